This design comes from an exercise in tuning for a short achievable clock period and few clock cycles per item on the open sky130 flow, not from production work.
At most, simulation tests tie the RTL to the original design; equivalence was not proved.
Order is by start time. A run may have started before the one above it ended, and the first run may already hold edits.
The series may have gaps, and a smaller design here may also do less where the tests do not look.
For run 2, only the layout was checked, not whether the RTL still works.
Power is estimated from default activity; no workload was simulated.

`design/flow/config.mk`:
```
export PLATFORM = sky130hd
export DESIGN_NAME = int_core_top
export DESIGN_NICKNAME = int_core_top
export VERILOG_FILES = /design/flow/design.v
export SDC_FILE = /design/flow/constraint.sdc
export NUM_CORES = 4
export LEC_CHECK = 0
export CAP_MARGIN = 20
export CORE_MARGIN = 2
export CORE_UTILIZATION = 40
export SETUP_SLACK_MARGIN = 1.0
export SLEW_MARGIN = 20
```
`design/flow/constraint.sdc`:
```
create_clock -name core_clock -period 5.2 [get_ports {clk}]
set_input_delay 1.0400 -clock core_clock [delete_from_list [all_inputs] [get_ports {clk}]]
set_output_delay 1.0400 -clock core_clock [all_outputs]
set_load 0.01 [all_outputs]
```
`design/flow/design.v`:
```
`default_nettype none
package core_pkg;
    localparam int DATA_W     = 32;
    localparam int REG_ADDR_W = 5;
    localparam int NUM_REGS   = 32;
    typedef logic [DATA_W-1:0]     data_t;
    typedef logic [REG_ADDR_W-1:0] reg_addr_t;
    typedef logic [31:0]           inst_word_t;
    typedef logic [4:0]            alu_op_t;
    localparam alu_op_t ALU_ADD  = 5'h00;
    localparam alu_op_t ALU_SUB  = 5'h01;
    localparam alu_op_t ALU_SLT  = 5'h02;
    localparam alu_op_t ALU_SLTU = 5'h03;
    localparam alu_op_t ALU_AND  = 5'h04;
    localparam alu_op_t ALU_OR   = 5'h05;
    localparam alu_op_t ALU_NOR  = 5'h06;
    localparam alu_op_t ALU_XOR  = 5'h07;
    localparam alu_op_t ALU_SLL  = 5'h08;
    localparam alu_op_t ALU_SRL  = 5'h09;
    localparam alu_op_t ALU_SRA  = 5'h0a;
    localparam alu_op_t ALU_LUI  = 5'h0b;
    localparam logic [16:0] OPC17_ADD  = 17'h00020;
    localparam logic [16:0] OPC17_SUB  = 17'h00022;
    localparam logic [16:0] OPC17_SLT  = 17'h00024;
    localparam logic [16:0] OPC17_SLTU = 17'h00025;
    localparam logic [16:0] OPC17_NOR  = 17'h00028;
    localparam logic [16:0] OPC17_AND  = 17'h00029;
    localparam logic [16:0] OPC17_OR   = 17'h0002a;
    localparam logic [16:0] OPC17_XOR  = 17'h0002b;
    localparam logic [16:0] OPC17_SLL  = 17'h0002e;
    localparam logic [16:0] OPC17_SRL  = 17'h0002f;
    localparam logic [16:0] OPC17_SRA  = 17'h00030;
    localparam logic [16:0] OPC17_SLLI = 17'h00081;
    localparam logic [16:0] OPC17_SRLI = 17'h00089;
    localparam logic [16:0] OPC17_SRAI = 17'h00091;
    localparam logic [9:0] OPC10_SLTI  = 10'h008;
    localparam logic [9:0] OPC10_SLTUI = 10'h009;
    localparam logic [9:0] OPC10_ADDI  = 10'h00a;
    localparam logic [9:0] OPC10_ANDI  = 10'h00d;
    localparam logic [9:0] OPC10_ORI   = 10'h00e;
    localparam logic [9:0] OPC10_XORI  = 10'h00f;
    localparam logic [6:0] OPC7_LU12I = 7'h0a;
endpackage
`default_nettype wire
`timescale 1ns/100ps
`default_nettype none
module reg_file (
    input  logic                clk,
    input  core_pkg::reg_addr_t i_raddr0,
    input  core_pkg::reg_addr_t i_raddr1,
    output core_pkg::data_t     o_rdata0,
    output core_pkg::data_t     o_rdata1,
    input  logic                i_we,
    input  core_pkg::reg_addr_t i_waddr,
    input  core_pkg::data_t     i_wdata
);
    core_pkg::data_t regs [1:core_pkg::NUM_REGS-1];
    function automatic core_pkg::data_t read_port(input core_pkg::reg_addr_t addr);
        core_pkg::data_t val;
        if (addr == '0) begin
            val = '0;
        end else if (i_we && addr == i_waddr) begin
            val = i_wdata;
        end else begin
            val = regs[addr];
        end
        read_port = val;
    endfunction
    always_comb begin
        o_rdata0 = read_port(i_raddr0);
        o_rdata1 = read_port(i_raddr1);
    end
    always_ff @(posedge clk) begin
        if (i_we && i_waddr != '0) begin
            regs[i_waddr] <= i_wdata;
        end
    end
endmodule
`default_nettype wire
`timescale 1ns/100ps
`default_nettype none
module inst_decode (
    input  logic                 clk,
    input  logic                 rstn,
    input  logic                 i_advance,
    input  logic                 i_inst_valid,
    input  core_pkg::inst_word_t i_inst,
    output core_pkg::reg_addr_t  o_rs1,
    output core_pkg::reg_addr_t  o_rs2,
    input  core_pkg::data_t      i_rs1_data,
    input  core_pkg::data_t      i_rs2_data,
    output logic                 o_valid,
    output core_pkg::alu_op_t    o_op,
    output core_pkg::reg_addr_t  o_rd,
    output core_pkg::reg_addr_t  o_rs1_q,
    output core_pkg::reg_addr_t  o_rs2_q,
    output core_pkg::data_t      o_rs1_data,
    output core_pkg::data_t      o_rs2_data,
    output core_pkg::data_t      o_imm,
    output logic                 o_use_imm
);
    logic [16:0] op17;
    logic [9:0]  op10;
    logic [6:0]  op7;
    logic        matched;
    core_pkg::alu_op_t     dec_op;
    core_pkg::data_t       dec_imm;
    logic        dec_use_imm;
    assign op17  = i_inst[31:15];
    assign op10  = i_inst[31:22];
    assign op7   = i_inst[31:25];
    assign o_rs1 = i_inst[9:5];
    assign o_rs2 = i_inst[14:10];
    always_comb begin
        matched     = 1'b1;
        dec_op      = core_pkg::ALU_ADD;
        dec_imm     = '0;
        dec_use_imm = 1'b0;
        case (op17)
            core_pkg::OPC17_ADD:  dec_op = core_pkg::ALU_ADD;
            core_pkg::OPC17_SUB:  dec_op = core_pkg::ALU_SUB;
            core_pkg::OPC17_SLT:  dec_op = core_pkg::ALU_SLT;
            core_pkg::OPC17_SLTU: dec_op = core_pkg::ALU_SLTU;
            core_pkg::OPC17_NOR:  dec_op = core_pkg::ALU_NOR;
            core_pkg::OPC17_AND:  dec_op = core_pkg::ALU_AND;
            core_pkg::OPC17_OR:   dec_op = core_pkg::ALU_OR;
            core_pkg::OPC17_XOR:  dec_op = core_pkg::ALU_XOR;
            core_pkg::OPC17_SLL:  dec_op = core_pkg::ALU_SLL;
            core_pkg::OPC17_SRL:  dec_op = core_pkg::ALU_SRL;
            core_pkg::OPC17_SRA:  dec_op = core_pkg::ALU_SRA;
            core_pkg::OPC17_SLLI, core_pkg::OPC17_SRLI, core_pkg::OPC17_SRAI: begin
                dec_use_imm = 1'b1;
                dec_imm     = {27'd0, i_inst[14:10]};
                if (op17 == core_pkg::OPC17_SLLI) begin
                    dec_op = core_pkg::ALU_SLL;
                end else if (op17 == core_pkg::OPC17_SRLI) begin
                    dec_op = core_pkg::ALU_SRL;
                end else begin
                    dec_op = core_pkg::ALU_SRA;
                end
            end
            default: begin
                dec_use_imm = 1'b1;
                case (op10)
                    core_pkg::OPC10_ADDI, core_pkg::OPC10_SLTI, core_pkg::OPC10_SLTUI: begin
                        dec_imm = {{20{i_inst[21]}}, i_inst[21:10]};
                        if (op10 == core_pkg::OPC10_ADDI) begin
                            dec_op = core_pkg::ALU_ADD;
                        end else if (op10 == core_pkg::OPC10_SLTI) begin
                            dec_op = core_pkg::ALU_SLT;
                        end else begin
                            dec_op = core_pkg::ALU_SLTU;
                        end
                    end
                    core_pkg::OPC10_ANDI: begin
                        dec_op  = core_pkg::ALU_AND;
                        dec_imm = {20'd0, i_inst[21:10]};
                    end
                    core_pkg::OPC10_ORI: begin
                        dec_op  = core_pkg::ALU_OR;
                        dec_imm = {20'd0, i_inst[21:10]};
                    end
                    core_pkg::OPC10_XORI: begin
                        dec_op  = core_pkg::ALU_XOR;
                        dec_imm = {20'd0, i_inst[21:10]};
                    end
                    default: begin
                        dec_op  = core_pkg::ALU_LUI;
                        dec_imm = {i_inst[24:5], 12'd0};
                        matched = (op7 == core_pkg::OPC7_LU12I);
                    end
                endcase
            end
        endcase
    end
    always_ff @(posedge clk) begin
        if (!rstn) begin
            o_valid <= 1'b0;
        end else if (i_advance) begin
            o_valid <= i_inst_valid & matched;
        end
    end
    always_ff @(posedge clk) begin
        if (i_advance) begin
            o_op       <= dec_op;
            o_rd       <= i_inst[4:0];
            o_rs1_q    <= o_rs1;
            o_rs2_q    <= o_rs2;
            o_rs1_data <= i_rs1_data;
            o_rs2_data <= i_rs2_data;
            o_imm      <= dec_imm;
            o_use_imm  <= dec_use_imm;
        end
    end
endmodule
`default_nettype wire
`timescale 1ns/100ps
`default_nettype none
module alu_execute (
    input  logic                clk,
    input  logic                rstn,
    input  logic                i_advance,
    input  logic                i_valid,
    input  core_pkg::alu_op_t   i_op,
    input  core_pkg::reg_addr_t i_rd,
    input  core_pkg::reg_addr_t i_rs1,
    input  core_pkg::reg_addr_t i_rs2,
    input  core_pkg::data_t     i_rs1_data,
    input  core_pkg::data_t     i_rs2_data,
    input  core_pkg::data_t     i_imm,
    input  logic                i_use_imm,
    input  logic                i_w_valid,
    input  core_pkg::reg_addr_t i_w_rd,
    input  core_pkg::data_t     i_w_data,
    output logic                o_valid,
    output core_pkg::reg_addr_t o_rd,
    output core_pkg::data_t     o_data
);
    core_pkg::data_t    src1;
    core_pkg::data_t    src2;
    core_pkg::data_t    result;
    logic [4:0] shamt;
    function automatic core_pkg::data_t forward(input core_pkg::reg_addr_t rs, input core_pkg::data_t rf_data);
        core_pkg::data_t val;
        if (rs == '0) begin
            val = '0;
        end else if (o_valid && o_rd == rs) begin
            val = o_data;
        end else if (i_w_valid && i_w_rd == rs) begin
            val = i_w_data;
        end else begin
            val = rf_data;
        end
        forward = val;
    endfunction
    always_comb begin
        src1 = forward(i_rs1, i_rs1_data);
        if (i_use_imm) begin
            src2 = i_imm;
        end else begin
            src2 = forward(i_rs2, i_rs2_data);
        end
    end
    assign shamt = src2[4:0];
    always_comb begin
        case (i_op)
            core_pkg::ALU_ADD:  result = src1 + src2;
            core_pkg::ALU_SUB:  result = src1 - src2;
            core_pkg::ALU_SLT:  result = {31'd0, $signed(src1) < $signed(src2)};
            core_pkg::ALU_SLTU: result = {31'd0, src1 < src2};
            core_pkg::ALU_AND:  result = src1 & src2;
            core_pkg::ALU_OR:   result = src1 | src2;
            core_pkg::ALU_NOR:  result = ~(src1 | src2);
            core_pkg::ALU_XOR:  result = src1 ^ src2;
            core_pkg::ALU_SLL:  result = src1 << shamt;
            core_pkg::ALU_SRL:  result = src1 >> shamt;
            core_pkg::ALU_SRA:  result = core_pkg::data_t'($signed(src1) >>> shamt);
            core_pkg::ALU_LUI:  result = i_imm;
            default:  result = '0;
        endcase
    end
    always_ff @(posedge clk) begin
        if (!rstn) begin
            o_valid <= 1'b0;
        end else if (i_advance) begin
            o_valid <= i_valid;
        end
    end
    always_ff @(posedge clk) begin
        if (i_advance) begin
            o_rd   <= i_rd;
            o_data <= result;
        end
    end
endmodule
`default_nettype wire
`timescale 1ns/100ps
`default_nettype none
module writeback_stage (
    input  logic                clk,
    input  logic                rstn,
    input  logic                i_advance,
    input  logic                i_valid,
    input  core_pkg::reg_addr_t i_rd,
    input  core_pkg::data_t     i_data,
    input  logic                i_ready_out,
    output logic                o_valid,
    output core_pkg::reg_addr_t o_rd,
    output core_pkg::data_t     o_data,
    output logic                o_rf_we,
    output core_pkg::reg_addr_t o_rf_waddr,
    output core_pkg::data_t     o_rf_wdata
);
    always_ff @(posedge clk) begin
        if (!rstn) begin
            o_valid <= 1'b0;
        end else if (i_advance) begin
            o_valid <= i_valid;
        end
    end
    always_ff @(posedge clk) begin
        if (i_advance) begin
            o_rd   <= i_rd;
            o_data <= (i_rd == core_pkg::reg_addr_t'(0)) ? core_pkg::data_t'(0) : i_data;
        end
    end
    assign o_rf_we    = o_valid & i_ready_out;
    assign o_rf_waddr = o_rd;
    assign o_rf_wdata = o_data;
endmodule
`default_nettype wire
`timescale 1ns/100ps
`default_nettype none
module int_core_top (
    input  logic                 clk,
    input  logic                 rstn,
    input  logic                 i_inst_valid,
    input  core_pkg::inst_word_t i_inst,
    output logic                 o_inst_ready,
    output logic                 o_wb_valid,
    output core_pkg::reg_addr_t  o_wb_rd,
    output core_pkg::data_t      o_wb_data,
    input  logic                 i_wb_ready
);
    logic      advance;
    core_pkg::reg_addr_t rs1;
    core_pkg::reg_addr_t rs2;
    core_pkg::data_t     rs1_data;
    core_pkg::data_t     rs2_data;
    logic      d_valid;
    core_pkg::alu_op_t   d_op;
    core_pkg::reg_addr_t d_rd;
    core_pkg::reg_addr_t d_rs1;
    core_pkg::reg_addr_t d_rs2;
    core_pkg::data_t     d_rs1_data;
    core_pkg::data_t     d_rs2_data;
    core_pkg::data_t     d_imm;
    logic      d_use_imm;
    logic      e_valid;
    core_pkg::reg_addr_t e_rd;
    core_pkg::data_t     e_data;
    logic      w_valid;
    core_pkg::reg_addr_t w_rd;
    core_pkg::data_t     w_data;
    logic      rf_we;
    core_pkg::reg_addr_t rf_waddr;
    core_pkg::data_t     rf_wdata;
    assign advance      = ~(w_valid & ~i_wb_ready);
    assign o_inst_ready = advance;
    assign o_wb_valid   = w_valid;
    assign o_wb_rd      = w_rd;
    assign o_wb_data    = w_data;
    inst_decode u_decode (
        .clk          (clk),
        .rstn         (rstn),
        .i_advance    (advance),
        .i_inst_valid (i_inst_valid),
        .i_inst       (i_inst),
        .o_rs1        (rs1),
        .o_rs2        (rs2),
        .i_rs1_data   (rs1_data),
        .i_rs2_data   (rs2_data),
        .o_valid      (d_valid),
        .o_op         (d_op),
        .o_rd         (d_rd),
        .o_rs1_q      (d_rs1),
        .o_rs2_q      (d_rs2),
        .o_rs1_data   (d_rs1_data),
        .o_rs2_data   (d_rs2_data),
        .o_imm        (d_imm),
        .o_use_imm    (d_use_imm)
    );
    reg_file u_regs (
        .clk      (clk),
        .i_raddr0 (rs1),
        .i_raddr1 (rs2),
        .o_rdata0 (rs1_data),
        .o_rdata1 (rs2_data),
        .i_we     (rf_we),
        .i_waddr  (rf_waddr),
        .i_wdata  (rf_wdata)
    );
    alu_execute u_execute (
        .clk        (clk),
        .rstn       (rstn),
        .i_advance  (advance),
        .i_valid    (d_valid),
        .i_op       (d_op),
        .i_rd       (d_rd),
        .i_rs1      (d_rs1),
        .i_rs2      (d_rs2),
        .i_rs1_data (d_rs1_data),
        .i_rs2_data (d_rs2_data),
        .i_imm      (d_imm),
        .i_use_imm  (d_use_imm),
        .i_w_valid  (w_valid),
        .i_w_rd     (w_rd),
        .i_w_data   (w_data),
        .o_valid    (e_valid),
        .o_rd       (e_rd),
        .o_data     (e_data)
    );
    writeback_stage u_writeback (
        .clk         (clk),
        .rstn        (rstn),
        .i_advance   (advance),
        .i_valid     (e_valid),
        .i_rd        (e_rd),
        .i_data      (e_data),
        .i_ready_out (i_wb_ready),
        .o_valid     (w_valid),
        .o_rd        (w_rd),
        .o_data      (w_data),
        .o_rf_we     (rf_we),
        .o_rf_waddr  (rf_waddr),
        .o_rf_wdata  (rf_wdata)
    );
endmodule
`default_nettype wire
```
`design/flow/run.sh`:
```
#!/bin/bash
# synth_recipe.tcl (not shown) runs the flow's synth.tcl, then flattens the netlist and writes it again
# the make line also repeats each setting of config.mk as NAME=value (left out here)
make -C /OpenROAD-flow-scripts/flow DESIGN_CONFIG=/design/flow/config.mk WORK_HOME=/design/flow/orfs CLKGATE_MAP_FILE= SYNTH_SCRIPT=/design/flow/synth_recipe.tcl finish
```
==> qor.txt, run 1 <==
YOSYS
--------------------------------------------------------------------------------
Dominant cells by area after synthesis                              sky130_fd_sc_hd__edfxtp_1 55%, sky130_fd_sc_hd__mux4_2 17%, sky130_fd_sc_hd__mux2i_1 5.9%, sky130_fd_sc_hd__nor2_1 2.3%, sky130_fd_sc_hd__ha_1 1.9%
Most used flip-flop cell after synthesis                            sky130_fd_sc_hd__edfxtp_1
Most frequent cells after synthesis                                 1182 x sky130_fd_sc_hd__edfxtp_1, 478 x sky130_fd_sc_hd__mux4_2, 386 x sky130_fd_sc_hd__nor2_1
Cell type contributing the most total cell area after synthesis     sky130_fd_sc_hd__edfxtp_1
Synth async-reset ratio                                                       0%
Post-synthesis cell count                                                   4530
Share of Yosys cell area claimed by the top area cell type                 55.2%
Number of enable flip-flop cells after synthesis                            1182
Fraction of the yosys area taken by sequential cells                       55.3%
Number of flip-flops and latches in the synthesized netlist                 1185
Most frequent cell after synthesis                                  sky130_fd_sc_hd__edfxtp_1
Yosys synthesis warning count                                                  4
Netlist area before placement                                         64200 um^2
Syn avg cell area                                                      14.2 um^2
Cell variety after synth                                                      94

DRT
--------------------------------------------------------------------------------
DRC violations left                                                            0
Total via count in the routed design                                       45682
Number of DRC violations after detailed-routing iteration 0                 6317
Highest layer used for signal routing                                       met5
Number of nets with antenna violations after detailed routing                  0
Total wirelength of the detailed-routed design                            238 mm
Routed WL per cell                                                       34.0 um
Wire length on met1                                                      95.0 mm
Average via count per standard cell                                         6.52
Pre-Repair DR Iteration Count                                                  6
Routed length on met2                                                     111 mm
Wire length on met3                                                      21.5 mm

TIMING
--------------------------------------------------------------------------------
Unrepaired setup endpoints after global routing                             true
Minimum clock period                                                     4710 ps
Transition time at the pin with the least slew margin                    1060 ps
Ratio of final minimum period to clock period                              90.5%
Final max-slew violation count                                                 0
Total Negative Setup Slacks                                                 0 ps
Final setup violation count                                                    0
Max_slew headroom                                                          29.6%
Final hold violation count                                                     0
Achievable frequency                                                     212 MHz
Worst-case clock skew                                                    54.9 ps

MIN PATH
--------------------------------------------------------------------------------
WHS Endpoint                                                        u_decode.o_valid
Worst hold path depth                                                          2
Start point of the worst min-delay path                             u_decode.o_valid
Type of the most critical hold path                                   reg -> reg

FLOORPLAN
--------------------------------------------------------------------------------
# rows                                                                       147
Top-level port count                                                          75
Initial core utilization                                                   40.1%
DIE HEIGHT                                                                405 um
Die ar.                                                              164000 um^2
Die span in x                                                             405 um
Core Box Area                                                        160000 um^2

POWER
--------------------------------------------------------------------------------
Total power per unit cell area                                       312 nW/um^2
Gate power share                                                           14.7%
Pwr Total                                                               23600 uW
Sequential share of power                                                  46.5%
VDD IR max                                                                380 uV
Clk network pwr share                                                      38.8%
Static Leak                                                            0.0256 uW
Internal cell power                                                     17300 uW
Net switching share of the total power                                     26.5%
Net switching power                                                      6270 uW

CRITICAL PATH
--------------------------------------------------------------------------------
Slowest CP cell                                                     sky130_fd_sc_hd__edfxtp_1
Endpoint of the most critical register-to-register path             u_execute.o_data[29]
CP top delay family                                                 compound AO/OA/AOI/OAI gates
Signal arrival time at the worst endpoint                                5200 ps
Required time worst endpoint                                             5690 ps
Worst R2R Setup Slack                                                     490 ps
Slowest cell delay on critical path                                       470 ps
Maximum fanout count along the critical path                                   6
R2r worst-path depth                                                          19
Buffer and inverter count on the worst path                                    2
CP Class                                                              reg -> reg
Kind of capture point of the worst setup path                           register
Kind of launch point of the worst setup path                            register
Launch instance of the worst register-to-register path              u_writeback.o_rd[4]
Worst-path cell chain                                               xnor2_2 > nand4_1 > buf_4 > o21ai_1 > nand3_1 > a32oi_4 > ha_4 > o21bai_4 > a21oi_2 > nor2_2 > or3_4 > a311oi_2 > buf_4 > o21ai_4 > a2111oi_4 > a211oi_2 > o31a_1 > a221oi_2 > o21ai_1

CELLS AND AREA
--------------------------------------------------------------------------------
Layout Utilization                                                         47.3%
Layout cell share with drive strength beyond 1                             28.0%
Cell Count, Final, Fillers Out                                              7010
Diode count                                                                    0
NumNets Final                                                               4957
Final cell area excluding filler cells                                75700 um^2
Layout area overhead                                                       17.8%

PLACEMENT
--------------------------------------------------------------------------------
Estimated wirelength of the detail-placed design                          156 mm
Cell area after placement                                             69800 um^2
Count of input and output buffers                                             74
Placed Cells                                                                6703
Global placer's final weighted congestion                                   1.02

CLOCK NETWORK
--------------------------------------------------------------------------------
Maximum level of the CTS H-tree                                                4
Clock tree from TritonCTS                                                   done
Max clock buf depth                                                            3
CTS clock-pin slew for the worst setup and hold paths                      60 ps
Worst skew pair latency                                                   800 ps
Number of buffers added to fix hold violations after cts                       0
Clock root buffer                                                   sky130_fd_sc_hd__clkbuf_16
CTS Buf Count                                                                131
CTS Sinks                                                                   1185

FLOW RUN
--------------------------------------------------------------------------------
Number of maximum-capacitance constraint violations                            0

GLOBAL ROUTE
--------------------------------------------------------------------------------
Maximum number of pins on one net before global-route repair                  83
Total routing usage reported by global routing                             28.7%
Total global routing overflow                                                  0
Vias in the first global route                                             44415
First-pass GRT wire length                                                334 mm
Number of antenna violations at the first check in global routing              5

OUTCOME
--------------------------------------------------------------------------------
Result of the run                                                   finished clean

placed cells by master (no fill, tap or decap), types with 18 or more instances in the layout:
cell                                 n
sky130_fd_sc_hd__nor2_1            339
sky130_fd_sc_hd__buf_12             34
sky130_fd_sc_hd__ha_1               79
sky130_fd_sc_hd__clkbuf_16         132
sky130_fd_sc_hd__a22oi_1            18
sky130_fd_sc_hd__a22o_1             29
sky130_fd_sc_hd__o21a_1             22
sky130_fd_sc_hd__buf_6              26
sky130_fd_sc_hd__o22ai_1            69
sky130_fd_sc_hd__clkdlybuf4s50_1    64
sky130_fd_sc_hd__mux4_2            478
sky130_fd_sc_hd__a21o_1             30
sky130_fd_sc_hd__mux2i_1           366
sky130_fd_sc_hd__o211ai_1           50
sky130_fd_sc_hd__a221oi_1           18
sky130_fd_sc_hd__nor2b_1            44
sky130_fd_sc_hd__buf_4             381
sky130_fd_sc_hd__nand3_1            83
sky130_fd_sc_hd__edfxtp_1         1182
sky130_fd_sc_hd__clkinv_2           20
sky130_fd_sc_hd__o21ai_1            35
sky130_fd_sc_hd__a31oi_1            23
sky130_fd_sc_hd__nand4_1            23
sky130_fd_sc_hd__clkinv_1           37
sky130_fd_sc_hd__o21ai_0           147
sky130_fd_sc_hd__inv_1              85
sky130_fd_sc_hd__xnor2_1            24
sky130_fd_sc_hd__ha_4               19
sky130_fd_sc_hd__a21oi_2            23
sky130_fd_sc_hd__nor3_1             48
sky130_fd_sc_hd__nor2_4             41
sky130_fd_sc_hd__a211oi_1          103
sky130_fd_sc_hd__o221ai_1           48
sky130_fd_sc_hd__a21oi_1           218
sky130_fd_sc_hd__nand2_1           172
repair_timing:
action                                  CTS  global route
endpoints found under the hold margin     0             0
pin swaps                                70            71
endpoints found under the setup margin   30            32
resized for setup                       160            90
setup buffers                            42            27
gates cloned                              1             0
worst min-delay path, stage by stage (launching register included):
cell and delay (ps):
sky130_fd_sc_hd__dfxtp_1 310, sky130_fd_sc_hd__a21oi_1 120, sky130_fd_sc_hd__nor2b_1 50
power by group through the flow:
stage,sequential (uW),clock (uW),combinational [uW]
after global routing,11000,9650,3660
after global placement,11200,0,3160
after detailed placement,11200,0,3160
after floorplan,11200,0,1720
after CTS,11000,9310,3310
final,11000,9160,3480
layer usage:
metal  vias up  track usage, %
met5         -               0
met2      2597            45.4
li1      18926               -
met1     23654            39.6
met3       503            4.89
met4         2            11.4
logic make-up after synthesis:
group                      count (synthesis)  share of synthesized area, %
DFF                                     1185                          55.3
AOI/OAI and AO/OA                       1006                          10.4
and+or+nand+nor                          878                          6.16
muxes                                    862                          22.8
buffers and inverters                    458                          2.81
adders and majority gates                101                          1.99
xor gates and xnor gates                  40                         0.557
worst max path at each step:
| stage | start | to | slack [ps] | cells after the start |
|---|---|---|---|---|
| after detailed placement | u_execute.o_rd[4] | u_execute.o_data[26] | 90 | 21 |
| final | u_writeback.o_rd[4] | u_execute.o_data[29] | 490 | 19 |
| after CTS | u_execute.o_rd[1] | u_execute.o_data[26] | 530 | 24 |
| after floorplan | u_writeback.o_rd[0] | u_execute.o_data[29] | 540 | 21 |
| after global routing | u_decode.o_rs1_q[3] | u_execute.o_data[26] | 340 | 21 |
| after global placement | u_execute.o_rd[4] | u_execute.o_data[26] | 60 | 21 |
final cells by class:
type                            instances  area, um^2
Fill cell                           13842       84300
Sequential cell                      1185       35600
Multi-Input combinational cell       2887       28300
Timing Repair Buffer                  514        4610
Clock buffer                          150        3380
Tap cell                             2086        2610
Clock inverter                         87         800
Inverter                              101         389
registers in the layout (all words and copies together) (netlist names):
register and count:
u_decode.o_rs2_data 32, u_decode.o_valid 1, u_decode.o_op 4, u_execute.o_rd 5
u_decode.o_imm 32, u_writeback.o_valid 1, u_execute.o_data 32, u_decode.o_rd 5
u_decode.o_rs2_q 5, u_regs.regs 992, u_execute.o_valid 1, u_decode.o_use_imm 1
u_decode.o_rs1_data 32, u_decode.o_rs1_q 5, u_writeback.o_data 32, u_writeback.o_rd 5
through the flow:
step	worst slack, ps	hold WS, ps
global placement	59.5	523
detailed placement	92.4	512
floorplan	544	400
global route	341	548
CTS	535	520
finish	494	520
Testbench counts, summed over its fixed seeds: cycles 17,674, items 16,000.
==> run 2, diff against run 1 <==
==> design/flow/design.v (replaced) <==
`default_nettype none
package core_pkg;
    localparam int DATA_W     = 32;
    localparam int REG_ADDR_W = 5;
    localparam int NUM_REGS   = 32;
    typedef logic [DATA_W-1:0]     data_t;
    typedef logic [REG_ADDR_W-1:0] reg_addr_t;
    typedef logic [31:0]           inst_word_t;
    typedef logic [4:0]            alu_op_t;
    localparam alu_op_t ALU_ADD  = 5'h00;
    localparam alu_op_t ALU_SUB  = 5'h01;
    localparam alu_op_t ALU_SLT  = 5'h02;
    localparam alu_op_t ALU_SLTU = 5'h03;
    localparam alu_op_t ALU_AND  = 5'h04;
    localparam alu_op_t ALU_OR   = 5'h05;
    localparam alu_op_t ALU_NOR  = 5'h06;
    localparam alu_op_t ALU_XOR  = 5'h07;
    localparam alu_op_t ALU_SLL  = 5'h08;
    localparam alu_op_t ALU_SRL  = 5'h09;
    localparam alu_op_t ALU_SRA  = 5'h0a;
    localparam alu_op_t ALU_LUI  = 5'h0b;
    localparam logic [16:0] OPC17_ADD  = 17'h00020;
    localparam logic [16:0] OPC17_SUB  = 17'h00022;
    localparam logic [16:0] OPC17_SLT  = 17'h00024;
    localparam logic [16:0] OPC17_SLTU = 17'h00025;
    localparam logic [16:0] OPC17_NOR  = 17'h00028;
    localparam logic [16:0] OPC17_AND  = 17'h00029;
    localparam logic [16:0] OPC17_OR   = 17'h0002a;
    localparam logic [16:0] OPC17_XOR  = 17'h0002b;
    localparam logic [16:0] OPC17_SLL  = 17'h0002e;
    localparam logic [16:0] OPC17_SRL  = 17'h0002f;
    localparam logic [16:0] OPC17_SRA  = 17'h00030;
    localparam logic [16:0] OPC17_SLLI = 17'h00081;
    localparam logic [16:0] OPC17_SRLI = 17'h00089;
    localparam logic [16:0] OPC17_SRAI = 17'h00091;
    localparam logic [9:0] OPC10_SLTI  = 10'h008;
    localparam logic [9:0] OPC10_SLTUI = 10'h009;
    localparam logic [9:0] OPC10_ADDI  = 10'h00a;
    localparam logic [9:0] OPC10_ANDI  = 10'h00d;
    localparam logic [9:0] OPC10_ORI   = 10'h00e;
    localparam logic [9:0] OPC10_XORI  = 10'h00f;
    localparam logic [6:0] OPC7_LU12I = 7'h0a;
endpackage
`default_nettype wire
`timescale 1ns/100ps
`default_nettype none
module reg_file (
    input  logic                clk,
    input  logic [31:1]         i_rsel0,
    input  logic                i_bsel0,
    input  logic [31:1]         i_rsel1,
    input  logic                i_bsel1,
    input  core_pkg::data_t     i_bdata,
    input  core_pkg::data_t     i_or1,
    output core_pkg::data_t     o_rdata0,
    output core_pkg::data_t     o_rdata1,
    input  logic                i_we,
    input  core_pkg::reg_addr_t i_waddr,
    input  core_pkg::data_t     i_wdata
);
    logic [31:1][31:0] regs;
    always_ff @(posedge clk) begin
        for (int k = 1; k < 32; k++) begin
            if (i_we && i_waddr == core_pkg::reg_addr_t'(k)) begin
                regs[k] <= i_wdata;
            end
        end
    end
    logic [31:0] sel0, sel1;
    logic [31:0][31:0] ent;
    assign sel0 = {i_rsel0, i_bsel0};
    assign sel1 = {i_rsel1, i_bsel1};
    assign ent  = {regs, i_bdata};
    for (genvar i = 0; i < 32; i++) begin : g_bit
        logic [31:0] col;
        for (genvar k = 0; k < 32; k++) begin : g_col
            assign col[k] = ent[k][i];
        end
        rf_read_bit0 u_r0 (.i_sel(sel0), .i_d(col), .o_y(o_rdata0[i]));
        logic orn;
        cg_inv u_orn (.a(i_or1[i]), .y(orn));
        rf_read_bit u_r1 (.i_sel(sel1), .i_d(col), .i_orn(orn), .o_y(o_rdata1[i]));
    end
endmodule
module rf_read_bit (
    input  logic [31:0] i_sel,
    input  logic [31:0] i_d,
    input  logic        i_orn,
    output logic        o_y
);
    logic [15:0] l1;
    logic [3:0]  l2;
    logic [1:0]  l3;
    for (genvar k = 0; k < 16; k++) begin : g_l1
        cg_a22oi u (.a1(i_sel[2*k]), .a2(i_d[2*k]), .b1(i_sel[2*k+1]), .b2(i_d[2*k+1]), .y(l1[k]));
    end
    for (genvar k = 0; k < 4; k++) begin : g_l2
        cg_nand4 u (.a(l1[4*k]), .b(l1[4*k+1]), .c(l1[4*k+2]), .d(l1[4*k+3]), .y(l2[k]));
    end
    for (genvar k = 0; k < 2; k++) begin : g_l3
        cg_nor2 u (.a(l2[2*k]), .b(l2[2*k+1]), .y(l3[k]));
    end
    cg_nand3 u_l4 (.a(l3[0]), .b(l3[1]), .c(i_orn), .y(o_y));
endmodule
module rf_read_bit0 (
    input  logic [31:0] i_sel,
    input  logic [31:0] i_d,
    output logic        o_y
);
    logic [15:0] l1;
    logic [3:0]  l2;
    logic [1:0]  l3;
    for (genvar k = 0; k < 16; k++) begin : g_l1
        cg_a22oi u (.a1(i_sel[2*k]), .a2(i_d[2*k]), .b1(i_sel[2*k+1]), .b2(i_d[2*k+1]), .y(l1[k]));
    end
    for (genvar k = 0; k < 4; k++) begin : g_l2
        cg_nand4 u (.a(l1[4*k]), .b(l1[4*k+1]), .c(l1[4*k+2]), .d(l1[4*k+3]), .y(l2[k]));
    end
    for (genvar k = 0; k < 2; k++) begin : g_l3
        cg_nor2 u (.a(l2[2*k]), .b(l2[2*k+1]), .y(l3[k]));
    end
    cg_nand2 u_l4 (.a(l3[0]), .b(l3[1]), .y(o_y));
endmodule
`default_nettype wire
`timescale 1ns/100ps
`default_nettype none
module inst_decode (
    input  core_pkg::inst_word_t i_inst,
    output logic                 o_matched,
    output core_pkg::reg_addr_t  o_rd,
    output logic                 o_wr,         
    output logic                 o_use_rj,     
    output logic                 o_use_rk,     
    output core_pkg::data_t      o_imm,        
    output logic                 o_add,        
    output logic                 o_sub,        
    output logic                 o_lt,         
    output logic                 o_signed,     
    output logic [3:0]           o_lut,        
    output logic                 o_sll,
    output logic                 o_sr,
    output logic                 o_arith
);
    logic [16:0] op17;
    logic [9:0]  op10;
    logic [6:0]  op7;
    logic        add, sub, slt, sltu, sll, sr, arith, use_rj, use_rk;
    logic [3:0]  lut;
    core_pkg::data_t imm;
    assign op17 = i_inst[31:15];
    assign op10 = i_inst[31:22];
    assign op7  = i_inst[31:25];
    always_comb begin
        o_matched = 1'b1;
        add    = 1'b0;
        sub    = 1'b0;
        slt    = 1'b0;
        sltu   = 1'b0;
        sll    = 1'b0;
        sr     = 1'b0;
        arith  = 1'b0;
        lut    = 4'b0000;
        use_rj = 1'b1;
        use_rk = 1'b0;
        imm    = '0;
        case (op17)
            core_pkg::OPC17_ADD:  begin add  = 1'b1; use_rk = 1'b1; end
            core_pkg::OPC17_SUB:  begin add  = 1'b1; sub = 1'b1; use_rk = 1'b1; end
            core_pkg::OPC17_SLT:  begin slt  = 1'b1; sub = 1'b1; use_rk = 1'b1; end
            core_pkg::OPC17_SLTU: begin sltu = 1'b1; sub = 1'b1; use_rk = 1'b1; end
            core_pkg::OPC17_NOR:  begin lut  = 4'b0001; use_rk = 1'b1; end
            core_pkg::OPC17_AND:  begin lut  = 4'b1000; use_rk = 1'b1; end
            core_pkg::OPC17_OR:   begin lut  = 4'b1110; use_rk = 1'b1; end
            core_pkg::OPC17_XOR:  begin lut  = 4'b0110; use_rk = 1'b1; end
            core_pkg::OPC17_SLL:  begin sll  = 1'b1; use_rk = 1'b1; end
            core_pkg::OPC17_SRL:  begin sr   = 1'b1; use_rk = 1'b1; end
            core_pkg::OPC17_SRA:  begin sr   = 1'b1; arith = 1'b1; use_rk = 1'b1; end
            core_pkg::OPC17_SLLI: begin sll  = 1'b1; imm = {27'd0, i_inst[14:10]}; end
            core_pkg::OPC17_SRLI: begin sr   = 1'b1; imm = {27'd0, i_inst[14:10]}; end
            core_pkg::OPC17_SRAI: begin sr   = 1'b1; arith = 1'b1; imm = {27'd0, i_inst[14:10]}; end
            default: begin
                case (op10)
                    core_pkg::OPC10_ADDI:  begin add  = 1'b1; imm = {{20{i_inst[21]}}, i_inst[21:10]}; end
                    core_pkg::OPC10_SLTI:  begin slt  = 1'b1; sub = 1'b1; imm = {{20{i_inst[21]}}, i_inst[21:10]}; end
                    core_pkg::OPC10_SLTUI: begin sltu = 1'b1; sub = 1'b1; imm = {{20{i_inst[21]}}, i_inst[21:10]}; end
                    core_pkg::OPC10_ANDI:  begin lut  = 4'b1000; imm = {20'd0, i_inst[21:10]}; end
                    core_pkg::OPC10_ORI:   begin lut  = 4'b1110; imm = {20'd0, i_inst[21:10]}; end
                    core_pkg::OPC10_XORI:  begin lut  = 4'b0110; imm = {20'd0, i_inst[21:10]}; end
                    default: begin
                        add       = 1'b1;
                        use_rj    = 1'b0;
                        imm       = {i_inst[24:5], 12'd0};
                        o_matched = (op7 == core_pkg::OPC7_LU12I);
                    end
                endcase
            end
        endcase
    end
    assign o_rd     = i_inst[4:0];
    assign o_wr     = |i_inst[4:0];
    assign o_use_rj = use_rj;
    assign o_use_rk = use_rk;
    assign o_imm    = imm;
    assign o_add    = add   & o_wr;
    assign o_sub    = sub;
    assign o_lt     = (slt | sltu) & o_wr;
    assign o_signed = slt;
    assign o_lut    = lut   & {4{o_wr}};
    assign o_sll    = sll   & o_wr;
    assign o_sr     = sr    & o_wr;
    assign o_arith  = arith;
endmodule
`default_nettype wire
`timescale 1ns/100ps
`default_nettype none
module alu_execute (
    input  core_pkg::data_t i_a,
    input  core_pkg::data_t i_b,
    input  core_pkg::data_t i_bx,       
    input  logic [4:0]      i_sh,       
    input  logic            i_sub,      
    input  logic            i_kadd,     
    input  logic            i_klt,      
    input  logic            i_signed,   
    input  logic [3:0]      i_lut,      
    input  logic            i_ksll,
    input  logic            i_ksr,
    input  logic            i_arith,
    input  logic            i_ea,
    input  core_pkg::data_t i_oa,
    input  logic            i_eb,
    input  logic            i_invb,     
    input  logic            i_nsh,      
    input  core_pkg::data_t i_ob,
    output core_pkg::data_t o_result,
    output core_pkg::data_t o_a_next,
    output core_pkg::data_t o_b_next,
    output core_pkg::data_t o_bx_next,
    output logic [4:0]      o_sh_next
);
    logic [31:0]     p;         
    logic [31:0]     pn;
    logic [31:0]     c;         
    core_pkg::data_t bitwise;
    core_pkg::data_t sll2;      
    core_pkg::data_t sr2;       
    logic            fill;
    alu_carry u_carry (
        .i_a   (i_a),
        .i_bx  (i_bx),
        .i_sub (i_sub),
        .o_p   (p),
        .o_pn  (pn),
        .o_c   (c)
    );
    always_comb begin
        for (int i = 0; i < 32; i++) begin
            bitwise[i] = i_lut[{i_a[i], i_b[i]}];
        end
    end
    assign fill = i_arith & i_a[31];
    logic [9:0] d_shl, d_shr;    
    always_comb begin
        for (int j = 0; j < 4; j++) begin
            d_shl[j]   = i_ksll & (i_sh[1:0] == 2'(j));
            d_shl[4+j] = i_ksll & (i_sh[3:2] == 2'(j));
            d_shr[j]   = i_ksr  & (i_sh[1:0] == 2'(j));
            d_shr[4+j] = i_ksr  & (i_sh[3:2] == 2'(j));
        end
        d_shl[8] = i_ksll & ~i_sh[4];
        d_shl[9] = i_ksll &  i_sh[4];
        d_shr[8] = i_ksr  & ~i_sh[4];
        d_shr[9] = i_ksr  &  i_sh[4];
    end
    alu_sll u_sll (.i_a(i_a), .i_d1(d_shl[3:0]), .i_d2(d_shl[7:4]), .o_y(sll2));
    alu_srx u_sr  (.i_a(i_a), .i_d1(d_shr[3:0]), .i_d2(d_shr[7:4]), .i_fill(fill), .o_y(sr2));
    logic bx31, gsel, lt_hi, lt_lo, s0;
    assign bx31  = i_bx[31];
    assign gsel  = i_signed ? (~i_a[31] & ~bx31) : (i_a[31] & bx31);
    assign lt_hi = i_klt & ~gsel & ~p[31];
    assign lt_lo = i_klt & ~gsel;
    assign s0    = p[0] ^ i_sub;
    logic ad_x, ad_a, ad_b;
    logic [1:0] fl_x, fl_a, fl_b, fr_x, fr_a, fr_b;
    assign ad_x = i_kadd;
    assign ad_a = i_ea & i_kadd;
    assign ad_b = i_eb & i_kadd;
    assign fl_x = d_shl[9:8];
    assign fl_a = d_shl[9:8] & {2{i_ea}};
    assign fl_b = d_shl[9:8] & {2{i_eb}};
    assign fr_x = d_shr[9:8];
    assign fr_a = d_shr[9:8] & {2{i_ea}};
    assign fr_b = d_shr[9:8] & {2{i_eb}};
    logic es, ad_s;
    logic [1:0] fl_s, fr_s;
    assign es   = i_eb & i_nsh;
    assign ad_s = es & i_kadd;
    assign fl_s = d_shl[9:8] & {2{es}};
    assign fr_s = d_shr[9:8] & {2{es}};
    logic [31:0] tlo_x, thi_x, tlo_a, thi_a, tlo_b, thi_b;
    logic [4:0]  tlo_s, thi_s;
    logic [31:0] csel;
    assign tlo_x[0] = ~((ad_x & s0) | lt_lo);
    assign thi_x[0] = ~((ad_x & s0) | lt_hi);
    assign tlo_a[0] = ~((ad_a & s0) | (i_ea & lt_lo));
    assign thi_a[0] = ~((ad_a & s0) | (i_ea & lt_hi));
    assign tlo_b[0] = ~((ad_b & s0) | (i_eb & lt_lo));
    assign thi_b[0] = ~((ad_b & s0) | (i_eb & lt_hi));
    assign tlo_s[0] = ~((ad_s & s0) | (es & lt_lo));
    assign thi_s[0] = ~((ad_s & s0) | (es & lt_hi));
    assign csel[0]  = c[31];
    for (genvar i = 1; i < 32; i++) begin : g_t
        cg_nand2 u_tlo_x (.a(ad_x), .b(p[i]),  .y(tlo_x[i]));
        cg_nand2 u_thi_x (.a(ad_x), .b(pn[i]), .y(thi_x[i]));
        cg_nand2 u_tlo_a (.a(ad_a), .b(p[i]),  .y(tlo_a[i]));
        cg_nand2 u_thi_a (.a(ad_a), .b(pn[i]), .y(thi_a[i]));
        cg_nand2 u_tlo_b (.a(ad_b), .b(p[i]),  .y(tlo_b[i]));
        cg_nand2 u_thi_b (.a(ad_b), .b(pn[i]), .y(thi_b[i]));
        assign csel[i] = c[i];
    end
    for (genvar i = 1; i < 5; i++) begin : g_ts
        cg_nand2 u_tlo_s (.a(ad_s), .b(p[i]),  .y(tlo_s[i]));
        cg_nand2 u_thi_s (.a(ad_s), .b(pn[i]), .y(thi_s[i]));
    end
    for (genvar i = 0; i < 5; i++) begin : g_ms
        alu_merge_n u_s (
            .i_c(csel[i]), .i_tlo(tlo_s[i]), .i_thi(thi_s[i]),
            .i_fl0(fl_s[0]), .i_sl0(sll2[i]),
            .i_fr0(fr_s[0]), .i_sr0(sr2[i]), .i_fr1(fr_s[1]), .i_sr1(sr2[i+16]),
            .i_bwe(es), .i_bw(bitwise[i]), .i_o(i_ob[i] & i_nsh), .o_y(o_sh_next[i]));
    end
    for (genvar i = 0; i < 32; i++) begin : g_m
        logic sr_hi;
        if (i < 16) begin : g_lo
            assign sr_hi = sr2[i+16];
            alu_merge_xn u_x (
                .i_c(csel[i]), .i_tlo(tlo_x[i]), .i_thi(thi_x[i]),
                .i_fl0(fl_x[0]), .i_sl0(sll2[i]),
                .i_fr0(fr_x[0]), .i_sr0(sr2[i]), .i_fr1(fr_x[1]), .i_sr1(sr_hi),
                .i_bw(bitwise[i]), .o_y(o_result[i]));
            alu_merge_n u_a (
                .i_c(csel[i]), .i_tlo(tlo_a[i]), .i_thi(thi_a[i]),
                .i_fl0(fl_a[0]), .i_sl0(sll2[i]),
                .i_fr0(fr_a[0]), .i_sr0(sr2[i]), .i_fr1(fr_a[1]), .i_sr1(sr_hi),
                .i_bwe(i_ea), .i_bw(bitwise[i]), .i_o(i_oa[i]), .o_y(o_a_next[i]));
            alu_merge_bn u_b (
                .i_c(csel[i]), .i_tlo(tlo_b[i]), .i_thi(thi_b[i]),
                .i_fl0(fl_b[0]), .i_sl0(sll2[i]),
                .i_fr0(fr_b[0]), .i_sr0(sr2[i]), .i_fr1(fr_b[1]), .i_sr1(sr_hi),
                .i_bwe(i_eb), .i_bw(bitwise[i]), .i_o(i_ob[i]), .i_inv(i_invb),
                .o_y(o_b_next[i]), .o_yx(o_bx_next[i]));
        end else begin : g_hi
            assign sr_hi = fill;
            alu_merge_x u_x (
                .i_c(csel[i]), .i_tlo(tlo_x[i]), .i_thi(thi_x[i]),
                .i_fl0(fl_x[0]), .i_sl0(sll2[i]), .i_fl1(fl_x[1]), .i_sl1(sll2[i-16]),
                .i_fr0(fr_x[0]), .i_sr0(sr2[i]), .i_fr1(fr_x[1]), .i_sr1(sr_hi),
                .i_bw(bitwise[i]), .o_y(o_result[i]));
            alu_merge u_a (
                .i_c(csel[i]), .i_tlo(tlo_a[i]), .i_thi(thi_a[i]),
                .i_fl0(fl_a[0]), .i_sl0(sll2[i]), .i_fl1(fl_a[1]), .i_sl1(sll2[i-16]),
                .i_fr0(fr_a[0]), .i_sr0(sr2[i]), .i_fr1(fr_a[1]), .i_sr1(sr_hi),
                .i_bwe(i_ea), .i_bw(bitwise[i]), .i_o(i_oa[i]), .o_y(o_a_next[i]));
            alu_merge_b u_b (
                .i_c(csel[i]), .i_tlo(tlo_b[i]), .i_thi(thi_b[i]),
                .i_fl0(fl_b[0]), .i_sl0(sll2[i]), .i_fl1(fl_b[1]), .i_sl1(sll2[i-16]),
                .i_fr0(fr_b[0]), .i_sr0(sr2[i]), .i_fr1(fr_b[1]), .i_sr1(sr_hi),
                .i_bwe(i_eb), .i_bw(bitwise[i]), .i_o(i_ob[i]), .i_inv(i_invb),
                .o_y(o_b_next[i]), .o_yx(o_bx_next[i]));
        end
    end
endmodule
module alu_merge (
    input  logic i_c,
    input  logic i_tlo,
    input  logic i_thi,
    input  logic i_fl0,
    input  logic i_sl0,
    input  logic i_fl1,
    input  logic i_sl1,
    input  logic i_fr0,
    input  logic i_sr0,
    input  logic i_fr1,
    input  logic i_sr1,
    input  logic i_bwe,
    input  logic i_bw,
    input  logic i_o,
    output logic o_y
);
    logic n1, n2, n3, lo_n, hi_n;
    cg_a22oi u_n1 (.a1(i_fl0), .a2(i_sl0), .b1(i_fl1), .b2(i_sl1), .y(n1));
    cg_a22oi u_n2 (.a1(i_fr0), .a2(i_sr0), .b1(i_fr1), .b2(i_sr1), .y(n2));
    cg_a21oi u_n3 (.a1(i_bwe), .a2(i_bw), .b1(i_o), .y(n3));
    cg_and4  u_lo (.a(n1), .b(n2), .c(n3), .d(i_tlo), .y(lo_n));
    cg_and4  u_hi (.a(n1), .b(n2), .c(n3), .d(i_thi), .y(hi_n));
    cg_mux2i u_y  (.s(i_c), .d0(lo_n), .d1(hi_n), .y(o_y));
endmodule
module alu_merge_n (
    input  logic i_c,
    input  logic i_tlo,
    input  logic i_thi,
    input  logic i_fl0,
    input  logic i_sl0,
    input  logic i_fr0,
    input  logic i_sr0,
    input  logic i_fr1,
    input  logic i_sr1,
    input  logic i_bwe,
    input  logic i_bw,
    input  logic i_o,
    output logic o_y
);
    logic n1, n2, n3, lo_n, hi_n;
    cg_nand2 u_n1 (.a(i_fl0), .b(i_sl0), .y(n1));
    cg_a22oi u_n2 (.a1(i_fr0), .a2(i_sr0), .b1(i_fr1), .b2(i_sr1), .y(n2));
    cg_a21oi u_n3 (.a1(i_bwe), .a2(i_bw), .b1(i_o), .y(n3));
    cg_and4  u_lo (.a(n1), .b(n2), .c(n3), .d(i_tlo), .y(lo_n));
    cg_and4  u_hi (.a(n1), .b(n2), .c(n3), .d(i_thi), .y(hi_n));
    cg_mux2i u_y  (.s(i_c), .d0(lo_n), .d1(hi_n), .y(o_y));
endmodule
module alu_merge_b (
    input  logic i_c,
    input  logic i_tlo,
    input  logic i_thi,
    input  logic i_fl0,
    input  logic i_sl0,
    input  logic i_fl1,
    input  logic i_sl1,
    input  logic i_fr0,
    input  logic i_sr0,
    input  logic i_fr1,
    input  logic i_sr1,
    input  logic i_bwe,
    input  logic i_bw,
    input  logic i_o,
    input  logic i_inv,
    output logic o_y,
    output logic o_yx
);
    logic n1, n2, n3, lo_n, hi_n, lox_n, hix_n;
    cg_a22oi u_n1 (.a1(i_fl0), .a2(i_sl0), .b1(i_fl1), .b2(i_sl1), .y(n1));
    cg_a22oi u_n2 (.a1(i_fr0), .a2(i_sr0), .b1(i_fr1), .b2(i_sr1), .y(n2));
    cg_a21oi u_n3 (.a1(i_bwe), .a2(i_bw), .b1(i_o), .y(n3));
    cg_and4  u_lo (.a(n1), .b(n2), .c(n3), .d(i_tlo), .y(lo_n));
    cg_and4  u_hi (.a(n1), .b(n2), .c(n3), .d(i_thi), .y(hi_n));
    cg_xor2  u_lox (.a(lo_n), .b(i_inv), .y(lox_n));
    cg_xor2  u_hix (.a(hi_n), .b(i_inv), .y(hix_n));
    cg_mux2i u_y  (.s(i_c), .d0(lo_n), .d1(hi_n), .y(o_y));
    cg_mux2i u_yx (.s(i_c), .d0(lox_n), .d1(hix_n), .y(o_yx));
endmodule
module alu_merge_bn (
    input  logic i_c,
    input  logic i_tlo,
    input  logic i_thi,
    input  logic i_fl0,
    input  logic i_sl0,
    input  logic i_fr0,
    input  logic i_sr0,
    input  logic i_fr1,
    input  logic i_sr1,
    input  logic i_bwe,
    input  logic i_bw,
    input  logic i_o,
    input  logic i_inv,
    output logic o_y,
    output logic o_yx
);
    logic n1, n2, n3, lo_n, hi_n, lox_n, hix_n;
    cg_nand2 u_n1 (.a(i_fl0), .b(i_sl0), .y(n1));
    cg_a22oi u_n2 (.a1(i_fr0), .a2(i_sr0), .b1(i_fr1), .b2(i_sr1), .y(n2));
    cg_a21oi u_n3 (.a1(i_bwe), .a2(i_bw), .b1(i_o), .y(n3));
    cg_and4  u_lo (.a(n1), .b(n2), .c(n3), .d(i_tlo), .y(lo_n));
    cg_and4  u_hi (.a(n1), .b(n2), .c(n3), .d(i_thi), .y(hi_n));
    cg_xor2  u_lox (.a(lo_n), .b(i_inv), .y(lox_n));
    cg_xor2  u_hix (.a(hi_n), .b(i_inv), .y(hix_n));
    cg_mux2i u_y  (.s(i_c), .d0(lo_n), .d1(hi_n), .y(o_y));
    cg_mux2i u_yx (.s(i_c), .d0(lox_n), .d1(hix_n), .y(o_yx));
endmodule
module alu_merge_x (
    input  logic i_c,
    input  logic i_tlo,
    input  logic i_thi,
    input  logic i_fl0,
    input  logic i_sl0,
    input  logic i_fl1,
    input  logic i_sl1,
    input  logic i_fr0,
    input  logic i_sr0,
    input  logic i_fr1,
    input  logic i_sr1,
    input  logic i_bw,
    output logic o_y
);
    logic n1, n2, n3, lo_n, hi_n;
    cg_a22oi u_n1 (.a1(i_fl0), .a2(i_sl0), .b1(i_fl1), .b2(i_sl1), .y(n1));
    cg_a22oi u_n2 (.a1(i_fr0), .a2(i_sr0), .b1(i_fr1), .b2(i_sr1), .y(n2));
    cg_inv   u_n3 (.a(i_bw), .y(n3));
    cg_and4  u_lo (.a(n1), .b(n2), .c(n3), .d(i_tlo), .y(lo_n));
    cg_and4  u_hi (.a(n1), .b(n2), .c(n3), .d(i_thi), .y(hi_n));
    cg_mux2i u_y  (.s(i_c), .d0(lo_n), .d1(hi_n), .y(o_y));
endmodule
module alu_merge_xn (
    input  logic i_c,
    input  logic i_tlo,
    input  logic i_thi,
    input  logic i_fl0,
    input  logic i_sl0,
    input  logic i_fr0,
    input  logic i_sr0,
    input  logic i_fr1,
    input  logic i_sr1,
    input  logic i_bw,
    output logic o_y
);
    logic n1, n2, n3, lo_n, hi_n;
    cg_nand2 u_n1 (.a(i_fl0), .b(i_sl0), .y(n1));
    cg_a22oi u_n2 (.a1(i_fr0), .a2(i_sr0), .b1(i_fr1), .b2(i_sr1), .y(n2));
    cg_inv   u_n3 (.a(i_bw), .y(n3));
    cg_and4  u_lo (.a(n1), .b(n2), .c(n3), .d(i_tlo), .y(lo_n));
    cg_and4  u_hi (.a(n1), .b(n2), .c(n3), .d(i_thi), .y(hi_n));
    cg_mux2i u_y  (.s(i_c), .d0(lo_n), .d1(hi_n), .y(o_y));
endmodule
module alu_sh4 (
    input  logic [3:0] i_d,
    input  logic       i_x0,
    input  logic       i_x1,
    input  logic       i_x2,
    input  logic       i_x3,
    output logic       o_y
);
    logic n0, n1;
    cg_a22oi u_n0 (.a1(i_d[0]), .a2(i_x0), .b1(i_d[1]), .b2(i_x1), .y(n0));
    cg_a22oi u_n1 (.a1(i_d[2]), .a2(i_x2), .b1(i_d[3]), .b2(i_x3), .y(n1));
    cg_nand2 u_y  (.a(n0), .b(n1), .y(o_y));
endmodule
module alu_sll (
    input  core_pkg::data_t i_a,
    input  logic [3:0]      i_d1,
    input  logic [3:0]      i_d2,
    output core_pkg::data_t o_y
);
    logic [34:0] a;      
    logic [43:0] l1;     
    assign a  = {i_a, 3'b000};
    assign l1[11:0] = '0;
    for (genvar i = 0; i < 32; i++) begin : g_i
        if (i >= 3) begin : g_a
            alu_sh4 u1 (.i_d(i_d1), .i_x0(a[i+3]), .i_x1(a[i+2]), .i_x2(a[i+1]), .i_x3(a[i]), .o_y(l1[i+12]));
        end else begin : g_b
            assign l1[i+12] = (i_d1[0] & a[i+3]) | (i_d1[1] & a[i+2]) | (i_d1[2] & a[i+1]) | (i_d1[3] & a[i]);
        end
        if (i >= 12) begin : g_c
            alu_sh4 u2 (.i_d(i_d2), .i_x0(l1[i+12]), .i_x1(l1[i+8]), .i_x2(l1[i+4]), .i_x3(l1[i]), .o_y(o_y[i]));
        end else begin : g_d
            logic [3:0] src;
            assign src = {l1[i], l1[i+4], l1[i+8], l1[i+12]};
            assign o_y[i] = |(i_d2 & src);
        end
    end
endmodule
module alu_srx (
    input  core_pkg::data_t i_a,
    input  logic [3:0]      i_d1,
    input  logic [3:0]      i_d2,
    input  logic            i_fill,
    output core_pkg::data_t o_y
);
    logic [34:0] a;      
    logic [43:0] l1;     
    assign a = {{3{i_fill}}, i_a};
    assign l1[43:32] = {12{i_fill}};
    for (genvar i = 0; i < 32; i++) begin : g_i
        alu_sh4 u1 (.i_d(i_d1), .i_x0(a[i]), .i_x1(a[i+1]), .i_x2(a[i+2]), .i_x3(a[i+3]), .o_y(l1[i]));
        alu_sh4 u2 (.i_d(i_d2), .i_x0(l1[i]), .i_x1(l1[i+4]), .i_x2(l1[i+8]), .i_x3(l1[i+12]), .o_y(o_y[i]));
    end
endmodule
module alu_carry (
    input  core_pkg::data_t i_a,
    input  core_pkg::data_t i_bx,
    input  logic            i_sub,
    output logic [31:0]     o_p,
    output logic [31:0]     o_pn,
    output logic [31:0]     o_c
);
    logic [31:0] bx;
    assign bx = i_bx;
    logic [31:0] g [0:5];
    logic [31:0] t [0:5];
    for (genvar k = 0; k < 32; k++) begin : g_pg
        cg_xor2  u_p  (.a(i_a[k]), .b(bx[k]), .y(o_p[k]));
        cg_xnor2 u_pn (.a(i_a[k]), .b(bx[k]), .y(o_pn[k]));
    end
    cg_inv u_cin (.a(i_sub), .y(g[0][0]));
    assign t[0][0] = 1'b1;
    for (genvar j = 1; j < 32; j++) begin : g_l0
        cg_nand2 u_g (.a(i_a[j-1]), .b(bx[j-1]), .y(g[0][j]));
        cg_nor2  u_t (.a(i_a[j-1]), .b(bx[j-1]), .y(t[0][j]));
    end
    for (genvar l = 1; l <= 5; l++) begin : g_lv
        localparam int D = 1 << (l - 1);
        for (genvar j = 0; j < 32; j++) begin : g_n
            if (j < D) begin : g_pass
                cg_inv u_g (.a(g[l-1][j]), .y(g[l][j]));
                assign t[l][j] = 1'b0;
            end else if (l % 2 == 1) begin : g_odd
                cg_o21ai u_g (.a1(t[l-1][j]), .a2(g[l-1][j-D]), .b1(g[l-1][j]), .y(g[l][j]));
                if (j >= 2 * D) begin : g_t
                    cg_nor2 u_t (.a(t[l-1][j]), .b(t[l-1][j-D]), .y(t[l][j]));
                end else begin : g_not
                    assign t[l][j] = 1'b0;
                end
            end else begin : g_even
                cg_a21oi u_g (.a1(t[l-1][j]), .a2(g[l-1][j-D]), .b1(g[l-1][j]), .y(g[l][j]));
                if (j >= 2 * D) begin : g_t
                    cg_nand2 u_t (.a(t[l-1][j]), .b(t[l-1][j-D]), .y(t[l][j]));
                end else begin : g_not
                    assign t[l][j] = 1'b0;
                end
            end
        end
    end
    assign o_c = g[5];
endmodule
module cg_inv (input logic a, output logic y);
    assign y = ~a;
endmodule
module cg_nand2 (input logic a, input logic b, output logic y);
    assign y = ~(a & b);
endmodule
module cg_nor2 (input logic a, input logic b, output logic y);
    assign y = ~(a | b);
endmodule
module cg_andn (input logic a, input logic b, output logic y);
    assign y = a & ~b;
endmodule
module cg_xor2 (input logic a, input logic b, output logic y);
    assign y = a ^ b;
endmodule
module cg_xnor2 (input logic a, input logic b, output logic y);
    assign y = ~(a ^ b);
endmodule
module cg_nand3 (input logic a, input logic b, input logic c, output logic y);
    assign y = ~(a & b & c);
endmodule
module cg_nand4 (input logic a, input logic b, input logic c, input logic d, output logic y);
    assign y = ~(a & b & c & d);
endmodule
module cg_a21oi (input logic a1, input logic a2, input logic b1, output logic y);
    assign y = ~((a1 & a2) | b1);
endmodule
module cg_o21ai (input logic a1, input logic a2, input logic b1, output logic y);
    assign y = ~((a1 | a2) & b1);
endmodule
module cg_a22oi (input logic a1, input logic a2, input logic b1, input logic b2, output logic y);
    assign y = ~((a1 & a2) | (b1 & b2));
endmodule
module cg_mux2 (input logic s, input logic d0, input logic d1, output logic y);
    assign y = s ? d1 : d0;
endmodule
module cg_mux2i (input logic s, input logic d0, input logic d1, output logic y);
    assign y = ~(s ? d1 : d0);
endmodule
module cg_and4 (input logic a, input logic b, input logic c, input logic d, output logic y);
    assign y = a & b & c & d;
endmodule
`default_nettype wire
`timescale 1ns/100ps
`default_nettype none
module writeback_stage #(
    parameter int DEPTH = 8,
    parameter int PW    = 3
) (
    input  logic                clk,
    input  logic                rstn,
    input  logic                i_valid,
    input  core_pkg::reg_addr_t i_rd,
    input  core_pkg::data_t     i_data,
    input  logic                i_ready_out,
    output logic                o_valid,
    output core_pkg::reg_addr_t o_rd,
    output core_pkg::data_t     o_data,
    output logic [PW:0]         o_count
);
    core_pkg::reg_addr_t q_rd   [DEPTH];
    core_pkg::data_t     q_data [DEPTH];
    logic [PW-1:0]       wr_ptr;
    logic [PW-1:0]       rd_ptr;
    logic [PW-1:0]       rd_ptr1;
    logic [PW:0]         count;
    logic                take;
    logic                c_ge1, c_ge2, c_is0, c_is1;
    core_pkg::reg_addr_t stay_rd, next_rd;
    core_pkg::data_t     stay_data, next_data;
    assign take    = o_valid & i_ready_out;
    assign rd_ptr1 = rd_ptr + 1'b1;
    assign c_is0   = (count == '0);
    assign c_is1   = (count == (PW+1)'(1));
    assign c_ge1   = ~c_is0;
    assign c_ge2   = ~c_is0 & ~c_is1;
    assign stay_rd   = c_is0 ? i_rd   : q_rd[rd_ptr];
    assign stay_data = c_is0 ? i_data : q_data[rd_ptr];
    assign next_rd   = c_is1 ? i_rd   : q_rd[rd_ptr1];
    assign next_data = c_is1 ? i_data : q_data[rd_ptr1];
    always_ff @(posedge clk) begin
        if (!rstn) begin
            wr_ptr  <= '0;
            rd_ptr  <= '0;
            count   <= '0;
            o_valid <= 1'b0;
        end else begin
            if (i_valid) wr_ptr <= wr_ptr + 1'b1;
            rd_ptr  <= take ? rd_ptr1 : rd_ptr;
            count   <= take ? (count + (PW+1)'(i_valid) - 1'b1) : (count + (PW+1)'(i_valid));
            o_valid <= take ? (c_ge2 | i_valid) : (c_ge1 | i_valid);
        end
    end
    always_ff @(posedge clk) begin
        if (i_valid) begin
            q_rd[wr_ptr]   <= i_rd;
            q_data[wr_ptr] <= i_data;
        end
        o_rd   <= take ? next_rd   : stay_rd;
        o_data <= take ? next_data : stay_data;
    end
    assign o_count = count;
endmodule
`default_nettype wire
`timescale 1ns/100ps
`default_nettype none
module int_core_top (
    input  logic                 clk,
    input  logic                 rstn,
    input  logic                 i_inst_valid,
    input  core_pkg::inst_word_t i_inst,
    output logic                 o_inst_ready,
    output logic                 o_wb_valid,
    output core_pkg::reg_addr_t  o_wb_rd,
    output core_pkg::data_t      o_wb_data,
    input  logic                 i_wb_ready
);
    localparam int QDEPTH = 8;
    localparam int QPW    = 3;
    localparam int CAP    = QDEPTH;
    logic                 ir_v;
    core_pkg::inst_word_t ir;
    logic                 ready_q;
    logic [31:1]          ir_ohA, ir_ohB;
    logic                 ir_anz, ir_bnz;
    logic                 ir_mA1, ir_mA2, ir_mB1, ir_mB2;
    core_pkg::reg_addr_t  rr_rd;
    always_ff @(posedge clk) begin
        ir_v   <= rstn & i_inst_valid & ready_q;
        ir     <= i_inst;
        for (int k = 1; k < 32; k++) begin
            ir_ohA[k] <= (i_inst[9:5]   == core_pkg::reg_addr_t'(k));
            ir_ohB[k] <= (i_inst[14:10] == core_pkg::reg_addr_t'(k));
        end
        ir_anz <= (i_inst[31:25] != core_pkg::OPC7_LU12I) & (i_inst[9:5] != '0);
        ir_bnz <= (i_inst[31:21] == '0) & (i_inst[14:10] != '0);
        ir_mA1 <= (i_inst[9:5]   == ir[4:0]);
        ir_mA2 <= (i_inst[9:5]   == rr_rd);
        ir_mB1 <= (i_inst[14:10] == ir[4:0]);
        ir_mB2 <= (i_inst[14:10] == rr_rd);
    end
    logic                matched;
    core_pkg::reg_addr_t dec_rd;
    logic                dec_wr, dec_use_rj, dec_use_rk;
    core_pkg::data_t     dec_imm;
    logic                dec_add, dec_sub, dec_lt, dec_signed, dec_sll, dec_sr, dec_arith;
    logic [3:0]          dec_lut;
    inst_decode u_decode (
        .i_inst    (ir),
        .o_matched (matched),
        .o_rd      (dec_rd),
        .o_wr      (dec_wr),
        .o_use_rj  (dec_use_rj),
        .o_use_rk  (dec_use_rk),
        .o_imm     (dec_imm),
        .o_add     (dec_add),
        .o_sub     (dec_sub),
        .o_lt      (dec_lt),
        .o_signed  (dec_signed),
        .o_lut     (dec_lut),
        .o_sll     (dec_sll),
        .o_sr      (dec_sr),
        .o_arith   (dec_arith)
    );
    logic                rr_v;
    logic                rr_wr;
    logic [31:1]         rr_selA, rr_selB;    
    logic                rr_eA, rr_eB;        
    logic                rr_xA, rr_xB;        
    core_pkg::data_t     rr_imm;
    logic                rr_add, rr_sub, rr_lt, rr_signed, rr_sll, rr_sr, rr_arith;
    logic [3:0]          rr_lut;
    logic                ex_v;
    core_pkg::reg_addr_t ex_rd;
    logic                ex_wr;
    core_pkg::data_t     ex_a, ex_b;
    core_pkg::data_t     ex_bx;               
    logic [4:0]          ex_sh;               
    logic                ex_add, ex_sub, ex_lt, ex_signed, ex_sll, ex_sr, ex_arith;
    logic [3:0]          ex_lut;
    logic                xr_v;
    core_pkg::reg_addr_t xr_rd;
    logic                xr_wr;
    core_pkg::data_t     xr_data;
    logic fwdA_e, fwdA_x, fwdB_e, fwdB_x;
    assign fwdA_e = ir_anz & ir_mA1 & rr_v & rr_wr;
    assign fwdA_x = ir_anz & ir_mA2 & ex_v & ex_wr;
    assign fwdB_e = ir_bnz & ir_mB1 & rr_v & rr_wr;
    assign fwdB_x = ir_bnz & ir_mB2 & ex_v & ex_wr;
    logic [31:1] ohA, ohB;
    assign ohA = ir_ohA & {31{ir_anz & ~fwdA_e & ~fwdA_x}};
    assign ohB = ir_ohB & {31{ir_bnz & ~fwdB_e & ~fwdB_x}};
    always_ff @(posedge clk) begin
        if (!rstn) begin
            rr_v <= 1'b0;
        end else begin
            rr_v <= ir_v & matched;
        end
    end
    always_ff @(posedge clk) begin
        rr_rd     <= dec_rd;
        rr_wr     <= dec_wr;
        rr_selA   <= ohA;
        rr_selB   <= ohB;
        rr_eA     <= fwdA_e;
        rr_eB     <= fwdB_e;
        rr_xA     <= fwdA_x & ~fwdA_e;
        rr_xB     <= fwdB_x & ~fwdB_e;
        rr_imm    <= dec_imm;
        rr_add    <= dec_add;
        rr_sub    <= dec_sub;
        rr_lt     <= dec_lt;
        rr_signed <= dec_signed;
        rr_lut    <= dec_lut;
        rr_sll    <= dec_sll;
        rr_sr     <= dec_sr;
        rr_arith  <= dec_arith;
    end
    core_pkg::data_t oa_early, ob_early;
    reg_file u_regs (
        .clk      (clk),
        .i_rsel0  (rr_selA),
        .i_bsel0  (rr_xA),
        .i_rsel1  (rr_selB),
        .i_bsel1  (rr_xB),
        .i_bdata  (xr_data),
        .i_or1    (rr_imm),
        .o_rdata0 (oa_early),
        .o_rdata1 (ob_early),
        .i_we     (xr_v & xr_wr),
        .i_waddr  (xr_rd),
        .i_wdata  (xr_data)
    );
    always_ff @(posedge clk) begin
        if (!rstn) begin
            ex_v <= 1'b0;
        end else begin
            ex_v <= rr_v;
        end
    end
    core_pkg::data_t result, a_next, b_next, bx_next;
    logic [4:0]      sh_next;
    always_ff @(posedge clk) begin
        ex_rd     <= rr_rd;
        ex_wr     <= rr_wr;
        ex_a      <= a_next;
        ex_b      <= b_next;
        ex_bx     <= bx_next;
        ex_sh     <= sh_next;
        ex_add    <= rr_add;
        ex_sub    <= rr_sub;
        ex_lt     <= rr_lt;
        ex_signed <= rr_signed;
        ex_lut    <= rr_lut;
        ex_sll    <= rr_sll;
        ex_sr     <= rr_sr;
        ex_arith  <= rr_arith;
    end
    alu_execute u_execute (
        .i_a        (ex_a),
        .i_b        (ex_b),
        .i_bx       (ex_bx),
        .i_sh       (ex_sh),
        .i_sub      (ex_sub),
        .i_kadd     (ex_add),
        .i_klt      (ex_lt),
        .i_signed   (ex_signed),
        .i_lut      (ex_lut),
        .i_ksll     (ex_sll),
        .i_ksr      (ex_sr),
        .i_arith    (ex_arith),
        .i_ea       (rr_eA),
        .i_oa       (oa_early),
        .i_eb       (rr_eB),
        .i_invb     (rr_sub),
        .i_nsh      (rr_sll | rr_sr),
        .i_ob       (ob_early),
        .o_result   (result),
        .o_a_next   (a_next),
        .o_b_next   (b_next),
        .o_bx_next  (bx_next),
        .o_sh_next  (sh_next)
    );
    always_ff @(posedge clk) begin
        if (!rstn) begin
            xr_v <= 1'b0;
        end else begin
            xr_v <= ex_v;
        end
    end
    always_ff @(posedge clk) begin
        xr_rd   <= ex_rd;
        xr_wr   <= ex_wr;
        xr_data <= result;
    end
    logic [QPW:0] q_count;
    writeback_stage #(.DEPTH(QDEPTH), .PW(QPW)) u_writeback (
        .clk         (clk),
        .rstn        (rstn),
        .i_valid     (xr_v),
        .i_rd        (xr_rd),
        .i_data      (xr_data),
        .i_ready_out (i_wb_ready),
        .o_valid     (o_wb_valid),
        .o_rd        (o_wb_rd),
        .o_data      (o_wb_data),
        .o_count     (q_count)
    );
    logic [5:0] held;
    assign held = 6'(ir_v) + 6'(rr_v) + 6'(ex_v) + 6'(xr_v) + 6'(q_count)
                + 6'(ready_q);
    always_ff @(posedge clk) begin
        if (!rstn) begin
            ready_q <= 1'b1;
        end else begin
            ready_q <= (held < 6'(CAP));
        end
    end
    assign o_inst_ready = ready_q;
endmodule
`default_nettype wire
--- a/design/flow/config.mk
+++ b/design/flow/config.mk
@@ -7,6 +7,8 @@
 export LEC_CHECK = 0
 export CAP_MARGIN = 20
 export CORE_MARGIN = 2
-export CORE_UTILIZATION = 40
-export SETUP_SLACK_MARGIN = 1.0
+export CORE_UTILIZATION = 30
+export SETUP_SLACK_MARGIN = 3.0
 export SLEW_MARGIN = 20
+export SYNTH_HIERARCHICAL = 1
+export SYNTH_MINIMUM_KEEP_SIZE = 0
==> run 2 against run 1 <==
Effect of this change: still clean; total power increased by 59%; maximum frequency increased by 80%; flip-flop and latch count increased by 530; non-clock buffer count increased by 78; die area increased by 74%; via count increased by 36%; routed wire length increased by 36%; largest cell class unchanged.
==> qor.txt, run 2 <==
OUTCOME
--------------------------------------------------------------------------------
Result of the run                                                   finished clean

CELLS AND AREA
--------------------------------------------------------------------------------
Layout cell share with drive strength beyond 1                             47.0%   +19 points
Largest registers in the final layout                               u_regs.regs: 992 flops, u_writeback.q_data: 256 flops, u_writeback.q_rd: 40 flops
Layout area overhead                                                       22.8%
Commonest cells after routing, fill and taps aside                  1403 x sky130_fd_sc_hd__a22oi_2, 1288 x sky130_fd_sc_hd__edfxtp_1, 384 x sky130_fd_sc_hd__nand2_1
Largest reg by FF count                                              u_regs.regs
NumNets Final                                                               6576   +33%
Number of flip-flops in the largest register                                 992   unchanged
Leading cell type in the layout, fill and taps excluded             sky130_fd_sc_hd__a22oi_2

PLACEMENT
--------------------------------------------------------------------------------
Global placer's final weighted congestion                                  0.978   -3.7%
Count of input and output buffers                                             74   unchanged
Estimated wirelength of the detail-placed design                          197 mm   +27%

TIMING
--------------------------------------------------------------------------------
Total Negative Setup Slacks                                                 0 ps   unchanged
Final hold violation count                                                     0   unchanged
Achievable frequency                                                     382 MHz   +80%
Worst-case clock skew                                                    59.6 ps   +4.66 ps
Max_slew headroom                                                          22.8%   -6.8 points
Final setup violation count                                                    0   unchanged
Unrepaired setup endpoints after global routing                             true
Final max-slew violation count                                                 0   unchanged
Minimum clock period                                                     2620 ps   -2090 ps
Ratio of final minimum period to clock period                              50.3%   -40 points
Transition time at the pin with the least slew margin                    1160 ps   +102 ps

POWER
--------------------------------------------------------------------------------
VDD IR max                                                                351 uV   -7.5%
Pwr Total                                                               37600 uW   +59%
Gate power share                                                           17.9%   +3.2 points
Internal cell power                                                     26300 uW   +51%
Total power per unit cell area                                       363 nW/um^2   +16%
Clk network pwr share                                                      35.2%   -3.6 points
Static Leak                                                            0.0313 uW   +23%
Net switching share of the total power                                     30.1%   +3.6 points
Sequential share of power                                                  46.9%   +0.4 points
Net switching power                                                     11300 uW   +81%

GLOBAL ROUTE
--------------------------------------------------------------------------------
Total routing usage reported by global routing                             21.7%   -7.0 points
Number of antenna violations at the first check in global routing             13   +8
First-pass GRT wire length                                                449 mm   +35%
Total global routing overflow                                                  0   unchanged
Vias in the first global route                                             59824   +35%
Maximum number of pins on one net before global-route repair                  75   -9.6%

FLOORPLAN
--------------------------------------------------------------------------------
# rows                                                                       194   +32%
DIE HEIGHT                                                                534 um   +32%
Die span in x                                                             534 um   +32%
Die ar.                                                              286000 um^2   +74%
Core Box Area                                                        280000 um^2   +75%
Initial core utilization                                                   30.2%   -10 points
Top-level port count                                                          75   unchanged

DRT
--------------------------------------------------------------------------------
Total via count in the routed design                                       61929   +36%
Number of nets with antenna violations after detailed routing                  0   unchanged
Total wirelength of the detailed-routed design                            325 mm   +36%
Pre-Repair DR Iteration Count                                                  9   +3
Average via count per standard cell                                         5.95   -8.8%
Number of DRC violations after detailed-routing iteration 0                 7394   +17%
DRC violations left                                                            0   unchanged
Routed WL per cell                                                       31.2 um   -8.2%

CRITICAL PATH
--------------------------------------------------------------------------------
Signal arrival time at the worst endpoint                                3330 ps   -1870 ps
Maximum fanout count along the critical path                                   8   +2
Required time worst endpoint                                             5910 ps   +220 ps
CP Class                                                              reg -> reg
Kind of launch point of the worst setup path                            register
Kind of capture point of the worst setup path                           register

YOSYS
--------------------------------------------------------------------------------
Post-synthesis cell count                                                   5848   +29%
Netlist area before placement                                         84400 um^2   +31%
Syn avg cell area                                                      14.4 um^2   +1.8%
Yosys synthesis warning count                                                 16   +12

CLOCK NETWORK
--------------------------------------------------------------------------------
Worst skew pair latency                                                   860 ps   +60 ps
Max clock buf depth                                                            3   unchanged
CTS clock-pin slew for the worst setup and hold paths                      70 ps   about the same
Clock root buffer                                                   sky130_fd_sc_hd__clkbuf_16
CTS Sinks                                                                   1715   +45%
Clock tree from TritonCTS                                                   done
CTS Buf Count                                                                182   +39%
Maximum level of the CTS H-tree                                                4   unchanged

MIN PATH
--------------------------------------------------------------------------------
Type of the most critical hold path                                   reg -> reg

FLOW RUN
--------------------------------------------------------------------------------
Number of maximum-capacitance constraint violations                            0   unchanged

## run 2: layout make-up
type                       count  area, um^2
tap                         3724        4660
fill                       26274      176000
antenna                       11        27.5
timing repair buffer         592        6580
clock buffer                 248        5110
sequential                  1715       47700
inverter                     112         420
clock inverter                86         968
multi-input combinational   3927       38200
## run 2: stage by stage
| step | setup WS, ps | hold WS, ps | cell area, um^2 | instances | util, % |
|---|---|---|---|---|---|
| 2_1_floorplan | 2030 | 310 | 84900 | 5848 | - |
| 3_3_place_gp | 1960 | 311 | 91400 | 9725 | 32.7 |
| 3_5_place_dp | 1960 | 312 | 91400 | 9725 | 32.7 |
| 4_1_cts | 2710 | 323 | 103000 | 10357 | 36.8 |
| 5_1_grt | 2550 | 326 | 104000 | 10407 | 37.0 |
| 6_report | 2580 | 321 | 104000 | 10415 | 37.1 |
## run 2: worst max-delay path: stages, from the launching register on
cell and delay, ps:
sky130_fd_sc_hd__dfxtp_4 370, sky130_fd_sc_hd__buf_8 150, sky130_fd_sc_hd__nor3b_4 410, sky130_fd_sc_hd__buf_6 200
sky130_fd_sc_hd__buf_6 110, sky130_fd_sc_hd__buf_16 110, sky130_fd_sc_hd__a22oi_2 70, sky130_fd_sc_hd__nand2_2 140
sky130_fd_sc_hd__buf_4 130, sky130_fd_sc_hd__a22oi_2 70, sky130_fd_sc_hd__nand2_2 170, sky130_fd_sc_hd__a22oi_2 110
sky130_fd_sc_hd__and4_1 220, sky130_fd_sc_hd__xor2_1 150, sky130_fd_sc_hd__mux2i_1 90
## run 2: layer usage
| metal | part of all wire [%] | wire, um | vias to the layer above | track usage (%) |
|---|---|---|---|---|
| li1 | - | - | 25472 | - |
| met3 | 9.9 | 32200 | 784 | 4.97 |
| met2 | 44 | 142000 | 3662 | 32.8 |
| met4 | 6.3 | 20500 | 0 | 12.4 |
| met1 | 40 | 130000 | 32011 | 28.6 |
| met5 | 0 | 0 | - | 0 |
## run 2: path summary, 6_finish.rpt
kind / startpoint / endpoint / slack (ps) / cells past startpoint
max: ex_sh[1] / ex_bx[22] / 2580 / 14
max reg2reg: ex_sh[1] / ex_bx[22] / 2580 / 14
min reg2reg: rr_add / ex_add / 320 / 0
min: rr_add / ex_add / 320 / 0
## run 2: timing repair
item	CTS	global route
hold endpoints to repair	0	0
pin swaps	274	102
setup endpoints to repair	1310	370
gates resized for setup	883	78
hold buffers	0	0
setup buffers	252	46
gates cloned	46	1
## run 2: power groups by stage
stage | registers [uW] | clock network, uW | logic (uW)
3_5_place_dp | 17800 | 0 | 6240
4_1_cts | 17600 | 13400 | 6530
6_report | 17600 | 13200 | 6720
2_1_floorplan | 17900 | 0 | 3040
5_1_grt | 17700 | 13900 | 7000
3_3_place_gp | 17800 | 0 | 6150
==> run 3, diff against run 2 <==
--- a/design/flow/design.v
+++ b/design/flow/design.v
@@ -47,8 +47,10 @@
 module reg_file (
     input  logic                clk,
     input  logic [31:1]         i_rsel0,
+    input  logic                i_kill0,
     input  logic                i_bsel0,
     input  logic [31:1]         i_rsel1,
+    input  logic                i_kill1,
     input  logic                i_bsel1,
     input  core_pkg::data_t     i_bdata,
     input  core_pkg::data_t     i_or1,
@@ -68,30 +70,35 @@
     end
     logic [31:0] sel0, sel1;
     logic [31:0][31:0] ent;
-    assign sel0 = {i_rsel0, i_bsel0};
-    assign sel1 = {i_rsel1, i_bsel1};
-    assign ent  = {regs, i_bdata};
+    assign sel0 = {i_rsel0, 1'b0};
+    assign sel1 = {i_rsel1, 1'b0};
+    assign ent  = {regs, 32'd0};
     for (genvar i = 0; i < 32; i++) begin : g_bit
-        logic [31:0] col;
-        for (genvar k = 0; k < 32; k++) begin : g_col
+        logic [31:1] col;
+        for (genvar k = 1; k < 32; k++) begin : g_col
             assign col[k] = ent[k][i];
         end
-        rf_read_bit0 u_r0 (.i_sel(sel0), .i_d(col), .o_y(o_rdata0[i]));
-        logic orn;
-        cg_inv u_orn (.a(i_or1[i]), .y(orn));
-        rf_read_bit u_r1 (.i_sel(sel1), .i_d(col), .i_orn(orn), .o_y(o_rdata1[i]));
+        rf_read_bit u_r0 (.i_sel(i_rsel0), .i_d(col), .i_kill(i_kill0), .i_bsel(i_bsel0),
+                          .i_bd(i_bdata[i]), .i_or(1'b0), .o_y(o_rdata0[i]));
+        rf_read_bit u_r1 (.i_sel(i_rsel1), .i_d(col), .i_kill(i_kill1), .i_bsel(i_bsel1),
+                          .i_bd(i_bdata[i]), .i_or(i_or1[i]), .o_y(o_rdata1[i]));
     end
 endmodule
 module rf_read_bit (
-    input  logic [31:0] i_sel,
-    input  logic [31:0] i_d,
-    input  logic        i_orn,
+    input  logic [31:1] i_sel,
+    input  logic [31:1] i_d,
+    input  logic        i_kill,
+    input  logic        i_bsel,
+    input  logic        i_bd,
+    input  logic        i_or,
     output logic        o_y
 );
     logic [15:0] l1;
     logic [3:0]  l2;
     logic [1:0]  l3;
-    for (genvar k = 0; k < 16; k++) begin : g_l1
+    logic        l4;
+    cg_nand2 u_l1_0 (.a(i_sel[1]), .b(i_d[1]), .y(l1[0]));
+    for (genvar k = 1; k < 16; k++) begin : g_l1
         cg_a22oi u (.a1(i_sel[2*k]), .a2(i_d[2*k]), .b1(i_sel[2*k+1]), .b2(i_d[2*k+1]), .y(l1[k]));
     end
     for (genvar k = 0; k < 4; k++) begin : g_l2
@@ -100,26 +107,8 @@
     for (genvar k = 0; k < 2; k++) begin : g_l3
         cg_nor2 u (.a(l2[2*k]), .b(l2[2*k+1]), .y(l3[k]));
     end
-    cg_nand3 u_l4 (.a(l3[0]), .b(l3[1]), .c(i_orn), .y(o_y));
-endmodule
-module rf_read_bit0 (
-    input  logic [31:0] i_sel,
-    input  logic [31:0] i_d,
-    output logic        o_y
-);
-    logic [15:0] l1;
-    logic [3:0]  l2;
-    logic [1:0]  l3;
-    for (genvar k = 0; k < 16; k++) begin : g_l1
-        cg_a22oi u (.a1(i_sel[2*k]), .a2(i_d[2*k]), .b1(i_sel[2*k+1]), .b2(i_d[2*k+1]), .y(l1[k]));
-    end
-    for (genvar k = 0; k < 4; k++) begin : g_l2
-        cg_nand4 u (.a(l1[4*k]), .b(l1[4*k+1]), .c(l1[4*k+2]), .d(l1[4*k+3]), .y(l2[k]));
-    end
-    for (genvar k = 0; k < 2; k++) begin : g_l3
-        cg_nor2 u (.a(l2[2*k]), .b(l2[2*k+1]), .y(l3[k]));
-    end
-    cg_nand2 u_l4 (.a(l3[0]), .b(l3[1]), .y(o_y));
+    cg_a21oi u_l4 (.a1(l3[0]), .a2(l3[1]), .b1(i_kill), .y(l4));
+    cg_a211o u_l5 (.a1(i_bsel), .a2(i_bd), .b1(l4), .c1(i_or), .y(o_y));
 endmodule
 `default_nettype wire
 `timescale 1ns/100ps
@@ -217,7 +206,8 @@
     input  core_pkg::data_t i_a,
     input  core_pkg::data_t i_b,
     input  core_pkg::data_t i_bx,       
-    input  logic [4:0]      i_sh,       
+    input  logic [9:0]      i_dl,       
+    input  logic [9:0]      i_dr,       
     input  logic            i_sub,      
     input  logic            i_kadd,     
     input  logic            i_klt,      
@@ -227,16 +217,20 @@
     input  logic            i_ksr,
     input  logic            i_arith,
     input  logic            i_ea,
-    input  core_pkg::data_t i_oa,
+    input  logic            i_xa,       
+    input  core_pkg::data_t i_pa,       
     input  logic            i_eb,
     input  logic            i_invb,     
-    input  logic            i_nsh,      
-    input  core_pkg::data_t i_ob,
+    input  logic            i_xb,
+    input  core_pkg::data_t i_pb,       
+    input  core_pkg::data_t i_xd,       
     output core_pkg::data_t o_result,
     output core_pkg::data_t o_a_next,
     output core_pkg::data_t o_b_next,
     output core_pkg::data_t o_bx_next,
-    output logic [4:0]      o_sh_next
+    output logic            o_b0_lon,   
+    output logic            o_b0_hin,   
+    output logic            o_c31
 );
     logic [31:0]     p;         
     logic [31:0]     pn;
@@ -259,19 +253,9 @@
         end
     end
     assign fill = i_arith & i_a[31];
-    logic [9:0] d_shl, d_shr;    
-    always_comb begin
-        for (int j = 0; j < 4; j++) begin
-            d_shl[j]   = i_ksll & (i_sh[1:0] == 2'(j));
-            d_shl[4+j] = i_ksll & (i_sh[3:2] == 2'(j));
-            d_shr[j]   = i_ksr  & (i_sh[1:0] == 2'(j));
-            d_shr[4+j] = i_ksr  & (i_sh[3:2] == 2'(j));
-        end
-        d_shl[8] = i_ksll & ~i_sh[4];
-        d_shl[9] = i_ksll &  i_sh[4];
-        d_shr[8] = i_ksr  & ~i_sh[4];
-        d_shr[9] = i_ksr  &  i_sh[4];
-    end
+    logic [9:0] d_shl, d_shr;
+    assign d_shl = i_dl;
+    assign d_shr = i_dr;
     alu_sll u_sll (.i_a(i_a), .i_d1(d_shl[3:0]), .i_d2(d_shl[7:4]), .o_y(sll2));
     alu_srx u_sr  (.i_a(i_a), .i_d1(d_shr[3:0]), .i_d2(d_shr[7:4]), .i_fill(fill), .o_y(sr2));
     logic bx31, gsel, lt_hi, lt_lo, s0;
@@ -291,14 +275,7 @@
     assign fr_x = d_shr[9:8];
     assign fr_a = d_shr[9:8] & {2{i_ea}};
     assign fr_b = d_shr[9:8] & {2{i_eb}};
-    logic es, ad_s;
-    logic [1:0] fl_s, fr_s;
-    assign es   = i_eb & i_nsh;
-    assign ad_s = es & i_kadd;
-    assign fl_s = d_shl[9:8] & {2{es}};
-    assign fr_s = d_shr[9:8] & {2{es}};
     logic [31:0] tlo_x, thi_x, tlo_a, thi_a, tlo_b, thi_b;
-    logic [4:0]  tlo_s, thi_s;
     logic [31:0] csel;
     assign tlo_x[0] = ~((ad_x & s0) | lt_lo);
     assign thi_x[0] = ~((ad_x & s0) | lt_hi);
@@ -306,9 +283,8 @@
     assign thi_a[0] = ~((ad_a & s0) | (i_ea & lt_hi));
     assign tlo_b[0] = ~((ad_b & s0) | (i_eb & lt_lo));
     assign thi_b[0] = ~((ad_b & s0) | (i_eb & lt_hi));
-    assign tlo_s[0] = ~((ad_s & s0) | (es & lt_lo));
-    assign thi_s[0] = ~((ad_s & s0) | (es & lt_hi));
     assign csel[0]  = c[31];
+    assign o_c31    = c[31];
     for (genvar i = 1; i < 32; i++) begin : g_t
         cg_nand2 u_tlo_x (.a(ad_x), .b(p[i]),  .y(tlo_x[i]));
         cg_nand2 u_thi_x (.a(ad_x), .b(pn[i]), .y(thi_x[i]));
@@ -318,17 +294,9 @@
         cg_nand2 u_thi_b (.a(ad_b), .b(pn[i]), .y(thi_b[i]));
         assign csel[i] = c[i];
     end
-    for (genvar i = 1; i < 5; i++) begin : g_ts
-        cg_nand2 u_tlo_s (.a(ad_s), .b(p[i]),  .y(tlo_s[i]));
-        cg_nand2 u_thi_s (.a(ad_s), .b(pn[i]), .y(thi_s[i]));
-    end
-    for (genvar i = 0; i < 5; i++) begin : g_ms
-        alu_merge_n u_s (
-            .i_c(csel[i]), .i_tlo(tlo_s[i]), .i_thi(thi_s[i]),
-            .i_fl0(fl_s[0]), .i_sl0(sll2[i]),
-            .i_fr0(fr_s[0]), .i_sr0(sr2[i]), .i_fr1(fr_s[1]), .i_sr1(sr2[i+16]),
-            .i_bwe(es), .i_bw(bitwise[i]), .i_o(i_ob[i] & i_nsh), .o_y(o_sh_next[i]));
-    end
+    logic [31:0] b_lon, b_hin;
+    assign o_b0_lon = b_lon[0];
+    assign o_b0_hin = b_hin[0];
     for (genvar i = 0; i < 32; i++) begin : g_m
         logic sr_hi;
         if (i < 16) begin : g_lo
@@ -342,13 +310,13 @@
                 .i_c(csel[i]), .i_tlo(tlo_a[i]), .i_thi(thi_a[i]),
                 .i_fl0(fl_a[0]), .i_sl0(sll2[i]),
                 .i_fr0(fr_a[0]), .i_sr0(sr2[i]), .i_fr1(fr_a[1]), .i_sr1(sr_hi),
-                .i_bwe(i_ea), .i_bw(bitwise[i]), .i_o(i_oa[i]), .o_y(o_a_next[i]));
+                .i_bwe(i_ea), .i_bw(bitwise[i]), .i_xe(i_xa), .i_xd(i_xd[i]), .i_pre(i_pa[i]), .o_y(o_a_next[i]));
             alu_merge_bn u_b (
                 .i_c(csel[i]), .i_tlo(tlo_b[i]), .i_thi(thi_b[i]),
                 .i_fl0(fl_b[0]), .i_sl0(sll2[i]),
                 .i_fr0(fr_b[0]), .i_sr0(sr2[i]), .i_fr1(fr_b[1]), .i_sr1(sr_hi),
-                .i_bwe(i_eb), .i_bw(bitwise[i]), .i_o(i_ob[i]), .i_inv(i_invb),
-                .o_y(o_b_next[i]), .o_yx(o_bx_next[i]));
+                .i_bwe(i_eb), .i_bw(bitwise[i]), .i_xe(i_xb), .i_xd(i_xd[i]), .i_pre(i_pb[i]), .i_inv(i_invb),
+                .o_y(o_b_next[i]), .o_yx(o_bx_next[i]), .o_lon(b_lon[i]), .o_hin(b_hin[i]));
         end else begin : g_hi
             assign sr_hi = fill;
             alu_merge_x u_x (
@@ -360,13 +328,13 @@
                 .i_c(csel[i]), .i_tlo(tlo_a[i]), .i_thi(thi_a[i]),
                 .i_fl0(fl_a[0]), .i_sl0(sll2[i]), .i_fl1(fl_a[1]), .i_sl1(sll2[i-16]),
                 .i_fr0(fr_a[0]), .i_sr0(sr2[i]), .i_fr1(fr_a[1]), .i_sr1(sr_hi),
-                .i_bwe(i_ea), .i_bw(bitwise[i]), .i_o(i_oa[i]), .o_y(o_a_next[i]));
+                .i_bwe(i_ea), .i_bw(bitwise[i]), .i_xe(i_xa), .i_xd(i_xd[i]), .i_pre(i_pa[i]), .o_y(o_a_next[i]));
             alu_merge_b u_b (
                 .i_c(csel[i]), .i_tlo(tlo_b[i]), .i_thi(thi_b[i]),
                 .i_fl0(fl_b[0]), .i_sl0(sll2[i]), .i_fl1(fl_b[1]), .i_sl1(sll2[i-16]),
                 .i_fr0(fr_b[0]), .i_sr0(sr2[i]), .i_fr1(fr_b[1]), .i_sr1(sr_hi),
-                .i_bwe(i_eb), .i_bw(bitwise[i]), .i_o(i_ob[i]), .i_inv(i_invb),
-                .o_y(o_b_next[i]), .o_yx(o_bx_next[i]));
+                .i_bwe(i_eb), .i_bw(bitwise[i]), .i_xe(i_xb), .i_xd(i_xd[i]), .i_pre(i_pb[i]), .i_inv(i_invb),
+                .o_y(o_b_next[i]), .o_yx(o_bx_next[i]), .o_lon(b_lon[i]), .o_hin(b_hin[i]));
         end
     end
 endmodule
@@ -384,13 +352,15 @@
     input  logic i_sr1,
     input  logic i_bwe,
     input  logic i_bw,
-    input  logic i_o,
+    input  logic i_xe,
+    input  logic i_xd,
+    input  logic i_pre,
     output logic o_y
 );
     logic n1, n2, n3, lo_n, hi_n;
     cg_a22oi u_n1 (.a1(i_fl0), .a2(i_sl0), .b1(i_fl1), .b2(i_sl1), .y(n1));
     cg_a22oi u_n2 (.a1(i_fr0), .a2(i_sr0), .b1(i_fr1), .b2(i_sr1), .y(n2));
-    cg_a21oi u_n3 (.a1(i_bwe), .a2(i_bw), .b1(i_o), .y(n3));
+    cg_a221oi u_n3 (.a1(i_bwe), .a2(i_bw), .b1(i_xe), .b2(i_xd), .c1(i_pre), .y(n3));
     cg_and4  u_lo (.a(n1), .b(n2), .c(n3), .d(i_tlo), .y(lo_n));
     cg_and4  u_hi (.a(n1), .b(n2), .c(n3), .d(i_thi), .y(hi_n));
     cg_mux2i u_y  (.s(i_c), .d0(lo_n), .d1(hi_n), .y(o_y));
@@ -407,13 +377,15 @@
     input  logic i_sr1,
     input  logic i_bwe,
     input  logic i_bw,
-    input  logic i_o,
+    input  logic i_xe,
+    input  logic i_xd,
+    input  logic i_pre,
     output logic o_y
 );
     logic n1, n2, n3, lo_n, hi_n;
     cg_nand2 u_n1 (.a(i_fl0), .b(i_sl0), .y(n1));
     cg_a22oi u_n2 (.a1(i_fr0), .a2(i_sr0), .b1(i_fr1), .b2(i_sr1), .y(n2));
-    cg_a21oi u_n3 (.a1(i_bwe), .a2(i_bw), .b1(i_o), .y(n3));
+    cg_a221oi u_n3 (.a1(i_bwe), .a2(i_bw), .b1(i_xe), .b2(i_xd), .c1(i_pre), .y(n3));
     cg_and4  u_lo (.a(n1), .b(n2), .c(n3), .d(i_tlo), .y(lo_n));
     cg_and4  u_hi (.a(n1), .b(n2), .c(n3), .d(i_thi), .y(hi_n));
     cg_mux2i u_y  (.s(i_c), .d0(lo_n), .d1(hi_n), .y(o_y));
@@ -432,21 +404,27 @@
     input  logic i_sr1,
     input  logic i_bwe,
     input  logic i_bw,
-    input  logic i_o,
+    input  logic i_xe,
+    input  logic i_xd,
+    input  logic i_pre,
     input  logic i_inv,
     output logic o_y,
-    output logic o_yx
+    output logic o_yx,
+    output logic o_lon,
+    output logic o_hin
 );
     logic n1, n2, n3, lo_n, hi_n, lox_n, hix_n;
     cg_a22oi u_n1 (.a1(i_fl0), .a2(i_sl0), .b1(i_fl1), .b2(i_sl1), .y(n1));
     cg_a22oi u_n2 (.a1(i_fr0), .a2(i_sr0), .b1(i_fr1), .b2(i_sr1), .y(n2));
-    cg_a21oi u_n3 (.a1(i_bwe), .a2(i_bw), .b1(i_o), .y(n3));
+    cg_a221oi u_n3 (.a1(i_bwe), .a2(i_bw), .b1(i_xe), .b2(i_xd), .c1(i_pre), .y(n3));
     cg_and4  u_lo (.a(n1), .b(n2), .c(n3), .d(i_tlo), .y(lo_n));
     cg_and4  u_hi (.a(n1), .b(n2), .c(n3), .d(i_thi), .y(hi_n));
     cg_xor2  u_lox (.a(lo_n), .b(i_inv), .y(lox_n));
     cg_xor2  u_hix (.a(hi_n), .b(i_inv), .y(hix_n));
     cg_mux2i u_y  (.s(i_c), .d0(lo_n), .d1(hi_n), .y(o_y));
     cg_mux2i u_yx (.s(i_c), .d0(lox_n), .d1(hix_n), .y(o_yx));
+    assign o_lon = lo_n;
+    assign o_hin = hi_n;
 endmodule
 module alu_merge_bn (
     input  logic i_c,
@@ -460,21 +438,27 @@
     input  logic i_sr1,
     input  logic i_bwe,
     input  logic i_bw,
-    input  logic i_o,
+    input  logic i_xe,
+    input  logic i_xd,
+    input  logic i_pre,
     input  logic i_inv,
     output logic o_y,
-    output logic o_yx
+    output logic o_yx,
+    output logic o_lon,
+    output logic o_hin
 );
     logic n1, n2, n3, lo_n, hi_n, lox_n, hix_n;
     cg_nand2 u_n1 (.a(i_fl0), .b(i_sl0), .y(n1));
     cg_a22oi u_n2 (.a1(i_fr0), .a2(i_sr0), .b1(i_fr1), .b2(i_sr1), .y(n2));
-    cg_a21oi u_n3 (.a1(i_bwe), .a2(i_bw), .b1(i_o), .y(n3));
+    cg_a221oi u_n3 (.a1(i_bwe), .a2(i_bw), .b1(i_xe), .b2(i_xd), .c1(i_pre), .y(n3));
     cg_and4  u_lo (.a(n1), .b(n2), .c(n3), .d(i_tlo), .y(lo_n));
     cg_and4  u_hi (.a(n1), .b(n2), .c(n3), .d(i_thi), .y(hi_n));
     cg_xor2  u_lox (.a(lo_n), .b(i_inv), .y(lox_n));
     cg_xor2  u_hix (.a(hi_n), .b(i_inv), .y(hix_n));
     cg_mux2i u_y  (.s(i_c), .d0(lo_n), .d1(hi_n), .y(o_y));
     cg_mux2i u_yx (.s(i_c), .d0(lox_n), .d1(hix_n), .y(o_yx));
+    assign o_lon = lo_n;
+    assign o_hin = hi_n;
 endmodule
 module alu_merge_x (
     input  logic i_c,
@@ -539,25 +523,50 @@
     input  logic [3:0]      i_d2,
     output core_pkg::data_t o_y
 );
-    logic [34:0] a;      
-    logic [43:0] l1;     
-    assign a  = {i_a, 3'b000};
-    assign l1[11:0] = '0;
+    logic [31:0] l1;
     for (genvar i = 0; i < 32; i++) begin : g_i
-        if (i >= 3) begin : g_a
-            alu_sh4 u1 (.i_d(i_d1), .i_x0(a[i+3]), .i_x1(a[i+2]), .i_x2(a[i+1]), .i_x3(a[i]), .o_y(l1[i+12]));
-        end else begin : g_b
-            assign l1[i+12] = (i_d1[0] & a[i+3]) | (i_d1[1] & a[i+2]) | (i_d1[2] & a[i+1]) | (i_d1[3] & a[i]);
-        end
-        if (i >= 12) begin : g_c
-            alu_sh4 u2 (.i_d(i_d2), .i_x0(l1[i+12]), .i_x1(l1[i+8]), .i_x2(l1[i+4]), .i_x3(l1[i]), .o_y(o_y[i]));
-        end else begin : g_d
-            logic [3:0] src;
-            assign src = {l1[i], l1[i+4], l1[i+8], l1[i+12]};
-            assign o_y[i] = |(i_d2 & src);
+        if (i >= 3) begin : g_a4
+            alu_sh4 u1 (.i_d(i_d1), .i_x0(i_a[i]), .i_x1(i_a[i-1]), .i_x2(i_a[i-2]), .i_x3(i_a[i-3]), .o_y(l1[i]));
+        end else if (i == 2) begin : g_a3
+            alu_sh3 u1 (.i_d(i_d1[2:0]), .i_x0(i_a[2]), .i_x1(i_a[1]), .i_x2(i_a[0]), .o_y(l1[i]));
+        end else if (i == 1) begin : g_a2
+            alu_sh2 u1 (.i_d(i_d1[1:0]), .i_x0(i_a[1]), .i_x1(i_a[0]), .o_y(l1[i]));
+        end else begin : g_a1
+            cg_and2 u1 (.a(i_d1[0]), .b(i_a[0]), .y(l1[i]));
+        end
+        if (i >= 12) begin : g_b4
+            alu_sh4 u2 (.i_d(i_d2), .i_x0(l1[i]), .i_x1(l1[i-4]), .i_x2(l1[i-8]), .i_x3(l1[i-12]), .o_y(o_y[i]));
+        end else if (i >= 8) begin : g_b3
+            alu_sh3 u2 (.i_d(i_d2[2:0]), .i_x0(l1[i]), .i_x1(l1[i-4]), .i_x2(l1[i-8]), .o_y(o_y[i]));
+        end else if (i >= 4) begin : g_b2
+            alu_sh2 u2 (.i_d(i_d2[1:0]), .i_x0(l1[i]), .i_x1(l1[i-4]), .o_y(o_y[i]));
+        end else begin : g_b1
+            cg_and2 u2 (.a(i_d2[0]), .b(l1[i]), .y(o_y[i]));
         end
     end
 endmodule
+module alu_sh3 (
+    input  logic [2:0] i_d,
+    input  logic       i_x0,
+    input  logic       i_x1,
+    input  logic       i_x2,
+    output logic       o_y
+);
+    logic n0, n1;
+    cg_a22oi u_n0 (.a1(i_d[0]), .a2(i_x0), .b1(i_d[1]), .b2(i_x1), .y(n0));
+    cg_nand2 u_n1 (.a(i_d[2]), .b(i_x2), .y(n1));
+    cg_nand2 u_y  (.a(n0), .b(n1), .y(o_y));
+endmodule
+module alu_sh2 (
+    input  logic [1:0] i_d,
+    input  logic       i_x0,
+    input  logic       i_x1,
+    output logic       o_y
+);
+    logic n0;
+    cg_a22oi u_n0 (.a1(i_d[0]), .a2(i_x0), .b1(i_d[1]), .b2(i_x1), .y(n0));
+    cg_inv   u_y  (.a(n0), .y(o_y));
+endmodule
 module alu_srx (
     input  core_pkg::data_t i_a,
     input  logic [3:0]      i_d1,
@@ -624,6 +633,9 @@
 module cg_inv (input logic a, output logic y);
     assign y = ~a;
 endmodule
+module cg_and2 (input logic a, input logic b, output logic y);
+    assign y = a & b;
+endmodule
 module cg_nand2 (input logic a, input logic b, output logic y);
     assign y = ~(a & b);
 endmodule
@@ -651,6 +663,12 @@
 module cg_o21ai (input logic a1, input logic a2, input logic b1, output logic y);
     assign y = ~((a1 | a2) & b1);
 endmodule
+module cg_a211o (input logic a1, input logic a2, input logic b1, input logic c1, output logic y);
+    assign y = (a1 & a2) | b1 | c1;
+endmodule
+module cg_a221oi (input logic a1, input logic a2, input logic b1, input logic b2, input logic c1, output logic y);
+    assign y = ~((a1 & a2) | (b1 & b2) | c1);
+endmodule
 module cg_a22oi (input logic a1, input logic a2, input logic b1, input logic b2, output logic y);
     assign y = ~((a1 & a2) | (b1 & b2));
 endmodule
@@ -746,8 +764,9 @@
     logic                 ready_q;
     logic [31:1]          ir_ohA, ir_ohB;
     logic                 ir_anz, ir_bnz;
-    logic                 ir_mA1, ir_mA2, ir_mB1, ir_mB2;
+    logic                 ir_mA1, ir_mA2, ir_mA3, ir_mB1, ir_mB2, ir_mB3;
     core_pkg::reg_addr_t  rr_rd;
+    core_pkg::reg_addr_t  ex_rd;
     always_ff @(posedge clk) begin
         ir_v   <= rstn & i_inst_valid & ready_q;
         ir     <= i_inst;
@@ -761,6 +780,8 @@
         ir_mA2 <= (i_inst[9:5]   == rr_rd);
         ir_mB1 <= (i_inst[14:10] == ir[4:0]);
         ir_mB2 <= (i_inst[14:10] == rr_rd);
+        ir_mA3 <= (i_inst[9:5]   == ex_rd);
+        ir_mB3 <= (i_inst[14:10] == ex_rd);
     end
     logic                matched;
     core_pkg::reg_addr_t dec_rd;
@@ -787,32 +808,46 @@
     );
     logic                rr_v;
     logic                rr_wr;
-    logic [31:1]         rr_selA, rr_selB;    
+    core_pkg::data_t     rr_preA, rr_preB;    
     logic                rr_eA, rr_eB;        
     logic                rr_xA, rr_xB;        
-    core_pkg::data_t     rr_imm;
     logic                rr_add, rr_sub, rr_lt, rr_signed, rr_sll, rr_sr, rr_arith;
     logic [3:0]          rr_lut;
     logic                ex_v;
-    core_pkg::reg_addr_t ex_rd;
     logic                ex_wr;
     core_pkg::data_t     ex_a, ex_b;
     core_pkg::data_t     ex_bx;               
-    logic [4:0]          ex_sh;               
+    logic [9:0]          ex_dl, ex_dr;        
     logic                ex_add, ex_sub, ex_lt, ex_signed, ex_sll, ex_sr, ex_arith;
     logic [3:0]          ex_lut;
     logic                xr_v;
     core_pkg::reg_addr_t xr_rd;
     logic                xr_wr;
     core_pkg::data_t     xr_data;
-    logic fwdA_e, fwdA_x, fwdB_e, fwdB_x;
+    logic fwdA_e, fwdA_x, fwdA_w, fwdB_e, fwdB_x, fwdB_w;
     assign fwdA_e = ir_anz & ir_mA1 & rr_v & rr_wr;
-    assign fwdA_x = ir_anz & ir_mA2 & ex_v & ex_wr;
+    assign fwdA_x = ir_anz & ir_mA2 & ex_v & ex_wr & ~fwdA_e;
+    assign fwdA_w = ir_anz & ir_mA3 & xr_v & xr_wr & ~fwdA_e & ~fwdA_x;
     assign fwdB_e = ir_bnz & ir_mB1 & rr_v & rr_wr;
-    assign fwdB_x = ir_bnz & ir_mB2 & ex_v & ex_wr;
-    logic [31:1] ohA, ohB;
-    assign ohA = ir_ohA & {31{ir_anz & ~fwdA_e & ~fwdA_x}};
-    assign ohB = ir_ohB & {31{ir_bnz & ~fwdB_e & ~fwdB_x}};
+    assign fwdB_x = ir_bnz & ir_mB2 & ex_v & ex_wr & ~fwdB_e;
+    assign fwdB_w = ir_bnz & ir_mB3 & xr_v & xr_wr & ~fwdB_e & ~fwdB_x;
+    core_pkg::data_t pre_a, pre_b;
+    reg_file u_regs (
+        .clk      (clk),
+        .i_rsel0  (ir_ohA),
+        .i_kill0  (~ir_anz | fwdA_e | fwdA_x | fwdA_w),
+        .i_bsel0  (fwdA_w),
+        .i_rsel1  (ir_ohB),
+        .i_kill1  (~ir_bnz | fwdB_e | fwdB_x | fwdB_w),
+        .i_bsel1  (fwdB_w),
+        .i_bdata  (xr_data),
+        .i_or1    (dec_imm),
+        .o_rdata0 (pre_a),
+        .o_rdata1 (pre_b),
+        .i_we     (xr_v & xr_wr),
+        .i_waddr  (xr_rd),
+        .i_wdata  (xr_data)
+    );
     always_ff @(posedge clk) begin
         if (!rstn) begin
             rr_v <= 1'b0;
@@ -823,13 +858,12 @@
     always_ff @(posedge clk) begin
         rr_rd     <= dec_rd;
         rr_wr     <= dec_wr;
-        rr_selA   <= ohA;
-        rr_selB   <= ohB;
+        rr_preA   <= pre_a;
+        rr_preB   <= pre_b;
         rr_eA     <= fwdA_e;
         rr_eB     <= fwdB_e;
-        rr_xA     <= fwdA_x & ~fwdA_e;
-        rr_xB     <= fwdB_x & ~fwdB_e;
-        rr_imm    <= dec_imm;
+        rr_xA     <= fwdA_x;
+        rr_xB     <= fwdB_x;
         rr_add    <= dec_add;
         rr_sub    <= dec_sub;
         rr_lt     <= dec_lt;
@@ -839,21 +873,6 @@
         rr_sr     <= dec_sr;
         rr_arith  <= dec_arith;
     end
-    core_pkg::data_t oa_early, ob_early;
-    reg_file u_regs (
-        .clk      (clk),
-        .i_rsel0  (rr_selA),
-        .i_bsel0  (rr_xA),
-        .i_rsel1  (rr_selB),
-        .i_bsel1  (rr_xB),
-        .i_bdata  (xr_data),
-        .i_or1    (rr_imm),
-        .o_rdata0 (oa_early),
-        .o_rdata1 (ob_early),
-        .i_we     (xr_v & xr_wr),
-        .i_waddr  (xr_rd),
-        .i_wdata  (xr_data)
-    );
     always_ff @(posedge clk) begin
         if (!rstn) begin
             ex_v <= 1'b0;
@@ -862,14 +881,16 @@
         end
     end
     core_pkg::data_t result, a_next, b_next, bx_next;
-    logic [4:0]      sh_next;
+    logic [9:0]      dl_next, dr_next;
+    logic            b0_lon, b0_hin, c31;
     always_ff @(posedge clk) begin
         ex_rd     <= rr_rd;
         ex_wr     <= rr_wr;
         ex_a      <= a_next;
         ex_b      <= b_next;
         ex_bx     <= bx_next;
-        ex_sh     <= sh_next;
+        ex_dl     <= dl_next;
+        ex_dr     <= dr_next;
         ex_add    <= rr_add;
         ex_sub    <= rr_sub;
         ex_lt     <= rr_lt;
@@ -883,7 +904,8 @@
         .i_a        (ex_a),
         .i_b        (ex_b),
         .i_bx       (ex_bx),
-        .i_sh       (ex_sh),
+        .i_dl       (ex_dl),
+        .i_dr       (ex_dr),
         .i_sub      (ex_sub),
         .i_kadd     (ex_add),
         .i_klt      (ex_lt),
@@ -893,17 +915,42 @@
         .i_ksr      (ex_sr),
         .i_arith    (ex_arith),
         .i_ea       (rr_eA),
-        .i_oa       (oa_early),
+        .i_xa       (rr_xA),
+        .i_pa       (rr_preA),
         .i_eb       (rr_eB),
         .i_invb     (rr_sub),
-        .i_nsh      (rr_sll | rr_sr),
-        .i_ob       (ob_early),
+        .i_xb       (rr_xB),
+        .i_pb       (rr_preB),
+        .i_xd       (xr_data),
         .o_result   (result),
         .o_a_next   (a_next),
         .o_b_next   (b_next),
         .o_bx_next  (bx_next),
-        .o_sh_next  (sh_next)
+        .o_b0_lon   (b0_lon),
+        .o_b0_hin   (b0_hin),
+        .o_c31      (c31)
     );
+    function automatic logic [9:0] onehot_amount(input logic [4:0] sh, input logic en);
+        logic [9:0] d;
+        for (int j = 0; j < 4; j++) begin
+            d[j]   = en & (sh[1:0] == 2'(j));
+            d[4+j] = en & (sh[3:2] == 2'(j));
+        end
+        d[8] = en & ~sh[4];
+        d[9] = en & sh[4];
+        onehot_amount = d;
+    endfunction
+    logic [9:0] dl_lo, dl_hi, dr_lo, dr_hi;
+    assign dl_lo = onehot_amount({b_next[4:1], ~b0_lon}, rr_sll);
+    assign dl_hi = onehot_amount({b_next[4:1], ~b0_hin}, rr_sll);
+    assign dr_lo = onehot_amount({b_next[4:1], ~b0_lon}, rr_sr);
+    assign dr_hi = onehot_amount({b_next[4:1], ~b0_hin}, rr_sr);
+    for (genvar j = 0; j < 4; j++) begin : g_d0
+        cg_mux2 u_l (.s(c31), .d0(dl_lo[j]), .d1(dl_hi[j]), .y(dl_next[j]));
+        cg_mux2 u_r (.s(c31), .d0(dr_lo[j]), .d1(dr_hi[j]), .y(dr_next[j]));
+    end
+    assign dl_next[9:4] = dl_lo[9:4];
+    assign dr_next[9:4] = dr_lo[9:4];
     always_ff @(posedge clk) begin
         if (!rstn) begin
             xr_v <= 1'b0;
--- a/design/flow/config.mk
+++ b/design/flow/config.mk
@@ -8,6 +8,8 @@
 export CAP_MARGIN = 20
 export CORE_MARGIN = 2
 export CORE_UTILIZATION = 30
+export CTS_CLUSTER_DIAMETER = 120
+export CTS_CLUSTER_SIZE = 25
 export SETUP_SLACK_MARGIN = 3.0
 export SLEW_MARGIN = 20
 export SYNTH_HIERARCHICAL = 1
==> run 3 against run 2 <==
Effect of this change: core utilization is 1.6 points lower; non-clock buffer count is 32 lower; clock power is 43% lower; critical path type unchanged; critical endpoint is now ex_dl[0]; largest cell class unchanged; highest routed layer is now met5.
==> qor.txt, run 3 <==
OUTCOME
--------------------------------------------------------------------------------
Result of the run                                                   finished clean

CLOCK NETWORK
--------------------------------------------------------------------------------
Number of buffers added to fix hold violations after cts                       0   unchanged
Max clock buf depth                                                            3   unchanged
Clock tree from TritonCTS                                                   done
Worst skew pair latency                                                   790 ps   -70 ps
Maximum level of the CTS H-tree                                                3   -1
Clock root buffer                                                   sky130_fd_sc_hd__clkbuf_16
CTS Sinks                                                                   1700   -0.87%
CTS clock-pin slew for the worst setup and hold paths                     110 ps   +40 ps
CTS Buf Count                                                                 80   -56%

YOSYS
--------------------------------------------------------------------------------
Syn avg cell area                                                      14.5 um^2   +0.75%
Post-synthesis cell count                                                   5792   -0.96%
Yosys synthesis warning count                                                 16   unchanged
Netlist area before placement                                         84200 um^2   -0.22%

CELLS AND AREA
--------------------------------------------------------------------------------
NumNets Final                                                               6423   -2.3%
Largest registers in the final layout                               u_regs.regs: 992 flops, u_writeback.q_data: 256 flops, u_writeback.q_rd: 40 flops
Layout cell share with drive strength beyond 1                             45.8%   -1.1 points
Final cell area excluding filler cells                                99000 um^2   -4.5%
Layout area overhead                                                       17.5%
Number of flip-flops in the largest register                                 992   unchanged
Commonest cells after routing, fill and taps aside                  1340 x sky130_fd_sc_hd__a22oi_2, 1288 x sky130_fd_sc_hd__edfxtp_1, 442 x sky130_fd_sc_hd__nand2_1
Largest reg by FF count                                              u_regs.regs
Leading cell type in the layout, fill and taps excluded             sky130_fd_sc_hd__a22oi_2

CRITICAL PATH
--------------------------------------------------------------------------------
Worst-path cell chain                                               and2_4 > nand2_1 > and4_4 > mux2i_4 > nand2b_4 > nor2_1 > mux2_4
Required time worst endpoint                                             5840 ps   -70 ps
Slowest cell delay on critical path                                       620 ps   +210 ps
Kind of launch point of the worst setup path                            register
Maximum fanout count along the critical path                                  15   +7
Kind of capture point of the worst setup path                           register
Buffer and inverter count on the worst path                                    0   -5
CP Class                                                              reg -> reg
CP top delay family                                                 simple AND/OR/NAND/NOR gates
Slowest CP cell                                                     sky130_fd_sc_hd__dfxtp_4
Signal arrival time at the worst endpoint                                3000 ps   -330 ps

GLOBAL ROUTE
--------------------------------------------------------------------------------
Vias in the first global route                                             58622   -2.0%
Maximum number of pins on one net before global-route repair                  46   -39%
Number of antenna violations at the first check in global routing             28   +15
First-pass GRT wire length                                                450 mm   about the same
Total routing usage reported by global routing                             21.9%   +0.18 points
Total global routing overflow                                                  0   unchanged

FLOORPLAN
--------------------------------------------------------------------------------
DIE HEIGHT                                                                534 um   -0.11%
Die ar.                                                              285000 um^2   -0.22%
Die span in x                                                             534 um   -0.11%
# rows                                                                       194   unchanged
Core Box Area                                                        279000 um^2   about the same
Initial core utilization                                                   30.1%   -0.040 points
Top-level port count                                                          75   unchanged

TIMING
--------------------------------------------------------------------------------
Max_slew headroom                                                          20.1%   -2.7 points
Unrepaired setup endpoints after global routing                             true
Worst-case clock skew                                                    47.2 ps   -12.4 ps
Final hold violation count                                                     0   unchanged
Final setup violation count                                                    0   unchanged
Ratio of final minimum period to clock period                              45.5%   -4.8 points
Total Negative Setup Slacks                                                 0 ps   unchanged
Achievable frequency                                                     423 MHz   +11%
Final max-slew violation count                                                 0   unchanged
Minimum clock period                                                     2370 ps   -252 ps
Transition time at the pin with the least slew margin                    1200 ps   +39.9 ps

DRT
--------------------------------------------------------------------------------
Pre-Repair DR Iteration Count                                                  8   -1
Routed WL per cell                                                       32.4 um   +3.9%
Average via count per standard cell                                         5.98   +0.65%
Total wirelength of the detailed-routed design                            330 mm   +1.4%
Number of nets with antenna violations after detailed routing                  0   unchanged
Total via count in the routed design                                       60879   -1.7%
DRC violations left                                                            0   unchanged
Number of DRC violations after detailed-routing iteration 0                 7188   -2.8%

PLACEMENT
--------------------------------------------------------------------------------
Cell area after placement                                             91400 um^2   about the same
Count of input and output buffers                                             74   unchanged
Global placer's final weighted congestion                                   1.00   +2.4%
Estimated wirelength of the detail-placed design                          201 mm   +2.0%

POWER
--------------------------------------------------------------------------------
Net switching share of the total power                                     32.0%   +1.9 points
Total power per unit cell area                                       317 nW/um^2   -12%
Internal cell power                                                     21400 uW   -19%
Net switching power                                                     10100 uW   -11%
Clk network pwr share                                                      24.1%   -11 points
Sequential share of power                                                  54.8%   +7.9 points
Static Leak                                                            0.0297 uW   -5.3%
Gate power share                                                           21.1%   +3.2 points
VDD IR max                                                                273 uV   -22%

MIN PATH
--------------------------------------------------------------------------------
Type of the most critical hold path                                   reg -> reg

FLOW RUN
--------------------------------------------------------------------------------
Number of maximum-capacitance constraint violations                            0   unchanged

-- run 3: power groups by stage --
| stage | Sequential [uW] | Combinational, uW | Clock [uW] |
|---|---|---|---|
| global route | 17200 | 6870 | 8120 |
| floorplan | 17600 | 2580 | 0 |
| CTS | 17200 | 6290 | 7660 |
| global placement | 17500 | 5860 | 0 |
| finish | 17200 | 6630 | 7560 |
| detailed placement | 17500 | 5950 | 0 |
-- run 3: final cells by class --
cell class                      instances  area, um^2
Fill cell                           26542      180000
Tap cell                             3724        4660
Sequential cell                      1700       47400
Clock buffer                          122        2200
Inverter                               81         313
Timing Repair Buffer                  560        5740
Multi-Input combinational cell       3954       38500
Antenna cell                           19        47.5
Clock inverter                         12         161
-- run 3: worst paths after layout --
path,start,endpoint,slack (ps),cells past startpoint
worst max-delay path,rr_eB,ex_dl[0],2830,7
worst min-delay path,rr_lut[3],ex_lut[3],330,0
worst max register to register,rr_eB,ex_dl[0],2830,7
worst min register to register,rr_lut[3],ex_lut[3],330,0
-- run 3: what timing repair did --
item	CTS	global route
setup buffers	158	123
pin swaps	105	135
endpoints found under the setup margin	1418	668
gates resized for setup	625	216
gates cloned	23	8
-- run 3: worst register-to-register path, stage by stage (launching register included) --
cell	delay [ps]
sky130_fd_sc_hd__dfxtp_4	620
sky130_fd_sc_hd__and2_4	490
sky130_fd_sc_hd__nand2_1	140
sky130_fd_sc_hd__and4_4	230
sky130_fd_sc_hd__mux2i_4	240
sky130_fd_sc_hd__nand2b_4	200
sky130_fd_sc_hd__nor2_1	50
sky130_fd_sc_hd__mux2_4	270
-- run 3: per-layer routing --
metal	global-route usage, %	vias to the layer above	part of all wire (%)
met3	5.39	740	9.2
met2	34.7	3230	46
met5	0.616	-	0.097
li1	-	25104	-
met1	26.9	31793	38
met4	13.3	12	6.9
-- run 3: per-stage QoR --
step	setup WS, ps	cells	utilization (%)	hold WS [ps]	power (uW)
floorplan	2400	5823	-	310	20200
global placement	2020	9702	32.7	314	23300
detailed placement	1980	9707	32.7	312	23400
CTS	2800	10022	34.7	332	31200
global route	2820	10164	35.4	336	32200
finish	2830	10172	35.4	333	31400
Testbench counts for the RTL of run 3, summed over its fixed seeds: cycles 17,480, items 16,000.
==> run 4, diff against run 3 <==
--- a/design/flow/config.mk
+++ b/design/flow/config.mk
@@ -7,7 +7,7 @@
 export LEC_CHECK = 0
 export CAP_MARGIN = 20
 export CORE_MARGIN = 2
-export CORE_UTILIZATION = 30
+export CORE_UTILIZATION = 40
 export CTS_CLUSTER_DIAMETER = 120
 export CTS_CLUSTER_SIZE = 25
 export SETUP_SLACK_MARGIN = 3.0
==> run 4 against run 3 <==
Effect of this change: cell count decreased by 9.4%; design area fell by 1.4%; core utilization rose by 11 points; maximum frequency increased by 0.28%; via count decreased by 0.20%; critical path type unchanged; clock skew rose by 16 ps; count of clock-buffer cells in the layout is 1 higher; largest cell class unchanged; critical endpoint is now ex_dr[3]; sequential share of layout area grew 0.67 points.
==> qor.txt, run 4 <==
CRITICAL PATH
--------------------------------------------------------------------------------
Kind of launch point of the worst setup path                            register
Dominant cell type by count on the critical path                    sky130_fd_sc_hd__a22oi_2
CP Class                                                              reg -> reg
Signal arrival time at the worst endpoint                                3040 ps   +40 ps
CP top delay family                                                 simple AND/OR/NAND/NOR gates
Worst-path cell chain                                               buf_4 > buf_4 > a22oi_2 > nand2_1 > a22oi_2 > nand2_2 > a22oi_2 > and4_4 > mux2i_4 > nand2_2 > nor2_1 > mux2_4
Slowest CP cell                                                     sky130_fd_sc_hd__dfxtp_4
Kind of capture point of the worst setup path                           register
Required time worst endpoint                                             5880 ps   +40 ps
Maximum fanout count along the critical path                                   7   -8
Slowest cell delay on critical path                                       410 ps   -210 ps
Buffer and inverter count on the worst path                                    2   +2

CLOCK NETWORK
--------------------------------------------------------------------------------
CTS Sinks                                                                   1700   unchanged
Clock tree from TritonCTS                                                   done
CTS clock-pin slew for the worst setup and hold paths                     110 ps   about the same
Max clock buf depth                                                            3   unchanged
CTS Buf Count                                                                 80   unchanged
Worst skew pair latency                                                   800 ps   about the same
Number of buffers added to fix hold violations after cts                       0   unchanged
Maximum level of the CTS H-tree                                                3   unchanged
Clock root buffer                                                   sky130_fd_sc_hd__clkbuf_16

FLOORPLAN
--------------------------------------------------------------------------------
DIE HEIGHT                                                                463 um   -13%
Core Box Area                                                        209000 um^2   -25%
Die span in x                                                             463 um   -13%
# rows                                                                       168   -13%
Top-level port count                                                          75   unchanged
Initial core utilization                                                   40.2%   +10 points
Die ar.                                                              214000 um^2   -25%

PLACEMENT
--------------------------------------------------------------------------------
Global placer's final weighted congestion                                  0.965   -3.6%
Place WS                                                                 1860 ps   -117 ps
Estimated wirelength of the detail-placed design                          198 mm   -1.6%
Count of input and output buffers                                             74   unchanged

CELLS AND AREA
--------------------------------------------------------------------------------
NumNets Final                                                               6392   -0.48%
Largest registers in the final layout                               u_regs.regs: 992 flops, u_writeback.q_data: 256 flops, u_writeback.q_rd: 40 flops
Layout area overhead                                                       15.8%
Leading cell type in the layout, fill and taps excluded             sky130_fd_sc_hd__a22oi_2
Combined area of the multi-input logic cells                          38500 um^2   +0.11%
Combined flip-flop and latch cell area                                47300 um^2   about the same
Number of flip-flops in the largest register                                 992   unchanged
Layout cell share with drive strength beyond 1                             45.5%   -0.34 points
Largest reg by FF count                                              u_regs.regs
Commonest cells after routing, fill and taps aside                  1340 x sky130_fd_sc_hd__a22oi_2, 1288 x sky130_fd_sc_hd__edfxtp_1, 429 x sky130_fd_sc_hd__nand2_1
Total of fill cells in the finished design                                 18303   -31%

MIN PATH
--------------------------------------------------------------------------------
Type of the most critical hold path                                   reg -> reg

YOSYS
--------------------------------------------------------------------------------
Post-synthesis cell count                                                   5792   unchanged
Netlist area before placement                                         84200 um^2   unchanged
Yosys synthesis warning count                                                 16   unchanged
Syn avg cell area                                                      14.5 um^2   unchanged

GLOBAL ROUTE
--------------------------------------------------------------------------------
M2 GR Usage                                                                43.9%   +9.3 points
Met1 global-route usage                                                    38.5%   +12 points
Number of antenna violations at the first check in global routing             34   +21%
Vias in the first global route                                             57624   -1.7%
Routing layer with the top usage in global route                            met2
First-pass GRT wire length                                                443 mm   -1.5%
Total global routing overflow                                                  0   unchanged
Maximum number of pins on one net before global-route repair                  67   +46%
Grt met3 use                                                               6.48%   +1.1 points
Total routing usage reported by global routing                             28.8%   +6.9 points

TIMING
--------------------------------------------------------------------------------
Worst-case clock skew                                                    62.8 ps   +15.6 ps
Final max-slew violation count                                                 0   unchanged
Achievable frequency                                                     424 MHz   +0.28%
Worst setup slack after layout                                           2840 ps   +6.61 ps
Max_slew headroom                                                          38.5%   +18 points
Ratio of final minimum period to clock period                              45.4%   -0.13 points
Final hold violation count                                                     0   unchanged
Minimum clock period                                                     2360 ps   -6.61 ps
Final setup violation count                                                    0   unchanged
Unrepaired setup endpoints after global routing                             true
Total Negative Setup Slacks                                                 0 ps   unchanged
Final worst hold slack                                                    332 ps   -1.81 ps
Transition time at the pin with the least slew margin                     922 ps   -276 ps

OUTCOME
--------------------------------------------------------------------------------
Result of the run                                                   finished clean

DRT
--------------------------------------------------------------------------------
Number of nets with antenna violations after detailed routing                  0   unchanged
Pre-Repair DR Iteration Count                                                  6   -2
Total via count in the routed design                                       60759   -0.20%
Average via count per standard cell                                         6.59   +10%
Total wirelength of the detailed-routed design                            323 mm   -2.0%
Routed WL per cell                                                       35.0 um   +8.1%
DRC violations left                                                            0   unchanged
Number of DRC violations after detailed-routing iteration 0                 7634   +6.2%

POWER
--------------------------------------------------------------------------------
VDD IR max                                                                251 uV   -7.9%
Static Leak                                                            0.0295 uW   -0.71%
Total power per unit cell area                                       322 nW/um^2   +1.4%

FLOW RUN
--------------------------------------------------------------------------------
Number of maximum-capacitance constraint violations                            0   unchanged

-- run 4: worst paths after layout --
path	to	startpoint	slack, ps	cells past startpoint
max reg2reg	ex_dr[3]	ex_dr[0]	2840	12
max	ex_dr[3]	ex_dr[0]	2840	12
min	ex_arith	rr_arith	330	0
min reg2reg	ex_arith	rr_arith	330	0
-- run 4: through the flow --
step           power [uW]  utilization, %  area [um^2]  std cells
6_report            31400            46.6        97500       9220
3_3_place_gp        23300            43.1        90100       8785
3_5_place_dp        23400            43.1        90200       8789
2_1_floorplan       20200               -        84700       5823
4_1_cts             31000            45.5        95300       9077
5_1_grt             32200            46.6        97500       9217
-- run 4: layout make-up --
type	count	area share, %
repair buffers	533	5.52
diodes	12	0.0308
clock buffers	123	2.22
inverters	81	0.335
flip-flops and latches	1700	48.5
well taps	2805	3.60
multi-input cells	3950	39.5
clock inverters	16	0.283
-- run 4: power breakdown --
part	leakage (uW)	switching, uW	internal [uW]
clock network	0.00115	4570	3000
registers	0.0150	733	16200
logic	0.0133	4750	2180
-- run 4: repair_timing --
action,CTS,global route
setup endpoints to repair,1362,401
gates cloned,18,7
setup buffers,131,124
gates resized for setup,552,284
endpoints found under the hold margin,0,0
pin swaps,55,163
-- run 4: metal layers --
| metal | up-vias | share of wire (%) |
|---|---|---|
| li1 | 25052 | - |
| met1 | 31731 | 40 |
| met2 | 3316 | 44 |
| met3 | 654 | 9.9 |
| met4 | 6 | 5.8 |
| met5 | - | 0.011 |
==> run 5, diff against run 4 <==
--- a/design/flow/design.v
+++ b/design/flow/design.v
@@ -204,7 +204,6 @@
 `default_nettype none
 module alu_execute (
     input  core_pkg::data_t i_a,
-    input  core_pkg::data_t i_b,
     input  core_pkg::data_t i_bx,       
     input  logic [9:0]      i_dl,       
     input  logic [9:0]      i_dr,       
@@ -245,12 +244,16 @@
         .i_sub (i_sub),
         .o_p   (p),
         .o_pn  (pn),
+        .o_gn  (gn),
+        .o_tn  (tn),
         .o_c   (c)
     );
-    always_comb begin
-        for (int i = 0; i < 32; i++) begin
-            bitwise[i] = i_lut[{i_a[i], i_b[i]}];
-        end
+    logic [31:0] gn, tn;
+    for (genvar i = 0; i < 32; i++) begin : g_bw
+        logic t1, t2;
+        cg_a22oi  u_t1 (.a1(i_lut[1]), .a2(p[i]), .b1(i_lut[0]), .b2(tn[i]), .y(t1));
+        cg_nand2b u_t2 (.a_n(gn[i]), .b(i_lut[3]), .y(t2));
+        cg_nand2  u_bw (.a(t1), .b(t2), .y(bitwise[i]));
     end
     assign fill = i_arith & i_a[31];
     logic [9:0] d_shl, d_shr;
@@ -589,6 +592,8 @@
     input  logic            i_sub,
     output logic [31:0]     o_p,
     output logic [31:0]     o_pn,
+    output logic [31:0]     o_gn,       
+    output logic [31:0]     o_tn,       
     output logic [31:0]     o_c
 );
     logic [31:0] bx;
@@ -604,7 +609,11 @@
     for (genvar j = 1; j < 32; j++) begin : g_l0
         cg_nand2 u_g (.a(i_a[j-1]), .b(bx[j-1]), .y(g[0][j]));
         cg_nor2  u_t (.a(i_a[j-1]), .b(bx[j-1]), .y(t[0][j]));
+        assign o_gn[j-1] = g[0][j];
+        assign o_tn[j-1] = t[0][j];
     end
+    cg_nand2 u_g31 (.a(i_a[31]), .b(bx[31]), .y(o_gn[31]));
+    cg_nor2  u_t31 (.a(i_a[31]), .b(bx[31]), .y(o_tn[31]));
     for (genvar l = 1; l <= 5; l++) begin : g_lv
         localparam int D = 1 << (l - 1);
         for (genvar j = 0; j < 32; j++) begin : g_n
@@ -636,6 +645,9 @@
 module cg_and2 (input logic a, input logic b, output logic y);
     assign y = a & b;
 endmodule
+module cg_nand2b (input logic a_n, input logic b, output logic y);
+    assign y = ~(~a_n & b);
+endmodule
 module cg_nand2 (input logic a, input logic b, output logic y);
     assign y = ~(a & b);
 endmodule
@@ -760,29 +772,7 @@
     localparam int QPW    = 3;
     localparam int CAP    = QDEPTH;
     logic                 ir_v;
-    core_pkg::inst_word_t ir;
     logic                 ready_q;
-    logic [31:1]          ir_ohA, ir_ohB;
-    logic                 ir_anz, ir_bnz;
-    logic                 ir_mA1, ir_mA2, ir_mA3, ir_mB1, ir_mB2, ir_mB3;
-    core_pkg::reg_addr_t  rr_rd;
-    core_pkg::reg_addr_t  ex_rd;
-    always_ff @(posedge clk) begin
-        ir_v   <= rstn & i_inst_valid & ready_q;
-        ir     <= i_inst;
-        for (int k = 1; k < 32; k++) begin
-            ir_ohA[k] <= (i_inst[9:5]   == core_pkg::reg_addr_t'(k));
-            ir_ohB[k] <= (i_inst[14:10] == core_pkg::reg_addr_t'(k));
-        end
-        ir_anz <= (i_inst[31:25] != core_pkg::OPC7_LU12I) & (i_inst[9:5] != '0);
-        ir_bnz <= (i_inst[31:21] == '0) & (i_inst[14:10] != '0);
-        ir_mA1 <= (i_inst[9:5]   == ir[4:0]);
-        ir_mA2 <= (i_inst[9:5]   == rr_rd);
-        ir_mB1 <= (i_inst[14:10] == ir[4:0]);
-        ir_mB2 <= (i_inst[14:10] == rr_rd);
-        ir_mA3 <= (i_inst[9:5]   == ex_rd);
-        ir_mB3 <= (i_inst[14:10] == ex_rd);
-    end
     logic                matched;
     core_pkg::reg_addr_t dec_rd;
     logic                dec_wr, dec_use_rj, dec_use_rk;
@@ -790,7 +780,7 @@
     logic                dec_add, dec_sub, dec_lt, dec_signed, dec_sll, dec_sr, dec_arith;
     logic [3:0]          dec_lut;
     inst_decode u_decode (
-        .i_inst    (ir),
+        .i_inst    (i_inst),
         .o_matched (matched),
         .o_rd      (dec_rd),
         .o_wr      (dec_wr),
@@ -806,6 +796,44 @@
         .o_sr      (dec_sr),
         .o_arith   (dec_arith)
     );
+    core_pkg::reg_addr_t  ir_rd;
+    logic                 ir_wr;
+    core_pkg::data_t      ir_imm;
+    logic                 ir_add, ir_sub, ir_lt, ir_signed, ir_sll, ir_sr, ir_arith;
+    logic [3:0]           ir_lut;
+    logic [31:1]          ir_ohA, ir_ohB;
+    logic                 ir_anz, ir_bnz;
+    logic                 ir_mA1, ir_mA2, ir_mA3, ir_mB1, ir_mB2, ir_mB3;
+    core_pkg::reg_addr_t  rr_rd;
+    core_pkg::reg_addr_t  ex_rd;
+    always_ff @(posedge clk) begin
+        ir_v   <= rstn & i_inst_valid & ready_q & matched;
+    end
+    always_ff @(posedge clk) begin
+        ir_rd     <= dec_rd;
+        ir_wr     <= dec_wr;
+        ir_imm    <= dec_imm;
+        ir_add    <= dec_add;
+        ir_sub    <= dec_sub;
+        ir_lt     <= dec_lt;
+        ir_signed <= dec_signed;
+        ir_lut    <= dec_lut;
+        ir_sll    <= dec_sll;
+        ir_sr     <= dec_sr;
+        ir_arith  <= dec_arith;
+        for (int k = 1; k < 32; k++) begin
+            ir_ohA[k] <= (i_inst[9:5]   == core_pkg::reg_addr_t'(k));
+            ir_ohB[k] <= (i_inst[14:10] == core_pkg::reg_addr_t'(k));
+        end
+        ir_anz <= dec_use_rj & (i_inst[9:5] != '0);
+        ir_bnz <= dec_use_rk & (i_inst[14:10] != '0);
+        ir_mA1 <= (i_inst[9:5]   == ir_rd);
+        ir_mA2 <= (i_inst[9:5]   == rr_rd);
+        ir_mB1 <= (i_inst[14:10] == ir_rd);
+        ir_mB2 <= (i_inst[14:10] == rr_rd);
+        ir_mA3 <= (i_inst[9:5]   == ex_rd);
+        ir_mB3 <= (i_inst[14:10] == ex_rd);
+    end
     logic                rr_v;
     logic                rr_wr;
     core_pkg::data_t     rr_preA, rr_preB;    
@@ -815,7 +843,7 @@
     logic [3:0]          rr_lut;
     logic                ex_v;
     logic                ex_wr;
-    core_pkg::data_t     ex_a, ex_b;
+    core_pkg::data_t     ex_a;
     core_pkg::data_t     ex_bx;               
     logic [9:0]          ex_dl, ex_dr;        
     logic                ex_add, ex_sub, ex_lt, ex_signed, ex_sll, ex_sr, ex_arith;
@@ -841,7 +869,7 @@
         .i_kill1  (~ir_bnz | fwdB_e | fwdB_x | fwdB_w),
         .i_bsel1  (fwdB_w),
         .i_bdata  (xr_data),
-        .i_or1    (dec_imm),
+        .i_or1    (ir_imm),
         .o_rdata0 (pre_a),
         .o_rdata1 (pre_b),
         .i_we     (xr_v & xr_wr),
@@ -852,26 +880,26 @@
         if (!rstn) begin
             rr_v <= 1'b0;
         end else begin
-            rr_v <= ir_v & matched;
+            rr_v <= ir_v;
         end
     end
     always_ff @(posedge clk) begin
-        rr_rd     <= dec_rd;
-        rr_wr     <= dec_wr;
+        rr_rd     <= ir_rd;
+        rr_wr     <= ir_wr;
         rr_preA   <= pre_a;
         rr_preB   <= pre_b;
         rr_eA     <= fwdA_e;
         rr_eB     <= fwdB_e;
         rr_xA     <= fwdA_x;
         rr_xB     <= fwdB_x;
-        rr_add    <= dec_add;
-        rr_sub    <= dec_sub;
-        rr_lt     <= dec_lt;
-        rr_signed <= dec_signed;
-        rr_lut    <= dec_lut;
-        rr_sll    <= dec_sll;
-        rr_sr     <= dec_sr;
-        rr_arith  <= dec_arith;
+        rr_add    <= ir_add;
+        rr_sub    <= ir_sub;
+        rr_lt     <= ir_lt;
+        rr_signed <= ir_signed;
+        rr_lut    <= ir_lut;
+        rr_sll    <= ir_sll;
+        rr_sr     <= ir_sr;
+        rr_arith  <= ir_arith;
     end
     always_ff @(posedge clk) begin
         if (!rstn) begin
@@ -887,7 +915,6 @@
         ex_rd     <= rr_rd;
         ex_wr     <= rr_wr;
         ex_a      <= a_next;
-        ex_b      <= b_next;
         ex_bx     <= bx_next;
         ex_dl     <= dl_next;
         ex_dr     <= dr_next;
@@ -902,7 +929,6 @@
     end
     alu_execute u_execute (
         .i_a        (ex_a),
-        .i_b        (ex_b),
         .i_bx       (ex_bx),
         .i_dl       (ex_dl),
         .i_dr       (ex_dr),
==> run 5 against run 4 <==
Effect of this change: total power is 2.0% lower; worst hold slack worse by 1.9 ps; routed wire length grew 0.13%; critical path depth unchanged; synthesized cell count increased by 0.59%; highest routed layer is now met4; sequential share of layout area grew 0.11 points; sequential power barely moved; worst setup slack worse by 30 ps; core utilization is 0.11 points lower; design area down 1.0%; still clean.
==> qor.txt, run 5 <==
TIMING
--------------------------------------------------------------------------------
Achievable frequency                                                     419 MHz   -1.3%
Worst-case clock skew                                                    55.3 ps   -7.44 ps
Ratio of final minimum period to clock period                              45.9%   +0.58 points
Final setup violation count                                                    0   unchanged
Final hold violation count                                                     0   unchanged
Final max-slew violation count                                                 0   unchanged
Minimum clock period                                                     2390 ps   +29.9 ps
Worst setup slack after layout                                           2810 ps   -29.9 ps
Total Negative Setup Slacks                                                 0 ps   unchanged
Max_slew headroom                                                          25.5%   -13 points
Unrepaired setup endpoints after global routing                             true
Transition time at the pin with the least slew margin                    1120 ps   +196 ps

PLACEMENT
--------------------------------------------------------------------------------
Global placer's final weighted congestion                                   1.02   +5.9%
Count of input and output buffers                                             74   unchanged
Placed Cells                                                                8769   -0.23%
Estimated wirelength of the detail-placed design                          196 mm   -0.85%
Place WS                                                                 1520 ps   -341 ps

CLOCK NETWORK
--------------------------------------------------------------------------------
CTS clock-pin slew for the worst setup and hold paths                     110 ps   about the same
Maximum level of the CTS H-tree                                                3   unchanged
Clock root buffer                                                   sky130_fd_sc_hd__clkbuf_16
Max clock buf depth                                                            3   unchanged
CTS Buf Count                                                                 79   -1.3%
Clock tree from TritonCTS                                                   done
Worst skew pair latency                                                   800 ps   about the same
CTS Sinks                                                                   1682   -1.1%

YOSYS
--------------------------------------------------------------------------------
Post-synthesis cell count                                                   5826   +0.59%
Netlist area before placement                                         83800 um^2   -0.56%
Yosys synthesis warning count                                                 15   -1
Syn avg cell area                                                      14.4 um^2   -1.1%

CELLS AND AREA
--------------------------------------------------------------------------------
Largest reg by FF count                                              u_regs.regs
Leading cell type in the layout, fill and taps excluded             sky130_fd_sc_hd__a22oi_2
Largest registers in the final layout                               u_regs.regs: 992 flops, u_writeback.q_data: 256 flops, u_writeback.q_rd: 40 flops
Commonest cells after routing, fill and taps aside                  1372 x sky130_fd_sc_hd__a22oi_2, 1288 x sky130_fd_sc_hd__edfxtp_1, 476 x sky130_fd_sc_hd__nand2_1
Layout cell share with drive strength beyond 1                             44.4%   -1.1 points
NumNets Final                                                               6389   -0.047%
Cell Count, Final, Fillers Out                                              9209   -0.12%
Number of flip-flops in the largest register                                 992   unchanged
Total of fill cells in the finished design                                 18171   -0.72%
Layout Utilization                                                         46.5%   -0.11 points
Layout area overhead                                                       15.3%
Combined area of the multi-input logic cells                          38000 um^2   -1.4%
Combined flip-flop and latch cell area                                47000 um^2   -0.80%

FLOORPLAN
--------------------------------------------------------------------------------
Core Box Area                                                        208000 um^2   -0.79%
Die ar.                                                              213000 um^2   -0.56%
# rows                                                                       167   -0.60%
Initial core utilization                                                   40.3%   +0.094 points
Die span in x                                                             462 um   -0.28%
Top-level port count                                                          75   unchanged
DIE HEIGHT                                                                462 um   -0.28%

CRITICAL PATH
--------------------------------------------------------------------------------
Signal arrival time at the worst endpoint                                3050 ps   about the same
CP Class                                                              reg -> reg
Worst R2R Setup Slack                                                    2810 ps   -30 ps
Slowest cell delay on critical path                                       380 ps   -30 ps
Kind of capture point of the worst setup path                           register
Maximum fanout count along the critical path                                   4   -3
Worst-path cell chain                                               buf_6 > buf_6 > buf_4 > a22oi_2 > nand2_2 > a22oi_2 > nand2_4 > a22oi_2 > and4_4 > buf_6 > xor2_1 > mux2i_1
Required time worst endpoint                                             5860 ps   -20 ps
Kind of launch point of the worst setup path                            register
Slowest CP cell                                                     sky130_fd_sc_hd__dfxtp_4

GLOBAL ROUTE
--------------------------------------------------------------------------------
Vias in the first global route                                             57391   -0.40%
Number of antenna violations at the first check in global routing             13   -62%
Total global routing overflow                                                  0   unchanged
M2 GR Usage                                                                45.7%   +1.7 points
Met1 global-route usage                                                    38.6%   +0.14 points
First-pass GRT wire length                                                445 mm   +0.32%
Total routing usage reported by global routing                             29.4%   +0.62 points
Routing layer with the top usage in global route                            met2
Grt met3 use                                                               4.92%   -1.6 points
Maximum number of pins on one net before global-route repair                  75   +12%

OUTCOME
--------------------------------------------------------------------------------
Result of the run                                                   finished clean

MIN PATH
--------------------------------------------------------------------------------
Type of the most critical hold path                                   reg -> reg

DRT
--------------------------------------------------------------------------------
Pre-Repair DR Iteration Count                                                  6   unchanged
Average via count per standard cell                                         6.53   -0.87%
Routed WL per cell                                                       35.1 um   +0.25%
Number of DRC violations after detailed-routing iteration 0                 7513   -1.6%
Total via count in the routed design                                       60158   -0.99%
Total wirelength of the detailed-routed design                            323 mm   +0.13%
Number of nets with antenna violations after detailed routing                  0   unchanged
DRC violations left                                                            0   unchanged

POWER
--------------------------------------------------------------------------------
VDD IR max                                                                391 uV   +56%
Static Leak                                                            0.0290 uW   -1.6%
Total power per unit cell area                                       319 nW/um^2   -0.95%

FLOW RUN
--------------------------------------------------------------------------------
Number of maximum-capacitance constraint violations                            0   unchanged

[run 5: metal layers]
layer / routed length (um) / up-vias
met4: 21800 / 0
met1: 127000 / 31233
met2: 147000 / 3317
li1: - / 24992
met5: 0 / -
met3: 27700 / 616
[run 5: metrics by stage]
| stage | hold slack [ps] | area (um^2) | total power, uW |
|---|---|---|---|
| final | 330 | 96500 | 30800 |
| after global routing | 337 | 96500 | 31600 |
| after CTS | 330 | 95100 | 30500 |
| after detailed placement | 312 | 89400 | 23000 |
| after global placement | 310 | 89300 | 22900 |
| after floorplan | 310 | 84200 | 20000 |
[run 5: repair_timing]
| item | 4_1_cts | 5_1_grt |
|---|---|---|
| hold buffers | 0 | 0 |
| setup buffers | 182 | 74 |
| setup endpoints to repair | 1425 | 352 |
| resized for setup | 619 | 185 |
| cloned | 20 | 5 |
| pin swaps | 113 | 121 |
[run 5: area by class of cell]
class                      count  share of cell area, %
clock inverter                10                  0.163
sequential                  1682                   48.6
tap                         2788                   3.61
multi-input combinational   3987                   39.3
clock buffer                 130                   2.29
inverter                      81                  0.315
timing repair buffer         512                   5.58
antenna                       19                 0.0493
[run 5: worst paths after layout]
path,from,cells past startpoint,endpoint
min,rr_add,0,ex_add
min reg2reg,rr_add,0,ex_add
max reg2reg,ex_dr[0],12,ex_bx[3]
max,ex_dr[0],12,ex_bx[3]
[run 5: report_power, final]
| group | internal (uW) | total (uW) | switching [uW] |
|---|---|---|---|
| clock network | 3020 | 7480 | 4470 |
| registers | 15800 | 16700 | 899 |
| logic | 2060 | 6550 | 4490 |
| total | 20900 | 30800 | 9850 |
[run 5: critical path: cells and delay by family (launching register included)]
family,cells,cell delay [ps]
AOI/OAI and AO/OA,3,580
and+or+nand+nor,3,540
DFF,1,380
buffers and inverters,4,490
muxes,1,100
xor gates and xnor gates,1,160
Testbench counts for the RTL of run 5, summed over its fixed seeds: cycles 17,480, items 16,000.
==> run 6, diff against run 5 <==
--- a/design/flow/design.v
+++ b/design/flow/design.v
@@ -56,14 +56,13 @@
     input  core_pkg::data_t     i_or1,
     output core_pkg::data_t     o_rdata0,
     output core_pkg::data_t     o_rdata1,
-    input  logic                i_we,
-    input  core_pkg::reg_addr_t i_waddr,
+    input  logic [31:1]         i_we,       
     input  core_pkg::data_t     i_wdata
 );
     logic [31:1][31:0] regs;
     always_ff @(posedge clk) begin
         for (int k = 1; k < 32; k++) begin
-            if (i_we && i_waddr == core_pkg::reg_addr_t'(k)) begin
+            if (i_we[k]) begin
                 regs[k] <= i_wdata;
             end
         end
@@ -233,6 +232,8 @@
 );
     logic [31:0]     p;         
     logic [31:0]     pn;
+    logic [31:0]     gn;        
+    logic [31:0]     tn;        
     logic [31:0]     c;         
     core_pkg::data_t bitwise;
     core_pkg::data_t sll2;      
@@ -248,7 +249,6 @@
         .o_tn  (tn),
         .o_c   (c)
     );
-    logic [31:0] gn, tn;
     for (genvar i = 0; i < 32; i++) begin : g_bw
         logic t1, t2;
         cg_a22oi  u_t1 (.a1(i_lut[1]), .a2(p[i]), .b1(i_lut[0]), .b2(tn[i]), .y(t1));
@@ -256,7 +256,7 @@
         cg_nand2  u_bw (.a(t1), .b(t2), .y(bitwise[i]));
     end
     assign fill = i_arith & i_a[31];
-    logic [9:0] d_shl, d_shr;
+    logic [9:0] d_shl, d_shr;    
     assign d_shl = i_dl;
     assign d_shr = i_dr;
     alu_sll u_sll (.i_a(i_a), .i_d1(d_shl[3:0]), .i_d2(d_shl[7:4]), .o_y(sll2));
@@ -360,12 +360,15 @@
     input  logic i_pre,
     output logic o_y
 );
-    logic n1, n2, n3, lo_n, hi_n;
+    logic n1, n2, n3, s12, slo, shi, lo_n, hi_n;
     cg_a22oi u_n1 (.a1(i_fl0), .a2(i_sl0), .b1(i_fl1), .b2(i_sl1), .y(n1));
     cg_a22oi u_n2 (.a1(i_fr0), .a2(i_sr0), .b1(i_fr1), .b2(i_sr1), .y(n2));
     cg_a221oi u_n3 (.a1(i_bwe), .a2(i_bw), .b1(i_xe), .b2(i_xd), .c1(i_pre), .y(n3));
-    cg_and4  u_lo (.a(n1), .b(n2), .c(n3), .d(i_tlo), .y(lo_n));
-    cg_and4  u_hi (.a(n1), .b(n2), .c(n3), .d(i_thi), .y(hi_n));
+    cg_nand2 u_s12 (.a(n1), .b(n2), .y(s12));
+    cg_nand2 u_slo (.a(n3), .b(i_tlo), .y(slo));
+    cg_nand2 u_shi (.a(n3), .b(i_thi), .y(shi));
+    cg_nor2  u_lo (.a(s12), .b(slo), .y(lo_n));
+    cg_nor2  u_hi (.a(s12), .b(shi), .y(hi_n));
     cg_mux2i u_y  (.s(i_c), .d0(lo_n), .d1(hi_n), .y(o_y));
 endmodule
 module alu_merge_n (
@@ -385,12 +388,15 @@
     input  logic i_pre,
     output logic o_y
 );
-    logic n1, n2, n3, lo_n, hi_n;
+    logic n1, n2, n3, s12, slo, shi, lo_n, hi_n;
     cg_nand2 u_n1 (.a(i_fl0), .b(i_sl0), .y(n1));
     cg_a22oi u_n2 (.a1(i_fr0), .a2(i_sr0), .b1(i_fr1), .b2(i_sr1), .y(n2));
     cg_a221oi u_n3 (.a1(i_bwe), .a2(i_bw), .b1(i_xe), .b2(i_xd), .c1(i_pre), .y(n3));
-    cg_and4  u_lo (.a(n1), .b(n2), .c(n3), .d(i_tlo), .y(lo_n));
-    cg_and4  u_hi (.a(n1), .b(n2), .c(n3), .d(i_thi), .y(hi_n));
+    cg_nand2 u_s12 (.a(n1), .b(n2), .y(s12));
+    cg_nand2 u_slo (.a(n3), .b(i_tlo), .y(slo));
+    cg_nand2 u_shi (.a(n3), .b(i_thi), .y(shi));
+    cg_nor2  u_lo (.a(s12), .b(slo), .y(lo_n));
+    cg_nor2  u_hi (.a(s12), .b(shi), .y(hi_n));
     cg_mux2i u_y  (.s(i_c), .d0(lo_n), .d1(hi_n), .y(o_y));
 endmodule
 module alu_merge_b (
@@ -416,12 +422,15 @@
     output logic o_lon,
     output logic o_hin
 );
-    logic n1, n2, n3, lo_n, hi_n, lox_n, hix_n;
+    logic n1, n2, n3, s12, slo, shi, lo_n, hi_n, lox_n, hix_n;
     cg_a22oi u_n1 (.a1(i_fl0), .a2(i_sl0), .b1(i_fl1), .b2(i_sl1), .y(n1));
     cg_a22oi u_n2 (.a1(i_fr0), .a2(i_sr0), .b1(i_fr1), .b2(i_sr1), .y(n2));
     cg_a221oi u_n3 (.a1(i_bwe), .a2(i_bw), .b1(i_xe), .b2(i_xd), .c1(i_pre), .y(n3));
-    cg_and4  u_lo (.a(n1), .b(n2), .c(n3), .d(i_tlo), .y(lo_n));
-    cg_and4  u_hi (.a(n1), .b(n2), .c(n3), .d(i_thi), .y(hi_n));
+    cg_nand2 u_s12 (.a(n1), .b(n2), .y(s12));
+    cg_nand2 u_slo (.a(n3), .b(i_tlo), .y(slo));
+    cg_nand2 u_shi (.a(n3), .b(i_thi), .y(shi));
+    cg_nor2  u_lo (.a(s12), .b(slo), .y(lo_n));
+    cg_nor2  u_hi (.a(s12), .b(shi), .y(hi_n));
     cg_xor2  u_lox (.a(lo_n), .b(i_inv), .y(lox_n));
     cg_xor2  u_hix (.a(hi_n), .b(i_inv), .y(hix_n));
     cg_mux2i u_y  (.s(i_c), .d0(lo_n), .d1(hi_n), .y(o_y));
@@ -450,12 +459,15 @@
     output logic o_lon,
     output logic o_hin
 );
-    logic n1, n2, n3, lo_n, hi_n, lox_n, hix_n;
+    logic n1, n2, n3, s12, slo, shi, lo_n, hi_n, lox_n, hix_n;
     cg_nand2 u_n1 (.a(i_fl0), .b(i_sl0), .y(n1));
     cg_a22oi u_n2 (.a1(i_fr0), .a2(i_sr0), .b1(i_fr1), .b2(i_sr1), .y(n2));
     cg_a221oi u_n3 (.a1(i_bwe), .a2(i_bw), .b1(i_xe), .b2(i_xd), .c1(i_pre), .y(n3));
-    cg_and4  u_lo (.a(n1), .b(n2), .c(n3), .d(i_tlo), .y(lo_n));
-    cg_and4  u_hi (.a(n1), .b(n2), .c(n3), .d(i_thi), .y(hi_n));
+    cg_nand2 u_s12 (.a(n1), .b(n2), .y(s12));
+    cg_nand2 u_slo (.a(n3), .b(i_tlo), .y(slo));
+    cg_nand2 u_shi (.a(n3), .b(i_thi), .y(shi));
+    cg_nor2  u_lo (.a(s12), .b(slo), .y(lo_n));
+    cg_nor2  u_hi (.a(s12), .b(shi), .y(hi_n));
     cg_xor2  u_lox (.a(lo_n), .b(i_inv), .y(lox_n));
     cg_xor2  u_hix (.a(hi_n), .b(i_inv), .y(hix_n));
     cg_mux2i u_y  (.s(i_c), .d0(lo_n), .d1(hi_n), .y(o_y));
@@ -478,12 +490,15 @@
     input  logic i_bw,
     output logic o_y
 );
-    logic n1, n2, n3, lo_n, hi_n;
+    logic n1, n2, n3, s12, slo, shi, lo_n, hi_n;
     cg_a22oi u_n1 (.a1(i_fl0), .a2(i_sl0), .b1(i_fl1), .b2(i_sl1), .y(n1));
     cg_a22oi u_n2 (.a1(i_fr0), .a2(i_sr0), .b1(i_fr1), .b2(i_sr1), .y(n2));
     cg_inv   u_n3 (.a(i_bw), .y(n3));
-    cg_and4  u_lo (.a(n1), .b(n2), .c(n3), .d(i_tlo), .y(lo_n));
-    cg_and4  u_hi (.a(n1), .b(n2), .c(n3), .d(i_thi), .y(hi_n));
+    cg_nand2 u_s12 (.a(n1), .b(n2), .y(s12));
+    cg_nand2 u_slo (.a(n3), .b(i_tlo), .y(slo));
+    cg_nand2 u_shi (.a(n3), .b(i_thi), .y(shi));
+    cg_nor2  u_lo (.a(s12), .b(slo), .y(lo_n));
+    cg_nor2  u_hi (.a(s12), .b(shi), .y(hi_n));
     cg_mux2i u_y  (.s(i_c), .d0(lo_n), .d1(hi_n), .y(o_y));
 endmodule
 module alu_merge_xn (
@@ -499,12 +514,15 @@
     input  logic i_bw,
     output logic o_y
 );
-    logic n1, n2, n3, lo_n, hi_n;
+    logic n1, n2, n3, s12, slo, shi, lo_n, hi_n;
     cg_nand2 u_n1 (.a(i_fl0), .b(i_sl0), .y(n1));
     cg_a22oi u_n2 (.a1(i_fr0), .a2(i_sr0), .b1(i_fr1), .b2(i_sr1), .y(n2));
     cg_inv   u_n3 (.a(i_bw), .y(n3));
-    cg_and4  u_lo (.a(n1), .b(n2), .c(n3), .d(i_tlo), .y(lo_n));
-    cg_and4  u_hi (.a(n1), .b(n2), .c(n3), .d(i_thi), .y(hi_n));
+    cg_nand2 u_s12 (.a(n1), .b(n2), .y(s12));
+    cg_nand2 u_slo (.a(n3), .b(i_tlo), .y(slo));
+    cg_nand2 u_shi (.a(n3), .b(i_thi), .y(shi));
+    cg_nor2  u_lo (.a(s12), .b(slo), .y(lo_n));
+    cg_nor2  u_hi (.a(s12), .b(shi), .y(hi_n));
     cg_mux2i u_y  (.s(i_c), .d0(lo_n), .d1(hi_n), .y(o_y));
 endmodule
 module alu_sh4 (
@@ -852,6 +870,7 @@
     core_pkg::reg_addr_t xr_rd;
     logic                xr_wr;
     core_pkg::data_t     xr_data;
+    logic [31:1]         xr_we;               
     logic fwdA_e, fwdA_x, fwdA_w, fwdB_e, fwdB_x, fwdB_w;
     assign fwdA_e = ir_anz & ir_mA1 & rr_v & rr_wr;
     assign fwdA_x = ir_anz & ir_mA2 & ex_v & ex_wr & ~fwdA_e;
@@ -872,8 +891,7 @@
         .i_or1    (ir_imm),
         .o_rdata0 (pre_a),
         .o_rdata1 (pre_b),
-        .i_we     (xr_v & xr_wr),
-        .i_waddr  (xr_rd),
+        .i_we     (xr_we),
         .i_wdata  (xr_data)
     );
     always_ff @(posedge clk) begin
@@ -972,8 +990,8 @@
     assign dr_lo = onehot_amount({b_next[4:1], ~b0_lon}, rr_sr);
     assign dr_hi = onehot_amount({b_next[4:1], ~b0_hin}, rr_sr);
     for (genvar j = 0; j < 4; j++) begin : g_d0
-        cg_mux2 u_l (.s(c31), .d0(dl_lo[j]), .d1(dl_hi[j]), .y(dl_next[j]));
-        cg_mux2 u_r (.s(c31), .d0(dr_lo[j]), .d1(dr_hi[j]), .y(dr_next[j]));
+        cg_mux2i u_l (.s(c31), .d0(~dl_lo[j]), .d1(~dl_hi[j]), .y(dl_next[j]));
+        cg_mux2i u_r (.s(c31), .d0(~dr_lo[j]), .d1(~dr_hi[j]), .y(dr_next[j]));
     end
     assign dl_next[9:4] = dl_lo[9:4];
     assign dr_next[9:4] = dr_lo[9:4];
@@ -989,6 +1007,15 @@
         xr_wr   <= ex_wr;
         xr_data <= result;
     end
+    always_ff @(posedge clk) begin
+        if (!rstn) begin
+            xr_we <= '0;
+        end else begin
+            for (int k = 1; k < 32; k++) begin
+                xr_we[k] <= ex_v & (ex_rd == core_pkg::reg_addr_t'(k));
+            end
+        end
+    end
     logic [QPW:0] q_count;
     writeback_stage #(.DEPTH(QDEPTH), .PW(QPW)) u_writeback (
         .clk         (clk),
==> run 6 against run 5 <==
Effect of this change: cell count grew 2.9%; maximum frequency is 2.2% higher; first-iteration DRC count grew 2.1%; die area increased by 0.86%; register-to-register slack gained 99 ps; clock skew increased by 8.4 ps; routed wire length fell by 2.8%; combinational power fell by 6.1%; highest routed layer is now met5.
==> qor.txt, run 6 <==
TIMING
--------------------------------------------------------------------------------
Total Negative Setup Slacks                                                 0 ps   unchanged
Worst-case clock skew                                                    63.7 ps   +8.38 ps
Max_slew headroom                                                          21.9%   -3.6 points
Transition time at the pin with the least slew margin                    1170 ps   +53.8 ps
Achievable frequency                                                     428 MHz   +2.2%
Final setup violation count                                                    0   unchanged
Final max-slew violation count                                                 0   unchanged
Unrepaired setup endpoints after global routing                             true
Ratio of final minimum period to clock period                              44.9%   -0.99 points
Final hold violation count                                                     0   unchanged
Minimum clock period                                                     2340 ps   -51.3 ps

FLOORPLAN
--------------------------------------------------------------------------------
Die ar.                                                              215000 um^2   +0.86%
Die span in x                                                             464 um   +0.43%
Core Box Area                                                        210000 um^2   +1.0%
Initial core utilization                                                   40.3%   -0.055 points
DIE HEIGHT                                                                464 um   +0.43%
Top-level port count                                                          75   unchanged
# rows                                                                       168   +0.60%

CRITICAL PATH
--------------------------------------------------------------------------------
Required time worst endpoint                                             4160 ps   -1700 ps
Slowest CP cell                                                     sky130_fd_sc_hd__dfxtp_4
Kind of capture point of the worst setup path                        output port
CP top delay family                                                   flip-flops
Worst R2R Setup Slack                                                    2910 ps   +100 ps
Slowest cell delay on critical path                                       410 ps   +30 ps
Maximum fanout count along the critical path                                   2   -2
Kind of launch point of the worst setup path                            register
CP Class                                                              reg -> out
Buffer and inverter count on the worst path                                    1   -3
Worst-path cell chain                                                      buf_6
Signal arrival time at the worst endpoint                                1300 ps   -1750 ps

PLACEMENT
--------------------------------------------------------------------------------
Count of input and output buffers                                             74   unchanged
Estimated wirelength of the detail-placed design                          195 mm   -0.74%
Global placer's final weighted congestion                                  0.975   -4.6%
Cell area after placement                                             89700 um^2   +0.42%

DRT
--------------------------------------------------------------------------------
Routed length on met2                                                     143 mm   -2.2%
Routed WL per cell                                                       33.2 um   -5.5%
Average via count per standard cell                                         6.36   -2.6%
Pre-Repair DR Iteration Count                                                  6   unchanged
Wire length on met1                                                       126 mm   -1.1%
DRC violations left                                                            0   unchanged
Total wirelength of the detailed-routed design                            314 mm   -2.8%
Highest layer used for signal routing                                       met5
Wire length on met3                                                      25.7 mm   -7.3%
Total via count in the routed design                                       60282   +0.21%
Number of nets with antenna violations after detailed routing                  0   unchanged
Number of DRC violations after detailed-routing iteration 0                 7670   +2.1%

GLOBAL ROUTE
--------------------------------------------------------------------------------
Vias in the first global route                                             56428   -1.7%
Maximum number of pins on one net before global-route repair                  75   unchanged
Total routing usage reported by global routing                             28.0%   -1.4 points
Number of antenna violations at the first check in global routing             13   unchanged
First-pass GRT wire length                                                434 mm   -2.3%
Total global routing overflow                                                  0   unchanged

CELLS AND AREA
--------------------------------------------------------------------------------
NumNets Final                                                               6650   +4.1%
Largest registers in the final layout                               u_regs.regs: 992 flops, u_writeback.q_data: 256 flops, u_writeback.q_rd: 40 flops
Commonest cells after routing, fill and taps aside                  1372 x sky130_fd_sc_hd__a22oi_2, 1288 x sky130_fd_sc_hd__edfxtp_1, 731 x sky130_fd_sc_hd__nand2_1
Layout area overhead                                                       14.1%
Layout cell share with drive strength beyond 1                             42.2%   -2.2 points
Leading cell type in the layout, fill and taps excluded             sky130_fd_sc_hd__a22oi_2
Number of flip-flops in the largest register                                 992   unchanged
Final cell area excluding filler cells                                96400 um^2   -0.14%
Largest reg by FF count                                              u_regs.regs

YOSYS
--------------------------------------------------------------------------------
Post-synthesis cell count                                                   6146   +5.5%
Netlist area before placement                                         84500 um^2   +0.86%
Yosys synthesis warning count                                                 15   unchanged
Syn avg cell area                                                      13.7 um^2   -4.4%

MIN PATH
--------------------------------------------------------------------------------
Type of the most critical hold path                                   reg -> reg

CLOCK NETWORK
--------------------------------------------------------------------------------
CTS Sinks                                                                   1713   +1.8%
CTS Buf Count                                                                 79   unchanged
Maximum level of the CTS H-tree                                                3   unchanged
Clock tree from TritonCTS                                                   done
Worst skew pair latency                                                   780 ps   -20 ps
CTS clock-pin slew for the worst setup and hold paths                     100 ps   about the same
Max clock buf depth                                                            3   unchanged
Clock root buffer                                                   sky130_fd_sc_hd__clkbuf_16

OUTCOME
--------------------------------------------------------------------------------
Result of the run                                                   finished clean

POWER
--------------------------------------------------------------------------------
Total power per unit cell area                                       320 nW/um^2   +0.45%
Static Leak                                                            0.0302 uW   +4.1%
VDD IR max                                                                337 uV   -14%

FLOW RUN
--------------------------------------------------------------------------------
Number of maximum-capacitance constraint violations                            0   unchanged

==> run 6: worst register-to-register path, cell delays in order, from the launching register on <==
cell,delay [ps]
sky130_fd_sc_hd__dfxtp_4,420
sky130_fd_sc_hd__buf_8,170
sky130_fd_sc_hd__a22oi_2,200
sky130_fd_sc_hd__nand2_2,150
sky130_fd_sc_hd__a22oi_2,260
sky130_fd_sc_hd__nand2_4,140
sky130_fd_sc_hd__a22oi_2,170
sky130_fd_sc_hd__nand2_2,150
sky130_fd_sc_hd__nor2_4,170
sky130_fd_sc_hd__mux2i_4,140
sky130_fd_sc_hd__nor3b_2,220
==> run 6: power by group <==
part / total [uW] / switching [uW] / leakage, uW / internal (uW)
Sequential: 17200 / 1140 / 0.0152 / 16100
Combinational: 6150 / 4120 / 0.0139 / 2030
Clock: 7490 / 4500 / 0.00113 / 2990
==> run 6: path summary, 6_finish.rpt <==
path,end,cells past startpoint,from
hold reg to reg,ex_lut[1],0,rr_lut[1]
setup / recovery,o_wb_valid,1,u_writeback.o_valid
hold / removal,ex_lut[1],0,rr_lut[1]
setup reg to reg,ex_dr[4],10,ex_dr[0]
==> run 6: through the flow <==
step	util, %	hold WS (ps)	setup WS (ps)	cells	total power, uW
floorplan	-	310	2570	6177	20300
global route	46.0	335	2800	9472	31800
detailed placement	42.8	312	1750	9093	23100
finish	46.0	329	2860	9475	30900
CTS	45.1	326	2810	9333	30700
global placement	42.8	310	1720	9093	23000
==> run 6: layout make-up <==
type | count | area [um^2]
Antenna cell | 8 | 20.0
Clock buffer | 129 | 2190
Clock inverter | 10 | 188
Fill cell | 18569 | 113000
Inverter | 79 | 300
Multi-Input combinational cell | 4261 | 37800
Sequential cell | 1713 | 47700
Tap cell | 2805 | 3510
Timing Repair Buffer | 470 | 4690
==> run 6: metal layers <==
metal	GRT usage [%]	up-vias
met5	0	-
met4	15.6	2
met3	3.84	531
met2	43.6	3132
met1	37.8	31248
li1	-	25369
==> run 6: timing repair <==
| item | CTS | global route |
|---|---|---|
| hold buffers | 0 | 0 |
| cloned | 9 | 2 |
| pin swaps | 43 | 80 |
| endpoints found under the hold margin | 0 | 0 |
| setup buffers | 92 | 131 |
| gates resized for setup | 611 | 203 |
| setup endpoints to repair | 316 | 223 |
Testbench counts for the RTL of run 6, summed over its fixed seeds: cycles 17,480, items 16,000.
==> run 7, diff against run 6 <==
--- a/design/flow/design.v
+++ b/design/flow/design.v
@@ -224,11 +224,7 @@
     input  core_pkg::data_t i_xd,       
     output core_pkg::data_t o_result,
     output core_pkg::data_t o_a_next,
-    output core_pkg::data_t o_b_next,
-    output core_pkg::data_t o_bx_next,
-    output logic            o_b0_lon,   
-    output logic            o_b0_hin,   
-    output logic            o_c31
+    output core_pkg::data_t o_bx_next
 );
     logic [31:0]     p;         
     logic [31:0]     pn;
@@ -287,7 +283,6 @@
     assign tlo_b[0] = ~((ad_b & s0) | (i_eb & lt_lo));
     assign thi_b[0] = ~((ad_b & s0) | (i_eb & lt_hi));
     assign csel[0]  = c[31];
-    assign o_c31    = c[31];
     for (genvar i = 1; i < 32; i++) begin : g_t
         cg_nand2 u_tlo_x (.a(ad_x), .b(p[i]),  .y(tlo_x[i]));
         cg_nand2 u_thi_x (.a(ad_x), .b(pn[i]), .y(thi_x[i]));
@@ -297,9 +292,6 @@
         cg_nand2 u_thi_b (.a(ad_b), .b(pn[i]), .y(thi_b[i]));
         assign csel[i] = c[i];
     end
-    logic [31:0] b_lon, b_hin;
-    assign o_b0_lon = b_lon[0];
-    assign o_b0_hin = b_hin[0];
     for (genvar i = 0; i < 32; i++) begin : g_m
         logic sr_hi;
         if (i < 16) begin : g_lo
@@ -319,7 +311,7 @@
                 .i_fl0(fl_b[0]), .i_sl0(sll2[i]),
                 .i_fr0(fr_b[0]), .i_sr0(sr2[i]), .i_fr1(fr_b[1]), .i_sr1(sr_hi),
                 .i_bwe(i_eb), .i_bw(bitwise[i]), .i_xe(i_xb), .i_xd(i_xd[i]), .i_pre(i_pb[i]), .i_inv(i_invb),
-                .o_y(o_b_next[i]), .o_yx(o_bx_next[i]), .o_lon(b_lon[i]), .o_hin(b_hin[i]));
+                .o_yx(o_bx_next[i]));
         end else begin : g_hi
             assign sr_hi = fill;
             alu_merge_x u_x (
@@ -337,7 +329,7 @@
                 .i_fl0(fl_b[0]), .i_sl0(sll2[i]), .i_fl1(fl_b[1]), .i_sl1(sll2[i-16]),
                 .i_fr0(fr_b[0]), .i_sr0(sr2[i]), .i_fr1(fr_b[1]), .i_sr1(sr_hi),
                 .i_bwe(i_eb), .i_bw(bitwise[i]), .i_xe(i_xb), .i_xd(i_xd[i]), .i_pre(i_pb[i]), .i_inv(i_invb),
-                .o_y(o_b_next[i]), .o_yx(o_bx_next[i]), .o_lon(b_lon[i]), .o_hin(b_hin[i]));
+                .o_yx(o_bx_next[i]));
         end
     end
 endmodule
@@ -417,10 +409,7 @@
     input  logic i_xd,
     input  logic i_pre,
     input  logic i_inv,
-    output logic o_y,
-    output logic o_yx,
-    output logic o_lon,
-    output logic o_hin
+    output logic o_yx
 );
     logic n1, n2, n3, s12, slo, shi, lo_n, hi_n, lox_n, hix_n;
     cg_a22oi u_n1 (.a1(i_fl0), .a2(i_sl0), .b1(i_fl1), .b2(i_sl1), .y(n1));
@@ -433,10 +422,7 @@
     cg_nor2  u_hi (.a(s12), .b(shi), .y(hi_n));
     cg_xor2  u_lox (.a(lo_n), .b(i_inv), .y(lox_n));
     cg_xor2  u_hix (.a(hi_n), .b(i_inv), .y(hix_n));
-    cg_mux2i u_y  (.s(i_c), .d0(lo_n), .d1(hi_n), .y(o_y));
     cg_mux2i u_yx (.s(i_c), .d0(lox_n), .d1(hix_n), .y(o_yx));
-    assign o_lon = lo_n;
-    assign o_hin = hi_n;
 endmodule
 module alu_merge_bn (
     input  logic i_c,
@@ -454,10 +440,7 @@
     input  logic i_xd,
     input  logic i_pre,
     input  logic i_inv,
-    output logic o_y,
-    output logic o_yx,
-    output logic o_lon,
-    output logic o_hin
+    output logic o_yx
 );
     logic n1, n2, n3, s12, slo, shi, lo_n, hi_n, lox_n, hix_n;
     cg_nand2 u_n1 (.a(i_fl0), .b(i_sl0), .y(n1));
@@ -470,10 +453,7 @@
     cg_nor2  u_hi (.a(s12), .b(shi), .y(hi_n));
     cg_xor2  u_lox (.a(lo_n), .b(i_inv), .y(lox_n));
     cg_xor2  u_hix (.a(hi_n), .b(i_inv), .y(hix_n));
-    cg_mux2i u_y  (.s(i_c), .d0(lo_n), .d1(hi_n), .y(o_y));
     cg_mux2i u_yx (.s(i_c), .d0(lox_n), .d1(hix_n), .y(o_yx));
-    assign o_lon = lo_n;
-    assign o_hin = hi_n;
 endmodule
 module alu_merge_x (
     input  logic i_c,
@@ -824,33 +804,52 @@
     logic                 ir_mA1, ir_mA2, ir_mA3, ir_mB1, ir_mB2, ir_mB3;
     core_pkg::reg_addr_t  rr_rd;
     core_pkg::reg_addr_t  ex_rd;
+    logic acc, stall_next, ir_stall;
+    assign acc        = rstn & i_inst_valid & ready_q;
+    assign stall_next = acc & matched & dec_use_rk & (dec_sll | dec_sr)
+                      & (i_inst[14:10] != '0) & (i_inst[14:10] == ir_rd)
+                      & ir_v & ir_wr;
     always_ff @(posedge clk) begin
-        ir_v   <= rstn & i_inst_valid & ready_q & matched;
+        ir_stall <= stall_next;
+        if (!rstn) begin
+            ir_v <= 1'b0;
+        end else if (!ir_stall) begin
+            ir_v <= acc & matched;
+        end
     end
     always_ff @(posedge clk) begin
-        ir_rd     <= dec_rd;
-        ir_wr     <= dec_wr;
-        ir_imm    <= dec_imm;
-        ir_add    <= dec_add;
-        ir_sub    <= dec_sub;
-        ir_lt     <= dec_lt;
-        ir_signed <= dec_signed;
-        ir_lut    <= dec_lut;
-        ir_sll    <= dec_sll;
-        ir_sr     <= dec_sr;
-        ir_arith  <= dec_arith;
-        for (int k = 1; k < 32; k++) begin
-            ir_ohA[k] <= (i_inst[9:5]   == core_pkg::reg_addr_t'(k));
-            ir_ohB[k] <= (i_inst[14:10] == core_pkg::reg_addr_t'(k));
-        end
-        ir_anz <= dec_use_rj & (i_inst[9:5] != '0);
-        ir_bnz <= dec_use_rk & (i_inst[14:10] != '0);
-        ir_mA1 <= (i_inst[9:5]   == ir_rd);
-        ir_mA2 <= (i_inst[9:5]   == rr_rd);
-        ir_mB1 <= (i_inst[14:10] == ir_rd);
-        ir_mB2 <= (i_inst[14:10] == rr_rd);
-        ir_mA3 <= (i_inst[9:5]   == ex_rd);
-        ir_mB3 <= (i_inst[14:10] == ex_rd);
+        if (ir_stall) begin
+            ir_mA1 <= 1'b0;
+            ir_mA2 <= ir_mA1;
+            ir_mA3 <= ir_mA2;
+            ir_mB1 <= 1'b0;
+            ir_mB2 <= ir_mB1;
+            ir_mB3 <= ir_mB2;
+        end else begin
+            ir_rd     <= dec_rd;
+            ir_wr     <= dec_wr;
+            ir_imm    <= dec_imm;
+            ir_add    <= dec_add;
+            ir_sub    <= dec_sub;
+            ir_lt     <= dec_lt;
+            ir_signed <= dec_signed;
+            ir_lut    <= dec_lut;
+            ir_sll    <= dec_sll;
+            ir_sr     <= dec_sr;
+            ir_arith  <= dec_arith;
+            for (int k = 1; k < 32; k++) begin
+                ir_ohA[k] <= (i_inst[9:5]   == core_pkg::reg_addr_t'(k));
+                ir_ohB[k] <= (i_inst[14:10] == core_pkg::reg_addr_t'(k));
+            end
+            ir_anz <= dec_use_rj & (i_inst[9:5] != '0);
+            ir_bnz <= dec_use_rk & (i_inst[14:10] != '0);
+            ir_mA1 <= (i_inst[9:5]   == ir_rd);
+            ir_mA2 <= (i_inst[9:5]   == rr_rd);
+            ir_mA3 <= (i_inst[9:5]   == ex_rd);
+            ir_mB1 <= (i_inst[14:10] == ir_rd);
+            ir_mB2 <= (i_inst[14:10] == rr_rd);
+            ir_mB3 <= (i_inst[14:10] == ex_rd);
+        end
     end
     logic                rr_v;
     logic                rr_wr;
@@ -898,7 +897,7 @@
         if (!rstn) begin
             rr_v <= 1'b0;
         end else begin
-            rr_v <= ir_v;
+            rr_v <= ir_v & ~ir_stall;
         end
     end
     always_ff @(posedge clk) begin
@@ -926,9 +925,8 @@
             ex_v <= rr_v;
         end
     end
-    core_pkg::data_t result, a_next, b_next, bx_next;
+    core_pkg::data_t result, a_next, bx_next;
     logic [9:0]      dl_next, dr_next;
-    logic            b0_lon, b0_hin, c31;
     always_ff @(posedge clk) begin
         ex_rd     <= rr_rd;
         ex_wr     <= rr_wr;
@@ -968,11 +966,7 @@
         .i_xd       (xr_data),
         .o_result   (result),
         .o_a_next   (a_next),
-        .o_b_next   (b_next),
-        .o_bx_next  (bx_next),
-        .o_b0_lon   (b0_lon),
-        .o_b0_hin   (b0_hin),
-        .o_c31      (c31)
+        .o_bx_next  (bx_next)
     );
     function automatic logic [9:0] onehot_amount(input logic [4:0] sh, input logic en);
         logic [9:0] d;
@@ -984,17 +978,10 @@
         d[9] = en & sh[4];
         onehot_amount = d;
     endfunction
-    logic [9:0] dl_lo, dl_hi, dr_lo, dr_hi;
-    assign dl_lo = onehot_amount({b_next[4:1], ~b0_lon}, rr_sll);
-    assign dl_hi = onehot_amount({b_next[4:1], ~b0_hin}, rr_sll);
-    assign dr_lo = onehot_amount({b_next[4:1], ~b0_lon}, rr_sr);
-    assign dr_hi = onehot_amount({b_next[4:1], ~b0_hin}, rr_sr);
-    for (genvar j = 0; j < 4; j++) begin : g_d0
-        cg_mux2i u_l (.s(c31), .d0(~dl_lo[j]), .d1(~dl_hi[j]), .y(dl_next[j]));
-        cg_mux2i u_r (.s(c31), .d0(~dr_lo[j]), .d1(~dr_hi[j]), .y(dr_next[j]));
-    end
-    assign dl_next[9:4] = dl_lo[9:4];
-    assign dr_next[9:4] = dr_lo[9:4];
+    logic [4:0] sh_early;
+    assign sh_early = ({5{rr_xB}} & xr_data[4:0]) | rr_preB[4:0];
+    assign dl_next  = onehot_amount(sh_early, rr_sll);
+    assign dr_next  = onehot_amount(sh_early, rr_sr);
     always_ff @(posedge clk) begin
         if (!rstn) begin
             xr_v <= 1'b0;
@@ -1036,7 +1023,7 @@
         if (!rstn) begin
             ready_q <= 1'b1;
         end else begin
-            ready_q <= (held < 6'(CAP));
+            ready_q <= (held < 6'(CAP)) & ~stall_next;
         end
     end
     assign o_inst_ready = ready_q;
==> run 7 against run 6 <==
Effect of this change: critical path depth grew 8; sequential share of layout area is 0.38 points higher; first-iteration DRC count grew 0.99%; cell count is 0.33% lower; core utilization about the same; global-route usage decreased by 0.12 points; area after synthesis is 1.3% higher; synthesized cell count is 0.23% higher; routed wire length rose by 2.4%; worst setup slack got worse by 200 ps; largest power group unchanged; total power grew 1.6%; combinational power rose by 8.0%.
==> qor.txt, run 7 <==
CELLS AND AREA
--------------------------------------------------------------------------------
Leading cell type in the layout, fill and taps excluded             sky130_fd_sc_hd__edfxtp_1
Commonest cells after routing, fill and taps aside                  1400 x sky130_fd_sc_hd__edfxtp_1, 1372 x sky130_fd_sc_hd__a22oi_2, 741 x sky130_fd_sc_hd__nand2_1
Number of flip-flops in the largest register                                 992   unchanged
Total of fill cells in the finished design                                 18709   +0.75%
Layout cell share with drive strength beyond 1                             41.5%   -0.75 points
NumNets Final                                                               6606   -0.66%
Largest reg by FF count                                              u_regs.regs
Layout area overhead                                                       14.0%   about the same
Largest registers in the final layout                               u_regs.regs: 992 flops, u_writeback.q_data: 256 flops, u_writeback.q_rd: 40 flops

CLOCK NETWORK
--------------------------------------------------------------------------------
Maximum level of the CTS H-tree                                                3   unchanged
CTS Sinks                                                                   1714   +0.058%
Clock root buffer                                                   sky130_fd_sc_hd__clkbuf_16
Max clock buf depth                                                            3   unchanged
Number of buffers added to fix hold violations after cts                       0   unchanged
Worst skew pair latency                                                   780 ps   about the same
Clock tree from TritonCTS                                                   done
CTS clock-pin slew for the worst setup and hold paths                     100 ps   about the same
CTS Buf Count                                                                 82   +3.8%

GLOBAL ROUTE
--------------------------------------------------------------------------------
Total global routing overflow                                                  0   unchanged
First-pass GRT wire length                                                435 mm   +0.17%
Number of antenna violations at the first check in global routing             14   +1
Total routing usage reported by global routing                             27.9%   -0.12 points
Maximum number of pins on one net before global-route repair                  84   +12%
Vias in the first global route                                             57205   +1.4%

DRT
--------------------------------------------------------------------------------
Average via count per standard cell                                         6.47   +1.6%
DRC violations left                                                            0   unchanged
Total via count in the routed design                                       61066   +1.3%
Number of nets with antenna violations after detailed routing                  0   unchanged
Routed WL per cell                                                       34.1 um   +2.8%
Total wirelength of the detailed-routed design                            322 mm   +2.4%
Number of DRC violations after detailed-routing iteration 0                 7746   +0.99%
Pre-Repair DR Iteration Count                                                  6   unchanged

FLOORPLAN
--------------------------------------------------------------------------------
# rows                                                                       169   +0.60%
Core Box Area                                                        212000 um^2   +1.2%
Die ar.                                                              218000 um^2   +1.3%
DIE HEIGHT                                                                466 um   +0.63%
Die span in x                                                             466 um   +0.63%
Initial core utilization                                                   40.3%   about the same
Top-level port count                                                          75   unchanged

TIMING
--------------------------------------------------------------------------------
Ratio of final minimum period to clock period                              48.7%   +3.8 points
Total Negative Setup Slacks                                                 0 ps   unchanged
Final setup violation count                                                    0   unchanged
Achievable frequency                                                     395 MHz   -7.7%
Transition time at the pin with the least slew margin                    1250 ps   +80.0 ps
Final hold violation count                                                     0   unchanged
Worst-case clock skew                                                    62.1 ps   -1.63 ps
Max_slew headroom                                                          16.5%   -5.3 points
Final max-slew violation count                                                 0   unchanged
Unrepaired setup endpoints after global routing                             true
Final worst hold slack                                                    329 ps   +0.00100 ps
Minimum clock period                                                     2530 ps   +195 ps

CRITICAL PATH
--------------------------------------------------------------------------------
Required time worst endpoint                                             5820 ps   +1660 ps
Launch point of the worst path                                        i_inst[28]
Maximum fanout count along the critical path                                   2   unchanged
Kind of capture point of the worst setup path                           register
Signal arrival time at the worst endpoint                                3150 ps   +1850 ps
Kind of launch point of the worst setup path                           input pin
Launch instance of the worst register-to-register path                ir_ohB[18]
Endpoint of the most critical register-to-register path              rr_preB[21]
Worst R2R Setup Slack                                                    2770 ps   -140 ps
R2r worst-path depth                                                           9   -1
CP Class                                                               in -> reg

PLACEMENT
--------------------------------------------------------------------------------
Global placer's final weighted congestion                                  0.961   -1.4%
Estimated wirelength of the detail-placed design                          192 mm   -1.6%
Count of input and output buffers                                             74   unchanged

MIN PATH
--------------------------------------------------------------------------------
Type of the most critical hold path                                   reg -> reg
Start point of the worst min-delay path                                rr_lut[0]
Worst hold path depth                                                          0   unchanged
WHS Endpoint                                                           ex_lut[0]

YOSYS
--------------------------------------------------------------------------------
Yosys synthesis warning count                                                 15   unchanged
Netlist area before placement                                         85600 um^2   +1.3%
Syn avg cell area                                                      13.9 um^2   +1.0%
Post-synthesis cell count                                                   6160   +0.23%

OUTCOME
--------------------------------------------------------------------------------
Result of the run                                                   finished clean

POWER
--------------------------------------------------------------------------------
VDD IR max                                                                348 uV   +3.4%
Total power per unit cell area                                       322 nW/um^2   +0.46%
Static Leak                                                            0.0304 uW   +0.59%

FLOW RUN
--------------------------------------------------------------------------------
Number of maximum-capacitance constraint violations                            0   unchanged

run 7: changes by cell type in the layout (fill, tap and decap cells not counted), sizes merged, moves of 4 or more:
cell | previous run | this run
dlygate4sd2 | 7 | 1
dfxtp | 425 | 314
clkinv | 9 | 2
o41ai | 0 | 5
and2 | 45 | 51
nor3 | 35 | 43
mux2i | 147 | 134
buf | 432 | 369
nor2 | 537 | 542
a21oi | 128 | 135
edfxtp | 1288 | 1400
clkbuf | 135 | 143
dlymetal6s2s | 4 | 0
inv | 79 | 91
run 7: worst max path at each step:
| stage | to | cells past startpoint |
|---|---|---|
| 5_1_grt | ready_q | 9 |
| 4_1_cts | ready_q | 9 |
| 3_5_place_dp | ready_q | 9 |
| 6_report | ready_q | 9 |
| 3_3_place_gp | ready_q | 9 |
| 2_1_floorplan | ready_q | 8 |
run 7: metal layers:
| layer | wire length, um | global-route usage, % |
|---|---|---|
| met1 | 126000 | 36.8 |
| met2 | 145000 | 43.2 |
| met3 | 30600 | 5.90 |
| met4 | 20600 | 14.8 |
| met5 | 10 | 0 |
run 7: final cells by class:
cell class	instances	area (um^2)	area share [%]
Sequential cell	1714	48700	49.9
Multi-Input combinational cell	4272	38100	39.0
Timing Repair Buffer	407	4450	4.56
Tap cell	2821	3530	3.62
Clock buffer	127	2290	2.35
Inverter	83	315	0.323
Clock inverter	13	219	0.224
Antenna cell	7	17.5	0.0180
run 7: what timing repair did:
action,CTS,global route
resized for setup,617,350
cloned,5,21
pin swaps,30,220
setup endpoints to repair,390,264
setup buffers,50,110
run 7: stage by stage:
step                      worst slack [ps]  util (%)  std cells  instance area (um^2)  total power, uW
after CTS                             2670      44.8       9305                 95000            31100
final                                 2670      45.9       9444                 97500            31400
after global routing                  2600      45.9       9441                 97500            32200
after global placement                 978      42.7       9109                 90700            23200
after detailed placement               911      42.7       9110                 90800            23200
after floorplan                       2210         -       6191                 85900            20300
run 7: report_power, final:
part	switching (uW)	leakage (uW)	total, uW	internal [uW]
Sequential	795	0.0156	17000	16200
Combinational	4620	0.0136	6640	2020
Clock	4540	0.00120	7730	3200
Total	9950	0.0304	31400	21400
run 7: worst max-delay path, cell delays in order:
cell,delay (ps)
sky130_fd_sc_hd__buf_8,90
sky130_fd_sc_hd__or4_4,550
sky130_fd_sc_hd__nor4b_4,330
sky130_fd_sc_hd__a41oi_2,100
sky130_fd_sc_hd__nand2b_4,140
sky130_fd_sc_hd__nand3_4,80
sky130_fd_sc_hd__or3_4,380
sky130_fd_sc_hd__nor4bb_4,330
sky130_fd_sc_hd__o41ai_2,100
Testbench counts for the RTL of run 7, summed over its fixed seeds: cycles 17,537, items 16,000.
==> run 8, diff against run 7 <==
--- a/design/flow/design.v
+++ b/design/flow/design.v
@@ -203,6 +203,7 @@
 `default_nettype none
 module alu_execute (
     input  core_pkg::data_t i_a,
+    input  core_pkg::data_t i_as,       
     input  core_pkg::data_t i_bx,       
     input  logic [9:0]      i_dl,       
     input  logic [9:0]      i_dr,       
@@ -217,6 +218,7 @@
     input  logic            i_ea,
     input  logic            i_xa,       
     input  core_pkg::data_t i_pa,       
+    input  logic            i_nsh,      
     input  logic            i_eb,
     input  logic            i_invb,     
     input  logic            i_xb,
@@ -224,6 +226,7 @@
     input  core_pkg::data_t i_xd,       
     output core_pkg::data_t o_result,
     output core_pkg::data_t o_a_next,
+    output core_pkg::data_t o_as_next,
     output core_pkg::data_t o_bx_next
 );
     logic [31:0]     p;         
@@ -231,6 +234,7 @@
     logic [31:0]     gn;        
     logic [31:0]     tn;        
     logic [31:0]     c;         
+    logic            c31b;      
     core_pkg::data_t bitwise;
     core_pkg::data_t sll2;      
     core_pkg::data_t sr2;       
@@ -243,7 +247,8 @@
         .o_pn  (pn),
         .o_gn  (gn),
         .o_tn  (tn),
-        .o_c   (c)
+        .o_c   (c),
+        .o_c31b(c31b)
     );
     for (genvar i = 0; i < 32; i++) begin : g_bw
         logic t1, t2;
@@ -251,12 +256,12 @@
         cg_nand2b u_t2 (.a_n(gn[i]), .b(i_lut[3]), .y(t2));
         cg_nand2  u_bw (.a(t1), .b(t2), .y(bitwise[i]));
     end
-    assign fill = i_arith & i_a[31];
+    assign fill = i_arith & i_as[31];
     logic [9:0] d_shl, d_shr;    
     assign d_shl = i_dl;
     assign d_shr = i_dr;
-    alu_sll u_sll (.i_a(i_a), .i_d1(d_shl[3:0]), .i_d2(d_shl[7:4]), .o_y(sll2));
-    alu_srx u_sr  (.i_a(i_a), .i_d1(d_shr[3:0]), .i_d2(d_shr[7:4]), .i_fill(fill), .o_y(sr2));
+    alu_sll u_sll (.i_a(i_as), .i_d1(d_shl[3:0]), .i_d2(d_shl[7:4]), .o_y(sll2));
+    alu_srx u_sr  (.i_a(i_as), .i_d1(d_shr[3:0]), .i_d2(d_shr[7:4]), .i_fill(fill), .o_y(sr2));
     logic bx31, gsel, lt_hi, lt_lo, s0;
     assign bx31  = i_bx[31];
     assign gsel  = i_signed ? (~i_a[31] & ~bx31) : (i_a[31] & bx31);
@@ -282,7 +287,7 @@
     assign thi_a[0] = ~((ad_a & s0) | (i_ea & lt_hi));
     assign tlo_b[0] = ~((ad_b & s0) | (i_eb & lt_lo));
     assign thi_b[0] = ~((ad_b & s0) | (i_eb & lt_hi));
-    assign csel[0]  = c[31];
+    assign csel[0]  = c31b;
     for (genvar i = 1; i < 32; i++) begin : g_t
         cg_nand2 u_tlo_x (.a(ad_x), .b(p[i]),  .y(tlo_x[i]));
         cg_nand2 u_thi_x (.a(ad_x), .b(pn[i]), .y(thi_x[i]));
@@ -305,7 +310,8 @@
                 .i_c(csel[i]), .i_tlo(tlo_a[i]), .i_thi(thi_a[i]),
                 .i_fl0(fl_a[0]), .i_sl0(sll2[i]),
                 .i_fr0(fr_a[0]), .i_sr0(sr2[i]), .i_fr1(fr_a[1]), .i_sr1(sr_hi),
-                .i_bwe(i_ea), .i_bw(bitwise[i]), .i_xe(i_xa), .i_xd(i_xd[i]), .i_pre(i_pa[i]), .o_y(o_a_next[i]));
+                .i_bwe(i_ea), .i_bw(bitwise[i]), .i_xe(i_xa), .i_xd(i_xd[i]), .i_pre(i_pa[i]), .i_g(i_nsh),
+                .o_y(o_a_next[i]), .o_ys(o_as_next[i]));
             alu_merge_bn u_b (
                 .i_c(csel[i]), .i_tlo(tlo_b[i]), .i_thi(thi_b[i]),
                 .i_fl0(fl_b[0]), .i_sl0(sll2[i]),
@@ -323,7 +329,8 @@
                 .i_c(csel[i]), .i_tlo(tlo_a[i]), .i_thi(thi_a[i]),
                 .i_fl0(fl_a[0]), .i_sl0(sll2[i]), .i_fl1(fl_a[1]), .i_sl1(sll2[i-16]),
                 .i_fr0(fr_a[0]), .i_sr0(sr2[i]), .i_fr1(fr_a[1]), .i_sr1(sr_hi),
-                .i_bwe(i_ea), .i_bw(bitwise[i]), .i_xe(i_xa), .i_xd(i_xd[i]), .i_pre(i_pa[i]), .o_y(o_a_next[i]));
+                .i_bwe(i_ea), .i_bw(bitwise[i]), .i_xe(i_xa), .i_xd(i_xd[i]), .i_pre(i_pa[i]), .i_g(i_nsh),
+                .o_y(o_a_next[i]), .o_ys(o_as_next[i]));
             alu_merge_b u_b (
                 .i_c(csel[i]), .i_tlo(tlo_b[i]), .i_thi(thi_b[i]),
                 .i_fl0(fl_b[0]), .i_sl0(sll2[i]), .i_fl1(fl_b[1]), .i_sl1(sll2[i-16]),
@@ -350,9 +357,11 @@
     input  logic i_xe,
     input  logic i_xd,
     input  logic i_pre,
-    output logic o_y
+    input  logic i_g,
+    output logic o_y,
+    output logic o_ys       
 );
-    logic n1, n2, n3, s12, slo, shi, lo_n, hi_n;
+    logic n1, n2, n3, s12, slo, shi, lo_n, hi_n, glo_n, ghi_n;
     cg_a22oi u_n1 (.a1(i_fl0), .a2(i_sl0), .b1(i_fl1), .b2(i_sl1), .y(n1));
     cg_a22oi u_n2 (.a1(i_fr0), .a2(i_sr0), .b1(i_fr1), .b2(i_sr1), .y(n2));
     cg_a221oi u_n3 (.a1(i_bwe), .a2(i_bw), .b1(i_xe), .b2(i_xd), .c1(i_pre), .y(n3));
@@ -362,6 +371,9 @@
     cg_nor2  u_lo (.a(s12), .b(slo), .y(lo_n));
     cg_nor2  u_hi (.a(s12), .b(shi), .y(hi_n));
     cg_mux2i u_y  (.s(i_c), .d0(lo_n), .d1(hi_n), .y(o_y));
+    cg_o21ai u_glo (.a1(s12), .a2(slo), .b1(i_g), .y(glo_n));
+    cg_o21ai u_ghi (.a1(s12), .a2(shi), .b1(i_g), .y(ghi_n));
+    cg_mux2i u_ys (.s(i_c), .d0(glo_n), .d1(ghi_n), .y(o_ys));
 endmodule
 module alu_merge_n (
     input  logic i_c,
@@ -378,9 +390,11 @@
     input  logic i_xe,
     input  logic i_xd,
     input  logic i_pre,
-    output logic o_y
+    input  logic i_g,
+    output logic o_y,
+    output logic o_ys       
 );
-    logic n1, n2, n3, s12, slo, shi, lo_n, hi_n;
+    logic n1, n2, n3, s12, slo, shi, lo_n, hi_n, glo_n, ghi_n;
     cg_nand2 u_n1 (.a(i_fl0), .b(i_sl0), .y(n1));
     cg_a22oi u_n2 (.a1(i_fr0), .a2(i_sr0), .b1(i_fr1), .b2(i_sr1), .y(n2));
     cg_a221oi u_n3 (.a1(i_bwe), .a2(i_bw), .b1(i_xe), .b2(i_xd), .c1(i_pre), .y(n3));
@@ -390,6 +404,9 @@
     cg_nor2  u_lo (.a(s12), .b(slo), .y(lo_n));
     cg_nor2  u_hi (.a(s12), .b(shi), .y(hi_n));
     cg_mux2i u_y  (.s(i_c), .d0(lo_n), .d1(hi_n), .y(o_y));
+    cg_o21ai u_glo (.a1(s12), .a2(slo), .b1(i_g), .y(glo_n));
+    cg_o21ai u_ghi (.a1(s12), .a2(shi), .b1(i_g), .y(ghi_n));
+    cg_mux2i u_ys (.s(i_c), .d0(glo_n), .d1(ghi_n), .y(o_ys));
 endmodule
 module alu_merge_b (
     input  logic i_c,
@@ -592,7 +609,8 @@
     output logic [31:0]     o_pn,
     output logic [31:0]     o_gn,       
     output logic [31:0]     o_tn,       
-    output logic [31:0]     o_c
+    output logic [31:0]     o_c,
+    output logic            o_c31b      
 );
     logic [31:0] bx;
     assign bx = i_bx;
@@ -636,6 +654,7 @@
         end
     end
     assign o_c = g[5];
+    cg_o21ai u_c31b (.a1(t[4][31]), .a2(g[4][15]), .b1(g[4][31]), .y(o_c31b));
 endmodule
 module cg_inv (input logic a, output logic y);
     assign y = ~a;
@@ -806,7 +825,10 @@
     core_pkg::reg_addr_t  ex_rd;
     logic acc, stall_next, ir_stall;
     assign acc        = rstn & i_inst_valid & ready_q;
-    assign stall_next = acc & matched & dec_use_rk & (dec_sll | dec_sr)
+    logic reg_shift;
+    assign reg_shift  = (i_inst[31:15] == core_pkg::OPC17_SLL) | (i_inst[31:15] == core_pkg::OPC17_SRL)
+                      | (i_inst[31:15] == core_pkg::OPC17_SRA);
+    assign stall_next = acc & reg_shift & (i_inst[4:0] != '0)
                       & (i_inst[14:10] != '0) & (i_inst[14:10] == ir_rd)
                       & ir_v & ir_wr;
     always_ff @(posedge clk) begin
@@ -861,6 +883,7 @@
     logic                ex_v;
     logic                ex_wr;
     core_pkg::data_t     ex_a;
+    core_pkg::data_t     ex_as;               
     core_pkg::data_t     ex_bx;               
     logic [9:0]          ex_dl, ex_dr;        
     logic                ex_add, ex_sub, ex_lt, ex_signed, ex_sll, ex_sr, ex_arith;
@@ -925,12 +948,13 @@
             ex_v <= rr_v;
         end
     end
-    core_pkg::data_t result, a_next, bx_next;
+    core_pkg::data_t result, a_next, as_next, bx_next;
     logic [9:0]      dl_next, dr_next;
     always_ff @(posedge clk) begin
         ex_rd     <= rr_rd;
         ex_wr     <= rr_wr;
         ex_a      <= a_next;
+        ex_as     <= as_next;
         ex_bx     <= bx_next;
         ex_dl     <= dl_next;
         ex_dr     <= dr_next;
@@ -945,6 +969,7 @@
     end
     alu_execute u_execute (
         .i_a        (ex_a),
+        .i_as       (ex_as),
         .i_bx       (ex_bx),
         .i_dl       (ex_dl),
         .i_dr       (ex_dr),
@@ -959,6 +984,7 @@
         .i_ea       (rr_eA),
         .i_xa       (rr_xA),
         .i_pa       (rr_preA),
+        .i_nsh      (rr_sll | rr_sr),
         .i_eb       (rr_eB),
         .i_invb     (rr_sub),
         .i_xb       (rr_xB),
@@ -966,6 +992,7 @@
         .i_xd       (xr_data),
         .o_result   (result),
         .o_a_next   (a_next),
+        .o_as_next  (as_next),
         .o_bx_next  (bx_next)
     );
     function automatic logic [9:0] onehot_amount(input logic [4:0] sh, input logic en);
==> run 8 against run 7 <==
Effect of this change: routed wire length rose by 0.19%; clock power hardly changed; global-route usage down 0.51 points; via count grew 1.4%; combinational power rose by 4.5%; area after synthesis up 1.5%; count of clock-buffer cells in the layout is 11 higher; worst hold slack better by 2.1 ps; flip-flop and latch count increased by 32; highest routed layer unchanged.
==> qor.txt, run 8 <==
CRITICAL PATH
--------------------------------------------------------------------------------
Crit. path cell count                                                          1   -8
Endpoint of the most critical register-to-register path                  ready_q
Buffer and inverter count on the worst path                                    1   unchanged
Required time worst endpoint                                             4160 ps   -1660 ps
Launch instance of the worst register-to-register path                      ir_v
Worst R2R Setup Slack                                                    2840 ps   +70 ps
Slowest CP cell                                                     sky130_fd_sc_hd__dfxtp_4
Worst-path cell chain                                                      buf_4
CP top delay family                                                   flip-flops
Maximum fanout count along the critical path                                   3   +1
Kind of launch point of the worst setup path                            register
Slowest cell delay on critical path                                       380 ps   -170 ps
Kind of capture point of the worst setup path                        output port
CP Class                                                              reg -> out
Signal arrival time at the worst endpoint                                1350 ps   -1800 ps
R2r worst-path depth                                                           9   unchanged

GLOBAL ROUTE
--------------------------------------------------------------------------------
First-pass GRT wire length                                                438 mm   +0.67%
Total routing usage reported by global routing                             27.4%   -0.51 points
Total global routing overflow                                                  0   unchanged
Number of antenna violations at the first check in global routing             18   +4
Vias in the first global route                                             57591   +0.67%
Maximum number of pins on one net before global-route repair                  75   -11%

MIN PATH
--------------------------------------------------------------------------------
Type of the most critical hold path                                   reg -> reg
Start point of the worst min-delay path                                rr_lut[0]
Worst hold path depth                                                          0   unchanged
WHS Endpoint                                                           ex_lut[0]

CELLS AND AREA
--------------------------------------------------------------------------------
Leading cell type in the layout, fill and taps excluded             sky130_fd_sc_hd__edfxtp_1
Largest reg by FF count                                              u_regs.regs
Final cell area excluding filler cells                                99300 um^2   +1.8%
NumNets Final                                                               6799   +2.9%
Layout cell share with drive strength beyond 1                             41.9%   +0.37 points
Total of fill cells in the finished design                                 19139   +2.3%
Layout area overhead                                                       14.3%
Number of flip-flops in the largest register                                 992   unchanged
Largest registers in the final layout                               u_regs.regs: 992 flops, u_writeback.q_data: 256 flops, u_writeback.q_rd: 40 flops
Commonest cells after routing, fill and taps aside                  1400 x sky130_fd_sc_hd__edfxtp_1, 1372 x sky130_fd_sc_hd__a22oi_2, 717 x sky130_fd_sc_hd__nand2_1

PLACEMENT
--------------------------------------------------------------------------------
Global placer's final weighted congestion                                   1.02   +5.8%
Count of input and output buffers                                             74   unchanged
Cell area after placement                                             92200 um^2   +1.6%
Estimated wirelength of the detail-placed design                          191 mm   -0.23%

TIMING
--------------------------------------------------------------------------------
Final setup violation count                                                    0   unchanged
Unrepaired setup endpoints after global routing                             true
Max_slew headroom                                                          21.6%   +5.0 points
Transition time at the pin with the least slew margin                    1180 ps   -75.3 ps
Minimum clock period                                                     2390 ps   -147 ps
Worst-case clock skew                                                    46.1 ps   -15.9 ps
Achievable frequency                                                     419 MHz   +6.2%
Final max-slew violation count                                                 0   unchanged
Final hold violation count                                                     0   unchanged
Total Negative Setup Slacks                                                 0 ps   unchanged
Ratio of final minimum period to clock period                              45.9%   -2.8 points

CLOCK NETWORK
--------------------------------------------------------------------------------
Max clock buf depth                                                            3   unchanged
CTS Sinks                                                                   1746   +1.9%
CTS Buf Count                                                                 81   -1.2%
CTS clock-pin slew for the worst setup and hold paths                     100 ps   about the same
Clock tree from TritonCTS                                                   done
Maximum level of the CTS H-tree                                                3   unchanged
Worst skew pair latency                                                   810 ps   +30 ps
Clock root buffer                                                   sky130_fd_sc_hd__clkbuf_16

DRT
--------------------------------------------------------------------------------
Pre-Repair DR Iteration Count                                                  8   +2
Average via count per standard cell                                         6.39   -1.2%
Number of DRC violations after detailed-routing iteration 0                 7317   -5.5%
Total wirelength of the detailed-routed design                            323 mm   +0.19%
Routed WL per cell                                                       33.3 um   -2.3%
DRC violations left                                                            0   unchanged
Number of nets with antenna violations after detailed routing                  0   unchanged
Total via count in the routed design                                       61901   +1.4%

POWER
--------------------------------------------------------------------------------
VDD IR max                                                                315 uV   -9.4%
Static Leak                                                            0.0310 uW   +1.9%
Total power per unit cell area                                       318 nW/um^2   -0.99%

FLOW RUN
--------------------------------------------------------------------------------
Number of maximum-capacitance constraint violations                            0   unchanged

FLOORPLAN
--------------------------------------------------------------------------------
Die span in x                                                             470 um   +0.75%
Initial core utilization                                                   40.1%   -0.18 points
# rows                                                                       171   +1.2%
Top-level port count                                                          75   unchanged
Die ar.                                                              221000 um^2   +1.5%
Core Box Area                                                        217000 um^2   +2.0%
DIE HEIGHT                                                                470 um   +0.75%

YOSYS
--------------------------------------------------------------------------------
Yosys synthesis warning count                                                 15   unchanged
Syn avg cell area                                                      13.8 um^2   -0.68%
Netlist area before placement                                         86900 um^2   +1.5%
Post-synthesis cell count                                                   6297   +2.2%

OUTCOME
--------------------------------------------------------------------------------
Result of the run                                                   finished clean

run 8: how the worst max path moves through the flow:
| stage | from | end | slack, ps |
|---|---|---|---|
| after floorplan | i_inst[28] | ir_imm[19] | 2460 |
| after global placement | i_inst[26] | ir_anz | 1260 |
| after global routing | u_writeback.o_valid | o_wb_valid | 2770 |
| after detailed placement | i_inst[24] | ir_imm[30] | 1550 |
| after CTS | u_writeback.o_valid | o_wb_valid | 2700 |
| final | u_writeback.o_valid | o_wb_valid | 2810 |
run 8: final cells by class:
| cell class | count | area [um^2] | share of cell area, % |
|---|---|---|---|
| repair buffers | 457 | 4770 | 4.80 |
| clock inverters | 13 | 175 | 0.176 |
| clock buffers | 138 | 2270 | 2.29 |
| multi-input cells | 4382 | 38900 | 39.1 |
| repair inverters | 1 | 5.00 | 0.00504 |
| flip-flops and latches | 1746 | 49300 | 49.6 |
| inverters | 84 | 319 | 0.321 |
| diodes | 13 | 32.5 | 0.0328 |
| well taps | 2854 | 3570 | 3.60 |
run 8: report_power, final:
| part | total [uW] | switching [uW] | internal (uW) | leakage, uW |
|---|---|---|---|---|
| clock | 7710 | 4620 | 3090 | 0.00117 |
| sequential | 17000 | 533 | 16400 | 0.0158 |
| combinational | 6940 | 4730 | 2220 | 0.0140 |
| total | 31600 | 9880 | 21700 | 0.0310 |
run 8: what timing repair did:
item | CTS | global route
pin swaps | 39 | 132
gates cloned | 12 | 17
hold buffers | 0 | 0
endpoints found under the setup margin | 464 | 291
gates resized for setup | 574 | 409
setup buffers | 61 | 140
run 8: per-stage QoR:
stage	util (%)	setup WS, ps	cells	power, uW	hold slack, ps
floorplan	-	2460	6328	20500	310
global route	45.9	2770	9682	32500	337
CTS	44.6	2700	9517	31200	332
finish	45.9	2810	9688	31600	331
global placement	42.6	1260	9292	23200	311
detailed placement	42.6	1550	9293	23300	312
run 8: routing by layer:
metal / GRT usage [%] / wire, um
met1: 36.2 / 128000
met2: 42.7 / 148000
met3: 5.70 / 28900
met4: 13.7 / 17900
met5: 0 / 141
run 8: worst reg2reg max path, stage by stage, from the launching register on:
cell	delay (ps)
sky130_fd_sc_hd__dfxtp_4	380
sky130_fd_sc_hd__fa_1	550
sky130_fd_sc_hd__inv_2	40
sky130_fd_sc_hd__fa_2	330
sky130_fd_sc_hd__inv_2	80
sky130_fd_sc_hd__ha_4	200
sky130_fd_sc_hd__nand2_2	50
sky130_fd_sc_hd__o21bai_1	70
sky130_fd_sc_hd__a211oi_2	390
sky130_fd_sc_hd__o32a_1	200
Testbench counts for the RTL of run 8, summed over its fixed seeds: cycles 17,537, items 16,000.
==> run 9, diff against run 8 <==
--- a/design/flow/design.v
+++ b/design/flow/design.v
@@ -203,7 +203,6 @@
 `default_nettype none
 module alu_execute (
     input  core_pkg::data_t i_a,
-    input  core_pkg::data_t i_as,       
     input  core_pkg::data_t i_bx,       
     input  logic [9:0]      i_dl,       
     input  logic [9:0]      i_dr,       
@@ -218,7 +217,6 @@
     input  logic            i_ea,
     input  logic            i_xa,       
     input  core_pkg::data_t i_pa,       
-    input  logic            i_nsh,      
     input  logic            i_eb,
     input  logic            i_invb,     
     input  logic            i_xb,
@@ -226,15 +224,18 @@
     input  core_pkg::data_t i_xd,       
     output core_pkg::data_t o_result,
     output core_pkg::data_t o_a_next,
-    output core_pkg::data_t o_as_next,
-    output core_pkg::data_t o_bx_next
+    output core_pkg::data_t o_b_next,
+    output logic [15:0]     o_b2_next,  
+    output core_pkg::data_t o_bx_next,
+    output logic            o_b0_lon,   
+    output logic            o_b0_hin,   
+    output logic            o_c31
 );
     logic [31:0]     p;         
     logic [31:0]     pn;
     logic [31:0]     gn;        
     logic [31:0]     tn;        
     logic [31:0]     c;         
-    logic            c31b;      
     core_pkg::data_t bitwise;
     core_pkg::data_t sll2;      
     core_pkg::data_t sr2;       
@@ -247,8 +248,7 @@
         .o_pn  (pn),
         .o_gn  (gn),
         .o_tn  (tn),
-        .o_c   (c),
-        .o_c31b(c31b)
+        .o_c   (c)
     );
     for (genvar i = 0; i < 32; i++) begin : g_bw
         logic t1, t2;
@@ -256,12 +256,12 @@
         cg_nand2b u_t2 (.a_n(gn[i]), .b(i_lut[3]), .y(t2));
         cg_nand2  u_bw (.a(t1), .b(t2), .y(bitwise[i]));
     end
-    assign fill = i_arith & i_as[31];
+    assign fill = i_arith & i_a[31];
     logic [9:0] d_shl, d_shr;    
     assign d_shl = i_dl;
     assign d_shr = i_dr;
-    alu_sll u_sll (.i_a(i_as), .i_d1(d_shl[3:0]), .i_d2(d_shl[7:4]), .o_y(sll2));
-    alu_srx u_sr  (.i_a(i_as), .i_d1(d_shr[3:0]), .i_d2(d_shr[7:4]), .i_fill(fill), .o_y(sr2));
+    alu_sll u_sll (.i_a(i_a), .i_d1(d_shl[3:0]), .i_d2(d_shl[7:4]), .o_y(sll2));
+    alu_srx u_sr  (.i_a(i_a), .i_d1(d_shr[3:0]), .i_d2(d_shr[7:4]), .i_fill(fill), .o_y(sr2));
     logic bx31, gsel, lt_hi, lt_lo, s0;
     assign bx31  = i_bx[31];
     assign gsel  = i_signed ? (~i_a[31] & ~bx31) : (i_a[31] & bx31);
@@ -287,7 +287,8 @@
     assign thi_a[0] = ~((ad_a & s0) | (i_ea & lt_hi));
     assign tlo_b[0] = ~((ad_b & s0) | (i_eb & lt_lo));
     assign thi_b[0] = ~((ad_b & s0) | (i_eb & lt_hi));
-    assign csel[0]  = c31b;
+    assign csel[0]  = c[31];
+    assign o_c31    = c[31];
     for (genvar i = 1; i < 32; i++) begin : g_t
         cg_nand2 u_tlo_x (.a(ad_x), .b(p[i]),  .y(tlo_x[i]));
         cg_nand2 u_thi_x (.a(ad_x), .b(pn[i]), .y(thi_x[i]));
@@ -297,6 +298,9 @@
         cg_nand2 u_thi_b (.a(ad_b), .b(pn[i]), .y(thi_b[i]));
         assign csel[i] = c[i];
     end
+    logic [31:0] b_lon, b_hin;
+    assign o_b0_lon = b_lon[0];
+    assign o_b0_hin = b_hin[0];
     for (genvar i = 0; i < 32; i++) begin : g_m
         logic sr_hi;
         if (i < 16) begin : g_lo
@@ -310,14 +314,13 @@
                 .i_c(csel[i]), .i_tlo(tlo_a[i]), .i_thi(thi_a[i]),
                 .i_fl0(fl_a[0]), .i_sl0(sll2[i]),
                 .i_fr0(fr_a[0]), .i_sr0(sr2[i]), .i_fr1(fr_a[1]), .i_sr1(sr_hi),
-                .i_bwe(i_ea), .i_bw(bitwise[i]), .i_xe(i_xa), .i_xd(i_xd[i]), .i_pre(i_pa[i]), .i_g(i_nsh),
-                .o_y(o_a_next[i]), .o_ys(o_as_next[i]));
+                .i_bwe(i_ea), .i_bw(bitwise[i]), .i_xe(i_xa), .i_xd(i_xd[i]), .i_pre(i_pa[i]), .o_y(o_a_next[i]));
             alu_merge_bn u_b (
                 .i_c(csel[i]), .i_tlo(tlo_b[i]), .i_thi(thi_b[i]),
                 .i_fl0(fl_b[0]), .i_sl0(sll2[i]),
                 .i_fr0(fr_b[0]), .i_sr0(sr2[i]), .i_fr1(fr_b[1]), .i_sr1(sr_hi),
                 .i_bwe(i_eb), .i_bw(bitwise[i]), .i_xe(i_xb), .i_xd(i_xd[i]), .i_pre(i_pb[i]), .i_inv(i_invb),
-                .o_yx(o_bx_next[i]));
+                .o_y(o_b_next[i]), .o_y2(o_b2_next[i]), .o_yx(o_bx_next[i]), .o_lon(b_lon[i]), .o_hin(b_hin[i]));
         end else begin : g_hi
             assign sr_hi = fill;
             alu_merge_x u_x (
@@ -329,14 +332,13 @@
                 .i_c(csel[i]), .i_tlo(tlo_a[i]), .i_thi(thi_a[i]),
                 .i_fl0(fl_a[0]), .i_sl0(sll2[i]), .i_fl1(fl_a[1]), .i_sl1(sll2[i-16]),
                 .i_fr0(fr_a[0]), .i_sr0(sr2[i]), .i_fr1(fr_a[1]), .i_sr1(sr_hi),
-                .i_bwe(i_ea), .i_bw(bitwise[i]), .i_xe(i_xa), .i_xd(i_xd[i]), .i_pre(i_pa[i]), .i_g(i_nsh),
-                .o_y(o_a_next[i]), .o_ys(o_as_next[i]));
+                .i_bwe(i_ea), .i_bw(bitwise[i]), .i_xe(i_xa), .i_xd(i_xd[i]), .i_pre(i_pa[i]), .o_y(o_a_next[i]));
             alu_merge_b u_b (
                 .i_c(csel[i]), .i_tlo(tlo_b[i]), .i_thi(thi_b[i]),
                 .i_fl0(fl_b[0]), .i_sl0(sll2[i]), .i_fl1(fl_b[1]), .i_sl1(sll2[i-16]),
                 .i_fr0(fr_b[0]), .i_sr0(sr2[i]), .i_fr1(fr_b[1]), .i_sr1(sr_hi),
                 .i_bwe(i_eb), .i_bw(bitwise[i]), .i_xe(i_xb), .i_xd(i_xd[i]), .i_pre(i_pb[i]), .i_inv(i_invb),
-                .o_yx(o_bx_next[i]));
+                .o_y(o_b_next[i]), .o_yx(o_bx_next[i]), .o_lon(b_lon[i]), .o_hin(b_hin[i]));
         end
     end
 endmodule
@@ -357,11 +359,9 @@
     input  logic i_xe,
     input  logic i_xd,
     input  logic i_pre,
-    input  logic i_g,
-    output logic o_y,
-    output logic o_ys       
+    output logic o_y
 );
-    logic n1, n2, n3, s12, slo, shi, lo_n, hi_n, glo_n, ghi_n;
+    logic n1, n2, n3, s12, slo, shi, lo_n, hi_n;
     cg_a22oi u_n1 (.a1(i_fl0), .a2(i_sl0), .b1(i_fl1), .b2(i_sl1), .y(n1));
     cg_a22oi u_n2 (.a1(i_fr0), .a2(i_sr0), .b1(i_fr1), .b2(i_sr1), .y(n2));
     cg_a221oi u_n3 (.a1(i_bwe), .a2(i_bw), .b1(i_xe), .b2(i_xd), .c1(i_pre), .y(n3));
@@ -371,9 +371,6 @@
     cg_nor2  u_lo (.a(s12), .b(slo), .y(lo_n));
     cg_nor2  u_hi (.a(s12), .b(shi), .y(hi_n));
     cg_mux2i u_y  (.s(i_c), .d0(lo_n), .d1(hi_n), .y(o_y));
-    cg_o21ai u_glo (.a1(s12), .a2(slo), .b1(i_g), .y(glo_n));
-    cg_o21ai u_ghi (.a1(s12), .a2(shi), .b1(i_g), .y(ghi_n));
-    cg_mux2i u_ys (.s(i_c), .d0(glo_n), .d1(ghi_n), .y(o_ys));
 endmodule
 module alu_merge_n (
     input  logic i_c,
@@ -390,11 +387,9 @@
     input  logic i_xe,
     input  logic i_xd,
     input  logic i_pre,
-    input  logic i_g,
-    output logic o_y,
-    output logic o_ys       
+    output logic o_y
 );
-    logic n1, n2, n3, s12, slo, shi, lo_n, hi_n, glo_n, ghi_n;
+    logic n1, n2, n3, s12, slo, shi, lo_n, hi_n;
     cg_nand2 u_n1 (.a(i_fl0), .b(i_sl0), .y(n1));
     cg_a22oi u_n2 (.a1(i_fr0), .a2(i_sr0), .b1(i_fr1), .b2(i_sr1), .y(n2));
     cg_a221oi u_n3 (.a1(i_bwe), .a2(i_bw), .b1(i_xe), .b2(i_xd), .c1(i_pre), .y(n3));
@@ -404,9 +399,6 @@
     cg_nor2  u_lo (.a(s12), .b(slo), .y(lo_n));
     cg_nor2  u_hi (.a(s12), .b(shi), .y(hi_n));
     cg_mux2i u_y  (.s(i_c), .d0(lo_n), .d1(hi_n), .y(o_y));
-    cg_o21ai u_glo (.a1(s12), .a2(slo), .b1(i_g), .y(glo_n));
-    cg_o21ai u_ghi (.a1(s12), .a2(shi), .b1(i_g), .y(ghi_n));
-    cg_mux2i u_ys (.s(i_c), .d0(glo_n), .d1(ghi_n), .y(o_ys));
 endmodule
 module alu_merge_b (
     input  logic i_c,
@@ -426,7 +418,10 @@
     input  logic i_xd,
     input  logic i_pre,
     input  logic i_inv,
-    output logic o_yx
+    output logic o_y,
+    output logic o_yx,
+    output logic o_lon,
+    output logic o_hin
 );
     logic n1, n2, n3, s12, slo, shi, lo_n, hi_n, lox_n, hix_n;
     cg_a22oi u_n1 (.a1(i_fl0), .a2(i_sl0), .b1(i_fl1), .b2(i_sl1), .y(n1));
@@ -439,7 +434,10 @@
     cg_nor2  u_hi (.a(s12), .b(shi), .y(hi_n));
     cg_xor2  u_lox (.a(lo_n), .b(i_inv), .y(lox_n));
     cg_xor2  u_hix (.a(hi_n), .b(i_inv), .y(hix_n));
+    cg_mux2i u_y  (.s(i_c), .d0(lo_n), .d1(hi_n), .y(o_y));
     cg_mux2i u_yx (.s(i_c), .d0(lox_n), .d1(hix_n), .y(o_yx));
+    assign o_lon = lo_n;
+    assign o_hin = hi_n;
 endmodule
 module alu_merge_bn (
     input  logic i_c,
@@ -457,7 +455,11 @@
     input  logic i_xd,
     input  logic i_pre,
     input  logic i_inv,
-    output logic o_yx
+    output logic o_y,
+    output logic o_y2,      
+    output logic o_yx,
+    output logic o_lon,
+    output logic o_hin
 );
     logic n1, n2, n3, s12, slo, shi, lo_n, hi_n, lox_n, hix_n;
     cg_nand2 u_n1 (.a(i_fl0), .b(i_sl0), .y(n1));
@@ -470,7 +472,11 @@
     cg_nor2  u_hi (.a(s12), .b(shi), .y(hi_n));
     cg_xor2  u_lox (.a(lo_n), .b(i_inv), .y(lox_n));
     cg_xor2  u_hix (.a(hi_n), .b(i_inv), .y(hix_n));
+    cg_mux2i u_y  (.s(i_c), .d0(lo_n), .d1(hi_n), .y(o_y));
+    cg_mux2i u_y2 (.s(i_c), .d0(lo_n), .d1(hi_n), .y(o_y2));
     cg_mux2i u_yx (.s(i_c), .d0(lox_n), .d1(hix_n), .y(o_yx));
+    assign o_lon = lo_n;
+    assign o_hin = hi_n;
 endmodule
 module alu_merge_x (
     input  logic i_c,
@@ -609,8 +615,7 @@
     output logic [31:0]     o_pn,
     output logic [31:0]     o_gn,       
     output logic [31:0]     o_tn,       
-    output logic [31:0]     o_c,
-    output logic            o_c31b      
+    output logic [31:0]     o_c
 );
     logic [31:0] bx;
     assign bx = i_bx;
@@ -654,7 +659,6 @@
         end
     end
     assign o_c = g[5];
-    cg_o21ai u_c31b (.a1(t[4][31]), .a2(g[4][15]), .b1(g[4][31]), .y(o_c31b));
 endmodule
 module cg_inv (input logic a, output logic y);
     assign y = ~a;
@@ -738,7 +742,7 @@
     logic                c_ge1, c_ge2, c_is0, c_is1;
     core_pkg::reg_addr_t stay_rd, next_rd;
     core_pkg::data_t     stay_data, next_data;
-    assign take    = o_valid & i_ready_out;
+    assign take    = c_ge1 & i_ready_out;
     assign rd_ptr1 = rd_ptr + 1'b1;
     assign c_is0   = (count == '0);
     assign c_is1   = (count == (PW+1)'(1));
@@ -823,55 +827,33 @@
     logic                 ir_mA1, ir_mA2, ir_mA3, ir_mB1, ir_mB2, ir_mB3;
     core_pkg::reg_addr_t  rr_rd;
     core_pkg::reg_addr_t  ex_rd;
-    logic acc, stall_next, ir_stall;
-    assign acc        = rstn & i_inst_valid & ready_q;
-    logic reg_shift;
-    assign reg_shift  = (i_inst[31:15] == core_pkg::OPC17_SLL) | (i_inst[31:15] == core_pkg::OPC17_SRL)
-                      | (i_inst[31:15] == core_pkg::OPC17_SRA);
-    assign stall_next = acc & reg_shift & (i_inst[4:0] != '0)
-                      & (i_inst[14:10] != '0) & (i_inst[14:10] == ir_rd)
-                      & ir_v & ir_wr;
     always_ff @(posedge clk) begin
-        ir_stall <= stall_next;
-        if (!rstn) begin
-            ir_v <= 1'b0;
-        end else if (!ir_stall) begin
-            ir_v <= acc & matched;
-        end
+        ir_v   <= rstn & i_inst_valid & ready_q & matched;
     end
     always_ff @(posedge clk) begin
-        if (ir_stall) begin
-            ir_mA1 <= 1'b0;
-            ir_mA2 <= ir_mA1;
-            ir_mA3 <= ir_mA2;
-            ir_mB1 <= 1'b0;
-            ir_mB2 <= ir_mB1;
-            ir_mB3 <= ir_mB2;
-        end else begin
-            ir_rd     <= dec_rd;
-            ir_wr     <= dec_wr;
-            ir_imm    <= dec_imm;
-            ir_add    <= dec_add;
-            ir_sub    <= dec_sub;
-            ir_lt     <= dec_lt;
-            ir_signed <= dec_signed;
-            ir_lut    <= dec_lut;
-            ir_sll    <= dec_sll;
-            ir_sr     <= dec_sr;
-            ir_arith  <= dec_arith;
-            for (int k = 1; k < 32; k++) begin
-                ir_ohA[k] <= (i_inst[9:5]   == core_pkg::reg_addr_t'(k));
-                ir_ohB[k] <= (i_inst[14:10] == core_pkg::reg_addr_t'(k));
-            end
-            ir_anz <= dec_use_rj & (i_inst[9:5] != '0);
-            ir_bnz <= dec_use_rk & (i_inst[14:10] != '0);
-            ir_mA1 <= (i_inst[9:5]   == ir_rd);
-            ir_mA2 <= (i_inst[9:5]   == rr_rd);
-            ir_mA3 <= (i_inst[9:5]   == ex_rd);
-            ir_mB1 <= (i_inst[14:10] == ir_rd);
-            ir_mB2 <= (i_inst[14:10] == rr_rd);
-            ir_mB3 <= (i_inst[14:10] == ex_rd);
-        end
+        ir_rd     <= dec_rd;
+        ir_wr     <= dec_wr;
+        ir_imm    <= dec_imm;
+        ir_add    <= dec_add;
+        ir_sub    <= dec_sub;
+        ir_lt     <= dec_lt;
+        ir_signed <= dec_signed;
+        ir_lut    <= dec_lut;
+        ir_sll    <= dec_sll;
+        ir_sr     <= dec_sr;
+        ir_arith  <= dec_arith;
+        for (int k = 1; k < 32; k++) begin
+            ir_ohA[k] <= (i_inst[9:5]   == core_pkg::reg_addr_t'(k));
+            ir_ohB[k] <= (i_inst[14:10] == core_pkg::reg_addr_t'(k));
+        end
+        ir_anz <= dec_use_rj & (i_inst[9:5] != '0);
+        ir_bnz <= dec_use_rk & (i_inst[14:10] != '0);
+        ir_mA1 <= (i_inst[9:5]   == ir_rd);
+        ir_mA2 <= (i_inst[9:5]   == rr_rd);
+        ir_mB1 <= (i_inst[14:10] == ir_rd);
+        ir_mB2 <= (i_inst[14:10] == rr_rd);
+        ir_mA3 <= (i_inst[9:5]   == ex_rd);
+        ir_mB3 <= (i_inst[14:10] == ex_rd);
     end
     logic                rr_v;
     logic                rr_wr;
@@ -883,7 +865,6 @@
     logic                ex_v;
     logic                ex_wr;
     core_pkg::data_t     ex_a;
-    core_pkg::data_t     ex_as;               
     core_pkg::data_t     ex_bx;               
     logic [9:0]          ex_dl, ex_dr;        
     logic                ex_add, ex_sub, ex_lt, ex_signed, ex_sll, ex_sr, ex_arith;
@@ -920,7 +901,7 @@
         if (!rstn) begin
             rr_v <= 1'b0;
         end else begin
-            rr_v <= ir_v & ~ir_stall;
+            rr_v <= ir_v;
         end
     end
     always_ff @(posedge clk) begin
@@ -948,13 +929,14 @@
             ex_v <= rr_v;
         end
     end
-    core_pkg::data_t result, a_next, as_next, bx_next;
+    core_pkg::data_t result, a_next, b_next, bx_next;
+    logic [15:0]     b2_next;
     logic [9:0]      dl_next, dr_next;
+    logic            b0_lon, b0_hin, c31;
     always_ff @(posedge clk) begin
         ex_rd     <= rr_rd;
         ex_wr     <= rr_wr;
         ex_a      <= a_next;
-        ex_as     <= as_next;
         ex_bx     <= bx_next;
         ex_dl     <= dl_next;
         ex_dr     <= dr_next;
@@ -969,7 +951,6 @@
     end
     alu_execute u_execute (
         .i_a        (ex_a),
-        .i_as       (ex_as),
         .i_bx       (ex_bx),
         .i_dl       (ex_dl),
         .i_dr       (ex_dr),
@@ -984,7 +965,6 @@
         .i_ea       (rr_eA),
         .i_xa       (rr_xA),
         .i_pa       (rr_preA),
-        .i_nsh      (rr_sll | rr_sr),
         .i_eb       (rr_eB),
         .i_invb     (rr_sub),
         .i_xb       (rr_xB),
@@ -992,8 +972,12 @@
         .i_xd       (xr_data),
         .o_result   (result),
         .o_a_next   (a_next),
-        .o_as_next  (as_next),
-        .o_bx_next  (bx_next)
+        .o_b_next   (b_next),
+        .o_b2_next  (b2_next),
+        .o_bx_next  (bx_next),
+        .o_b0_lon   (b0_lon),
+        .o_b0_hin   (b0_hin),
+        .o_c31      (c31)
     );
     function automatic logic [9:0] onehot_amount(input logic [4:0] sh, input logic en);
         logic [9:0] d;
@@ -1005,10 +989,17 @@
         d[9] = en & sh[4];
         onehot_amount = d;
     endfunction
-    logic [4:0] sh_early;
-    assign sh_early = ({5{rr_xB}} & xr_data[4:0]) | rr_preB[4:0];
-    assign dl_next  = onehot_amount(sh_early, rr_sll);
-    assign dr_next  = onehot_amount(sh_early, rr_sr);
+    logic [9:0] dl_lo, dl_hi, dr_lo, dr_hi;
+    assign dl_lo = onehot_amount({b_next[4:1], ~b0_lon}, rr_sll);
+    assign dl_hi = onehot_amount({b_next[4:1], ~b0_hin}, rr_sll);
+    assign dr_lo = onehot_amount({b2_next[4:1], ~b0_lon}, rr_sr);
+    assign dr_hi = onehot_amount({b2_next[4:1], ~b0_hin}, rr_sr);
+    for (genvar j = 0; j < 4; j++) begin : g_d0
+        cg_mux2i u_l (.s(c31), .d0(~dl_lo[j]), .d1(~dl_hi[j]), .y(dl_next[j]));
+        cg_mux2i u_r (.s(c31), .d0(~dr_lo[j]), .d1(~dr_hi[j]), .y(dr_next[j]));
+    end
+    assign dl_next[9:4] = dl_lo[9:4];
+    assign dr_next[9:4] = dr_lo[9:4];
     always_ff @(posedge clk) begin
         if (!rstn) begin
             xr_v <= 1'b0;
@@ -1050,7 +1041,7 @@
         if (!rstn) begin
             ready_q <= 1'b1;
         end else begin
-            ready_q <= (held < 6'(CAP)) & ~stall_next;
+            ready_q <= (held < 6'(CAP));
         end
     end
     assign o_inst_ready = ready_q;
==> run 9 against run 8 <==
Effect of this change: worst setup slack improved by 27 ps; highest routed layer is now met4; register-to-register slack barely moved; critical path depth is 11 higher; total power increased by 4.9%; cell count down 1.7%; sequential share of layout area down 0.19 points; worst hold slack lost 4.1 ps; maximum frequency grew 1.2%; largest cell class unchanged; critical path type is now reg -> reg; core utilization barely moved; synthesized cell count decreased by 1.1%; largest power group unchanged; die area fell by 2.6%.
==> qor.txt, run 9 <==
CLOCK NETWORK
--------------------------------------------------------------------------------
Worst skew pair latency                                                   790 ps   -20 ps
CTS Buf Count                                                                 81   unchanged
CTS clock-pin slew for the worst setup and hold paths                     100 ps   about the same
Number of buffers added to fix hold violations after cts                       0   unchanged
Clock tree from TritonCTS                                                   done
CTS Sinks                                                                   1713   -1.9%
Max clock buf depth                                                            3   unchanged
Maximum level of the CTS H-tree                                                3   unchanged
Clock root buffer                                                   sky130_fd_sc_hd__clkbuf_16

CRITICAL PATH
--------------------------------------------------------------------------------
Kind of capture point of the worst setup path                           register
Slowest CP cell                                                     sky130_fd_sc_hd__dfxtp_4
Kind of launch point of the worst setup path                            register
Maximum fanout count along the critical path                                   6   +3
Worst-path cell chain                                               buf_6 > buf_4 > a22oi_2 > nand2_2 > a22oi_2 > nand2_4 > a22oi_2 > nand2_2 > nor2_4 > buf_6 > xor2_1 > mux2i_1
Launch point of the worst path                                          ex_dr[1]
Signal arrival time at the worst endpoint                                3020 ps   +1670 ps
Dominant cell type by count on the critical path                    sky130_fd_sc_hd__a22oi_2
Required time worst endpoint                                             5860 ps   +1700 ps
Launch instance of the worst register-to-register path                  ex_dr[1]
Slowest cell delay on critical path                                       410 ps   +30 ps
CP Class                                                              reg -> reg

DRT
--------------------------------------------------------------------------------
Total wirelength of the detailed-routed design                            321 mm   -0.40%
Total via count in the routed design                                       61166   -1.2%
Number of DRC violations after detailed-routing iteration 0                 7540   +3.0%
Routed WL per cell                                                       33.8 um   +1.3%
Pre-Repair DR Iteration Count                                                  8   unchanged
Average via count per standard cell                                         6.42   +0.54%
Number of nets with antenna violations after detailed routing                  0   unchanged
DRC violations left                                                            0   unchanged

GLOBAL ROUTE
--------------------------------------------------------------------------------
M2 GR Usage                                                                44.1%   +1.4 points
First-pass GRT wire length                                                441 mm   +0.83%
Met1 global-route usage                                                    38.6%   +2.3 points
Grt met3 use                                                               4.31%   -1.4 points
Maximum number of pins on one net before global-route repair                  78   +4.0%
Number of antenna violations at the first check in global routing             15   -3
Vias in the first global route                                             57175   -0.72%
Total global routing overflow                                                  0   unchanged
Total routing usage reported by global routing                             28.5%   +1.1 points
Routing layer with the top usage in global route                            met2

TIMING
--------------------------------------------------------------------------------
Transition time at the pin with the least slew margin                    1190 ps   +18.1 ps
Final hold violation count                                                     0   unchanged
Minimum clock period                                                     2360 ps   -27.3 ps
Worst-case clock skew                                                    52.8 ps   +6.69 ps
Achievable frequency                                                     424 MHz   +1.2%
Unrepaired setup endpoints after global routing                             true
Final worst hold slack                                                    327 ps   -4.13 ps
Final max-slew violation count                                                 0   unchanged
Ratio of final minimum period to clock period                              45.4%   -0.53 points
Final setup violation count                                                    0   unchanged
Total Negative Setup Slacks                                                 0 ps   unchanged
Max_slew headroom                                                          20.3%   -1.2 points

YOSYS
--------------------------------------------------------------------------------
Syn avg cell area                                                      13.6 um^2   -1.6%
Yosys synthesis warning count                                                 15   unchanged
Post-synthesis cell count                                                   6230   -1.1%
Netlist area before placement                                         84600 um^2   -2.6%

POWER
--------------------------------------------------------------------------------
Gate power share                                                           24.8%   +2.8 points
VDD IR max                                                                345 uV   +9.5%
Clk network pwr share                                                      23.1%   -1.3 points
Total power per unit cell area                                       344 nW/um^2   +8.1%
Net switching power                                                     11000 uW   +11%
Internal cell power                                                     22200 uW   +2.2%
Net switching share of the total power                                     33.0%   +1.8 points
Static Leak                                                            0.0303 uW   -2.3%
Sequential share of power                                                  52.1%   -1.6 points
Pwr Total                                                               33200 uW   +4.9%

FLOORPLAN
--------------------------------------------------------------------------------
Die span in x                                                             464 um   -1.3%
Initial core utilization                                                   40.3%   +0.17 points
DIE HEIGHT                                                                464 um   -1.3%
Core Box Area                                                        210000 um^2   -3.0%
Die ar.                                                              215000 um^2   -2.6%
# rows                                                                       168   -1.8%
Top-level port count                                                          75   unchanged

PLACEMENT
--------------------------------------------------------------------------------
Count of input and output buffers                                             74   unchanged
Global placer's final weighted congestion                                  0.975   -4.2%
Estimated wirelength of the detail-placed design                          194 mm   +1.6%

CELLS AND AREA
--------------------------------------------------------------------------------
Largest registers in the final layout                               u_regs.regs: 992 flops, u_writeback.q_data: 256 flops, u_writeback.q_rd: 40 flops
NumNets Final                                                               6694   -1.5%
Leading cell type in the layout, fill and taps excluded             sky130_fd_sc_hd__a22oi_2
Commonest cells after routing, fill and taps aside                  1372 x sky130_fd_sc_hd__a22oi_2, 1288 x sky130_fd_sc_hd__edfxtp_1, 725 x sky130_fd_sc_hd__nand2_1
Largest reg by FF count                                              u_regs.regs
Layout area overhead                                                       13.9%
Layout cell share with drive strength beyond 1                             41.4%   -0.45 points
Number of flip-flops in the largest register                                 992   unchanged

FLOW RUN
--------------------------------------------------------------------------------
Number of maximum-capacitance constraint violations                            0   unchanged

MIN PATH
--------------------------------------------------------------------------------
Type of the most critical hold path                                   reg -> reg
Start point of the worst min-delay path                                rr_lut[0]

OUTCOME
--------------------------------------------------------------------------------
Result of the run                                                   finished clean

==> run 9: cell count changes in the layout (fill, tap and decap cells not counted), sizes merged, moves of 32 or more <==
| cell | delta |
|---|---|
| mux2i | +59 |
| mux4 | -64 |
| a211oi | -38 |
| o21ai | -95 |
| dfxtp | +79 |
| edfxtp | -112 |
| nor2b | -32 |
| o22ai | -37 |
==> run 9: power groups by stage <==
stage / clock network, uW / logic (uW) / registers (uW)
after floorplan: 0 / 4170 / 17500
final: 7680 / 8220 / 17300
after CTS: 7810 / 7910 / 17300
after detailed placement: 0 / 7410 / 17600
after global placement: 0 / 7320 / 17600
after global routing: 8240 / 8600 / 17300
==> run 9: final timing paths <==
path	end	slack (ps)	depth (start not counted)
setup / recovery	ex_bx[2]	2840	12
hold / removal	ex_lut[0]	330	0
setup reg to reg	ex_bx[2]	2840	12
hold reg to reg	ex_lut[0]	330	0
==> run 9: worst max-delay path: cells and delay by family (launching register included) <==
kind | cells | cell delay, ps
AOI/OAI and AO/OA | 3 | 560
and+or+nand+nor | 4 | 550
DFF | 1 | 410
buffers and inverters | 3 | 400
xor gates and xnor gates | 1 | 180
muxes | 1 | 130
==> run 9: final cells by class <==
cell class | count | area, um^2
clock inverters | 9 | 153
fillers | 18487 | 114000
well taps | 2805 | 3510
multi-input cells | 4344 | 38100
flip-flops and latches | 1713 | 47700
repair buffers | 426 | 4340
inverters | 82 | 315
diodes | 12 | 30.0
clock buffers | 131 | 2290
==> run 9: repair_timing <==
item | 4_1_cts | 5_1_grt
endpoints found under the setup margin | 347 | 250
gates cloned | 15 | 5
setup buffers | 97 | 87
pin swaps | 57 | 76
resized for setup | 634 | 224
==> run 9: metal layers <==
layer / share of wire (%) / wire length, um
met1: 40 / 130000
met4: 6.2 / 19900
met5: 0 / 0
met2: 45 / 145000
met3: 8.5 / 27300
==> run 9: per-stage QoR <==
| step | std cells | area (um^2) | utilization [%] | worst slack (ps) |
|---|---|---|---|---|
| 2_1_floorplan | 6261 | 84900 | - | 2600 |
| 3_3_place_gp | 9166 | 89900 | 42.8 | 1510 |
| 3_5_place_dp | 9166 | 89900 | 42.8 | 1460 |
| 4_1_cts | 9418 | 94800 | 45.2 | 2840 |
| 5_1_grt | 9512 | 96400 | 45.9 | 2740 |
| 6_report | 9522 | 96400 | 45.9 | 2840 |
Testbench counts for the RTL of run 9, summed over its fixed seeds: cycles 17,480, items 16,000.

[port drivers added, routing unchanged]
Ports are ideal in the flow. The routed layouts listed here were re-timed in OpenROAD. Step 1 (the two cells are an assumption about what drives the block):
set clk [get_ports {clk}]
set_driving_cell -lib_cell sky130_fd_sc_hd__clkbuf_16 $clk
set_driving_cell -lib_cell sky130_fd_sc_hd__buf_2 [delete_from_list [all_inputs] $clk]
Step 2 times the ports against the registers' clock, not the clock port: input delays grow and output delays shrink by t, the midpoint of the rising clock arrivals with the driver on. Three values: ideal, step 1, step 2; two values: the first two.
| run | t, ns | slack for setup (ns) | worst setup path at the end | latest minus earliest clock arrival (ns) | pins driven straight from the clock port |
|---|---|---|---|---|---|
| run 1 | 0.853 | 0.494 / 0.494 / 0.494 | register to register | 0.055 / 0.055 | 1 |
| run 2 | 0.924 | 2.583 / 2.583 / 2.061 | input to register | 0.063 / 0.063 | 1 |
| run 3 | 0.853 | 2.835 / 2.765 / 1.963 | input to register | 0.057 / 0.057 | 1 |
| run 4 | 0.855 | 2.841 / 2.798 / 2.152 | input to register | 0.063 / 0.063 | 1 |
| run 5 | 0.859 | 2.811 / 2.794 / 2.183 | input to register | 0.058 / 0.057 | 1 |
| run 6 | 0.843 | 2.863 / 2.769 / 2.158 | input to register | 0.064 / 0.063 | 1 |
| run 7 | 0.830 | 2.667 / 2.709 / 1.879 | input to register | 0.064 / 0.064 | 1 |
| run 8 | 0.865 | 2.814 / 2.730 / 1.870 | input to register | 0.053 / 0.053 | 1 |
| run 9 | 0.841 | 2.841 / 2.803 / 2.207 | input to register | 0.057 / 0.057 | 1 |
After both steps every run listed still meets setup and hold. For run 8, which loses most, drivers alone change the setup slack by -0.084 ns; drivers and shift together by -0.944 ns.
